Source: an optimization exercise on an open RTL-to-GDS flow (aim: small area). Production flows keep margins and buffers that such runs may drop. RTL that was checked went through simulation tests only; none was proved equivalent to the original. The runs stand in the order in which they began. Some may have run side by side, so a run need not build on the results above it, and the first need not be the original design. Some runs may be left out. An edit can pass the tests and still lose a function that they never use. Function not checked in runs 7 and 8: the RTL went through the layout flow alone. Power is estimated from default activity; no workload was simulated.

<file path="flow/run.sh">
#!/bin/bash
# synth_recipe.tcl (not shown) runs the flow's synth.tcl, then flattens the netlist and writes it again
# the make line also repeats each setting of config.mk as NAME=value (left out here)
make -C /OpenROAD-flow-scripts/flow DESIGN_CONFIG=/design/flow/config.mk WORK_HOME=/design/flow/orfs CLKGATE_MAP_FILE= SYNTH_SCRIPT=/design/flow/synth_recipe.tcl finish
</file>
<file path="flow/config.mk">
export PLATFORM = sky130hd
export DESIGN_NAME = cpu_top
export DESIGN_NICKNAME = cpu_top
export VERILOG_FILES = /design/flow/design.v
export SDC_FILE = /design/flow/constraint.sdc
export NUM_CORES = 4
export LEC_CHECK = 0
export CAP_MARGIN = 20
export CORE_MARGIN = 2
export CORE_UTILIZATION = 40
export SLEW_MARGIN = 20
</file>
<file path="flow/constraint.sdc">
create_clock -name core_clock -period 8.0 [get_ports {clk}]
set_input_delay 1.6000 -clock core_clock [delete_from_list [all_inputs] [get_ports {clk}]]
set_output_delay 1.6000 -clock core_clock [all_outputs]
set_load 0.01 [all_outputs]
</file>
<file path="flow/design.v">
`timescale 1ns/10ps
package isa_pkg;
    localparam int INSTR_W = 18;
    localparam int OPCODE_MSB = 17;
    localparam int OPCODE_LSB = 14;
    localparam int R1_LSB = 10;
    localparam int R2_LSB = 6;
    localparam int R3_LSB = 2;
    localparam int IMM_W = 6;          
    localparam int JUMP_TGT_LSB = 4;   
    typedef enum logic [OPCODE_MSB-OPCODE_LSB:0] {
        OP_ADD     = 4'b0000,
        OP_ADDI    = 4'b0001,
        OP_NOR     = 4'b0010,
        OP_CMP     = 4'b0011,
        OP_AND     = 4'b0100,
        OP_ANDI    = 4'b0101,
        OP_NAND    = 4'b0110,
        OP_ILLEGAL = 4'b0111,   
        OP_LD      = 4'b1000,
        OP_ST      = 4'b1001,
        OP_JE      = 4'b1010,   
        OP_JA      = 4'b1011,   
        OP_JB      = 4'b1100,   
        OP_JAE     = 4'b1101,   
        OP_JBE     = 4'b1110,   
        OP_JUMP    = 4'b1111    
    } opcode_e;
endpackage
`timescale 1ns/10ps
package core_pkg;
    localparam int WORD_W = 18;
    localparam int ADDR_W = 10;       
    localparam int REG_ADDR_W = 4;
    localparam int NUM_REGS = 16;
    typedef enum logic [3:0] {
        S_INIT   = 4'd0,
        S_FETCH  = 4'd1,
        S_DECODE = 4'd2,
        S_ALU    = 4'd3,
        S_CMP    = 4'd4,
        S_LD     = 4'd5,
        S_ST     = 4'd6,
        S_JUMP   = 4'd7,
        S_WRITE  = 4'd8
    } state_e;
    typedef enum logic [1:0] {
        ALU_ADD  = 2'b00,
        ALU_NOR  = 2'b01,
        ALU_AND  = 2'b10,
        ALU_NAND = 2'b11
    } alu_op_e;
endpackage
`timescale 1ns/10ps
import core_pkg::*;
import isa_pkg::*;
module fetch_unit (
    input  logic                        clk,
    input  logic                        reset,
    input  logic                        ir_load,
    input  logic                        pc_load,
    input  logic [isa_pkg::INSTR_W-1:0] instr_data,
    output logic [core_pkg::ADDR_W-1:0] pc,
    output logic [isa_pkg::INSTR_W-1:0] ir
);
    always_ff @(posedge clk or posedge reset) begin
        if (reset) begin
            pc <= '0;
        end else if (pc_load) begin
            pc <= ir[JUMP_TGT_LSB +: ADDR_W];   
        end else if (ir_load) begin
            pc <= pc + 1'b1;   
        end
    end
    always_ff @(posedge clk or posedge reset) begin
        if (reset) begin
            ir <= '0;
        end else if (ir_load) begin
            ir <= instr_data;
        end
    end
endmodule
`timescale 1ns/10ps
import core_pkg::*;
import isa_pkg::*;
module control_fsm (
    input  logic             clk,
    input  logic             reset,
    input  logic [3:0]       opcode,
    output logic             ir_load,
    output logic             pc_load,
    output logic             mem_we,
    output logic             mem_re,
    output core_pkg::alu_op_e alu_op,
    output logic             use_imm,
    output logic             reg_we,
    output logic             flag_we,
    output logic             wb_from_mem,
    input  logic             zero_flag,
    input  logic             carry_flag
);
    core_pkg::state_e state;
    core_pkg::state_e next_state;
    logic   is_alu;
    logic   jump_taken;
    always_ff @(posedge clk or posedge reset) begin
        if (reset) begin
            state <= S_INIT;
        end else begin
            state <= next_state;
        end
    end
    always_comb begin
        next_state = state;
        case (state)
            S_INIT:   next_state = S_FETCH;
            S_FETCH:  next_state = S_DECODE;
            S_DECODE: begin
                case (opcode)
                    OP_ADD, OP_ADDI, OP_NOR, OP_AND, OP_ANDI, OP_NAND: begin
                        next_state = S_ALU;
                    end
                    OP_CMP:  next_state = S_CMP;
                    OP_LD:   next_state = S_LD;
                    OP_ST:   next_state = S_ST;
                    OP_JE, OP_JA, OP_JB, OP_JAE, OP_JBE, OP_JUMP: begin
                        next_state = S_JUMP;
                    end
                    default: next_state = S_WRITE;   
                endcase
            end
            S_ALU, S_CMP, S_LD, S_ST, S_JUMP: begin
                next_state = S_WRITE;
            end
            default:  next_state = S_INIT;   
        endcase
    end
    always_comb begin
        is_alu = 1'b0;
        alu_op = ALU_ADD;
        case (opcode)
            OP_ADD, OP_ADDI: begin
                is_alu = 1'b1;
                alu_op = ALU_ADD;
            end
            OP_NOR: begin
                is_alu = 1'b1;
                alu_op = ALU_NOR;
            end
            OP_AND, OP_ANDI: begin
                is_alu = 1'b1;
                alu_op = ALU_AND;
            end
            OP_NAND: begin
                is_alu = 1'b1;
                alu_op = ALU_NAND;
            end
            default: begin
                is_alu = 1'b0;
                alu_op = ALU_ADD;
            end
        endcase
    end
    assign use_imm     = (opcode == OP_ADDI) || (opcode == OP_ANDI);
    assign wb_from_mem = (opcode == OP_LD);
    always_comb begin
        case (opcode)
            OP_JE:   jump_taken = zero_flag && !carry_flag;
            OP_JA:   jump_taken = !zero_flag && !carry_flag;
            OP_JB:   jump_taken = carry_flag && !zero_flag;
            OP_JAE:  jump_taken = !carry_flag;
            OP_JBE:  jump_taken = carry_flag || zero_flag;
            OP_JUMP: jump_taken = 1'b1;
            default: jump_taken = 1'b0;
        endcase
    end
    assign ir_load      = (state == S_FETCH);
    assign mem_re       = (state == S_LD);
    assign mem_we       = (state == S_ST);
    assign pc_load      = (state == S_JUMP) && jump_taken;
    assign reg_we  = (state == S_WRITE) && (is_alu || opcode == OP_LD);
    assign flag_we = (state == S_WRITE) && (opcode == OP_CMP);
endmodule
`timescale 1ns/10ps
import core_pkg::*;
module register_file (
    input  logic                            clk,
    input  logic                            reset,
    input  logic                            we,
    input  logic [core_pkg::REG_ADDR_W-1:0] waddr,
    input  logic [core_pkg::WORD_W-1:0]     wdata,
    input  logic [core_pkg::REG_ADDR_W-1:0] raddr_a,
    input  logic [core_pkg::REG_ADDR_W-1:0] raddr_b,
    input  logic [core_pkg::REG_ADDR_W-1:0] raddr_c,
    output logic [core_pkg::WORD_W-1:0]     rdata_a,
    output logic [core_pkg::WORD_W-1:0]     rdata_b,
    output logic [core_pkg::WORD_W-1:0]     rdata_c
);
    logic [WORD_W-1:0] regs [NUM_REGS];
    always_ff @(posedge clk or posedge reset) begin
        if (reset) begin
            for (int i = 0; i < NUM_REGS; i++) begin
                regs[i] <= '0;
            end
        end else if (we) begin
            regs[waddr] <= wdata;
        end
    end
    assign rdata_a = regs[raddr_a];   
    assign rdata_b = regs[raddr_b];   
    assign rdata_c = regs[raddr_c];   
endmodule
`timescale 1ns/10ps
import core_pkg::*;
import isa_pkg::*;
module execute_unit (
    input  logic                        clk,
    input  logic                        reset,
    input  logic [core_pkg::WORD_W-1:0] r1_data,
    input  logic [core_pkg::WORD_W-1:0] r2_data,
    input  logic [core_pkg::WORD_W-1:0] r3_data,
    input  logic [isa_pkg::IMM_W-1:0]   imm,
    input  logic [core_pkg::WORD_W-1:0] mem_rdata,
    output logic [core_pkg::WORD_W-1:0] wb_data,
    input  core_pkg::alu_op_e           alu_op,
    input  logic                        use_imm,
    input  logic                        flag_we,
    input  logic                        wb_from_mem,
    output logic                        zero_flag,
    output logic                        carry_flag
);
    logic [WORD_W-1:0] operand_b;
    logic [WORD_W-1:0] alu_result;
    logic              cmp_equal;
    logic              cmp_below;
    logic              zero_q;
    logic              carry_q;
    assign operand_b = use_imm ? {{(WORD_W-IMM_W){1'b0}}, imm} : r3_data;
    always_comb begin
        case (alu_op)
            ALU_ADD:  alu_result = r2_data + operand_b;   
            ALU_NOR:  alu_result = ~(r2_data | operand_b);
            ALU_AND:  alu_result = r2_data & operand_b;
            ALU_NAND: alu_result = ~(r2_data & operand_b);
            default:  alu_result = r2_data + operand_b;
        endcase
    end
    assign cmp_equal = (r1_data == r2_data);
    assign cmp_below = (r1_data < r2_data);
    always_ff @(posedge clk or posedge reset) begin
        if (reset) begin
            zero_q  <= 1'b0;
            carry_q <= 1'b0;
        end else if (flag_we) begin
            zero_q  <= cmp_equal;
            carry_q <= cmp_below;
        end
    end
    assign zero_flag  = zero_q;
    assign carry_flag = carry_q;
    assign wb_data = wb_from_mem ? mem_rdata : alu_result;
endmodule
`timescale 1ns/10ps
import core_pkg::*;
import isa_pkg::*;
module cpu_top (
    input  logic                        clk,
    input  logic                        reset,
    output logic [core_pkg::ADDR_W-1:0] instr_addr,
    input  logic [isa_pkg::INSTR_W-1:0] instr_data,
    output logic [core_pkg::ADDR_W-1:0] mem_addr,
    output logic [core_pkg::WORD_W-1:0] mem_wdata,
    output logic                        mem_we,
    output logic                        mem_re,
    input  logic [core_pkg::WORD_W-1:0] mem_rdata
);
    logic [INSTR_W-1:0]    ir;
    logic                  ir_load;
    logic                  pc_load;
    logic [3:0]            opcode;
    logic [REG_ADDR_W-1:0] r1_addr;
    logic [REG_ADDR_W-1:0] r2_addr;
    logic [REG_ADDR_W-1:0] r3_addr;
    logic [IMM_W-1:0]      imm;
    logic [WORD_W-1:0]     r1_data;
    logic [WORD_W-1:0]     r2_data;
    logic [WORD_W-1:0]     r3_data;
    logic [WORD_W-1:0]     wb_data;
    core_pkg::alu_op_e               alu_op;
    logic                  use_imm;
    logic                  reg_we;
    logic                  flag_we;
    logic                  wb_from_mem;
    logic                  zero_flag;
    logic                  carry_flag;
    assign opcode   = ir[OPCODE_MSB:OPCODE_LSB];
    assign r1_addr  = ir[R1_LSB +: REG_ADDR_W];
    assign r2_addr  = ir[R2_LSB +: REG_ADDR_W];
    assign r3_addr  = ir[R3_LSB +: REG_ADDR_W];
    assign imm      = ir[IMM_W-1:0];
    assign mem_addr = ir[ADDR_W-1:0];
    assign mem_wdata = r1_data;   
    fetch_unit i_fetch_unit (
        .clk        (clk),
        .reset      (reset),
        .ir_load    (ir_load),
        .pc_load    (pc_load),
        .instr_data (instr_data),
        .pc         (instr_addr),
        .ir         (ir)
    );
    control_fsm i_control_fsm (
        .clk     (clk),
        .reset   (reset),
        .opcode  (opcode),
        .ir_load (ir_load),
        .pc_load (pc_load),
        .mem_we  (mem_we),
        .mem_re      (mem_re),
        .alu_op      (alu_op),
        .use_imm     (use_imm),
        .reg_we      (reg_we),
        .flag_we     (flag_we),
        .wb_from_mem (wb_from_mem),
        .zero_flag   (zero_flag),
        .carry_flag  (carry_flag)
    );
    register_file i_register_file (
        .clk     (clk),
        .reset   (reset),
        .we      (reg_we),
        .waddr   (r1_addr),
        .wdata   (wb_data),
        .raddr_a (r1_addr),
        .raddr_b (r2_addr),
        .raddr_c (r3_addr),
        .rdata_a (r1_data),
        .rdata_b (r2_data),
        .rdata_c (r3_data)
    );
    execute_unit i_execute_unit (
        .clk       (clk),
        .reset     (reset),
        .r1_data   (r1_data),
        .r2_data   (r2_data),
        .r3_data   (r3_data),
        .imm       (imm),
        .mem_rdata (mem_rdata),
        .wb_data     (wb_data),
        .alu_op      (alu_op),
        .use_imm     (use_imm),
        .flag_we     (flag_we),
        .wb_from_mem (wb_from_mem),
        .zero_flag   (zero_flag),
        .carry_flag  (carry_flag)
    );
endmodule
</file>
==> results of run 1 <==
==> kinds of logic after synthesis <==
kind of cell / after synthesis / synth area share, %
mux: 92 / 4.71
buf+inv: 236 / 4.85
fa+ha+maj: 56 / 3.30
compound gates: 957 / 30.5
simple gates: 853 / 18.8
flops: 322 / 37.6
xor+xnor: 8 / 0.327
==> cells in the mapped netlist, drive strengths merged (9+ instances only) <==
cell type / n / area (µm²)
o211ai: 16 / 120
and2: 14 / 87.6
a22oi: 192 / 1440
a32oi: 19 / 166
inv: 30 / 113
buf: 75 / 433
mux2: 61 / 687
ha: 55 / 688
nor2: 238 / 921
nor3b: 15 / 134
a221oi: 28 / 258
nand4: 30 / 188
nor3: 47 / 284
o22ai: 18 / 113
a211oi: 14 / 115
o21ai: 239 / 1210
a22o: 39 / 342
nor2b: 24 / 150
a21o: 19 / 143
nand2: 306 / 1150
o21a: 10 / 75.1
o32a: 14 / 140
a222oi: 34 / 340
o211a: 9 / 90.1
o221ai: 9 / 78.8
and3: 22 / 138
or2: 9 / 56.3
a221o: 9 / 90.1
dfrtp: 322 / 8060
a21oi: 181 / 943
nand2b: 30 / 188
o2111ai: 9 / 78.8
clkbuf: 130 / 490
nand3: 77 / 385
mux2i: 31 / 323
a31oi: 40 / 256
==> worst paths after layout <==
path                            slack (ps)  cells past startpoint                        start                      endpoint
worst min-delay path                   540                      2  i_register_file.regs[7][13]   i_register_file.regs[7][13]
min in group asynchronous             1330                      2                        reset    i_register_file.regs[2][9]
worst max register to register        1660                     14           i_fetch_unit.ir[7]  i_register_file.regs[10][14]
worst max-delay path                  1440                      6          i_fetch_unit.ir[12]                  mem_wdata[8]
max in group asynchronous             5260                      4                        reset  i_register_file.regs[14][13]
worst min register to register         540                      2  i_register_file.regs[7][13]   i_register_file.regs[7][13]
==> per-layer routing <==
metal  up-vias  global-route usage (%)
li1       9593                       -
met1     11900                    60.4
met2      2129                    63.4
met3       549                    21.3
met4        16                    22.8
met5         -                    2.25
==> placed cells by master (no fill, tap or decap), types with 12 or more instances in the layout <==
cell	netlist	layout
a211oi_1	12	12
a21o_1	19	19
a21oi_1	171	171
a221oi_1	26	26
a222oi_1	34	34
a22o_1	39	39
a22oi_1	192	192
a31oi_1	39	39
a32oi_1	19	19
and2_1	14	14
and3_1	22	22
buf_4	17	104
clkbuf_16	0	39
clkdlybuf4s50_1	0	77
dfrtp_1	322	318
ha_1	55	55
inv_1	30	29
mux2_2	61	61
mux2i_1	30	30
nand2_1	305	304
nand2b_1	30	30
nand3_1	77	77
nand4_1	30	30
nor2_1	229	220
nor2_2	8	15
nor2b_1	24	23
nor3_1	41	28
nor3_2	3	13
nor3b_1	12	12
o211ai_1	16	16
o21ai_0	209	207
o21ai_1	29	29
o22ai_1	18	18
o32a_1	14	14
==> area by class of cell <==
class,instances,area (µm²),share of cell area (%)
diodes,4,10.0,0.0409
clock inverters,17,219,0.894
repair buffers,184,1610,6.58
inverters,31,120,0.490
flip-flops and latches,322,8060,32.9
multi-input cells,1966,12500,51.2
well taps,688,861,3.51
clock buffers,52,1060,4.35
==> stage by stage <==
stage / utilization [%] / cell area (µm²)
after global placement: 43.9 / 23200
after detailed placement: 43.9 / 23200
final: 46.4 / 24500
after global routing: 46.4 / 24500
after floorplan: - / 21500
after CTS: 46.4 / 24500
==> worst min-delay path, delay by kind of cell, from the launching register on <==
family	cells	cell delay (ps)
flops	1	340
compound gates	1	110
simple gates	1	50
==> flip-flops by register name, indices dropped and copies added, names as in the netlist <==
register	cells
i_fetch_unit.ir	18
i_execute_unit.zero_q	1
i_register_file.regs	288
i_execute_unit.carry_q	1
i_fetch_unit.pc	10
i_control_fsm.state	4
==> results_dict.tcl, run 1 <==
set metrics [dict create \
    root_buffer "clkbuf_16" \
    areaGrowthSynthToFinish_pct 14.2 \
    syn-instance-count 2524 \
    cap_violations 0 \
    clkSinkCount 322 \
    fmax_ghz 0.152 \
    tightest_slew_ps 1380 \
    gr-total-overflow 0 \
    fin_ws_ps 1440 \
    path_clk_slew_ps 60 \
    vias_per_cell 7.40 \
    wirelength_um 131000 \
    cts_max_level 2 \
    drt-initial-drc-count 4515 \
    synth_nets 2618 \
    postCtsSetupBuffers 0 \
    place_congestion 1.08 \
    avgSynthCellArea_um2 8.50 \
    synth-edff-count 0 \
    worstPathCellList "nand2b_1 -> nor2_4 -> a22oi_1 -> and3_1 -> a41oi_1 -> clkdlybuf4s50_1" \
    path_class "flip-flop to output pin" \
    nNetsFinal 2638 \
    hp-class "flip-flop to flip-flop" \
    rsz0062_at_grt "false" \
    drive_above_1_share_pct 12.4 \
    synth_async_sr_flop_share_pct 100 \
    worst-path-buf-inv 1 \
    grt_pass1_wl_um 181000 \
    pin_count 78 \
    final-setup-viol-count 0 \
    antenna_left 0 \
    cts_tree "built" \
    post-place-ws_ps 2020 \
    placedCellCount 3190 \
    cpMaxStageDelayCell "nor2_4" \
    netlist_area_um2 21500 \
    grt_max_degree 146 \
    ctsHoldBuffers 0 \
    finalCriticalPeriod_ps 6560 \
    track_usage_pct 46.1 \
    crit_fanout 13 \
    critPathMaxStageDelay_ps 960 \
    cp-start-kind "flip-flop" \
    cp.arrival_ps 4960 \
    synth_cell_types 96 \
    port_buffers 77 \
    start_util_pct 40.7 \
    rows 84 \
    hold_violations 0 \
    hold_ws_ps 541 \
    wl_per_cell_um 40.2 \
    coreArea_um2 52800 \
    grt_pass1_vias 22400 \
    die_h_um 236 \
    antenna_found_initial 10 \
    fillCellCount 5157 \
    wl_met2_um 51300 \
    fin_cells 3264 \
    place_hpwl_um 94600 \
    chipWidth_um 236 \
    cts_resized 0 \
    status "no timing/DRC/antenna violations" \
    drc 0 \
    clock_latency_ps 580 \
    vias 24200 \
    cpLargestDelayFamily "simple AND/OR/NAND/NOR gates" \
    maxSlewHeadroom_pct 7.28 \
    fin_crit_sh_pct 82.1 \
    ys_ff_latch 322 \
    fin_worst_skew_ps 19.7 \
    die_area_um2 55500 \
    met3_length_um 20200 \
    cts_max_path_buffers 3 \
    cts_buffers 39 \
    slew_violations 0 \
    setup_tns_ps 0 \
    wl_met1_um 51100 \
    synth_ff_type "dfrtp_1" \
    yosysSeqAreaShare_pct 37.6 \
    yosys_warnings 5 \
    top_layer "met5" \
    cp-end-kind "output pin" \
    required_ps 6400 \
    drtPass1Iterations 12 \
]
Power of run 1 is not shown: default switching activity piles up to over one toggle a cycle in this logic, so the estimate is an artifact.
==> run 2, diff against run 1 <==
==> flow/design.v (replaced) <==
`timescale 1ns/10ps
package isa_pkg;
    localparam int INSTR_W = 18;
    localparam int OPCODE_MSB = 17;
    localparam int OPCODE_LSB = 14;
    localparam int R1_LSB = 10;
    localparam int R2_LSB = 6;
    localparam int R3_LSB = 2;
    localparam int IMM_W = 6;          
    localparam int JUMP_TGT_LSB = 4;   
    typedef enum logic [OPCODE_MSB-OPCODE_LSB:0] {
        OP_ADD     = 4'b0000,
        OP_ADDI    = 4'b0001,
        OP_NOR     = 4'b0010,
        OP_CMP     = 4'b0011,
        OP_AND     = 4'b0100,
        OP_ANDI    = 4'b0101,
        OP_NAND    = 4'b0110,
        OP_ILLEGAL = 4'b0111,   
        OP_LD      = 4'b1000,
        OP_ST      = 4'b1001,
        OP_JE      = 4'b1010,   
        OP_JA      = 4'b1011,   
        OP_JB      = 4'b1100,   
        OP_JAE     = 4'b1101,   
        OP_JBE     = 4'b1110,   
        OP_JUMP    = 4'b1111    
    } opcode_e;
endpackage
`timescale 1ns/10ps
package core_pkg;
    localparam int WORD_W = 18;
    localparam int ADDR_W = 10;       
    localparam int REG_ADDR_W = 4;
    localparam int NUM_REGS = 16;
    typedef enum logic [3:0] {
        S_INIT   = 4'd0,
        S_FETCH  = 4'd1,
        S_DECODE = 4'd2,
        S_ALU    = 4'd3,
        S_CMP    = 4'd4,
        S_LD     = 4'd5,
        S_ST     = 4'd6,
        S_JUMP   = 4'd7,
        S_WRITE  = 4'd8
    } state_e;
    typedef enum logic [1:0] {
        ALU_ADD  = 2'b00,
        ALU_NOR  = 2'b01,
        ALU_AND  = 2'b10,
        ALU_NAND = 2'b11
    } alu_op_e;
endpackage
`timescale 1ns/10ps
module fetch_unit (
    input  logic       clk,
    input  logic       reset,
    input  logic       step,
    input  logic       jump,
    input  logic [9:0] target,
    output logic [9:0] pc
);
    always_ff @(posedge clk or posedge reset) begin
        if (reset) begin
            pc <= '0;
        end else if (step) begin
            pc <= jump ? target : pc + 1'b1;
        end
    end
endmodule
`timescale 1ns/10ps
module control_fsm (
    input  logic clk,
    input  logic reset,
    output logic p0,
    output logic p7,
    output logic p8,
    output logic [3:0] ph,
    output logic init
);
    always_ff @(posedge clk or posedge reset) begin
        if (reset) begin
            ph   <= '0;
            init <= 1'b1;
        end else begin
            ph   <= ph[3] ? 4'd0 : ph + 1'b1;
            if (ph[3]) init <= 1'b0;
        end
    end
    assign p0 = ~|ph;
    assign p7 = &ph[2:0];
    assign p8 = ph[3];
endmodule
`timescale 1ns/10ps
module register_file (
    input  logic        clk,
    input  logic [15:0] we,
    input  logic [1:0]  wdata,
    input  logic [3:0]  raddr_a,
    input  logic [3:0]  raddr_b,
    output logic [1:0]  rdata_a,
    output logic [1:0]  rdata_b
);
    logic [8:0] lane0 [16];
    logic [8:0] lane1 [16];
    always_ff @(posedge clk) begin
        for (int r = 0; r < 16; r++) begin
            lane0[r] <= {we[r] ? wdata[0] : lane0[r][0], lane0[r][8:1]};
            lane1[r] <= {we[r] ? wdata[1] : lane1[r][0], lane1[r][8:1]};
        end
    end
    assign rdata_a = {lane1[raddr_a][0], lane0[raddr_a][0]};
    assign rdata_b = {lane1[raddr_b][0], lane0[raddr_b][0]};
endmodule
`timescale 1ns/10ps
module execute_unit (
    input  logic       clk,
    input  logic       reset,
    input  logic [3:0] op,
    input  logic       p0,
    input  logic       p8,
    input  logic [1:0] a,        
    input  logic [1:0] b,        
    output logic [1:0] res,
    output logic       zero_flag,
    output logic       carry_flag
);
    logic       is_cmp;
    logic       cy;
    logic       cin;
    logic [1:0] x;
    logic [2:0] sum;
    assign is_cmp = (op == 4'b0011);
    assign x      = is_cmp ? ~a : a;              
    assign cin    = p0 ? is_cmp : cy;
    assign sum    = {1'b0, x} + {1'b0, b} + {2'b00, cin};
    always_ff @(posedge clk) begin
        cy <= sum[2];
    end
    always_comb begin
        case (op[2:1])
            2'b00:   res = op[3] ? b : sum[1:0];    
            2'b01:   res = ~(a | b);                
            2'b10:   res = a & b;                   
            default: res = ~(a & b);                
        endcase
    end
    always_ff @(posedge clk or posedge reset) begin
        if (reset) begin
            zero_flag  <= 1'b0;
            carry_flag <= 1'b0;
        end else if (is_cmp) begin
            zero_flag <= (p0 | zero_flag) & (a == b);
            if (p8) carry_flag <= ~sum[2];
        end
    end
endmodule
`timescale 1ns/10ps
module cpu_top (
    input  logic        clk,
    input  logic        reset,
    output logic [9:0]  instr_addr,
    input  logic [17:0] instr_data,
    output logic [9:0]  mem_addr,
    output logic [17:0] mem_wdata,
    output logic        mem_we,
    output logic        mem_re,
    input  logic [17:0] mem_rdata
);
    logic [3:0]  op;
    logic [3:0]  ph;
    logic        p0, p7, p8, init;
    logic        is_alu, is_cmp, is_ld, is_st, use_imm, rb_r1;
    logic        taken;
    logic [3:0]  ra, rb;
    logic [1:0]  tap_a, tap_b;
    logic [1:0]  a, bp, b, imm2, res;
    logic [17:0] t;
    logic        pend;
    logic [3:0]  rd;
    logic [15:0] we;
    logic        zf, cf;
    assign op      = instr_data[17:14];
    assign is_alu  = ~op[3] & ~(op[1] & op[0]);
    assign is_cmp  = (op == 4'b0011);
    assign is_ld   = (op == 4'b1000);
    assign is_st   = (op == 4'b1001);
    assign use_imm = ~op[3] & ~op[1] & op[0];
    assign rb_r1   = is_cmp | is_st;
    always_comb begin
        case (op)
            4'b1010: taken = zf & ~cf;
            4'b1011: taken = ~zf & ~cf;
            4'b1100: taken = cf & ~zf;
            4'b1101: taken = ~cf;
            4'b1110: taken = cf | zf;
            4'b1111: taken = 1'b1;
            default: taken = 1'b0;
        endcase
    end
    control_fsm i_control_fsm (
        .clk   (clk),
        .reset (reset),
        .p0    (p0),
        .p7    (p7),
        .p8    (p8),
        .ph    (ph),
        .init  (init)
    );
    fetch_unit i_fetch_unit (
        .clk    (clk),
        .reset  (reset),
        .step   (p7),
        .jump   (taken),
        .target (instr_data[13:4]),
        .pc     (instr_addr)
    );
    always_ff @(posedge clk or posedge reset) begin
        if (reset) begin
            pend <= 1'b0;
        end else if (p8) begin
            pend <= is_alu | is_ld;
        end
    end
    always_ff @(posedge clk) begin
        if (p8) rd <= instr_data[13:10];
    end
    always_comb begin
        for (int r = 0; r < 16; r++) we[r] = init | (pend & (rd == 4'(r)));
    end
    assign ra = instr_data[9:6];
    assign rb = rb_r1 ? instr_data[13:10] : instr_data[5:2];
    register_file i_register_file (
        .clk     (clk),
        .we      (we),
        .wdata   (t[1:0] & {2{~init}}),
        .raddr_a (ra),
        .raddr_b (rb),
        .rdata_a (tap_a),
        .rdata_b (tap_b)
    );
    assign a  = init ? 2'b00 : (pend & (rd == ra)) ? t[1:0] : tap_a;
    assign bp = init ? 2'b00 : (pend & (rd == rb)) ? t[1:0] : tap_b;
    always_comb begin
        case (ph)
            4'd0:    imm2 = instr_data[1:0];
            4'd1:    imm2 = instr_data[3:2];
            4'd2:    imm2 = instr_data[5:4];
            default: imm2 = 2'b00;
        endcase
    end
    assign b = use_imm ? imm2 : bp;
    execute_unit i_execute_unit (
        .clk        (clk),
        .reset      (reset),
        .op         (op),
        .p0         (p0),
        .p8         (p8),
        .a          (a),
        .b          (b),
        .res        (res),
        .zero_flag  (zf),
        .carry_flag (cf)
    );
    always_ff @(posedge clk) begin
        if (p8 & is_ld) t <= mem_rdata;
        else            t <= {res, t[17:2]};
    end
    assign mem_addr  = instr_data[9:0];
    assign mem_re    = p7 & is_ld;
    assign mem_we    = p8 & is_st;
    assign mem_wdata = {bp, t[17:2]};
endmodule
==> run 2 against run 1 <==
Compared with the run above:
- register-to-register slack improved by 2400 ps
- largest cell class is now flip-flops and latches
- setup slack got worse by 46 ps
- final cell count decreased by 61%
- first-iteration DRC count decreased by 85%
- still clean on timing, DRC and antenna
==> results_dict.tcl, run 2 <==
set metrics [dict create \
    grt_max_degree 40 \
    tightest_slew_ps 940 \
    clock_latency_ps 540 \
    rsz0062_at_grt "false" \
    post-place-ws_ps 1400 \
    gr-total-overflow 0 \
    p_int_mw 2.67 \
    fin_worst_skew_ps 8.70 \
    power_density_nw_per_um2 288 \
    status "no timing/DRC/antenna violations" \
    ir_drop_mv 0.145 \
    synth-edff-count 4 \
    drt-initial-drc-count 676 \
    yosysSeqAreaShare_pct 66.7 \
    crit_fanout 13 \
    coreArea_um2 25000 \
    p_leak_nw 4.65 \
    setup_tns_ps 0 \
    min_from "i_register_file.lane0[2][2]" \
    vias 6358 \
    use_met1_pct 22.7 \
    drc 0 \
    synth_cell_types 67 \
    fin_ws_ps 1390 \
    track_usage_pct 16.4 \
    met2_usage_pct 26.0 \
    final_common_cell "dfxtp_1" \
    synth_ff_type "dfxtp_1" \
    required_ps 6400 \
    yosys_warnings 7 \
    start_util_pct 40.4 \
    hold_violations 0 \
    synth_top_area_cell "dfxtp_1" \
    combPwrFrac_pct 7.7 \
    netlist_area_um2 10100 \
    yosysMostFrequentCell "dfxtp_1" \
    n_antenna_cell 0 \
    ys_ff_latch 329 \
    nNetsFinal 973 \
    grt_pass1_wl_um 33500 \
    grt_busiest_layer "met2" \
    p_seq_share_pct 51.9 \
    seq_area_um2 6720 \
    place_hpwl_um 15100 \
    critPathMaxStageDelay_ps 780 \
    cap_violations 0 \
    drive_above_1_share_pct 7.29 \
    fillCellCount 2277 \
    wl_per_cell_um 17.1 \
    reg2reg_from "rd[2]" \
    hold_path_depth 0 \
    synthTopCellsByCount "dfxtp_1 (307), nand2_1 (69), a21oi_1 (57)" \
    cts_buffers 30 \
    cp-end-kind "output pin" \
    synthTopCellsByArea "dfxtp_1 (61%), dfrtp_1 (4.2%), a21oi_1 (2.8%), nand2_1 (2.6%), o21ai_0 (2.5%)" \
    multi_input_area_um2 2920 \
    fmax_ghz 0.151 \
    worstPathCellList "clkdlybuf4s50_1 -> xor2_1 -> buf_4 -> nand2_1 -> mux2_4 -> a22o_1 -> a2111oi_2 -> a21boi_1 -> nor2b_1 -> clkdlybuf4s50_1" \
    ctsHoldBuffers 0 \
    cp-start-kind "input pin" \
    areaGrowthSynthToFinish_pct 18.1 \
    wirelength_um 21800 \
    crit_start "instr_data[15]" \
    place_congestion 0.885 \
    pwr-share-clk_pct 40.4 \
    swShare_pct 22.0 \
    vias_per_cell 4.98 \
    slew_violations 0 \
    cts_max_level 1 \
    placed_area_um2 10900 \
    finalCriticalPeriod_ps 6610 \
    final-setup-viol-count 0 \
    antenna_left 0 \
    drtPass1Iterations 5 \
    clkSinkCount 329 \
    cts_resized 0 \
    root_buffer "clkbuf_16" \
    use_met3_pct 2.90 \
    cp.arrival_ps 5010 \
    final_cell_mix "dfxtp_1 (307), clkdlybuf4s50_1 (77), nand2_1 (69), a21oi_1 (57), nor2_1 (54)" \
    die_h_um 163 \
    path_clk_slew_ps 70 \
    cts_max_path_buffers 3 \
    reg_top3 "i_register_file.lane0 x144, i_register_file.lane1 x144, t x18" \
    pin_count 78 \
    hp-class "flip-flop to flip-flop" \
    fin_crit_sh_pct 82.6 \
    postCtsSetupBuffers 0 \
    maxSlewHeadroom_pct 37.1 \
    cpMostUsedCell "clkdlybuf4s50_1" \
    rows 58 \
    port_buffers 77 \
    grt_pass1_vias 5979 \
    syn-instance-count 882 \
    synth_nets 932 \
    die_area_um2 26500 \
    switchingPower_uw 756 \
    avgSynthCellArea_um2 11.4 \
    synth_async_sr_flop_share_pct 5.47 \
    chipWidth_um 163 \
    cpMaxStageDelayCell "clkdlybuf4s50_1" \
    final_cell_area_um2 11900 \
    antenna_found_initial 1 \
    cts_tree "built" \
    synth_top_area_share_pct 61.0 \
    rr_worst_depth 10 \
    path_class "input pin to output pin" \
]
[run 2: cell types whose count changed after synthesis, sizes merged, moves of 42 or more]
cell / before / now
o21ai: 239 / 54
a21oi: 181 / 57
nand2: 306 / 69
dfxtp: 0 / 307
clkbuf: 130 / 37
nor2: 238 / 55
mux2: 61 / 19
a22oi: 192 / 5
ha: 55 / 10
nand3: 77 / 28
dfrtp: 322 / 17
nor3: 47 / 4
[run 2: path summary, 6_finish.rpt]
path / to / slack, ps
max in group asynchronous: i_execute_unit.carry_flag / 6050
hold / removal: i_register_file.lane0[2][1] / 320
setup reg to reg: t[17] / 4090
hold reg to reg: i_register_file.lane0[2][1] / 320
setup / recovery: mem_wdata[16] / 1390
min in group asynchronous: i_fetch_unit.pc[0] / 1480
[run 2: power by group through the flow]
stage	clock network, mW	registers, mW	logic (mW)
final	1.38	1.78	0.265
after global routing	1.49	1.79	0.290
after CTS	1.42	1.78	0.265
after detailed placement	0	1.82	0.264
after global placement	0	1.81	0.263
after floorplan	0	1.80	0.164
[run 2: kinds of logic after synthesis]
logic type	share of synthesized area, %
AO/OA/AOI/OAI	11.2
XOR/XNOR	0.944
adder cells (fa/ha/maj)	1.64
buffers and inverters	4.32
flip-flops	66.7
multiplexers	3.87
AND/OR/NAND/NOR	11.3
[run 2: layout make-up]
cell class                 instances  area share [%]
sequential                       329            56.5
multi-input combinational        467            24.6
clock buffer                      43            7.24
timing repair buffer              81            6.73
tap                              330            3.47
clock inverter                    12            1.07
inverter                          14           0.442
[run 2: layer usage]
layer	up-vias	part of all wire, %
met1	3001	47
met4	2	2.7
li1	3090	-
met3	45	6.2
met5	-	0.051
met2	220	44
[run 2: critical path, delay by kind of cell]
kind	cells	cell delay, ps
xor+xnor	1	190
mux	1	410
simple gates	2	490
compound gates	3	810
buf+inv	3	1510
[run 2: metrics by stage]
stage | instances | util [%] | hold slack [ps] | power [mW]
after floorplan | 882 | - | 310 | 1.96
after global placement | 1221 | 43.7 | 310 | 2.08
after detailed placement | 1221 | 43.7 | 312 | 2.08
after CTS | 1276 | 47.6 | 321 | 3.47
after global routing | 1276 | 47.6 | 323 | 3.57
final | 1276 | 47.6 | 319 | 3.43
==> run 3, diff against run 2 <==
--- a/flow/config.mk
+++ b/flow/config.mk
@@ -5,7 +5,10 @@
 export SDC_FILE = /design/flow/constraint.sdc
 export NUM_CORES = 4
 export LEC_CHECK = 0
+export ABC_AREA = 1
 export CAP_MARGIN = 20
 export CORE_MARGIN = 2
 export CORE_UTILIZATION = 40
+export CTS_BUF_LIST = sky130_fd_sc_hd__clkbuf_2 sky130_fd_sc_hd__clkbuf_4
+export CTS_CLUSTER_SIZE = 20
 export SLEW_MARGIN = 20
==> run 3 against run 2 <==
Compared with the run above:
- fmax is 12% higher
- die area is 4.9% lower
- first-iteration DRC count is 56% lower
- clock skew is 39 ps higher
- routed wire length is 13% lower
- count of clock-buffer cells in the layout is 73 higher
- sequential share of layout area is 1.9 points higher
- non-clock buffer count is 3 lower
- final cell count is 9.2% higher
- setup slack better by 700 ps
- core utilization is 1.4 points higher
- register-to-register slack better by 700 ps
- critical path type unchanged
- largest cell class unchanged
- largest power group unchanged
==> results_dict.tcl, run 3 <==
set metrics [dict create \
    status "no timing/DRC/antenna violations" \
    seq_area_um2 6720 \
    fillCellCount 2240 \
    synth-edff-count 4 \
    synthTopCellsByCount "dfxtp_1 (307), nand2_1 (164), nand3_1 (84)" \
    reg_top3 "i_register_file.lane0 x144, i_register_file.lane1 x144, t x18" \
    yosysMostFrequentCell "dfxtp_1" \
    wirelength_um 19000 \
    hold_ws_ps 280 \
    min_from "i_register_file.lane1[13][8]" \
    p_leak_nw 5.04 \
    cp-start-kind "input pin" \
    rows 56 \
    start_util_pct 40.8 \
    critPathMaxStageDelay_ps 610 \
    grt_max_degree 20 \
    hp-class "flip-flop to flip-flop" \
    pin_count 78 \
    yosys_warnings 7 \
    setup_tns_ps 0 \
    coreArea_um2 23500 \
    synth_nets 946 \
    areaGrowthSynthToFinish_pct 20.3 \
    grt_pass1_vias 5719 \
    crit_fanout 11 \
    drtPass1Iterations 5 \
    synth_top_area_cell "dfxtp_1" \
    fin_crit_sh_pct 73.8 \
    ys_ff_latch 329 \
    antenna_found_initial 2 \
    rr_worst_depth 13 \
    cts_buffers 78 \
    cts_resized 0 \
    cpMaxStageDelayCell "clkdlybuf4s50_1" \
    drt-initial-drc-count 297 \
    slew_violations 0 \
    worst-path-buf-inv 3 \
    fin_total_pwr_mw 3.34 \
    syn-instance-count 896 \
    gr-total-overflow 0 \
    required_ps 6400 \
    drive_above_1_share_pct 14.5 \
    hold_violations 0 \
    cp-end-kind "output pin" \
    path_clk_slew_ps 70 \
    synth_async_sr_flop_share_pct 5.47 \
    cap_violations 0 \
    vias 6241 \
    nNetsFinal 1065 \
    power_density_nw_per_um2 290 \
    ctsHoldBuffers 0 \
    avgSynthCellArea_um2 10.7 \
    cp.arrival_ps 4310 \
    finalCriticalPeriod_ps 5910 \
    cpMostUsedCell "nand2_1" \
    wl_per_cell_um 13.6 \
    drc 0 \
    final_common_cell "dfxtp_1" \
    path_class "input pin to output pin" \
    synth_ff_type "dfxtp_1" \
    multi_input_area_um2 2330 \
    die_area_um2 25200 \
    cts_tree "built" \
    antenna_left 0 \
    chipWidth_um 159 \
    vias_per_cell 4.48 \
    reg2reg_slack_ps 4790 \
    clock_latency_ps 690 \
    final_cell_mix "dfxtp_1 (307), nand2_1 (164), clkbuf_4 (116), nand3_1 (84), clkdlybuf4s50_1 (77)" \
    synth_cell_types 37 \
    rsz0062_at_grt "false" \
    synthTopCellsByArea "dfxtp_1 (64%), nand2_1 (6.4%), dfrtp_1 (4.4%), nand3_1 (4.4%), o21ai_0 (3.2%)" \
    netlist_area_um2 9570 \
    yosysSeqAreaShare_pct 70.2 \
    port_buffers 77 \
    cts_max_level 3 \
    reg2reg_from "pend" \
    min_to "i_register_file.lane1[13][7]" \
    final-setup-viol-count 0 \
    track_usage_pct 15.4 \
    cpLargestDelayFamily "simple AND/OR/NAND/NOR gates" \
    maxSlewHeadroom_pct 52.2 \
    hold_path_depth 0 \
    place_congestion 0.901 \
    synth_top_area_share_pct 64.2 \
    tightest_slew_ps 716 \
    ir_drop_mv 0.138 \
    root_buffer "clkbuf_4" \
    clkSinkCount 329 \
    place_hpwl_um 13200 \
    worstPathCellList "clkdlybuf4s50_1 -> nor2_2 -> nand2_4 -> nand2_4 -> nand2_1 -> nand2_2 -> nor2_4 -> nand3_1 -> nand2_1 -> nor2_1 -> nand2_1 -> o21ai_1 -> nand2_1 -> nand2_2 -> inv_1 -> clkdlybuf4s50_1" \
    postCtsSetupBuffers 0 \
    die_h_um 159 \
    fmax_ghz 0.169 \
    fin_worst_skew_ps 47.9 \
    reg2reg_to "t[17]" \
    cts_max_path_buffers 3 \
    grt_pass1_wl_um 29300 \
]
==> run 3: cell type report <==
| type | instances | share of cell area, % |
|---|---|---|
| sequential | 329 | 58.4 |
| multi-input combinational | 457 | 20.2 |
| clock buffer | 116 | 7.57 |
| timing repair buffer | 78 | 6.76 |
| tap | 319 | 3.47 |
| inverter | 71 | 2.32 |
| clock inverter | 21 | 1.26 |
| antenna | 2 | 0.0435 |
==> run 3: kinds of logic (layout without fill, tap and decap cells) <==
kind of cell | Yosys count | count (layout) | share of synthesized area (%)
AND/OR/NAND/NOR | 332 | 332 | 15.9
adder cells (fa/ha/maj) | 12 | 12 | 1.73
buffers and inverters | 110 | 286 | 5.49
other | 0 | 2 | 0
flip-flops | 329 | 329 | 70.2
AO/OA/AOI/OAI | 107 | 107 | 6.18
XOR/XNOR | 6 | 6 | 0.549
==> run 3: worst register-to-register path, cell delays in order, from the launching register on <==
cell and delay, ps:
dfrtp_1 570, inv_1 210, a221oi_1 260, o2111ai_1 330, o2111ai_1 190, nand2_1 160, xor2_1 190, fa_1 440
fa_1 490, a21oi_1 70, nand2_1 80, nand2_1 50, nand2_1 50, nand2_1 40
==> run 3: metrics by stage <==
step | instances | utilization, % | area, µm² | worst slack (ps)
4_1_cts | 1391 | 49.0 | 11500 | 2080
5_1_grt | 1393 | 49.0 | 11500 | 1860
6_report | 1393 | 49.0 | 11500 | 2090
3_3_place_gp | 1254 | 44.7 | 10500 | 2120
2_1_floorplan | 896 | - | 9570 | 3530
3_5_place_dp | 1254 | 44.7 | 10500 | 2100
==> run 3: worst max path at each step <==
stage	start	end	slack, ps	depth (start not counted)
after floorplan	instr_data[15]	mem_wdata[16]	3530	16
after global placement	instr_data[15]	mem_wdata[17]	2120	17
after detailed placement	instr_data[15]	mem_wdata[17]	2100	16
after CTS	instr_data[15]	mem_wdata[17]	2080	16
after global routing	instr_data[15]	mem_wdata[17]	1860	16
final	instr_data[15]	mem_wdata[17]	2090	16
==> run 3: power breakdown <==
group | switching [mW] | total [mW] | internal (mW)
registers | 0.0419 | 1.76 | 1.72
logic | 0.134 | 0.249 | 0.115
clock network | 0.597 | 1.33 | 0.731
total | 0.772 | 3.34 | 2.56
==> run 3: routing by layer <==
metal | vias to the layer above | global-route usage [%] | share of wire [%]
met3 | 37 | 4.60 | 5.8
met4 | 0 | 6.99 | 2.5
li1 | 3170 | - | -
met5 | - | 0 | 0
met1 | 2859 | 19.8 | 47
met2 | 175 | 23.8 | 45
==> run 4, diff against run 3 <==
--- a/flow/config.mk
+++ b/flow/config.mk
@@ -9,6 +9,5 @@
 export CAP_MARGIN = 20
 export CORE_MARGIN = 2
 export CORE_UTILIZATION = 40
-export CTS_BUF_LIST = sky130_fd_sc_hd__clkbuf_2 sky130_fd_sc_hd__clkbuf_4
-export CTS_CLUSTER_SIZE = 20
+export CTS_BUF_LIST = sky130_fd_sc_hd__clkbuf_4
 export SLEW_MARGIN = 20
==> run 4 against run 3 <==
Compared with the run above:
- power is the same
- sequential cell count unchanged
- via count did not move
- die area stayed put
- sequential power barely moved
- routed wire length stayed put
- synthesized cell count stayed put
- register-to-register slack hardly changed
- worst hold slack is the same
- count of clock-buffer cells in the layout unchanged
- first-iteration DRC count did not move
- highest routed layer unchanged
==> results_dict.tcl, run 4 <==
set metrics [dict create \
    required_ps 6400 \
    final_common_cell "dfxtp_1" \
    tightest_slew_ps 716 \
    place_congestion 0.901 \
    finalCriticalPeriod_ps 5910 \
    final-setup-viol-count 0 \
    nNetsFinal 1065 \
    reg2reg_to "t[17]" \
    pwr-share-clk_pct 39.8 \
    fin_cells 1393 \
    clock_latency_ps 690 \
    cp-start-kind "input pin" \
    p_seq_share_pct 52.8 \
    maxSlewHeadroom_pct 52.2 \
    yosysSeqAreaShare_pct 70.2 \
    synth_cell_types 37 \
    combPwrFrac_pct 7.5 \
    power_density_nw_per_um2 290 \
    root_buffer "clkbuf_4" \
    switchingPower_uw 772 \
    rows 56 \
    clkSinkCount 329 \
    fin_worst_skew_ps 47.9 \
    grt_pass1_vias 5719 \
    grt_max_degree 20 \
    netlist_area_um2 9570 \
    synth_ff_type "dfxtp_1" \
    fin_crit_sh_pct 73.8 \
    vias 6241 \
    synth-edff-count 4 \
    drc 0 \
    postCtsSetupBuffers 0 \
    path_clk_slew_ps 70 \
    die_area_um2 25200 \
    ctsHoldBuffers 0 \
    pin_count 78 \
    cts_max_path_buffers 3 \
    yosys_warnings 7 \
    reg_top3 "i_register_file.lane0 x144, i_register_file.lane1 x144, t x18" \
    fin_ws_ps 2090 \
    post-place-ws_ps 2100 \
    p_int_mw 2.56 \
    cts_resized 0 \
    ys_ff_latch 329 \
    swShare_pct 23.1 \
    drtPass1Iterations 5 \
    cap_violations 0 \
    placedCellCount 1254 \
    drive_above_1_share_pct 14.5 \
    reg2reg_from "pend" \
    cp-end-kind "output pin" \
    fmax_ghz 0.169 \
    start_util_pct 40.8 \
    hold_ws_ps 280 \
    p_leak_nw 5.04 \
    cts_max_level 3 \
    min_from "i_register_file.lane1[13][8]" \
    fin_util_pct 49.0 \
    synth_nets 946 \
    rr_worst_depth 13 \
    synth_top_area_share_pct 64.2 \
    rsz0062_at_grt "false" \
    avgSynthCellArea_um2 10.7 \
    reg2reg_slack_ps 4790 \
    place_hpwl_um 13200 \
    coreArea_um2 23500 \
    wirelength_um 19000 \
    status "no timing/DRC/antenna violations" \
    cp.arrival_ps 4310 \
    cp-endpoint "mem_wdata[17]" \
    yosysMostFrequentCell "dfxtp_1" \
    cts_tree "built" \
    wl_per_cell_um 13.6 \
    ir_drop_mv 0.138 \
    antenna_left 0 \
    fillCellCount 2240 \
    antenna_found_initial 2 \
    synthTopCellsByCount "dfxtp_1 (307), nand2_1 (164), nand3_1 (84)" \
    chipWidth_um 159 \
    final_cell_mix "dfxtp_1 (307), nand2_1 (164), clkbuf_4 (116), nand3_1 (84), clkdlybuf4s50_1 (77)" \
    setup_tns_ps 0 \
    path_class "input pin to output pin" \
    drt-initial-drc-count 297 \
    die_h_um 159 \
    gr-total-overflow 0 \
    syn-instance-count 896 \
    grt_pass1_wl_um 29300 \
    areaGrowthSynthToFinish_pct 20.3 \
    hp-class "flip-flop to flip-flop" \
    synth_async_sr_flop_share_pct 5.47 \
    synth_top_area_cell "dfxtp_1" \
    vias_per_cell 4.48 \
    track_usage_pct 15.4 \
    hold_violations 0 \
    port_buffers 77 \
    synthTopCellsByArea "dfxtp_1 (64%), nand2_1 (6.4%), dfrtp_1 (4.4%), nand3_1 (4.4%), o21ai_0 (3.2%)" \
    slew_violations 0 \
    crit_fanout 11 \
    cts_buffers 78 \
    crit_start "instr_data[15]" \
]
-- run 4: cell families after synthesis --
logic type / count (synthesis) / synth area share [%]
fa+ha+maj: 12 / 1.73
flops: 329 / 70.2
xor+xnor: 6 / 0.549
compound gates: 107 / 6.18
simple gates: 332 / 15.9
buf+inv: 110 / 5.49
-- run 4: worst min path at each step --
stage / to / cells past startpoint
after floorplan: i_register_file.lane0[0][0] / 0
after global placement: i_register_file.lane0[6][5] / 0
after detailed placement: i_register_file.lane0[14][5] / 0
after CTS: i_register_file.lane0[9][4] / 0
after global routing: i_register_file.lane1[13][7] / 0
final: i_register_file.lane1[13][7] / 0
-- run 4: area by class of cell --
type / instances / area, µm² / share of cell area (%)
flip-flops and latches: 329 / 6720 / 58.4
multi-input cells: 457 / 2330 / 20.2
clock buffers: 116 / 871 / 7.57
repair buffers: 78 / 778 / 6.76
well taps: 319 / 399 / 3.47
inverters: 71 / 267 / 2.32
clock inverters: 21 / 145 / 1.26
diodes: 2 / 5.00 / 0.0435
-- run 4: power groups by stage --
stage | sequential (mW) | clock [mW] | combinational [mW]
final | 1.76 | 1.33 | 0.249
after global routing | 1.77 | 1.48 | 0.276
after CTS | 1.76 | 1.39 | 0.250
after detailed placement | 1.80 | 0 | 0.249
after global placement | 1.79 | 0 | 0.246
after floorplan | 1.79 | 0 | 0.139
-- run 4: per-stage QoR --
stage	cell area [µm²]	power (mW)
after floorplan	9570	1.93
after global placement	10500	2.04
after detailed placement	10500	2.05
after CTS	11500	3.40
after global routing	11500	3.52
final	11500	3.34
-- run 4: worst max-delay path, stage by stage --
cell and delay [ps]:
clkdlybuf4s50_1 610, nor2_2 280, nand2_4 140, nand2_4 130
nand2_1 70, nand2_2 150, nor2_4 90, nand3_1 90
nand2_1 70, nor2_1 110, nand2_1 60, o21ai_1 180
nand2_1 100, nand2_2 90, inv_1 40, clkdlybuf4s50_1 480
-- run 4: routing by layer --
metal | GRT usage (%) | vias up | part of all wire [%]
li1 | - | 3170 | -
met1 | 19.8 | 2859 | 47
met2 | 23.8 | 175 | 45
met3 | 4.60 | 37 | 5.8
met4 | 6.99 | 0 | 2.5
met5 | 0 | - | 0
==> run 5, diff against run 4 <==
--- a/flow/design.v
+++ b/flow/design.v
@@ -63,8 +63,10 @@
     always_ff @(posedge clk or posedge reset) begin
         if (reset) begin
             pc <= '0;
-        end else if (step) begin
-            pc <= jump ? target : pc + 1'b1;
+        end else if (step & jump) begin
+            pc <= target;
+        end else begin
+            pc <= pc + {9'd0, step};
         end
     end
 endmodule
@@ -84,7 +86,7 @@
             init <= 1'b1;
         end else begin
             ph   <= ph[3] ? 4'd0 : ph + 1'b1;
-            if (ph[3]) init <= 1'b0;
+            if (p7) init <= 1'b0;
         end
     end
     assign p0 = ~|ph;
@@ -105,8 +107,8 @@
     logic [8:0] lane1 [16];
     always_ff @(posedge clk) begin
         for (int r = 0; r < 16; r++) begin
-            lane0[r] <= {we[r] ? wdata[0] : lane0[r][0], lane0[r][8:1]};
-            lane1[r] <= {we[r] ? wdata[1] : lane1[r][0], lane1[r][8:1]};
+            lane0[r] <= {lane0[r][0], lane0[r][8:2], we[r] ? wdata[0] : lane0[r][1]};
+            lane1[r] <= {lane1[r][0], lane1[r][8:2], we[r] ? wdata[1] : lane1[r][1]};
         end
     end
     assign rdata_a = {lane1[raddr_a][0], lane0[raddr_a][0]};
@@ -173,9 +175,8 @@
     logic        is_alu, is_cmp, is_ld, is_st, use_imm, rb_r1;
     logic        taken;
     logic [3:0]  ra, rb;
-    logic [1:0]  tap_a, tap_b;
-    logic [1:0]  a, bp, b, imm2, res;
-    logic [17:0] t;
+    logic [1:0]  a, bp, b, imm2, res, wd;
+    logic [15:0] t;
     logic        pend;
     logic [3:0]  rd;
     logic [15:0] we;
@@ -218,29 +219,28 @@
     always_ff @(posedge clk or posedge reset) begin
         if (reset) begin
             pend <= 1'b0;
-        end else if (p8) begin
+        end else if (p7) begin
             pend <= is_alu | is_ld;
         end
     end
     always_ff @(posedge clk) begin
-        if (p8) rd <= instr_data[13:10];
+        if (p7) rd <= instr_data[13:10];
     end
     always_comb begin
         for (int r = 0; r < 16; r++) we[r] = init | (pend & (rd == 4'(r)));
     end
+    assign wd = init ? 2'b00 : (p8 & is_ld) ? mem_rdata[1:0] : t[1:0];
     assign ra = instr_data[9:6];
     assign rb = rb_r1 ? instr_data[13:10] : instr_data[5:2];
     register_file i_register_file (
         .clk     (clk),
         .we      (we),
-        .wdata   (t[1:0] & {2{~init}}),
+        .wdata   (wd),
         .raddr_a (ra),
         .raddr_b (rb),
-        .rdata_a (tap_a),
-        .rdata_b (tap_b)
-    );
-    assign a  = init ? 2'b00 : (pend & (rd == ra)) ? t[1:0] : tap_a;
-    assign bp = init ? 2'b00 : (pend & (rd == rb)) ? t[1:0] : tap_b;
+        .rdata_a (a),
+        .rdata_b (bp)
+    );
     always_comb begin
         case (ph)
             4'd0:    imm2 = instr_data[1:0];
@@ -263,11 +263,11 @@
         .carry_flag (cf)
     );
     always_ff @(posedge clk) begin
-        if (p8 & is_ld) t <= mem_rdata;
-        else            t <= {res, t[17:2]};
+        if (p8 & is_ld) t <= mem_rdata[17:2];
+        else            t <= {res, t[15:2]};
     end
     assign mem_addr  = instr_data[9:0];
     assign mem_re    = p7 & is_ld;
     assign mem_we    = p8 & is_st;
-    assign mem_wdata = {bp, t[17:2]};
-endmodule
+    assign mem_wdata = {bp, t};
+endmodule
==> flow/flow/run.sh (new file) <==
#!/bin/bash
# Standard ORFS layout (standard.sh) with two changes that only
# affect buffering: the port buffers use the smallest buffer cell, and the
# clock tree uses the given buffers and clustering, without dummy loads.
set -euo pipefail
export BUFFER_PORTS_ARGS="-buffer_cell sky130_fd_sc_hd__buf_1"
export CTS_ARGS="-sink_clustering_enable -repair_clock_nets -dont_use_dummy_load -buf_list sky130_fd_sc_hd__clkbuf_16 -sink_clustering_size 25 -sink_clustering_max_diameter 80"
bash standard.sh > run_standard.log 2>&1
==> flow/standard.sh (new file) <==
#!/bin/bash
# synth_recipe.tcl (not shown) runs the flow's synth.tcl, then flattens the netlist and writes it again
# the make line also repeats each setting of config.mk as NAME=value (left out here)
make -C /OpenROAD-flow-scripts/flow DESIGN_CONFIG=/design/flow/config.mk WORK_HOME=/design/flow/orfs CLKGATE_MAP_FILE= SYNTH_SCRIPT=/design/flow/synth_recipe.tcl "${@:-finish}"
--- a/flow/config.mk
+++ b/flow/config.mk
@@ -9,5 +9,4 @@
 export CAP_MARGIN = 20
 export CORE_MARGIN = 2
 export CORE_UTILIZATION = 40
-export CTS_BUF_LIST = sky130_fd_sc_hd__clkbuf_4
 export SLEW_MARGIN = 20
removed: flow/run.sh
==> run 5 against run 4 <==
Compared with the run above:
- still clean
- critical path type unchanged
- final cell count shrank 15%
- global-route usage shrank 1.0 points
- via count shrank 13%
==> results_dict.tcl, run 5 <==
set metrics [dict create \
    status "no timing/DRC/antenna violations" \
    cp-end-kind "output pin" \
    start_util_pct 40.6 \
    synthTopCellsByCount "dfxtp_1 (305), nand2_1 (139), nand3_1 (72)" \
    synth_async_sr_flop_share_pct 5.50 \
    grt_pass1_vias 4903 \
    drt-initial-drc-count 330 \
    crit_start "instr_data[16]" \
    gr-total-overflow 0 \
    syn-instance-count 817 \
    cts_resized 0 \
    port_buffers 77 \
    drive_above_1_share_pct 6.15 \
    die_h_um 155 \
    drtPass1Iterations 5 \
    antenna_left 0 \
    placed_area_um2 9710 \
    cap_violations 0 \
    synthTopCellsByArea "dfxtp_1 (67%), nand2_1 (5.7%), dfrtp_1 (4.6%), nand3_1 (3.9%), o21ai_0 (2.5%)" \
    drc 0 \
    fin_ws_ps 2950 \
    synth_top_area_share_pct 66.6 \
    antenna_found_initial 0 \
    hold_ws_ps 326 \
    nNetsFinal 947 \
    path_class "input pin to output pin" \
    wl_per_cell_um 14.6 \
    synth-edff-count 4 \
    synth_cell_types 43 \
    placedCellCount 1162 \
    cts_buffers 17 \
    rows 55 \
    worstPathCellList "buf_1 -> nor2_1 -> nand2_2 -> nand2_4 -> nand2_1 -> nand2_1 -> nor2_2 -> nand3_1 -> nand2_1 -> nor2_1 -> nand2_2 -> o21ai_2 -> inv_1 -> buf_1" \
    n_antenna_cell 0 \
    worst-path-stages 14 \
    cp-start-kind "input pin" \
    pin_count 78 \
    required_ps 6400 \
    synth_ff_type "dfxtp_1" \
    track_usage_pct 14.3 \
    post-place-ws_ps 2970 \
    chipWidth_um 155 \
    fin_crit_sh_pct 63.1 \
    synth_nets 868 \
    cts_tree "built" \
    clkSinkCount 327 \
    final_cell_area_um2 10100 \
    place_hpwl_um 12500 \
    setup_tns_ps 0 \
    reg2reg_from "i_register_file.lane0[6][0]" \
    fin_util_pct 44.9 \
    tightest_slew_ps 740 \
    netlist_area_um2 9160 \
    cpLargestDelayFamily "simple AND/OR/NAND/NOR gates" \
    fin_total_pwr_mw 2.80 \
    finalCriticalPeriod_ps 5050 \
    final_common_cell "dfxtp_1" \
    reg_top3 "i_register_file.lane0 x144, i_register_file.lane1 x144, t x16" \
    clock_latency_ps 500 \
    cp.arrival_ps 3450 \
    hp-class "flip-flop to flip-flop" \
    reg2reg_to "t[15]" \
    path_clk_slew_ps 90 \
    rsz0062_at_grt "false" \
    synth_top_area_cell "dfxtp_1" \
    final-setup-viol-count 0 \
    root_buffer "clkbuf_16" \
    cpMostUsedCell "nand2_1" \
    rr_worst_depth 13 \
    avgSynthCellArea_um2 11.2 \
    crit_fanout 11 \
    slew_violations 0 \
    cts_max_level 1 \
    p_leak_nw 4.33 \
    grt_max_degree 26 \
    coreArea_um2 22600 \
    final_cell_mix "dfxtp_1 (305), nand2_1 (139), buf_1 (77), nand3_1 (72), inv_1 (59)" \
    vias_per_cell 4.62 \
    critPathMaxStageDelay_ps 320 \
    yosysSeqAreaShare_pct 72.9 \
    cp-endpoint "mem_wdata[17]" \
    cts_max_path_buffers 3 \
    maxSlewHeadroom_pct 50.5 \
    yosysMostFrequentCell "dfxtp_1" \
    reg2reg_slack_ps 5190 \
    ys_ff_latch 327 \
    ctsHoldBuffers 0 \
    areaGrowthSynthToFinish_pct 10.6 \
    ir_drop_mv 0.144 \
    hold_violations 0 \
    cpMaxStageDelayCell "nor2_2" \
    die_area_um2 24100 \
    worst-path-buf-inv 3 \
    place_congestion 0.950 \
    fmax_ghz 0.198 \
    power_density_nw_per_um2 276 \
    grt_pass1_wl_um 26700 \
    wirelength_um 17200 \
    vias 5450 \
    fin_worst_skew_ps 52.7 \
    fin_cells 1179 \
    postCtsSetupBuffers 0 \
    yosys_warnings 7 \
]
==> run 5: per-layer routing <==
metal,wire (µm),global-route usage [%]
met4,522,5.07
met3,1170,2.62
met5,0,0
met1,7870,20.2
met2,7620,22.3
==> run 5: power breakdown <==
group / switching (mW) / internal (mW)
registers: 0.0482 / 1.72
clock network: 0.455 / 0.381
logic: 0.125 / 0.0681
total: 0.629 / 2.17
==> run 5: cells by family (layout without fill, tap and decap cells) <==
kind of cell	count (synthesis)	in the layout	synth area share, %
fa+ha+maj	13	13	1.94
buf+inv	83	160	3.92
compound gates	77	77	4.93
mux	6	6	0.655
flops	327	327	72.9
xor+xnor	6	6	0.573
simple gates	305	305	15.1
==> run 5: worst register-to-register path, cell delays in order (launching register included) <==
cell and delay (ps):
dfxtp_1 360, nand3_1 100, nand2_1 50, a221oi_1 230, nand4_1 140, o22ai_1 390, xor2_1 160, fa_1 440
fa_1 520, a21oi_1 70, nand2_1 100, nand2_1 60, nand2_1 50, nand2_1 40
==> run 5: how the worst min path moves through the flow <==
stage | startpoint | endpoint | slack, ps | depth (start not counted)
5_1_grt | i_register_file.lane1[0][3] | i_register_file.lane1[0][2] | 340 | 0
3_5_place_dp | i_register_file.lane0[10][4] | i_register_file.lane0[10][3] | 310 | 0
4_1_cts | i_register_file.lane0[9][2] | i_register_file.lane0[9][1] | 330 | 0
2_1_floorplan | i_register_file.lane0[0][2] | i_register_file.lane0[0][1] | 310 | 0
3_3_place_gp | i_register_file.lane1[7][5] | i_register_file.lane1[7][4] | 310 | 0
6_report | i_register_file.lane0[14][7] | i_register_file.lane0[14][6] | 330 | 0
==> run 5: final cells by class <==
type                            instances  area, µm²
Clock buffer                           17        425
Fill cell                            2107      12400
Inverter                               63        236
Multi-Input combinational cell        407       2130
Sequential cell                       327       6680
Tap cell                              285        357
Timing Repair Buffer                   80        312
==> run 6, diff against run 5 <==
==> flow/flow/run.sh (replaced) <==
#!/bin/bash
# Standard ORFS layout (standard.sh) with two changes that only
# affect buffering: the port buffers use the smallest buffer cell, and the
# clock tree uses the given buffers and clustering, without dummy loads.
set -euo pipefail
export BUFFER_PORTS_ARGS="-buffer_cell sky130_fd_sc_hd__buf_1"
export CTS_ARGS="-sink_clustering_enable -repair_clock_nets -dont_use_dummy_load -buf_list sky130_fd_sc_hd__clkbuf_8 -sink_clustering_size 16 -sink_clustering_max_diameter 60"
bash standard.sh > run_standard.log 2>&1
==> run 6 against run 5 <==
Compared with the run above:
- still clean on timing, DRC and antenna
- power decreased by 4.4%
- final cell count is 0.59% higher
- clock power decreased by 15%
- area after synthesis stayed put
- final area fell by 0.94%
- first-iteration DRC count fell by 3.3%
- combinational power about the same
- critical endpoint unchanged
==> results_dict.tcl, run 6 <==
set metrics [dict create \
    status "no timing/DRC/antenna violations" \
    nNetsFinal 954 \
    grt_max_degree 21 \
    final-setup-viol-count 0 \
    port_buffers 77 \
    synth_top_area_share_pct 66.6 \
    yosysSeqAreaShare_pct 72.9 \
    drive_above_1_share_pct 6.88 \
    vias_per_cell 4.61 \
    synthTopCellsByCount "dfxtp_1 (305), nand2_1 (139), nand3_1 (72)" \
    drt-initial-drc-count 319 \
    cts_resized 0 \
    fmax_ghz 0.198 \
    synth_nets 868 \
    maxSlewHeadroom_pct 50.5 \
    areaGrowthSynthToFinish_pct 9.56 \
    crit_fanout 11 \
    clock_latency_ps 530 \
    coreArea_um2 22600 \
    synthTopCellsByArea "dfxtp_1 (67%), nand2_1 (5.7%), dfrtp_1 (4.6%), nand3_1 (3.9%), o21ai_0 (2.5%)" \
    cts_max_level 1 \
    final_cell_mix "dfxtp_1 (305), nand2_1 (139), buf_1 (77), nand3_1 (72), inv_1 (59)" \
    place_congestion 0.950 \
    fin_crit_sh_pct 63.0 \
    reg_top3 "i_register_file.lane0 x144, i_register_file.lane1 x144, t x16" \
    hp-class "flip-flop to flip-flop" \
    rows 55 \
    cpLargestDelayFamily "simple AND/OR/NAND/NOR gates" \
    ys_ff_latch 327 \
    ctsHoldBuffers 0 \
    grt_pass1_wl_um 26900 \
    postCtsSetupBuffers 0 \
    antenna_left 0 \
    synth-edff-count 4 \
    n_antenna_cell 0 \
    cpMaxStageDelayCell "nor2_2" \
    path_clk_slew_ps 90 \
    fin_ws_ps 2960 \
    grt_pass1_vias 4941 \
    worstPathCellList "buf_1 -> nor2_1 -> nand2_2 -> nand2_4 -> nand2_1 -> nand2_1 -> nor2_2 -> nand3_1 -> nand2_1 -> nor2_1 -> nand2_2 -> o21ai_2 -> inv_1 -> buf_1" \
    critPathMaxStageDelay_ps 320 \
    synth_async_sr_flop_share_pct 5.50 \
    rsz0062_at_grt "false" \
    placedCellCount 1162 \
    cts_max_path_buffers 3 \
    drtPass1Iterations 5 \
    drc 0 \
    root_buffer "clkbuf_8" \
    die_area_um2 24100 \
    pin_count 78 \
    antenna_found_initial 0 \
    cp-start-kind "input pin" \
    synth_cell_types 43 \
    clkSinkCount 327 \
    power_density_nw_per_um2 266 \
    chipWidth_um 155 \
    p_leak_nw 4.29 \
    tightest_slew_ps 741 \
    hold_ws_ps 311 \
    die_h_um 155 \
    yosysMostFrequentCell "dfxtp_1" \
    finalCriticalPeriod_ps 5040 \
    wirelength_um 17100 \
    worst-path-buf-inv 3 \
    place_hpwl_um 12500 \
    path_class "input pin to output pin" \
    required_ps 6400 \
    cap_violations 0 \
    cp-end-kind "output pin" \
    cpMostUsedCell "nand2_1" \
    fin_worst_skew_ps 33.5 \
    track_usage_pct 14.4 \
    avgSynthCellArea_um2 11.2 \
    fillCellCount 2129 \
    syn-instance-count 817 \
    yosys_warnings 7 \
    cp.arrival_ps 3440 \
    post-place-ws_ps 2970 \
    start_util_pct 40.6 \
    ir_drop_mv 0.163 \
    final_common_cell "dfxtp_1" \
    cts_tree "built" \
    slew_violations 0 \
    fin_util_pct 44.5 \
    hold_violations 0 \
    vias 5463 \
    gr-total-overflow 0 \
    fin_cells 1186 \
    wl_per_cell_um 14.4 \
    setup_tns_ps 0 \
    netlist_area_um2 9160 \
    cts_buffers 24 \
    synth_top_area_cell "dfxtp_1" \
    synth_ff_type "dfxtp_1" \
]
-- run 6: cell count changes in the layout (fill, tap and decap cells not counted) --
cell and delta:
clkbuf_8 +24, clkbuf_16 -17
-- run 6: through the flow --
stage                     area [µm²]  power, mW
final                          10000       2.67
after global routing           10000       2.80
after CTS                      10000       2.71
after detailed placement        9710       2.00
after global placement          9710       2.00
after floorplan                 9160       1.91
-- run 6: final timing paths --
check	startpoint	to	slack, ps	depth (start not counted)
worst max-delay path	instr_data[16]	mem_wdata[17]	2960	14
worst min-delay path	i_register_file.lane1[6][7]	i_register_file.lane1[6][6]	310	0
worst max register to register	i_register_file.lane0[12][0]	t[15]	5190	13
worst min register to register	i_register_file.lane1[6][7]	i_register_file.lane1[6][6]	310	0
max in group asynchronous	reset	i_fetch_unit.pc[3]	6360	2
min in group asynchronous	reset	pend	1150	2
-- run 6: layout make-up --
cell class | instances | area (µm²) | area share [%]
Timing Repair Buffer | 80 | 312 | 3.10
Inverter | 63 | 236 | 2.36
Multi-Input combinational cell | 407 | 2130 | 21.2
Sequential cell | 327 | 6680 | 66.5
Clock buffer | 24 | 330 | 3.29
Tap cell | 285 | 357 | 3.55
-- run 6: cells by family (layout without fill, tap and decap cells) --
group / Yosys count / in the layout / share of synthesized area, %
AND/OR/NAND/NOR: 305 / 305 / 15.1
multiplexers: 6 / 6 / 0.655
flip-flops: 327 / 327 / 72.9
adder cells (fa/ha/maj): 13 / 13 / 1.94
AO/OA/AOI/OAI: 77 / 77 / 4.93
XOR/XNOR: 6 / 6 / 0.573
buffers and inverters: 83 / 167 / 3.92
-- run 6: report_power, final --
part / internal [mW] / switching (mW) / leakage, nW
logic: 0.0681 / 0.126 / 1.35
registers: 1.72 / 0.0484 / 2.77
clock network: 0.270 / 0.442 / 0.173
total: 2.06 / 0.616 / 4.29
-- run 6: layer usage --
layer | GRT usage, % | part of all wire (%) | vias to the layer above
li1 | - | - | 2763
met1 | 20.3 | 46 | 2469
met2 | 22.7 | 44 | 194
met3 | 2.67 | 7.0 | 37
met4 | 4.63 | 2.5 | 0
met5 | 0 | 0 | -
==> run 7, diff against run 6 <==
--- a/flow/design.v
+++ b/flow/design.v
@@ -111,8 +111,29 @@
             lane1[r] <= {lane1[r][0], lane1[r][8:2], we[r] ? wdata[1] : lane1[r][1]};
         end
     end
-    assign rdata_a = {lane1[raddr_a][0], lane0[raddr_a][0]};
-    assign rdata_b = {lane1[raddr_b][0], lane0[raddr_b][0]};
+    logic [15:0] head0, head1;
+    always_comb begin
+        for (int r = 0; r < 16; r++) begin
+            head0[r] = lane0[r][0];
+            head1[r] = lane1[r][0];
+        end
+    end
+    function automatic logic sel16(input logic [15:0] d, input logic [3:0] lo, input logic [3:0] hi);
+        logic [3:0] m;
+        for (int g = 0; g < 4; g++) m[g] = |(d[4*g +: 4] & lo);
+        sel16 = |(m & hi);
+    endfunction
+    logic [3:0] lo_a, hi_a, lo_b, hi_b;
+    always_comb begin
+        for (int i = 0; i < 4; i++) begin
+            lo_a[i] = (raddr_a[1:0] == 2'(i));
+            hi_a[i] = (raddr_a[3:2] == 2'(i));
+            lo_b[i] = (raddr_b[1:0] == 2'(i));
+            hi_b[i] = (raddr_b[3:2] == 2'(i));
+        end
+    end
+    assign rdata_a = {sel16(head1, lo_a, hi_a), sel16(head0, lo_a, hi_a)};
+    assign rdata_b = {sel16(head1, lo_b, hi_b), sel16(head0, lo_b, hi_b)};
 endmodule
 `timescale 1ns/10ps
 module execute_unit (
==> run 7 against run 6 <==
Compared with the run above:
- still clean on timing, DRC and antenna
- final cell count decreased by 1.3%
- fmax is 0.42% higher
- count of clock-buffer cells in the layout up 1
- sequential share of layout area increased by 0.75 points
- worst hold slack worse by 40 ps
- area after synthesis is 0.90% lower
- clock power up 2%
- critical path type unchanged
- critical endpoint unchanged
- largest power group unchanged
- highest routed layer unchanged
==> results_dict.tcl, run 7 <==
set metrics [dict create \
    fmax_ghz 0.199 \
    synth_async_sr_flop_share_pct 5.50 \
    gr-total-overflow 0 \
    die_area_um2 23900 \
    tightest_slew_ps 946 \
    die_h_um 155 \
    synth_cell_types 37 \
    coreArea_um2 22400 \
    finalCriticalPeriod_ps 5020 \
    fin_worst_skew_ps 48.8 \
    chipWidth_um 155 \
    root_buffer "clkbuf_8" \
    maxSlewHeadroom_pct 36.4 \
    required_ps 6400 \
    vias 5275 \
    fin_cells 1170 \
    final_cell_mix "dfxtp_1 (305), nand2_1 (135), buf_1 (77), inv_1 (63), nor2_1 (58)" \
    yosys_warnings 7 \
    synth_ff_type "dfxtp_1" \
    cts_max_level 1 \
    fin_ws_ps 2980 \
    p_seq_share_pct 66.0 \
    rows 55 \
    drtPass1Iterations 5 \
    ctsHoldBuffers 0 \
    areaGrowthSynthToFinish_pct 9.33 \
    slew_violations 0 \
    cap_violations 0 \
    drc 0 \
    fin_crit_sh_pct 62.8 \
    fillCellCount 2112 \
    use_met1_pct 20.8 \
    setup_tns_ps 0 \
    start_util_pct 40.5 \
    grt_pass1_vias 4957 \
    power_density_nw_per_um2 267 \
    grt_pass1_wl_um 26800 \
    n_antenna_cell 0 \
    use_met3_pct 2.75 \
    rsz0062_at_grt "false" \
    met2_usage_pct 22.4 \
    synth_nets 858 \
    synth_top_area_share_pct 67.2 \
    switchingPower_uw 603 \
    final-setup-viol-count 0 \
    ir_drop_mv 0.157 \
    path_class "input pin to output pin" \
    netlist_area_um2 9080 \
    p_leak_nw 4.16 \
    yosysSeqAreaShare_pct 73.5 \
    grt_max_degree 20 \
    combPwrFrac_pct 6.5 \
    swShare_pct 22.7 \
    path_clk_slew_ps 90 \
    pwr-share-clk_pct 27.4 \
    placedCellCount 1145 \
    antenna_left 0 \
    postCtsSetupBuffers 0 \
    yosysMostFrequentCell "dfxtp_1" \
    grt_busiest_layer "met2" \
    drt-initial-drc-count 298 \
    nNetsFinal 938 \
    port_buffers 77 \
    cp-start-kind "input pin" \
    cts_resized 0 \
    hold_violations 0 \
    wirelength_um 17000 \
    crit_fanout 10 \
    status "no timing/DRC/antenna violations" \
    synth_top_area_cell "dfxtp_1" \
    avgSynthCellArea_um2 11.3 \
    post-place-ws_ps 3020 \
    vias_per_cell 4.51 \
    track_usage_pct 14.5 \
    p_int_mw 2.05 \
    clkSinkCount 327 \
    synthTopCellsByArea "dfxtp_1 (67%), nand2_1 (5.6%), dfrtp_1 (4.7%), nand3_1 (3.0%), inv_1 (2.6%)" \
    hp-class "flip-flop to flip-flop" \
    drive_above_1_share_pct 5.65 \
    place_hpwl_um 12200 \
    pin_count 78 \
    syn-instance-count 807 \
    wl_per_cell_um 14.6 \
    cts_tree "built" \
    cts_max_path_buffers 3 \
    final_common_cell "dfxtp_1" \
    synthTopCellsByCount "dfxtp_1 (305), nand2_1 (135), inv_1 (63)" \
    cp-end-kind "output pin" \
    ys_ff_latch 327 \
    antenna_found_initial 0 \
    place_congestion 0.892 \
    clock_latency_ps 540 \
    synth-edff-count 4 \
    cts_buffers 25 \
    cp.arrival_ps 3420 \
    reg_top3 "i_register_file.lane0 x144, i_register_file.lane1 x144, t x16" \
]
## run 7: through the flow
stage,utilization (%),cell area (µm²),power (mW),hold slack (ps)
after floorplan,-,9080,1.89,310
after global placement,42.7,9580,1.96,310
after detailed placement,42.7,9580,1.96,312
after CTS,44.3,9930,2.69,272
after global routing,44.3,9930,2.77,269
final,44.3,9930,2.65,271
## run 7: cell families (layout without fill, tap and decap cells)
group	after synthesis	in the layout	synth area share, %
DFF	327	327	73.5
AOI/OAI and AO/OA	87	87	5.59
buffers and inverters	94	172	4.51
adders and majority gates	13	13	1.96
muxes	7	7	0.785
xor gates and xnor gates	9	9	0.868
and+or+nand+nor	270	270	12.8
## run 7: worst paths after layout
kind / startpoint / to / slack (ps) / depth (start not counted)
setup / recovery: instr_data[15] / mem_wdata[17] / 2980 / 14
setup reg to reg: i_register_file.lane0[2][0] / t[15] / 5130 / 11
max in group asynchronous: reset / i_control_fsm.ph[3] / 6390 / 2
min in group asynchronous: reset / i_fetch_unit.pc[9] / 1150 / 2
hold reg to reg: i_register_file.lane0[12][8] / i_register_file.lane0[12][7] / 270 / 0
hold / removal: i_register_file.lane0[12][8] / i_register_file.lane0[12][7] / 270 / 0
## run 7: layer usage
metal,wire length [µm],vias up,part of all wire (%)
met5,0,-,0
met4,344,0,2.0
met3,1030,25,6.1
met2,7330,177,43
met1,8330,2370,49
li1,-,2703,-
## run 7: cell type report
| cell class | count | area (µm²) | share of cell area, % |
|---|---|---|---|
| Multi-Input combinational cell | 386 | 1990 | 20.1 |
| Sequential cell | 327 | 6680 | 67.3 |
| Timing Repair Buffer | 78 | 297 | 2.99 |
| Tap cell | 285 | 357 | 3.59 |
| Clock buffer | 25 | 344 | 3.47 |
| Inverter | 69 | 259 | 2.61 |
## run 7: worst max-delay path: stages
cell and delay [ps]:
buf_1 310, nand2_1 120, inv_2 90, nand2_2 110
nand2_4 150, nand2_2 80, nand2_4 120, nand2_1 140
o22ai_1 180, nor2_1 80, nor2_1 80, nor2_1 70
nand2_1 110, buf_1 170
## run 7: power by group through the flow
stage	logic (mW)	clock network (mW)	registers, mW
global placement	0.176	0	1.79
detailed placement	0.175	0	1.79
CTS	0.176	0.758	1.75
floorplan	0.101	0	1.79
finish	0.174	0.727	1.75
global route	0.197	0.817	1.76
==> run 8, diff against run 7 <==
==> flow/flow/run.sh (replaced) <==
#!/bin/bash
# Standard ORFS layout (standard.sh) with two changes that only
# affect buffering: the port buffers use the smallest buffer cell, and the
# clock tree uses the given buffers and clustering, without dummy loads.
set -euo pipefail
export BUFFER_PORTS_ARGS="-buffer_cell sky130_fd_sc_hd__buf_1"
export CTS_ARGS="-sink_clustering_enable -repair_clock_nets -dont_use_dummy_load -buf_list {sky130_fd_sc_hd__clkbuf_4 sky130_fd_sc_hd__clkbuf_8} -sink_clustering_size 10 -sink_clustering_max_diameter 40"
bash standard.sh > run_standard.log 2>&1
==> run 8 against run 7 <==
Compared with the run above:
- critical endpoint unchanged
- final cell count up 1.4%
- area after synthesis unchanged
- via count up 0.87%
- largest power group unchanged
==> results_dict.tcl, run 8 <==
set metrics [dict create \
    tightest_slew_ps 922 \
    synthTopCellsByArea "dfxtp_1 (67%), nand2_1 (5.6%), dfrtp_1 (4.7%), nand3_1 (3.0%), inv_1 (2.6%)" \
    hold_ws_ps 302 \
    fin_crit_sh_pct 63.0 \
    wl_per_cell_um 14.6 \
    synth_top_area_cell "dfxtp_1" \
    fin_util_pct 45.2 \
    maxSlewHeadroom_pct 38.0 \
    finalCriticalPeriod_ps 5040 \
    synthTopCellsByCount "dfxtp_1 (305), nand2_1 (135), inv_1 (63)" \
    antenna_left 0 \
    vias_per_cell 4.49 \
    drtPass1Iterations 5 \
    post-place-ws_ps 3020 \
    hold_violations 0 \
    yosys_warnings 7 \
    status "no timing/DRC/antenna violations" \
    avgSynthCellArea_um2 11.3 \
    clock_latency_ps 530 \
    die_h_um 155 \
    yosysSeqAreaShare_pct 73.5 \
    synth_ff_type "dfxtp_1" \
    synth-edff-count 4 \
    slew_violations 0 \
    drt-initial-drc-count 304 \
    fin_ws_ps 2960 \
    placed_area_um2 9580 \
    final_cell_mix "dfxtp_1 (305), nand2_1 (135), buf_1 (77), inv_1 (63), nor2_1 (58)" \
    required_ps 6400 \
    drive_above_1_share_pct 7.33 \
    cts_buffers 41 \
    cts_max_path_buffers 3 \
    hp-class "flip-flop to flip-flop" \
    port_buffers 77 \
    final_cell_area_um2 10100 \
    cp.arrival_ps 3440 \
    grt_pass1_wl_um 27600 \
    final_common_cell "dfxtp_1" \
    root_buffer "clkbuf_8" \
    drc 0 \
    fillCellCount 2099 \
    cts_max_level 2 \
    final-setup-viol-count 0 \
    coreArea_um2 22400 \
    place_congestion 0.892 \
    critPathMaxStageDelay_ps 320 \
    setup_tns_ps 0 \
    placedCellCount 1145 \
    yosysMostFrequentCell "dfxtp_1" \
    fin_worst_skew_ps 48.0 \
    die_area_um2 23900 \
    track_usage_pct 15.0 \
    synth_nets 858 \
    synth_cell_types 37 \
    syn-instance-count 807 \
    pin_count 78 \
    crit_fanout 10 \
    worstPathCellList "buf_1 -> nand2_1 -> inv_2 -> nand2_2 -> nand2_4 -> nand2_2 -> nand2_4 -> nand2_1 -> o22ai_1 -> nor2_1 -> nor2_1 -> nor2_1 -> nand2_1 -> buf_1" \
    netlist_area_um2 9080 \
    ys_ff_latch 327 \
    path_clk_slew_ps 60 \
    cts_tree "built" \
    path_class "input pin to output pin" \
    clkSinkCount 327 \
    cts_resized 0 \
    cp-start-kind "input pin" \
    fin_cells 1186 \
    n_antenna_cell 0 \
    cpMaxStageDelayCell "buf_1" \
    nNetsFinal 954 \
    reg_top3 "i_register_file.lane0 x144, i_register_file.lane1 x144, t x16" \
    fmax_ghz 0.199 \
    grt_max_degree 20 \
    synth_top_area_share_pct 67.2 \
    vias 5321 \
    synth_async_sr_flop_share_pct 5.50 \
    grt_pass1_vias 5081 \
    cap_violations 0 \
    p_leak_nw 4.27 \
    fin_total_pwr_mw 2.88 \
    chipWidth_um 155 \
    ctsHoldBuffers 0 \
    start_util_pct 40.5 \
    postCtsSetupBuffers 0 \
    areaGrowthSynthToFinish_pct 11.8 \
    place_hpwl_um 12200 \
    rows 55 \
    rsz0062_at_grt "false" \
    antenna_found_initial 0 \
    cp-end-kind "output pin" \
    wirelength_um 17300 \
    gr-total-overflow 0 \
    ir_drop_mv 0.145 \
    power_density_nw_per_um2 283 \
]
run 8: cell families after synthesis:
family	after synthesis	share of synthesized area, %
DFF	327	73.5
and+or+nand+nor	270	12.8
buffers and inverters	94	4.51
AOI/OAI and AO/OA	87	5.59
adders and majority gates	13	1.96
xor gates and xnor gates	9	0.868
muxes	7	0.785
run 8: path summary, 6_finish.rpt:
path                                           endpoint                         start  slack [ps]  depth (start not counted)
max                                       mem_wdata[17]                instr_data[15]        2960                         14
min                        i_register_file.lane1[12][7]  i_register_file.lane1[12][8]         300                          0
max reg2reg                                       t[15]   i_register_file.lane0[2][0]        5130                         11
min reg2reg                i_register_file.lane1[12][7]  i_register_file.lane1[12][8]         300                          0
max in group asynchronous                          pend                         reset        6340                          2
min in group asynchronous            i_fetch_unit.pc[5]                         reset        1170                          2
run 8: routing by layer:
metal	GRT usage, %	wire length, µm	vias up
li1	-	-	2732
met1	21.1	8530	2387
met2	22.4	7380	172
met3	3.81	974	30
met4	5.47	420	0
met5	0	0	-
run 8: where the power goes:
group | total (mW) | switching, mW | internal, mW
combinational | 0.173 | 0.115 | 0.0587
sequential | 1.75 | 0.0410 | 1.71
clock | 0.948 | 0.494 | 0.454
total | 2.88 | 0.650 | 2.23
run 8: area by class of cell:
class	count	area [µm²]	area share [%]
clock buffers	41	564	5.56
inverters	69	259	2.55
multi-input cells	386	1990	19.7
flip-flops and latches	327	6680	65.8
well taps	285	357	3.51
repair buffers	78	297	2.92
run 8: critical path, delay by kind of cell:
kind                   cells  cell delay [ps]
AOI/OAI and AO/OA          1              180
buffers and inverters      3              580
and+or+nand+nor           10             1080
==> run 9, diff against run 8 <==
--- a/flow/design.v
+++ b/flow/design.v
@@ -140,6 +140,7 @@
     input  logic       clk,
     input  logic       reset,
     input  logic [3:0] op,
+    input  logic       is_alu,
     input  logic       p0,
     input  logic       p8,
     input  logic [1:0] a,        
@@ -161,12 +162,15 @@
         cy <= sum[2];
     end
     always_comb begin
-        case (op[2:1])
-            2'b00:   res = op[3] ? b : sum[1:0];    
-            2'b01:   res = ~(a | b);                
-            2'b10:   res = a & b;                   
-            default: res = ~(a & b);                
-        endcase
+        if (!is_alu) res = b;
+        else begin
+            case (op[2:1])
+                2'b00:   res = sum[1:0];            
+                2'b01:   res = ~(a | b);            
+                2'b10:   res = a & b;               
+                default: res = ~(a & b);            
+            endcase
+        end
     end
     always_ff @(posedge clk or posedge reset) begin
         if (reset) begin
@@ -193,12 +197,11 @@
     logic [3:0]  op;
     logic [3:0]  ph;
     logic        p0, p7, p8, init;
-    logic        is_alu, is_cmp, is_ld, is_st, use_imm, rb_r1;
+    logic        is_alu, is_cmp, is_ld, is_st, use_imm;
     logic        taken;
     logic [3:0]  ra, rb;
     logic [1:0]  a, bp, b, imm2, res, wd;
     logic [15:0] t;
-    logic        pend;
     logic [3:0]  rd;
     logic [15:0] we;
     logic        zf, cf;
@@ -208,7 +211,6 @@
     assign is_ld   = (op == 4'b1000);
     assign is_st   = (op == 4'b1001);
     assign use_imm = ~op[3] & ~op[1] & op[0];
-    assign rb_r1   = is_cmp | is_st;
     always_comb begin
         case (op)
             4'b1010: taken = zf & ~cf;
@@ -237,22 +239,15 @@
         .target (instr_data[13:4]),
         .pc     (instr_addr)
     );
-    always_ff @(posedge clk or posedge reset) begin
-        if (reset) begin
-            pend <= 1'b0;
-        end else if (p7) begin
-            pend <= is_alu | is_ld;
-        end
-    end
     always_ff @(posedge clk) begin
         if (p7) rd <= instr_data[13:10];
     end
     always_comb begin
-        for (int r = 0; r < 16; r++) we[r] = init | (pend & (rd == 4'(r)));
+        for (int r = 0; r < 16; r++) we[r] = init | (rd == 4'(r));
     end
     assign wd = init ? 2'b00 : (p8 & is_ld) ? mem_rdata[1:0] : t[1:0];
     assign ra = instr_data[9:6];
-    assign rb = rb_r1 ? instr_data[13:10] : instr_data[5:2];
+    assign rb = is_alu ? instr_data[5:2] : instr_data[13:10];
     register_file i_register_file (
         .clk     (clk),
         .we      (we),
@@ -275,6 +270,7 @@
         .clk        (clk),
         .reset      (reset),
         .op         (op),
+        .is_alu     (is_alu),
         .p0         (p0),
         .p8         (p8),
         .a          (a),
==> flow/flow/run.sh (replaced) <==
#!/bin/bash
# The standard layout (standard.sh) with three changes:
# - synthesis maps the logic with an area-oriented ABC script (flow/abc_area.script)
#   in place of ORFS's; everything else in synthesis is unchanged;
# - the port buffers use the smallest buffer cell;
# - the clock tree uses the given buffers and clustering, without dummy loads.
set -euo pipefail
rm -rf synth_scripts
cp -r "$FLOW_HOME/scripts" synth_scripts
cp flow/abc_area.script synth_scripts/abc_area.script
SCRIPTS_DIR="$PWD/synth_scripts" bash standard.sh synth > run_synth.log 2>&1
export BUFFER_PORTS_ARGS="-buffer_cell sky130_fd_sc_hd__buf_1"
export CTS_ARGS="-sink_clustering_enable -repair_clock_nets -dont_use_dummy_load -buf_list sky130_fd_sc_hd__clkbuf_8 -sink_clustering_size 16 -sink_clustering_max_diameter 60"
bash standard.sh > run_standard.log 2>&1
==> flow/flow/abc_area.script (new file) <==
strash
balance
rewrite
refactor
balance
rewrite
rewrite -z
balance
refactor -z
rewrite -z
balance
dch -f
map -a
topo
==> run 9 against run 8 <==
Compared with the run above:
- largest cell class unchanged
- register-to-register slack worse by 140 ps
- sequential share of layout area increased by 3.8 points
- setup slack got worse by 660 ps
- largest power group unchanged
- highest routed layer unchanged
- critical path type unchanged
- sequential cell count fell by 1
==> results_dict.tcl, run 9 <==
set metrics [dict create \
    fin_ws_ps 2300 \
    use_met3_pct 2.41 \
    yosysSeqAreaShare_pct 77.0 \
    post-place-ws_ps 2340 \
    gr-total-overflow 0 \
    track_usage_pct 13.7 \
    hold_violations 0 \
    rsz0062_at_grt "false" \
    drtPass1Iterations 5 \
    grt_busiest_layer "met1" \
    finalCriticalPeriod_ps 5700 \
    critPathMaxStageDelay_ps 560 \
    postCtsSetupBuffers 0 \
    die_area_um2 22800 \
    cts_buffers 25 \
    worstPathCellList "buf_1 -> nand2_1 -> nand2_1 -> clkinv_1 -> nand2_1 -> nand2_1 -> nor2_1 -> a22oi_1 -> nand3_1 -> a22oi_1 -> nand2_1 -> buf_1" \
    path_class "input pin to output pin" \
    cp-end-kind "output pin" \
    hp-class "flip-flop to flip-flop" \
    rows 53 \
    vias 4987 \
    antenna_left 0 \
    synth_top_area_share_pct 70.6 \
    areaGrowthSynthToFinish_pct 10.5 \
    hold_ws_ps 263 \
    cts_max_level 1 \
    grt_pass1_vias 4455 \
    yosysMostFrequentCell "dfxtp_1" \
    cpMostUsedCell "nand2_1" \
    cp.arrival_ps 4100 \
    final_cell_mix "dfxtp_1 (305), nand2_1 (103), buf_1 (77), nand3_1 (67), o21ai_0 (45)" \
    synth_ff_type "dfxtp_1" \
    reg_top3 "i_register_file.lane0 x144, i_register_file.lane1 x144, t x16" \
    place_hpwl_um 10800 \
    cts_resized 0 \
    fin_worst_skew_ps 54.5 \
    drc 0 \
    n_antenna_cell 0 \
    clock_latency_ps 520 \
    syn-instance-count 714 \
    use_met1_pct 20.7 \
    synthTopCellsByArea "dfxtp_1 (71%), dfrtp_1 (4.6%), nand2_1 (4.5%), nand3_1 (3.9%), o21ai_0 (2.6%)" \
    nNetsFinal 860 \
    tightest_slew_ps 867 \
    fmax_ghz 0.175 \
    cp-start-kind "input pin" \
    slew_violations 0 \
    synth-edff-count 4 \
    setup_tns_ps 0 \
    power_density_nw_per_um2 278 \
    pin_count 78 \
    wl_per_cell_um 14.5 \
    ir_drop_mv 0.144 \
    root_buffer "clkbuf_8" \
    cts_tree "built" \
    p_leak_nw 3.83 \
    netlist_area_um2 8640 \
    cap_violations 0 \
    coreArea_um2 21100 \
    fin_crit_sh_pct 71.2 \
    required_ps 6400 \
    avgSynthCellArea_um2 12.1 \
    port_buffers 77 \
    ys_ff_latch 326 \
    grt_pass1_wl_um 23900 \
    wirelength_um 15600 \
    final-setup-viol-count 0 \
    path_clk_slew_ps 90 \
    final_common_cell "dfxtp_1" \
    status "no timing/DRC/antenna violations" \
    vias_per_cell 4.61 \
    antenna_found_initial 0 \
    place_congestion 0.861 \
    grt_max_degree 30 \
    maxSlewHeadroom_pct 41.9 \
    cts_max_path_buffers 3 \
    chipWidth_um 151 \
    synth_top_area_cell "dfxtp_1" \
    synth_cell_types 25 \
    yosys_warnings 7 \
    cpMaxStageDelayCell "nor2_1" \
    drt-initial-drc-count 297 \
    crit_fanout 18 \
    synth_nets 765 \
    synthTopCellsByCount "dfxtp_1 (305), nand2_1 (103), nand3_1 (67)" \
    synth_async_sr_flop_share_pct 5.21 \
    die_h_um 151 \
    drive_above_1_share_pct 3.59 \
    start_util_pct 41.0 \
    clkSinkCount 326 \
    ctsHoldBuffers 0 \
    met2_usage_pct 19.9 \
]
## run 9: cell count changes after synthesis, moves of 12 or more
cell	delta
inv_1	-63
clkinv_1	+36
nand2_1	-32
a22oi_1	+28
nor2_1	-15
o22ai_1	-14
nand3_1	+12
## run 9: report_power, final
group / switching [mW] / internal (mW)
registers: 0.0474 / 1.72
logic: 0.101 / 0.0566
clock network: 0.449 / 0.280
total: 0.597 / 2.06
## run 9: through the flow
| step | std cells | utilization (%) | power [mW] | instance area [µm²] |
|---|---|---|---|---|
| after floorplan | 714 | - | 1.89 | 8640 |
| after global placement | 1057 | 43.7 | 1.96 | 9210 |
| after detailed placement | 1057 | 43.7 | 1.96 | 9210 |
| after CTS | 1082 | 45.3 | 2.69 | 9550 |
| after global routing | 1082 | 45.3 | 2.78 | 9550 |
| final | 1082 | 45.3 | 2.65 | 9550 |
## run 9: cell type report
cell class,instances,area (µm²)
well taps,275,344
inverters,36,135
flip-flops and latches,326,6650
repair buffers,80,312
multi-input cells,340,1770
fillers,1996,11500
clock buffers,25,344
## run 9: worst paths after layout
check / from / to / slack, ps / depth (start not counted)
min reg2reg: i_register_file.lane1[6][4] / i_register_file.lane1[6][3] / 260 / 0
max: instr_data[15] / mem_wdata[16] / 2300 / 12
min: i_register_file.lane1[6][4] / i_register_file.lane1[6][3] / 260 / 0
max reg2reg: i_control_fsm.ph[0] / t[15] / 4990 / 12
max in group asynchronous: reset / i_control_fsm.init / 6570 / 2
min in group asynchronous: reset / i_execute_unit.carry_flag / 1050 / 2
## run 9: logic make-up after synthesis
group / Yosys count / synth area share [%]
compound gates: 96 / 6.64
xor+xnor: 9 / 0.912
fa+ha+maj: 13 / 2.06
buf+inv: 48 / 2.61
flops: 326 / 77.0
simple gates: 222 / 10.8
## run 9: per-layer routing
| layer | vias up | routed length, µm |
|---|---|---|
| met5 | - | 0 |
| met4 | 0 | 394 |
| met3 | 37 | 745 |
| met2 | 140 | 6600 |
| met1 | 2285 | 7910 |
| li1 | 2525 | - |
## run 9: critical path: cells and delay by family
kind	cells	cell delay (ps)
buffers and inverters	3	690
AND/OR/NAND/NOR	7	1540
AO/OA/AOI/OAI	2	260
==> run 10, diff against run 9 <==
==> flow/flow/abc_area.script (replaced) <==
strash
dch
map -a
topo
==> run 10 against run 9 <==
Compared with the run above:
- non-clock buffer count up 1
- combinational power decreased by 6%
- final cell count down 0.65%
- die area is essentially flat
- sequential share of layout area hardly changed
- setup slack better by 57 ps
- core utilization is 0.15 points lower
- critical path type unchanged
- highest routed layer unchanged
==> results_dict.tcl, run 10 <==
set metrics [dict create \
    chipWidth_um 151 \
    swShare_pct 22.2 \
    track_usage_pct 13.8 \
    place_congestion 0.882 \
    die_h_um 151 \
    vias 4969 \
    cts_buffers 24 \
    synth_ff_type "dfxtp_1" \
    synthTopCellsByCount "dfxtp_1 (305), nand2_1 (95), clkinv_1 (52)" \
    die_area_um2 22800 \
    cts_max_level 1 \
    tightest_slew_ps 806 \
    cts_resized 0 \
    yosysSeqAreaShare_pct 76.9 \
    drt-initial-drc-count 307 \
    required_ps 6400 \
    final-setup-viol-count 0 \
    status "no timing/DRC/antenna violations" \
    fmax_ghz 0.177 \
    p_int_mw 2.04 \
    setup_tns_ps 0 \
    reg_top3 "i_register_file.lane0 x144, i_register_file.lane1 x144, t x16" \
    cp.arrival_ps 4040 \
    vias_per_cell 4.62 \
    fin_worst_skew_ps 34.4 \
    synth_top_area_cell "dfxtp_1" \
    grt_max_degree 30 \
    ctsHoldBuffers 0 \
    fin_total_pwr_mw 2.62 \
    antenna_found_initial 0 \
    final_cell_mix "dfxtp_1 (305), nand2_1 (95), buf_1 (77), clkinv_1 (52), o21ai_0 (50)" \
    postCtsSetupBuffers 0 \
    fillCellCount 1936 \
    slew_violations 0 \
    yosys_warnings 7 \
    crit_fanout 8 \
    drtPass1Iterations 5 \
    clock_latency_ps 520 \
    synthTopCellsByArea "dfxtp_1 (71%), dfrtp_1 (4.6%), nand2_1 (4.1%), o21ai_0 (2.9%), nand3_1 (2.5%)" \
    power_density_nw_per_um2 274 \
    fin_crit_sh_pct 70.5 \
    syn-instance-count 707 \
    maxSlewHeadroom_pct 45.9 \
    grt_pass1_wl_um 24200 \
    path_clk_slew_ps 90 \
    synth_cell_types 28 \
    final_common_cell "dfxtp_1" \
    areaGrowthSynthToFinish_pct 10.4 \
    synth_async_sr_flop_share_pct 5.21 \
    n_antenna_cell 0 \
    finalCriticalPeriod_ps 5640 \
    drc 0 \
    yosysMostFrequentCell "dfxtp_1" \
    port_buffers 77 \
    switchingPower_uw 580 \
    cap_violations 0 \
    drive_above_1_share_pct 3.75 \
    wl_per_cell_um 14.6 \
    combPwrFrac_pct 5.6 \
    gr-total-overflow 0 \
    nNetsFinal 853 \
    clkSinkCount 326 \
    cts_tree "built" \
    cp-start-kind "input pin" \
    coreArea_um2 21200 \
    netlist_area_um2 8650 \
    root_buffer "clkbuf_8" \
    grt_pass1_vias 4564 \
    start_util_pct 40.9 \
    wirelength_um 15700 \
    avgSynthCellArea_um2 12.2 \
    cts_max_path_buffers 3 \
    synth-edff-count 4 \
    hold_violations 0 \
    ys_ff_latch 326 \
    pin_count 78 \
    pwr-share-clk_pct 27.1 \
    antenna_left 0 \
    p_seq_share_pct 67.3 \
    rsz0062_at_grt "false" \
    rows 53 \
    synth_top_area_share_pct 70.6 \
    ir_drop_mv 0.159 \
    p_leak_nw 3.76 \
    place_hpwl_um 11100 \
    path_class "input pin to output pin" \
    hp-class "flip-flop to flip-flop" \
    synth_nets 758 \
    cp-end-kind "output pin" \
]
[run 10: cell count changes in the layout (fill, tap and decap cells not counted), sizes merged, moves of 4 or more]
cell	change
clkinv	+16
o21ai	+5
o221ai	+15
a22oi	-5
nor3	-4
a21oi	-8
nand3	-23
nand2	-8
[run 10: path summary, 6_finish.rpt]
path / from / to / slack [ps] / cells past startpoint
min in group asynchronous: reset / i_fetch_unit.pc[0] / 1060 / 2
setup / recovery: instr_data[15] / mem_wdata[16] / 2360 / 13
setup reg to reg: i_control_fsm.ph[0] / t[15] / 5140 / 13
hold / removal: i_register_file.lane0[13][6] / i_register_file.lane0[13][5] / 290 / 0
hold reg to reg: i_register_file.lane0[13][6] / i_register_file.lane0[13][5] / 290 / 0
max in group asynchronous: reset / i_control_fsm.ph[3] / 6570 / 2
[run 10: per-layer routing]
layer | routed length, µm | track usage [%] | up-vias
li1 | - | - | 2492
met1 | 7600 | 19.5 | 2293
met2 | 6770 | 21.7 | 154
met3 | 847 | 2.23 | 30
met4 | 468 | 4.86 | 0
met5 | 0 | 0 | -
[run 10: power groups by stage]
| stage | logic [mW] | clock network [mW] | registers [mW] |
|---|---|---|---|
| global placement | 0.144 | 0 | 1.80 |
| detailed placement | 0.147 | 0 | 1.80 |
| floorplan | 0.0766 | 0 | 1.80 |
| global route | 0.165 | 0.801 | 1.77 |
| finish | 0.147 | 0.709 | 1.76 |
| CTS | 0.149 | 0.740 | 1.76 |
[run 10: area by class of cell]
cell class / instances / area, µm² / share of cell area (%)
multi-input combinational: 317 / 1710 / 17.9
inverter: 52 / 195 / 2.04
timing repair buffer: 81 / 319 / 3.34
tap: 275 / 344 / 3.60
sequential: 326 / 6650 / 69.6
clock buffer: 24 / 330 / 3.46
[run 10: stage by stage]
stage | utilization, % | hold WS [ps] | cells | cell area (µm²) | worst slack, ps
CTS | 45.2 | 292 | 1075 | 9550 | 2400
detailed placement | 43.6 | 312 | 1051 | 9220 | 2410
global route | 45.2 | 292 | 1075 | 9550 | 2060
global placement | 43.6 | 310 | 1051 | 9220 | 2490
floorplan | - | 310 | 707 | 8650 | 3060
finish | 45.2 | 288 | 1075 | 9550 | 2360
[run 10: cell families (layout without fill, tap and decap cells)]
family | count (synthesis) | in the layout | share of synthesized area (%)
AOI/OAI and AO/OA | 101 | 101 | 7.35
xor gates and xnor gates | 8 | 8 | 0.810
adders and majority gates | 13 | 13 | 2.05
buffers and inverters | 64 | 157 | 3.30
DFF | 326 | 326 | 76.9
muxes | 1 | 1 | 0.130
and+or+nand+nor | 194 | 194 | 9.43
[run 10: critical path: stages]
cell and delay, ps:
buf_1 150, clkinv_1 130, nor2_1 50, nor2_1 290, clkinv_1 270, o21ai_0 330, clkinv_1 140, nor2_1 400
a22oi_1 130, o221ai_1 120, a22oi_1 130, nand2_1 130, buf_1 170
==> run 11, diff against run 10 <==
--- a/flow/flow/run.sh
+++ b/flow/flow/run.sh
@@ -10,5 +10,5 @@
 cp flow/abc_area.script synth_scripts/abc_area.script
 SCRIPTS_DIR="$PWD/synth_scripts" bash standard.sh synth > run_synth.log 2>&1
 export BUFFER_PORTS_ARGS="-buffer_cell sky130_fd_sc_hd__buf_1"
-export CTS_ARGS="-sink_clustering_enable -repair_clock_nets -dont_use_dummy_load -buf_list sky130_fd_sc_hd__clkbuf_8 -sink_clustering_size 16 -sink_clustering_max_diameter 60"
+export CTS_ARGS="-sink_clustering_enable -repair_clock_nets -dont_use_dummy_load -buf_list sky130_fd_sc_hd__clkbuf_8 -sink_clustering_size 20 -sink_clustering_max_diameter 50"
 bash standard.sh > run_standard.log 2>&1
==> run 11 against run 10 <==
Compared with the run above:
- register-to-register slack worse by 100 ps
- setup slack gained 36 ps
- via count fell by 0.24%
- final cell count did not move
- sequential cell count did not move
- count of clock-buffer cells in the layout unchanged
- sequential share of layout area did not move
- critical path depth unchanged
- worst hold slack got worse by 6.6 ps
- final area is the same
==> results_dict.tcl, run 11 <==
set metrics [dict create \
    synth_top_area_share_pct 70.6 \
    cts_resized 0 \
    pwr-share-clk_pct 27.3 \
    final_cell_area_um2 9550 \
    crit_start "instr_data[15]" \
    drtPass1Iterations 7 \
    place_hpwl_um 11100 \
    postCtsSetupBuffers 0 \
    drive_above_1_share_pct 3.75 \
    fin_worst_skew_ps 85.6 \
    synth_async_sr_flop_share_pct 5.21 \
    final-setup-viol-count 0 \
    cts_tree "built" \
    status "no timing/DRC/antenna violations" \
    cp-endpoint "mem_wdata[16]" \
    cpMaxStageDelayCell "nor2_1" \
    cts_buffers 24 \
    cts_max_level 1 \
    reg_top3 "i_register_file.lane0 x144, i_register_file.lane1 x144, t x16" \
    drc 0 \
    fillCellCount 1921 \
    cp-start-kind "input pin" \
    gr-total-overflow 0 \
    crit_fanout 8 \
    antenna_left 0 \
    tightest_slew_ps 799 \
    path_class "input pin to output pin" \
    reg2reg_to "t[15]" \
    clkSinkCount 326 \
    netlist_area_um2 8650 \
    antenna_found_initial 0 \
    final_common_cell "dfxtp_1" \
    required_ps 6400 \
    ctsHoldBuffers 0 \
    seq_area_um2 6650 \
    areaGrowthSynthToFinish_pct 10.4 \
    cp-end-kind "output pin" \
    grt_pass1_vias 4549 \
    coreArea_um2 21200 \
    rsz0062_at_grt "false" \
    p_seq_share_pct 67.1 \
    root_buffer "clkbuf_8" \
    hold_violations 0 \
    final_cell_mix "dfxtp_1 (305), nand2_1 (95), buf_1 (77), clkinv_1 (52), o21ai_0 (50)" \
    place_congestion 0.882 \
    maxSlewHeadroom_pct 46.4 \
    port_buffers 77 \
    p_int_mw 2.04 \
    p_leak_nw 3.76 \
    fin_crit_sh_pct 70.1 \
    switchingPower_uw 587 \
    combPwrFrac_pct 5.6 \
    fmax_ghz 0.178 \
    die_area_um2 22800 \
    swShare_pct 22.4 \
    drt-initial-drc-count 325 \
    yosys_warnings 7 \
    die_h_um 151 \
    placed_area_um2 9220 \
    synthTopCellsByArea "dfxtp_1 (71%), dfrtp_1 (4.6%), nand2_1 (4.1%), o21ai_0 (2.9%), nand3_1 (2.5%)" \
    chipWidth_um 151 \
    synth_cell_types 28 \
    syn-instance-count 707 \
    cp.arrival_ps 4010 \
    finalCriticalPeriod_ps 5610 \
    ir_drop_mv 0.165 \
    pin_count 78 \
    cts_max_path_buffers 3 \
    synth_top_area_cell "dfxtp_1" \
    multi_input_area_um2 1710 \
    ys_ff_latch 326 \
    rr_worst_depth 13 \
    reg2reg_from "i_control_fsm.ph[0]" \
    avgSynthCellArea_um2 12.2 \
    synth_nets 758 \
    grt_max_degree 30 \
    yosysSeqAreaShare_pct 76.9 \
    grt_pass1_wl_um 24200 \
    hp-class "flip-flop to flip-flop" \
    power_density_nw_per_um2 275 \
    nNetsFinal 853 \
    synth_ff_type "dfxtp_1" \
    fin_util_pct 45.2 \
    slew_violations 0 \
    wl_per_cell_um 14.6 \
    path_clk_slew_ps 110 \
    n_antenna_cell 0 \
    synthTopCellsByCount "dfxtp_1 (305), nand2_1 (95), clkinv_1 (52)" \
    rows 53 \
    worstPathCellList "buf_1 -> clkinv_1 -> nor2_1 -> nor2_1 -> clkinv_1 -> o21ai_0 -> clkinv_1 -> nor2_1 -> a22oi_1 -> o221ai_1 -> a22oi_1 -> nand2_1 -> buf_1" \
    hold_ws_ps 282 \
    cap_violations 0 \
    synth-edff-count 4 \
    clock_latency_ps 560 \
    reg2reg_slack_ps 5040 \
    wirelength_um 15700 \
    vias_per_cell 4.61 \
    track_usage_pct 13.9 \
    setup_tns_ps 0 \
    critPathMaxStageDelay_ps 390 \
    yosysMostFrequentCell "dfxtp_1" \
    vias 4957 \
    start_util_pct 40.9 \
]
==> run 11: worst max-delay path: cells and delay by family <==
family / cells / cell delay, ps
buffers and inverters: 5 / 840
AND/OR/NAND/NOR: 4 / 850
AO/OA/AOI/OAI: 4 / 700
==> run 11: kinds of logic (layout without fill, tap and decap cells) <==
family                   after synthesis  after routing  share of synthesized area (%)
multiplexers                           1              1                          0.130
XOR/XNOR                               8              8                          0.810
AO/OA/AOI/OAI                        101            101                           7.35
AND/OR/NAND/NOR                      194            194                           9.43
buffers and inverters                 64            157                           3.30
adder cells (fa/ha/maj)               13             13                           2.05
flip-flops                           326            326                           76.9
==> run 11: area by class of cell <==
| cell class | instances | share of cell area [%] |
|---|---|---|
| flip-flops and latches | 326 | 69.6 |
| multi-input cells | 317 | 17.9 |
| well taps | 275 | 3.60 |
| clock buffers | 24 | 3.46 |
| repair buffers | 81 | 3.34 |
| inverters | 52 | 2.04 |
==> run 11: through the flow <==
| stage | power, mW | worst slack (ps) | std cells |
|---|---|---|---|
| 5_1_grt | 2.74 | 2080 | 1075 |
| 6_report | 2.62 | 2390 | 1075 |
| 3_3_place_gp | 1.94 | 2490 | 1051 |
| 3_5_place_dp | 1.94 | 2410 | 1051 |
| 2_1_floorplan | 1.87 | 3060 | 707 |
| 4_1_cts | 2.66 | 2410 | 1075 |
==> run 11: how the worst min path moves through the flow <==
stage                                       startpoint                           end  cells past startpoint
after global placement    i_register_file.lane0[11][3]  i_register_file.lane0[11][2]                      0
after CTS                  i_register_file.lane1[4][5]   i_register_file.lane1[4][4]                      0
after floorplan            i_register_file.lane0[0][2]   i_register_file.lane0[0][1]                      0
after detailed placement   i_register_file.lane1[5][2]   i_register_file.lane1[5][1]                      0
after global routing       i_register_file.lane1[4][5]   i_register_file.lane1[4][4]                      0
final                      i_register_file.lane1[4][5]   i_register_file.lane1[4][4]                      0
==> run 11: power by group through the flow <==
| stage | combinational (mW) | clock [mW] | sequential (mW) |
|---|---|---|---|
| 2_1_floorplan | 0.0766 | 0 | 1.80 |
| 3_3_place_gp | 0.144 | 0 | 1.80 |
| 3_5_place_dp | 0.147 | 0 | 1.80 |
| 4_1_cts | 0.148 | 0.747 | 1.76 |
| 5_1_grt | 0.165 | 0.810 | 1.77 |
| 6_report | 0.147 | 0.717 | 1.76 |
==> run 11: layer usage <==
layer	wire length, µm	global-route usage [%]	up-vias
li1	-	-	2499
met2	6710	21.3	141
met1	7660	19.7	2278
met5	0	0	-
met3	789	2.50	39
met4	510	5.47	0
==> run 12, diff against run 11 <==
--- a/flow/flow/run.sh
+++ b/flow/flow/run.sh
@@ -10,5 +10,5 @@
 cp flow/abc_area.script synth_scripts/abc_area.script
 SCRIPTS_DIR="$PWD/synth_scripts" bash standard.sh synth > run_synth.log 2>&1
 export BUFFER_PORTS_ARGS="-buffer_cell sky130_fd_sc_hd__buf_1"
-export CTS_ARGS="-sink_clustering_enable -repair_clock_nets -dont_use_dummy_load -buf_list sky130_fd_sc_hd__clkbuf_8 -sink_clustering_size 20 -sink_clustering_max_diameter 50"
+export CTS_ARGS="-sink_clustering_enable -repair_clock_nets -dont_use_dummy_load -buf_list sky130_fd_sc_hd__clkbuf_8 -sink_clustering_size 20 -sink_clustering_max_diameter 80"
 bash standard.sh > run_standard.log 2>&1
==> run 12 against run 11 <==
Compared with the run above:
- register-to-register slack improved by 60 ps
- clock skew fell by 38 ps
- synthesized cell count unchanged
- routed wire length is the same
- fmax fell by 0.58%
==> results_dict.tcl, run 12 <==
set metrics [dict create \
    yosysMostFrequentCell "dfxtp_1" \
    post-place-ws_ps 2410 \
    postCtsSetupBuffers 0 \
    synthTopCellsByCount "dfxtp_1 (305), nand2_1 (95), clkinv_1 (52)" \
    port_buffers 77 \
    antenna_left 0 \
    cp-endpoint "mem_wdata[16]" \
    areaGrowthSynthToFinish_pct 9.81 \
    synth_ff_type "dfxtp_1" \
    required_ps 6400 \
    path_class "input pin to output pin" \
    synth_top_area_cell "dfxtp_1" \
    slew_violations 0 \
    wl_per_cell_um 14.6 \
    synth_cell_types 28 \
    chipWidth_um 151 \
    drt-initial-drc-count 263 \
    place_congestion 0.882 \
    ctsHoldBuffers 0 \
    power_density_nw_per_um2 271 \
    placedCellCount 1051 \
    grt_max_degree 30 \
    reg2reg_slack_ps 5100 \
    synth-edff-count 4 \
    vias 4960 \
    n_antenna_cell 0 \
    synth_nets 758 \
    clock_latency_ps 530 \
    fillCellCount 1938 \
    worstPathCellList "buf_1 -> clkinv_1 -> nor2_1 -> nor2_1 -> clkinv_1 -> o21ai_0 -> clkinv_1 -> nor2_1 -> a22oi_1 -> o221ai_1 -> a22oi_1 -> nand2_1 -> buf_1" \
    p_int_mw 1.99 \
    path_clk_slew_ps 110 \
    avgSynthCellArea_um2 12.2 \
    drtPass1Iterations 5 \
    place_hpwl_um 11100 \
    drc 0 \
    die_area_um2 22800 \
    combPwrFrac_pct 5.7 \
    gr-total-overflow 0 \
    syn-instance-count 707 \
    hold_violations 0 \
    swShare_pct 22.5 \
    placed_area_um2 9220 \
    reg2reg_to "t[15]" \
    cts_max_path_buffers 3 \
    cp-end-kind "output pin" \
    rsz0062_at_grt "false" \
    reg_top3 "i_register_file.lane0 x144, i_register_file.lane1 x144, t x16" \
    grt_pass1_wl_um 24100 \
    final_cell_mix "dfxtp_1 (305), nand2_1 (95), buf_1 (77), clkinv_1 (52), o21ai_0 (50)" \
    clkSinkCount 326 \
    p_leak_nw 3.73 \
    final-setup-viol-count 0 \
    tightest_slew_ps 802 \
    final_common_cell "dfxtp_1" \
    crit_start "instr_data[15]" \
    pwr-share-clk_pct 25.9 \
    fin_worst_skew_ps 48.0 \
    synthTopCellsByArea "dfxtp_1 (71%), dfrtp_1 (4.6%), nand2_1 (4.1%), o21ai_0 (2.9%), nand3_1 (2.5%)" \
    start_util_pct 40.9 \
    fmax_ghz 0.177 \
    cts_buffers 20 \
    fin_cells 1071 \
    cp-start-kind "input pin" \
    antenna_found_initial 0 \
    root_buffer "clkbuf_8" \
    hp-class "flip-flop to flip-flop" \
    fin_crit_sh_pct 70.5 \
    maxSlewHeadroom_pct 46.2 \
    p_seq_share_pct 68.4 \
    setup_tns_ps 0 \
    track_usage_pct 13.9 \
    cts_max_level 1 \
    yosysSeqAreaShare_pct 76.9 \
    fin_total_pwr_mw 2.57 \
    cts_tree "built" \
    yosys_warnings 7 \
    cts_resized 0 \
    finalCriticalPeriod_ps 5640 \
    nNetsFinal 849 \
    drive_above_1_share_pct 3.27 \
    coreArea_um2 21200 \
    ys_ff_latch 326 \
    synth_top_area_share_pct 70.6 \
    die_h_um 151 \
    fin_util_pct 44.9 \
    critPathMaxStageDelay_ps 400 \
    netlist_area_um2 8650 \
    hold_ws_ps 270 \
    switchingPower_uw 578 \
    rows 53 \
    final_cell_area_um2 9500 \
    pin_count 78 \
    status "no timing/DRC/antenna violations" \
    cp.arrival_ps 4040 \
    cpMaxStageDelayCell "nor2_1" \
    cap_violations 0 \
    crit_fanout 8 \
    reg2reg_from "i_control_fsm.ph[0]" \
    wirelength_um 15700 \
    synth_async_sr_flop_share_pct 5.21 \
    rr_worst_depth 13 \
    fin_ws_ps 2360 \
    grt_pass1_vias 4523 \
    vias_per_cell 4.63 \
    ir_drop_mv 0.171 \
]
[run 12: cell counts after synthesis]
No cell type changed its count.
[run 12: worst min path at each step]
stage / slack (ps) / endpoint / start / depth (start not counted)
6_report: 270 / i_register_file.lane0[13][4] / i_register_file.lane0[13][5] / 0
2_1_floorplan: 310 / i_register_file.lane0[0][1] / i_register_file.lane0[0][2] / 0
3_3_place_gp: 310 / i_register_file.lane0[11][2] / i_register_file.lane0[11][3] / 0
3_5_place_dp: 310 / i_register_file.lane1[5][1] / i_register_file.lane1[5][2] / 0
5_1_grt: 270 / i_register_file.lane0[13][4] / i_register_file.lane0[13][5] / 0
4_1_cts: 270 / i_register_file.lane0[13][4] / i_register_file.lane0[13][5] / 0
[run 12: critical path, delay by kind of cell]
kind            cells  cell delay (ps)
simple gates        4              870
compound gates      4              700
buf+inv             5              860
[run 12: metal layers]
metal	part of all wire [%]	track usage [%]
met1	48	19.6
met2	43	21.4
met3	5.9	2.56
met4	2.9	5.14
met5	0	0
[run 12: kinds of logic after synthesis]
kind of cell               Yosys count  synth area share, %
xor gates and xnor gates             8                0.810
muxes                                1                0.130
and+or+nand+nor                    194                 9.43
AOI/OAI and AO/OA                  101                 7.35
adders and majority gates           13                 2.05
buffers and inverters               64                 3.30
DFF                                326                 76.9
[run 12: cell type report]
type | instances | area (µm²) | share of cell area (%)
repair buffers | 81 | 319 | 3.36
flip-flops and latches | 326 | 6650 | 70.1
well taps | 275 | 344 | 3.62
multi-input cells | 317 | 1710 | 18.0
inverters | 52 | 195 | 2.06
clock buffers | 20 | 275 | 2.90
[run 12: power groups by stage]
stage | Sequential [mW] | Clock (mW) | Combinational [mW]
global placement | 1.80 | 0 | 0.144
CTS | 1.76 | 0.691 | 0.148
detailed placement | 1.80 | 0 | 0.147
floorplan | 1.80 | 0 | 0.0766
global route | 1.77 | 0.755 | 0.165
finish | 1.76 | 0.665 | 0.147
==> run 13, diff against run 12 <==
--- a/flow/flow/run.sh
+++ b/flow/flow/run.sh
@@ -10,5 +10,5 @@
 cp flow/abc_area.script synth_scripts/abc_area.script
 SCRIPTS_DIR="$PWD/synth_scripts" bash standard.sh synth > run_synth.log 2>&1
 export BUFFER_PORTS_ARGS="-buffer_cell sky130_fd_sc_hd__buf_1"
-export CTS_ARGS="-sink_clustering_enable -repair_clock_nets -dont_use_dummy_load -buf_list sky130_fd_sc_hd__clkbuf_8 -sink_clustering_size 20 -sink_clustering_max_diameter 80"
+export CTS_ARGS="-sink_clustering_enable -repair_clock_nets -dont_use_dummy_load -buf_list sky130_fd_sc_hd__clkbuf_8 -sink_clustering_size 19 -sink_clustering_max_diameter 80"
 bash standard.sh > run_standard.log 2>&1
==> run 13 against run 12 <==
Compared with the run above:
- clock skew grew 13 ps
- critical endpoint unchanged
- largest power group unchanged
- core utilization grew 0.065 points
- via count grew 0.77%
- non-clock buffer count is the same
- highest routed layer unchanged
- count of clock-buffer cells in the layout grew 1
- setup slack gained 5.1 ps
- power grew 0.37%
- global-route usage is essentially flat
- fmax is essentially flat
==> results_dict.tcl, run 13 <==
set metrics [dict create \
    status "no timing/DRC/antenna violations" \
    cp.arrival_ps 4030 \
    chipWidth_um 151 \
    cts_max_level 1 \
    antenna_left 0 \
    synth_ff_type "dfxtp_1" \
    reg2reg_from "i_control_fsm.ph[0]" \
    seq_area_um2 6650 \
    ir_drop_mv 0.163 \
    nNetsFinal 850 \
    synthTopCellsByArea "dfxtp_1 (71%), dfrtp_1 (4.6%), nand2_1 (4.1%), o21ai_0 (2.9%), nand3_1 (2.5%)" \
    drtPass1Iterations 5 \
    ys_ff_latch 326 \
    place_hpwl_um 11100 \
    synthTopCellsByCount "dfxtp_1 (305), nand2_1 (95), clkinv_1 (52)" \
    hold_violations 0 \
    final-setup-viol-count 0 \
    hp-class "flip-flop to flip-flop" \
    n_antenna_cell 0 \
    grt_max_degree 30 \
    cts_tree "built" \
    fmax_ghz 0.177 \
    synth_top_area_share_pct 70.6 \
    cts_resized 0 \
    synth-edff-count 4 \
    path_class "input pin to output pin" \
    fin_worst_skew_ps 61.2 \
    drt-initial-drc-count 300 \
    p_leak_nw 3.74 \
    wirelength_um 15600 \
    reg_top3 "i_register_file.lane0 x144, i_register_file.lane1 x144, t x16" \
    synth_async_sr_flop_share_pct 5.21 \
    tightest_slew_ps 814 \
    synth_cell_types 28 \
    power_density_nw_per_um2 271 \
    syn-instance-count 707 \
    coreArea_um2 21200 \
    netlist_area_um2 8650 \
    clkSinkCount 326 \
    fin_util_pct 45.0 \
    vias 4998 \
    final_cell_mix "dfxtp_1 (305), nand2_1 (95), buf_1 (77), clkinv_1 (52), o21ai_0 (50)" \
    cts_buffers 21 \
    postCtsSetupBuffers 0 \
    cp-start-kind "input pin" \
    wl_per_cell_um 14.6 \
    synth_top_area_cell "dfxtp_1" \
    drc 0 \
    yosys_warnings 7 \
    hold_ws_ps 253 \
    yosysSeqAreaShare_pct 76.9 \
    areaGrowthSynthToFinish_pct 9.97 \
    finalCriticalPeriod_ps 5630 \
    clock_latency_ps 540 \
    multi_input_area_um2 1710 \
    rsz0062_at_grt "false" \
    path_clk_slew_ps 100 \
    ctsHoldBuffers 0 \
    yosysMostFrequentCell "dfxtp_1" \
    synth_nets 758 \
    crit_start "instr_data[15]" \
    cap_violations 0 \
    die_h_um 151 \
    port_buffers 77 \
    die_area_um2 22800 \
    rows 53 \
    grt_pass1_vias 4518 \
    maxSlewHeadroom_pct 45.4 \
    pin_count 78 \
    grt_pass1_wl_um 24200 \
    cp-end-kind "output pin" \
    crit_fanout 8 \
    gr-total-overflow 0 \
    final_common_cell "dfxtp_1" \
    min_from "i_register_file.lane1[8][8]" \
    place_congestion 0.882 \
    setup_tns_ps 0 \
    antenna_found_initial 0 \
    fillCellCount 1938 \
    required_ps 6400 \
    fin_crit_sh_pct 70.4 \
    slew_violations 0 \
    drive_above_1_share_pct 3.39 \
    start_util_pct 40.9 \
    cts_max_path_buffers 3 \
    vias_per_cell 4.66 \
    track_usage_pct 13.9 \
    avgSynthCellArea_um2 12.2 \
    root_buffer "clkbuf_8" \
]
## run 13: where the power goes
part | internal [mW] | leakage (nW) | total (mW) | switching [mW]
logic | 0.0530 | 0.824 | 0.147 | 0.0940
clock network | 0.237 | 0.151 | 0.675 | 0.438
registers | 1.71 | 2.76 | 1.76 | 0.0456
total | 2.00 | 3.74 | 2.58 | 0.578
## run 13: layout make-up
| type | count | share of cell area [%] |
|---|---|---|
| Sequential cell | 326 | 70.0 |
| Multi-Input combinational cell | 317 | 18.0 |
| Tap cell | 275 | 3.62 |
| Timing Repair Buffer | 81 | 3.35 |
| Clock buffer | 21 | 3.04 |
| Inverter | 52 | 2.05 |
## run 13: cells by family (layout without fill, tap and decap cells)
kind of cell               count (synthesis)  count (layout)  share of synthesized area (%)
adders and majority gates                 13              13                           2.05
xor gates and xnor gates                   8               8                          0.810
muxes                                      1               1                          0.130
and+or+nand+nor                          194             194                           9.43
AOI/OAI and AO/OA                        101             101                           7.35
DFF                                      326             326                           76.9
buffers and inverters                     64             154                           3.30
## run 13: through the flow
| stage | power (mW) | cell area [µm²] | setup slack, ps | cells |
|---|---|---|---|---|
| floorplan | 1.87 | 8650 | 3060 | 707 |
| global placement | 1.94 | 9220 | 2490 | 1051 |
| detailed placement | 1.94 | 9220 | 2410 | 1051 |
| CTS | 2.62 | 9510 | 2410 | 1072 |
| global route | 2.71 | 9510 | 2080 | 1072 |
| finish | 2.58 | 9510 | 2370 | 1072 |
## run 13: final timing paths
path | slack [ps] | depth (start not counted) | end
max reg2reg | 5120 | 13 | t[15]
min reg2reg | 250 | 0 | i_register_file.lane1[8][7]
max in group asynchronous | 6590 | 2 | i_control_fsm.init
min in group asynchronous | 1020 | 2 | i_execute_unit.carry_flag
min | 250 | 0 | i_register_file.lane1[8][7]
max | 2370 | 13 | mem_wdata[16]
## run 13: critical path: stages
cell and delay [ps]:
buf_1 150, clkinv_1 130, nor2_1 50, nor2_1 280
clkinv_1 260, o21ai_0 330, clkinv_1 140, nor2_1 410
a22oi_1 130, o221ai_1 120, a22oi_1 130, nand2_1 130
buf_1 180
## run 13: per-layer routing
layer | part of all wire, % | track usage [%] | routed length, µm
met1 | 47 | 19.8 | 7380
met2 | 43 | 21.4 | 6750
met3 | 6.5 | 2.32 | 1020
met4 | 2.9 | 5.14 | 460
met5 | 0 | 0 | 0
==> run 14, diff against run 13 <==
--- a/flow/flow/run.sh
+++ b/flow/flow/run.sh
@@ -10,5 +10,5 @@
 cp flow/abc_area.script synth_scripts/abc_area.script
 SCRIPTS_DIR="$PWD/synth_scripts" bash standard.sh synth > run_synth.log 2>&1
 export BUFFER_PORTS_ARGS="-buffer_cell sky130_fd_sc_hd__buf_1"
-export CTS_ARGS="-sink_clustering_enable -repair_clock_nets -dont_use_dummy_load -buf_list sky130_fd_sc_hd__clkbuf_8 -sink_clustering_size 19 -sink_clustering_max_diameter 80"
+export CTS_ARGS="-sink_clustering_enable -repair_clock_nets -dont_use_dummy_load -buf_list sky130_fd_sc_hd__clkbuf_8 -sink_clustering_size 20 -sink_clustering_max_diameter 80"
 bash standard.sh > run_standard.log 2>&1
==> flow/flow/abc_area.script (replaced) <==
strash
dch -f
map -a
strash
dch -f
map -a
topo
==> run 14 against run 13 <==
Compared with the run above:
- still clean on timing, DRC and antenna
- final cell count hardly changed
- die area is 0.13% lower
- synthesized cell count is 0.42% higher
- final area is 0.34% lower
- worst hold slack better by 47 ps
- sequential share of layout area is 0.24 points higher
- non-clock buffer count is 1 lower
- first-iteration DRC count is 8.0% higher
- clock skew is 28 ps lower
- core utilization hardly changed
- power hardly changed
- largest cell class unchanged
- highest routed layer unchanged
==> results_dict.tcl, run 14 <==
set metrics [dict create \
    required_ps 6400 \
    fmax_ghz 0.188 \
    cts_resized 0 \
    place_hpwl_um 10700 \
    rsz0062_at_grt "false" \
    worst-path-buf-inv 3 \
    min_to "i_register_file.lane0[4][2]" \
    ys_ff_latch 326 \
    status "no timing/DRC/antenna violations" \
    place_congestion 0.861 \
    ctsHoldBuffers 0 \
    cts_tree "built" \
    n_antenna_cell 0 \
    hold_path_depth 0 \
    drtPass1Iterations 5 \
    power_density_nw_per_um2 272 \
    nNetsFinal 851 \
    path_clk_slew_ps 110 \
    vias_per_cell 4.58 \
    yosysMostFrequentCell "dfxtp_1" \
    grt_pass1_vias 4471 \
    ir_drop_mv 0.145 \
    fin_util_pct 44.9 \
    syn-instance-count 710 \
    synth_top_area_share_pct 70.7 \
    clock_latency_ps 530 \
    synth_top_area_cell "dfxtp_1" \
    drive_above_1_share_pct 3.76 \
    root_buffer "clkbuf_8" \
    path_class "input pin to output pin" \
    rr_worst_depth 12 \
    p_leak_nw 3.76 \
    min_from "i_register_file.lane0[4][3]" \
    finalCriticalPeriod_ps 5310 \
    reg2reg_slack_ps 5010 \
    placed_area_um2 9200 \
    cap_violations 0 \
    port_buffers 77 \
    tightest_slew_ps 837 \
    cts_buffers 20 \
    die_h_um 151 \
    slew_violations 0 \
    wl_per_cell_um 14.3 \
    cpMostUsedCell "nand2_1" \
    coreArea_um2 21100 \
    antenna_found_initial 0 \
    cp-end-kind "output pin" \
    synth_async_sr_flop_share_pct 5.21 \
    worstPathCellList "buf_1 -> nand2_1 -> nand2_1 -> clkinv_1 -> nand2_1 -> nand2_1 -> nor2_1 -> a22oi_1 -> nand2_1 -> a22oi_1 -> nand2_1 -> buf_1" \
    postCtsSetupBuffers 0 \
    pin_count 78 \
    grt_pass1_wl_um 24000 \
    cp-start-kind "input pin" \
    hp-class "flip-flop to flip-flop" \
    fin_crit_sh_pct 66.4 \
    cpMaxStageDelayCell "nor2_1" \
    hold_violations 0 \
    antenna_left 0 \
    switchingPower_uw 580 \
    vias 4914 \
    track_usage_pct 13.7 \
    swShare_pct 22.5 \
    pwr-share-clk_pct 25.8 \
    rows 53 \
    fin_worst_skew_ps 32.8 \
    synthTopCellsByCount "dfxtp_1 (305), nand2_1 (104), o21ai_0 (52)" \
    reg2reg_from "i_register_file.lane0[9][0]" \
    final_cell_mix "dfxtp_1 (305), nand2_1 (104), buf_1 (77), o21ai_0 (52), nor2_1 (46)" \
    fillCellCount 2003 \
    synth_ff_type "dfxtp_1" \
    final_common_cell "dfxtp_1" \
    cts_max_level 1 \
    setup_tns_ps 0 \
    wirelength_um 15300 \
    synth_nets 761 \
    drc 0 \
    yosys_warnings 7 \
    areaGrowthSynthToFinish_pct 9.73 \
    avgSynthCellArea_um2 12.2 \
    fin_ws_ps 2690 \
    p_seq_share_pct 68.3 \
    clkSinkCount 326 \
    die_area_um2 22800 \
    grt_max_degree 30 \
    combPwrFrac_pct 5.9 \
    maxSlewHeadroom_pct 43.9 \
    yosysSeqAreaShare_pct 77.0 \
    cp.arrival_ps 3710 \
    start_util_pct 41.0 \
    critPathMaxStageDelay_ps 440 \
    post-place-ws_ps 2700 \
    crit_fanout 9 \
    synth_cell_types 33 \
    final-setup-viol-count 0 \
    p_int_mw 2.00 \
    netlist_area_um2 8640 \
    reg2reg_to "t[15]" \
    synthTopCellsByArea "dfxtp_1 (71%), dfrtp_1 (4.6%), nand2_1 (4.5%), o21ai_0 (3.0%), a22oi_1 (2.4%)" \
    reg_top3 "i_register_file.lane0 x144, i_register_file.lane1 x144, t x16" \
    drt-initial-drc-count 324 \
    cpLargestDelayFamily "simple AND/OR/NAND/NOR gates" \
    chipWidth_um 151 \
    cts_max_path_buffers 3 \
    final_cell_area_um2 9480 \
    gr-total-overflow 0 \
    synth-edff-count 4 \
]
-- run 14: cell count changes after synthesis, sizes merged, moves of 3 or more --
cell | before | now
o221ai | 16 | 0
a22oi | 23 | 28
a21oi | 7 | 17
clkinv | 52 | 39
nor3 | 1 | 4
nand2 | 95 | 104
-- run 14: logic make-up (layout without fill, tap and decap cells) --
| family | after synthesis | in the layout | share of synthesized area (%) |
|---|---|---|---|
| flops | 326 | 326 | 77.0 |
| simple gates | 204 | 204 | 9.81 |
| compound gates | 107 | 107 | 7.40 |
| buf+inv | 51 | 139 | 2.74 |
| fa+ha+maj | 13 | 13 | 2.06 |
| xor+xnor | 7 | 7 | 0.710 |
| mux | 2 | 2 | 0.261 |
-- run 14: area by class of cell --
cell class | count | area [µm²] | area share, %
inverters | 39 | 146 | 1.54
well taps | 275 | 344 | 3.63
multi-input cells | 333 | 1750 | 18.4
flip-flops and latches | 326 | 6650 | 70.2
repair buffers | 80 | 312 | 3.29
clock buffers | 20 | 275 | 2.90
-- run 14: power by group through the flow --
stage               logic, mW  registers [mW]  clock network [mW]
floorplan              0.0841            1.80                   0
global placement        0.151            1.80                   0
detailed placement      0.154            1.80                   0
CTS                     0.154            1.76               0.694
global route            0.176            1.77               0.754
finish                  0.152            1.76               0.666
-- run 14: metal layers --
| layer | routed length, µm | global-route usage (%) | share of wire [%] |
|---|---|---|---|
| met5 | 0 | 0 | 0 |
| met4 | 357 | 4.07 | 2.3 |
| met3 | 1010 | 2.56 | 6.6 |
| met2 | 6360 | 20.3 | 42 |
| met1 | 7570 | 20.5 | 49 |
-- run 14: metrics by stage --
step	instances	hold slack [ps]	power, mW
2_1_floorplan	710	310	1.88
3_3_place_gp	1053	310	1.95
3_5_place_dp	1053	312	1.95
4_1_cts	1073	304	2.61
5_1_grt	1073	306	2.70
6_report	1073	301	2.58
-- run 14: worst max-delay path by stage --
| stage | startpoint | end | slack (ps) | cells after the start |
|---|---|---|---|---|
| 4_1_cts | instr_data[15] | mem_wdata[17] | 2690 | 12 |
| 3_3_place_gp | instr_data[15] | mem_wdata[17] | 2810 | 12 |
| 6_report | instr_data[15] | mem_wdata[17] | 2690 | 12 |
| 3_5_place_dp | instr_data[15] | mem_wdata[17] | 2700 | 12 |
| 2_1_floorplan | instr_data[17] | mem_wdata[17] | 3510 | 11 |
| 5_1_grt | instr_data[15] | mem_wdata[17] | 2390 | 12 |
==> run 15, diff against run 14 <==
==> flow/flow/run.sh (replaced) <==
#!/bin/bash
# The standard layout (standard.sh) with three changes:
# - synthesis maps all logic, adders included, with an area-oriented ABC script
#   (flow/abc_area.script) in place of ORFS's adder cells and ABC script;
#   everything else in synthesis is unchanged;
# - the port buffers use the smallest buffer cell;
# - the clock tree uses the given buffers and clustering, without dummy loads.
set -euo pipefail
rm -rf synth_scripts
cp -r "$FLOW_HOME/scripts" synth_scripts
cp flow/abc_area.script synth_scripts/abc_area.script
ADDER_MAP_FILE= SCRIPTS_DIR="$PWD/synth_scripts" bash standard.sh synth > run_synth.log 2>&1
export BUFFER_PORTS_ARGS="-buffer_cell sky130_fd_sc_hd__buf_1"
export CTS_ARGS="-sink_clustering_enable -repair_clock_nets -dont_use_dummy_load -buf_list sky130_fd_sc_hd__clkbuf_8 -sink_clustering_size 20 -sink_clustering_max_diameter 80"
bash standard.sh > run_standard.log 2>&1
==> run 15 against run 14 <==
Compared with the run above:
- sequential power is essentially flat
- sequential cell count is the same
- first-iteration DRC count shrank 19%
- register-to-register slack gained 230 ps
- power shrank 1.4%
- still clean on timing, DRC and antenna
- core utilization shrank 0.22 points
- global-route usage is essentially flat
- highest routed layer unchanged
- routed wire length grew 1.1%
- fmax grew 2.8%
==> results_dict.tcl, run 15 <==
set metrics [dict create \
    status "no timing/DRC/antenna violations" \
    cts_buffers 20 \
    grt_pass1_vias 4447 \
    yosysMostFrequentCell "dfxtp_1" \
    ir_drop_mv 0.145 \
    die_area_um2 22500 \
    pin_count 78 \
    vias_per_cell 4.61 \
    setup_tns_ps 0 \
    start_util_pct 40.7 \
    antenna_left 0 \
    cts_max_level 1 \
    critPathMaxStageDelay_ps 460 \
    synth_top_area_share_pct 71.6 \
    clkSinkCount 326 \
    synthTopCellsByCount "dfxtp_1 (305), nand2_1 (106), nor2_1 (60)" \
    port_buffers 77 \
    antenna_found_initial 0 \
    gr-total-overflow 0 \
    final_cell_mix "dfxtp_1 (305), nand2_1 (106), buf_1 (77), nor2_1 (60), o21ai_0 (56)" \
    grt_pass1_wl_um 23700 \
    switchingPower_uw 558 \
    reg2reg_from "i_control_fsm.ph[0]" \
    yosysSeqAreaShare_pct 78.0 \
    cts_tree "built" \
    cts_max_path_buffers 3 \
    crit_fanout 8 \
    p_seq_share_pct 68.6 \
    cp.arrival_ps 3560 \
    final-setup-viol-count 0 \
    rsz0062_at_grt "false" \
    synth-edff-count 4 \
    final_common_cell "dfxtp_1" \
    yosys_warnings 7 \
    n_antenna_cell 0 \
    drtPass1Iterations 5 \
    netlist_area_um2 8530 \
    drc 0 \
    placedCellCount 1062 \
    worst-path-stages 11 \
    clock_latency_ps 520 \
    rr_worst_depth 19 \
    finalCriticalPeriod_ps 5160 \
    areaGrowthSynthToFinish_pct 9.86 \
    reg_top3 "i_register_file.lane0 x144, i_register_file.lane1 x144, t x16" \
    swShare_pct 22.0 \
    fin_crit_sh_pct 64.5 \
    cpLargestDelayFamily "simple AND/OR/NAND/NOR gates" \
    synth_nets 757 \
    reg2reg_to "i_fetch_unit.pc[9]" \
    avgSynthCellArea_um2 11.9 \
    drive_above_1_share_pct 3.10 \
    place_congestion 0.844 \
    p_leak_nw 3.69 \
    worst-path-buf-inv 3 \
    path_class "input pin to output pin" \
    hold_violations 0 \
    p_int_mw 1.98 \
    fin_cells 1082 \
    reg2reg_slack_ps 5240 \
    cap_violations 0 \
    crit_start "instr_data[15]" \
    slew_violations 0 \
    synth_cell_types 25 \
    ys_ff_latch 326 \
    coreArea_um2 21000 \
    drt-initial-drc-count 261 \
    place_hpwl_um 11200 \
    wl_per_cell_um 14.3 \
    combPwrFrac_pct 5.4 \
    grt_max_degree 30 \
    track_usage_pct 13.8 \
    postCtsSetupBuffers 0 \
    pwr-share-clk_pct 26.0 \
    die_h_um 150 \
    cp-end-kind "output pin" \
    fin_worst_skew_ps 33.5 \
    tightest_slew_ps 861 \
    root_buffer "clkbuf_8" \
    worstPathCellList "buf_1 -> nand2_1 -> nand2_1 -> o21ai_0 -> clkinv_1 -> nor2_1 -> a22oi_1 -> nand2_1 -> nand2_1 -> nand3_1 -> buf_1" \
    syn-instance-count 719 \
    fmax_ghz 0.194 \
    vias 4993 \
    maxSlewHeadroom_pct 42.2 \
    cts_resized 0 \
    synth_async_sr_flop_share_pct 5.21 \
    required_ps 6400 \
    synthTopCellsByArea "dfxtp_1 (72%), dfrtp_1 (4.7%), nand2_1 (4.7%), o21ai_0 (3.3%), a22oi_1 (3.1%)" \
    wirelength_um 15500 \
    cpMaxStageDelayCell "nor2_1" \
    rows 53 \
    cpMostUsedCell "nand2_1" \
    ctsHoldBuffers 0 \
    cp-endpoint "mem_wdata[16]" \
    cp-start-kind "input pin" \
    chipWidth_um 150 \
    power_density_nw_per_um2 271 \
    synth_ff_type "dfxtp_1" \
    nNetsFinal 847 \
    hp-class "flip-flop to flip-flop" \
    synth_top_area_cell "dfxtp_1" \
    path_clk_slew_ps 110 \
    fin_util_pct 44.7 \
]
-- run 15: cell count changes in the layout (fill, tap and decap cells not counted), sizes merged, moves of 4 or more --
cell	before	now
a22oi	28	35
a21oi	17	9
ha	11	0
nor2	46	60
clkinv	39	47
o21ai	52	56
-- run 15: per-stage QoR --
step	area [µm²]	hold slack [ps]	power (mW)	worst slack, ps
finish	9370	290	2.54	2840
global route	9370	303	2.66	2570
CTS	9370	294	2.57	2860
detailed placement	9100	312	1.92	2860
global placement	9100	310	1.91	2970
floorplan	8530	310	1.86	3470
-- run 15: worst min-delay path by stage --
stage	endpoint	startpoint	cells after the start
after detailed placement	i_register_file.lane0[8][1]	i_register_file.lane0[8][2]	0
after CTS	i_register_file.lane1[6][2]	i_register_file.lane1[6][3]	0
after global routing	i_register_file.lane0[11][1]	i_register_file.lane0[11][2]	0
after floorplan	i_register_file.lane0[0][1]	i_register_file.lane0[0][2]	0
after global placement	i_register_file.lane0[4][3]	i_register_file.lane0[4][4]	0
final	i_register_file.lane1[6][2]	i_register_file.lane1[6][3]	0
-- run 15: power groups by stage --
| stage | sequential [mW] | clock, mW | combinational [mW] |
|---|---|---|---|
| after floorplan | 1.78 | 0 | 0.0762 |
| after global placement | 1.78 | 0 | 0.134 |
| after detailed placement | 1.78 | 0 | 0.137 |
| after CTS | 1.74 | 0.690 | 0.138 |
| after global routing | 1.75 | 0.751 | 0.154 |
| final | 1.74 | 0.662 | 0.137 |
-- run 15: kinds of logic after synthesis --
logic type / Yosys count / share of synthesized area (%)
xor+xnor: 5 / 0.513
flops: 326 / 78.0
compound gates: 112 / 7.95
buf+inv: 59 / 3.12
simple gates: 217 / 10.4
-- run 15: metal layers --
layer,track usage [%],wire [µm]
met4,4.25,318
met2,20.5,6820
met1,20.3,7690
met3,2.53,631
met5,0,0
-- run 15: final cells by class --
type / instances / area (µm²)
fill: 2001 / 11600
inverter: 47 / 176
timing repair buffer: 80 / 312
sequential: 326 / 6650
clock buffer: 20 / 275
tap: 275 / 344
multi-input combinational: 334 / 1610
-- run 15: worst register-to-register path: cells and delay by family, from the launching register on --
kind	cells	cell delay, ps
xor gates and xnor gates	1	140
DFF	1	420
and+or+nand+nor	11	1460
AOI/OAI and AO/OA	1	80
buffers and inverters	6	540
==> run 16, diff against run 15 <==
--- a/flow/design.v
+++ b/flow/design.v
@@ -85,7 +85,10 @@
             ph   <= '0;
             init <= 1'b1;
         end else begin
-            ph   <= ph[3] ? 4'd0 : ph + 1'b1;
+            ph[0] <= ~(ph[0] | ph[3]);
+            ph[1] <= ph[1] ^ ph[0];
+            ph[2] <= ph[2] ^ (ph[1] & ph[0]);
+            ph[3] <= p7;
             if (p7) init <= 1'b0;
         end
     end
==> run 16 against run 15 <==
Compared with the run above:
- global-route usage fell by 0.35 points
- first-iteration DRC count rose by 51%
- combinational power barely moved
- largest cell class unchanged
- sequential power barely moved
- area after synthesis barely moved
- non-clock buffer count did not move
- critical path type unchanged
==> results_dict.tcl, run 16 <==
set metrics [dict create \
    nNetsFinal 848 \
    yosys_warnings 7 \
    place_congestion 0.857 \
    reg2reg_from "i_control_fsm.ph[1]" \
    ctsHoldBuffers 0 \
    reg2reg_to "i_fetch_unit.pc[9]" \
    min_to "i_register_file.lane1[6][5]" \
    pwr-share-clk_pct 26.1 \
    status "no timing/DRC/antenna violations" \
    gr-total-overflow 0 \
    final-setup-viol-count 0 \
    tightest_slew_ps 822 \
    coreArea_um2 21000 \
    hold_violations 0 \
    synth_ff_type "dfxtp_1" \
    path_class "input pin to output pin" \
    rows 53 \
    cts_buffers 20 \
    multi_input_area_um2 1620 \
    wl_per_cell_um 13.9 \
    setup_tns_ps 0 \
    synth-edff-count 4 \
    pin_count 78 \
    ir_drop_mv 0.168 \
    slew_violations 0 \
    root_buffer "clkbuf_8" \
    finalCriticalPeriod_ps 5170 \
    hp-class "flip-flop to flip-flop" \
    crit_fanout 10 \
    vias 4957 \
    required_ps 6400 \
    switchingPower_uw 567 \
    chipWidth_um 150 \
    n_antenna_cell 0 \
    seq_area_um2 6650 \
    die_area_um2 22500 \
    path_clk_slew_ps 110 \
    grt_pass1_wl_um 23400 \
    cp.arrival_ps 3570 \
    synth_async_sr_flop_share_pct 5.21 \
    synth_top_area_cell "dfxtp_1" \
    reg_top3 "i_register_file.lane0 x144, i_register_file.lane1 x144, t x16" \
    avgSynthCellArea_um2 11.8 \
    drc 0 \
    drive_above_1_share_pct 3.22 \
    yosysMostFrequentCell "dfxtp_1" \
    synthTopCellsByArea "dfxtp_1 (72%), nand2_1 (5.0%), dfrtp_1 (4.7%), a22oi_1 (3.1%), o21ai_0 (3.0%)" \
    track_usage_pct 13.4 \
    synth_cell_types 24 \
    postCtsSetupBuffers 0 \
    synth_top_area_share_pct 71.6 \
    placed_area_um2 9090 \
    clkSinkCount 326 \
    yosysSeqAreaShare_pct 78.0 \
    p_leak_nw 3.71 \
    port_buffers 77 \
    fin_total_pwr_mw 2.55 \
    cts_tree "built" \
    cts_max_level 1 \
    rsz0062_at_grt "false" \
    wirelength_um 15000 \
    synthTopCellsByCount "dfxtp_1 (305), nand2_1 (113), nor2_1 (58)" \
    ys_ff_latch 326 \
    grt_max_degree 30 \
    power_density_nw_per_um2 273 \
    die_h_um 150 \
    hold_path_depth 0 \
    fmax_ghz 0.193 \
    final_cell_area_um2 9370 \
    cap_violations 0 \
    syn-instance-count 720 \
    cp-end-kind "output pin" \
    maxSlewHeadroom_pct 44.9 \
    cp-start-kind "input pin" \
    grt_pass1_vias 4423 \
    drt-initial-drc-count 393 \
    swShare_pct 22.2 \
    combPwrFrac_pct 5.4 \
    p_int_mw 1.99 \
    netlist_area_um2 8530 \
    fin_cells 1083 \
    antenna_left 0 \
    rr_worst_depth 17 \
    cts_resized 0 \
    min_from "i_register_file.lane1[6][6]" \
    final_common_cell "dfxtp_1" \
    start_util_pct 40.7 \
    cts_max_path_buffers 3 \
    place_hpwl_um 10400 \
    p_seq_share_pct 68.4 \
    vias_per_cell 4.58 \
    antenna_found_initial 0 \
    clock_latency_ps 560 \
    reg2reg_slack_ps 5340 \
    fin_crit_sh_pct 64.6 \
    fillCellCount 1993 \
    placedCellCount 1063 \
    drtPass1Iterations 7 \
    hold_ws_ps 262 \
    areaGrowthSynthToFinish_pct 9.86 \
    fin_worst_skew_ps 67.4 \
    synth_nets 758 \
    final_cell_mix "dfxtp_1 (305), nand2_1 (113), buf_1 (77), nor2_1 (58), o21ai_0 (51)" \
]
## run 16: cell types whose count changed in the layout (fill, tap and decap cells not counted), sizes merged, moves of 2 or more
cell	before	now
nor3	5	3
nor2	60	58
o21ai	56	51
nand4	2	6
clkinv	47	45
nand2	106	113
nand3	40	42
or2	0	2
## run 16: per-layer routing
layer | vias up | wire, µm | GRT usage, %
met3 | 33 | 885 | 2.50
met4 | 0 | 424 | 4.62
met1 | 2257 | 7490 | 19.8
li1 | 2525 | - | -
met2 | 142 | 6210 | 19.8
met5 | - | 0 | 0
## run 16: power groups by stage
stage / Clock [mW] / Combinational [mW] / Sequential, mW
4_1_cts: 0.692 / 0.140 / 1.75
5_1_grt: 0.752 / 0.158 / 1.76
3_3_place_gp: 0 / 0.137 / 1.78
6_report: 0.667 / 0.139 / 1.75
3_5_place_dp: 0 / 0.139 / 1.79
2_1_floorplan: 0 / 0.0775 / 1.78
## run 16: cells by family after synthesis
logic type      count (synthesis)  share of synthesized area, %
flops                         326                          78.0
xor+xnor                        4                         0.411
simple gates                  227                          11.0
compound gates                106                          7.57
buf+inv                        57                          3.04
## run 16: through the flow
stage	util, %	worst slack (ps)
after floorplan	-	3500
after global placement	43.4	2990
after detailed placement	43.4	2870
after CTS	44.7	2860
after global routing	44.7	2530
final	44.7	2830
## run 16: cell type report
type / count / share of cell area, %
inverter: 45 / 1.80
clock buffer: 20 / 2.94
multi-input combinational: 337 / 17.3
sequential: 326 / 71.0
timing repair buffer: 80 / 3.32
tap: 275 / 3.67
## run 16: worst max-delay path, stage by stage
cell and delay (ps):
buf_1 180, nand2_1 100, nand2_1 130, clkinv_1 220, nand2_1 110, nand2_1 90
nor2_1 460, a22oi_1 190, nand2_1 110, a22oi_1 90, nand3_1 140, buf_1 170
## run 16: how the worst max path moves through the flow
stage / depth (start not counted) / to / startpoint / slack (ps)
finish: 12 / mem_wdata[16] / instr_data[15] / 2830
global route: 12 / mem_wdata[17] / instr_data[15] / 2530
CTS: 12 / mem_wdata[16] / instr_data[15] / 2860
detailed placement: 12 / mem_wdata[16] / instr_data[15] / 2870
global placement: 12 / mem_wdata[16] / instr_data[15] / 2990
floorplan: 11 / mem_wdata[16] / instr_data[17] / 3500
==> run 17, diff against run 16 <==
--- a/flow/design.v
+++ b/flow/design.v
@@ -60,13 +60,20 @@
     input  logic [9:0] target,
     output logic [9:0] pc
 );
+    logic [10:0] c;
+    logic [9:0]  nxt;
+    always_comb begin
+        c[0] = step & ~jump;
+        for (int i = 0; i < 10; i++) begin
+            nxt[i]   = (step & jump) ? target[i] : pc[i] ^ c[i];
+            c[i + 1] = c[i] & pc[i];
+        end
+    end
     always_ff @(posedge clk or posedge reset) begin
         if (reset) begin
             pc <= '0;
-        end else if (step & jump) begin
-            pc <= target;
         end else begin
-            pc <= pc + {9'd0, step};
+            pc <= nxt;
         end
     end
 endmodule
@@ -260,14 +267,9 @@
         .rdata_a (a),
         .rdata_b (bp)
     );
-    always_comb begin
-        case (ph)
-            4'd0:    imm2 = instr_data[1:0];
-            4'd1:    imm2 = instr_data[3:2];
-            4'd2:    imm2 = instr_data[5:4];
-            default: imm2 = 2'b00;
-        endcase
-    end
+    assign imm2 = ({2{p0}} & instr_data[1:0])
+                | ({2{~ph[2] & ~ph[1] & ph[0]}} & instr_data[3:2])
+                | ({2{~ph[2] & ph[1] & ~ph[0]}} & instr_data[5:4]);
     assign b = use_imm ? imm2 : bp;
     execute_unit i_execute_unit (
         .clk        (clk),
--- a/flow/flow/run.sh
+++ b/flow/flow/run.sh
@@ -11,5 +11,5 @@
 cp flow/abc_area.script synth_scripts/abc_area.script
 ADDER_MAP_FILE= SCRIPTS_DIR="$PWD/synth_scripts" bash standard.sh synth > run_synth.log 2>&1
 export BUFFER_PORTS_ARGS="-buffer_cell sky130_fd_sc_hd__buf_1"
-export CTS_ARGS="-sink_clustering_enable -repair_clock_nets -dont_use_dummy_load -buf_list sky130_fd_sc_hd__clkbuf_8 -sink_clustering_size 20 -sink_clustering_max_diameter 80"
+export CTS_ARGS="-sink_clustering_enable -repair_clock_nets -dont_use_dummy_load -buf_list sky130_fd_sc_hd__clkbuf_8 -sink_clustering_size 18 -sink_clustering_max_diameter 70"
 bash standard.sh > run_standard.log 2>&1
==> run 17 against run 16 <==
Compared with the run above:
- still clean
- count of clock-buffer cells in the layout rose by 2
- non-clock buffer count did not move
- combinational power rose by 16%
- setup slack got worse by 330 ps
- sequential power barely moved
- synthesized cell count fell by 1.4%
- largest power group unchanged
==> results_dict.tcl, run 17 <==
set metrics [dict create \
    status "no timing/DRC/antenna violations" \
    required_ps 6400 \
    chipWidth_um 150 \
    fin_cells 1075 \
    reg2reg_slack_ps 5520 \
    cts_buffers 22 \
    root_buffer "clkbuf_8" \
    areaGrowthSynthToFinish_pct 10.2 \
    rows 53 \
    hold_path_depth 0 \
    final_common_cell "dfxtp_1" \
    p_leak_nw 3.71 \
    cpMostUsedCell "nand2_1" \
    path_clk_slew_ps 100 \
    worst-path-stages 13 \
    cts_max_path_buffers 3 \
    synth-edff-count 4 \
    min_to "i_register_file.lane0[14][4]" \
    finalCriticalPeriod_ps 5510 \
    hold_violations 0 \
    synth_top_area_share_pct 71.8 \
    synth_ff_type "dfxtp_1" \
    reg2reg_to "t[15]" \
    hold_ws_ps 311 \
    netlist_area_um2 8500 \
    crit_fanout 10 \
    cp.arrival_ps 3910 \
    cp-end-kind "output pin" \
    fin_ws_ps 2490 \
    placedCellCount 1053 \
    cpLargestDelayFamily "simple AND/OR/NAND/NOR gates" \
    rr_worst_depth 12 \
    cpMaxStageDelayCell "nor2_1" \
    final-setup-viol-count 0 \
    clkSinkCount 326 \
    path_class "input pin to output pin" \
    cts_max_level 1 \
    ctsHoldBuffers 0 \
    postCtsSetupBuffers 0 \
    pin_count 78 \
    die_area_um2 22400 \
    cp-start-kind "input pin" \
    tightest_slew_ps 838 \
    ir_drop_mv 0.123 \
    synth_async_sr_flop_share_pct 5.21 \
    reg_top3 "i_register_file.lane0 x144, i_register_file.lane1 x144, t x16" \
    syn-instance-count 710 \
    place_hpwl_um 11000 \
    port_buffers 77 \
    yosys_warnings 7 \
    synth_cell_types 24 \
    wl_per_cell_um 14.6 \
    cap_violations 0 \
    use_met3_pct 2.71 \
    fin_worst_skew_ps 24.0 \
    final_cell_mix "dfxtp_1 (305), nand2_1 (107), buf_1 (77), nor2_1 (55)" \
    gr-total-overflow 0 \
    grt_pass1_wl_um 24300 \
    maxSlewHeadroom_pct 43.8 \
    fin_total_pwr_mw 2.62 \
    worst-path-buf-inv 4 \
    met2_usage_pct 20.2 \
    slew_violations 0 \
    final_cell_area_um2 9370 \
    drt-initial-drc-count 420 \
    start_util_pct 40.6 \
    clock_latency_ps 520 \
    synthTopCellsByArea "dfxtp_1 (72%), nand2_1 (4.7%), dfrtp_1 (4.7%), a22oi_1 (3.3%), o21ai_0 (2.8%)" \
    cts_resized 0 \
    placed_area_um2 9060 \
    fin_crit_sh_pct 68.8 \
    drtPass1Iterations 5 \
    rsz0062_at_grt "false" \
    n_antenna_cell 0 \
    synth_top_area_cell "dfxtp_1" \
    worstPathCellList "buf_1 -> clkinv_1 -> nor2_1 -> nor2_1 -> clkinv_1 -> nand2_1 -> nand2_1 -> nor2_1 -> a22oi_1 -> nand2_1 -> a22oi_1 -> nand2_1 -> buf_1" \
    use_met1_pct 21.3 \
    nNetsFinal 840 \
    drc 0 \
    track_usage_pct 14.1 \
    post-place-ws_ps 2570 \
    drive_above_1_share_pct 3.50 \
    avgSynthCellArea_um2 12.0 \
    yosysMostFrequentCell "dfxtp_1" \
    coreArea_um2 21000 \
    setup_tns_ps 0 \
    antenna_found_initial 0 \
    place_congestion 0.897 \
    power_density_nw_per_um2 280 \
    vias 4948 \
    grt_busiest_layer "met1" \
    fmax_ghz 0.182 \
    hp-class "flip-flop to flip-flop" \
    die_h_um 150 \
    ys_ff_latch 326 \
    wirelength_um 15700 \
    reg2reg_from "i_register_file.lane0[12][0]" \
    grt_max_degree 30 \
    fillCellCount 2005 \
    yosysSeqAreaShare_pct 78.3 \
    critPathMaxStageDelay_ps 440 \
    synthTopCellsByCount "dfxtp_1 (305), nand2_1 (107), nor2_1 (55)" \
    cts_tree "built" \
    min_from "i_register_file.lane0[14][5]" \
    vias_per_cell 4.60 \
    synth_nets 748 \
    grt_pass1_vias 4505 \
    fin_util_pct 44.7 \
    antenna_left 0 \
]
==> run 17: changes by cell type after synthesis, moves of 4 or more <==
| cell | before | now |
|---|---|---|
| o22ai_1 | 2 | 8 |
| o21ai_0 | 51 | 47 |
| nand3_1 | 42 | 46 |
| nand2_1 | 113 | 107 |
| clkinv_1 | 45 | 41 |
| nand4_1 | 6 | 2 |
==> run 17: cells by family (layout without fill, tap and decap cells) <==
| logic type | Yosys count | after routing | synth area share (%) |
|---|---|---|---|
| flip-flops | 326 | 326 | 78.3 |
| buffers and inverters | 53 | 143 | 2.87 |
| AND/OR/NAND/NOR | 214 | 214 | 10.3 |
| AO/OA/AOI/OAI | 112 | 112 | 8.07 |
| XOR/XNOR | 5 | 5 | 0.515 |
==> run 17: worst max-delay path by stage <==
stage / slack [ps] / from / to
after detailed placement: 2570 / instr_data[15] / mem_wdata[16]
after global routing: 2170 / instr_data[15] / mem_wdata[16]
final: 2490 / instr_data[15] / mem_wdata[16]
after global placement: 2720 / instr_data[15] / mem_wdata[16]
after floorplan: 3270 / instr_data[14] / mem_wdata[16]
after CTS: 2550 / instr_data[15] / mem_wdata[17]
==> run 17: final cells by class <==
class                   instances  area (µm²)  area share [%]
flip-flops and latches        326        6650            71.0
repair buffers                 80         312            3.33
well taps                     275         344            3.67
inverters                      41         154            1.64
clock buffers                  22         303            3.23
multi-input cells             331        1600            17.1
==> run 17: power by group <==
group / switching (mW) / leakage (nW) / internal, mW / total [mW]
Combinational: 0.104 / 0.792 / 0.0566 / 0.161
Sequential: 0.0427 / 2.76 / 1.72 / 1.76
Clock: 0.449 / 0.158 / 0.248 / 0.697
Total: 0.596 / 3.71 / 2.03 / 2.62
==> run 17: routing by layer <==
metal  part of all wire [%]  up-vias  wire [µm]
li1                       -     2510          -
met4                    3.0        0        473
met1                     50     2227       7870
met2                     41      173       6540
met3                    5.5       38        872
met5                      0        -          0
==> run 17: worst reg2reg max path: cells and delay by family (launching register included) <==
family          cells  cell delay (ps)
simple gates        5              700
compound gates      6             1180
flops               1              400
buf+inv             1              160
==> run 18, diff against run 17 <==
--- a/flow/flow/run.sh
+++ b/flow/flow/run.sh
@@ -11,5 +11,5 @@
 cp flow/abc_area.script synth_scripts/abc_area.script
 ADDER_MAP_FILE= SCRIPTS_DIR="$PWD/synth_scripts" bash standard.sh synth > run_synth.log 2>&1
 export BUFFER_PORTS_ARGS="-buffer_cell sky130_fd_sc_hd__buf_1"
-export CTS_ARGS="-sink_clustering_enable -repair_clock_nets -dont_use_dummy_load -buf_list sky130_fd_sc_hd__clkbuf_8 -sink_clustering_size 18 -sink_clustering_max_diameter 70"
+export CTS_ARGS="-sink_clustering_enable -repair_clock_nets -dont_use_dummy_load -buf_list sky130_fd_sc_hd__clkbuf_8 -sink_clustering_size 20 -sink_clustering_max_diameter 60"
 bash standard.sh > run_standard.log 2>&1
==> run 18 against run 17 <==
Compared with the run above:
- synthesized cell count unchanged
- global-route usage about the same
- fmax down 0.28%
- combinational power about the same
- clock power down 2.9%
- routed wire length down 1.1%
- setup slack worse by 15 ps
- core utilization down 0.066 points
- final area down 0.15%
- critical endpoint unchanged
- largest cell class unchanged
==> results_dict.tcl, run 18 <==
set metrics [dict create \
    nNetsFinal 839 \
    grt_max_degree 30 \
    grt_pass1_vias 4465 \
    syn-instance-count 710 \
    cpMostUsedCell "nand2_1" \
    cp-end-kind "output pin" \
    critPathMaxStageDelay_ps 450 \
    worstPathCellList "buf_1 -> clkinv_1 -> nor2_1 -> nor2_1 -> clkinv_1 -> nand2_1 -> nand2_1 -> nor2_1 -> a22oi_1 -> nand2_1 -> a22oi_1 -> nand2_1 -> buf_1" \
    fin_crit_sh_pct 69.0 \
    met3_length_um 753 \
    synth_top_area_cell "dfxtp_1" \
    power_density_nw_per_um2 278 \
    postCtsSetupBuffers 0 \
    pin_count 78 \
    tightest_slew_ps 841 \
    yosysSeqAreaShare_pct 78.3 \
    netlist_area_um2 8500 \
    place_congestion 0.897 \
    path_clk_slew_ps 100 \
    cts_max_path_buffers 3 \
    vias 4942 \
    synthTopCellsByCount "dfxtp_1 (305), nand2_1 (107), nor2_1 (55)" \
    clock_latency_ps 540 \
    fin_util_pct 44.6 \
    status "no timing/DRC/antenna violations" \
    wl_per_cell_um 14.5 \
    yosys_warnings 7 \
    ctsHoldBuffers 0 \
    areaGrowthSynthToFinish_pct 10.1 \
    ys_ff_latch 326 \
    avgSynthCellArea_um2 12.0 \
    cts_tree "built" \
    drt-initial-drc-count 442 \
    cp.arrival_ps 3920 \
    synthTopCellsByArea "dfxtp_1 (72%), nand2_1 (4.7%), dfrtp_1 (4.7%), a22oi_1 (3.3%), o21ai_0 (2.8%)" \
    p_leak_nw 3.70 \
    maxSlewHeadroom_pct 43.6 \
    grt_pass1_wl_um 24300 \
    synth_async_sr_flop_share_pct 5.21 \
    hold_violations 0 \
    crit_fanout 10 \
    place_hpwl_um 11000 \
    ir_drop_mv 0.113 \
    multi_input_area_um2 1600 \
    coreArea_um2 21000 \
    cts_max_level 1 \
    rows 53 \
    clkSinkCount 326 \
    antenna_found_initial 0 \
    start_util_pct 40.6 \
    cap_violations 0 \
    slew_violations 0 \
    synth_ff_type "dfxtp_1" \
    path_class "input pin to output pin" \
    cpMaxStageDelayCell "nor2_1" \
    finalCriticalPeriod_ps 5520 \
    final-setup-viol-count 0 \
    cpLargestDelayFamily "simple AND/OR/NAND/NOR gates" \
    cp-start-kind "input pin" \
    required_ps 6400 \
    synth_top_area_share_pct 71.8 \
    synth_nets 748 \
    yosysMostFrequentCell "dfxtp_1" \
    wl_met2_um 6600 \
    gr-total-overflow 0 \
    die_h_um 150 \
    setup_tns_ps 0 \
    wirelength_um 15600 \
    track_usage_pct 14.1 \
    fmax_ghz 0.181 \
    drtPass1Iterations 5 \
    vias_per_cell 4.60 \
    antenna_left 0 \
    seq_area_um2 6650 \
    synth_cell_types 24 \
    cts_buffers 21 \
    fin_worst_skew_ps 65.1 \
    worst-path-buf-inv 4 \
    drive_above_1_share_pct 3.38 \
    die_area_um2 22400 \
    wl_met1_um 7780 \
    fillCellCount 2000 \
    cts_resized 0 \
    root_buffer "clkbuf_8" \
    port_buffers 77 \
    final_common_cell "dfxtp_1" \
    n_antenna_cell 0 \
    reg_top3 "i_register_file.lane0 x144, i_register_file.lane1 x144, t x16" \
    final_cell_mix "dfxtp_1 (305), nand2_1 (107), buf_1 (77), nor2_1 (55)" \
    synth-edff-count 4 \
    hp-class "flip-flop to flip-flop" \
    drc 0 \
    rsz0062_at_grt "false" \
    top_layer "met4" \
    chipWidth_um 150 \
]
-- run 18: cell counts after synthesis --
No cell type changed its count.
-- run 18: report_power, final --
group          switching (mW)  internal [mW]
logic                   0.104         0.0566
registers              0.0427           1.72
clock network           0.440          0.237
-- run 18: area by class of cell --
cell class,instances,area share (%)
flip-flops and latches,326,71.1
multi-input cells,331,17.1
well taps,275,3.68
repair buffers,80,3.33
clock buffers,21,3.09
inverters,41,1.65
-- run 18: worst reg2reg max path, stage by stage, from the launching register on --
cell      delay, ps
dfxtp_1         390
a22oi_1         230
nand2_1          80
a22oi_1         170
nand2_1         140
o21ai_0         180
clkinv_1        160
or2_2           320
a21boi_0        280
nor2_1           70
o21ai_0         180
nand3_1          90
a21oi_1         140
-- run 18: stage by stage --
step	area (µm²)	hold WS, ps	cells	total power [mW]	setup slack [ps]
after floorplan	8500	310	710	1.89	3270
after global placement	9060	310	1053	1.96	2720
after detailed placement	9060	312	1053	1.96	2570
after CTS	9350	248	1074	2.63	2550
after global routing	9350	258	1074	2.72	2170
final	9350	250	1074	2.60	2480
-- run 18: final timing paths --
check | from | endpoint | slack, ps | cells past startpoint
max in group asynchronous | reset | i_control_fsm.init | 6600 | 2
worst max-delay path | instr_data[15] | mem_wdata[16] | 2480 | 13
min in group asynchronous | reset | i_fetch_unit.pc[1] | 1020 | 2
worst max register to register | i_register_file.lane0[12][0] | t[15] | 5510 | 12
worst min register to register | i_register_file.lane0[13][4] | i_register_file.lane0[13][3] | 250 | 0
worst min-delay path | i_register_file.lane0[13][4] | i_register_file.lane0[13][3] | 250 | 0
-- run 18: cell families after synthesis --
family | after synthesis | synth area share, %
AO/OA/AOI/OAI | 112 | 8.07
XOR/XNOR | 5 | 0.515
buffers and inverters | 53 | 2.87
flip-flops | 326 | 78.3
AND/OR/NAND/NOR | 214 | 10.3
-- run 18: per-layer routing --
layer | up-vias | GRT usage, %
li1 | 2509 | -
met1 | 2256 | 21.5
met2 | 146 | 20.0
met3 | 31 | 2.47
met4 | 0 | 4.72
met5 | - | 0
==> run 19, diff against run 18 <==
--- a/flow/flow/run.sh
+++ b/flow/flow/run.sh
@@ -11,5 +11,5 @@
 cp flow/abc_area.script synth_scripts/abc_area.script
 ADDER_MAP_FILE= SCRIPTS_DIR="$PWD/synth_scripts" bash standard.sh synth > run_synth.log 2>&1
 export BUFFER_PORTS_ARGS="-buffer_cell sky130_fd_sc_hd__buf_1"
-export CTS_ARGS="-sink_clustering_enable -repair_clock_nets -dont_use_dummy_load -buf_list sky130_fd_sc_hd__clkbuf_8 -sink_clustering_size 20 -sink_clustering_max_diameter 60"
+export CTS_ARGS="-sink_clustering_enable -repair_clock_nets -dont_use_dummy_load -buf_list sky130_fd_sc_hd__clkbuf_8 -root_buf sky130_fd_sc_hd__clkbuf_4 -sink_clustering_size 20 -sink_clustering_max_diameter 60"
 bash standard.sh > run_standard.log 2>&1
==> run 19 against run 18 <==
Compared with the run above:
- via count decreased by 0.20%
- first-iteration DRC count is 7.0% lower
- count of clock-buffer cells in the layout unchanged
- final area down 0.12%
- routed wire length increased by 0.52%
- non-clock buffer count is the same
- critical path depth unchanged
- sequential share of layout area rose by 0.086 points
- area after synthesis stayed put
- power shrank 0.84%
- core utilization decreased by 0.054 points
- critical path type unchanged
==> results_dict.tcl, run 19 <==
set metrics [dict create \
    cap_violations 0 \
    path_class "input pin to output pin" \
    coreArea_um2 21000 \
    synth_ff_type "dfxtp_1" \
    antenna_found_initial 1 \
    cp-end-kind "output pin" \
    root_buffer "clkbuf_4" \
    die_area_um2 22400 \
    antenna_left 0 \
    synth_nets 748 \
    ir_drop_mv 0.109 \
    final_cell_area_um2 9340 \
    setup_tns_ps 0 \
    worst-path-buf-inv 4 \
    synthTopCellsByArea "dfxtp_1 (72%), nand2_1 (4.7%), dfrtp_1 (4.7%), a22oi_1 (3.3%), o21ai_0 (2.8%)" \
    crit_fanout 10 \
    clkSinkCount 326 \
    synth_cell_types 24 \
    power_density_nw_per_um2 276 \
    place_hpwl_um 11000 \
    fin_crit_sh_pct 69.0 \
    ctsHoldBuffers 0 \
    synthTopCellsByCount "dfxtp_1 (305), nand2_1 (107), nor2_1 (55)" \
    fmax_ghz 0.181 \
    drive_above_1_share_pct 3.38 \
    hold_violations 0 \
    chipWidth_um 150 \
    worstPathCellList "buf_1 -> clkinv_1 -> nor2_1 -> nor2_1 -> clkinv_1 -> nand2_1 -> nand2_1 -> nor2_1 -> a22oi_1 -> nand2_1 -> a22oi_1 -> nand2_1 -> buf_1" \
    grt_max_degree 30 \
    fin_cells 1077 \
    areaGrowthSynthToFinish_pct 9.92 \
    syn-instance-count 710 \
    postCtsSetupBuffers 0 \
    placedCellCount 1053 \
    die_h_um 150 \
    final_cell_mix "dfxtp_1 (305), nand2_1 (107), buf_1 (77), nor2_1 (55)" \
    place_congestion 0.897 \
    cts_tree "built" \
    drtPass1Iterations 5 \
    tightest_slew_ps 841 \
    grt_pass1_vias 4456 \
    port_buffers 77 \
    hp-class "flip-flop to flip-flop" \
    placed_area_um2 9060 \
    reg_top3 "i_register_file.lane0 x144, i_register_file.lane1 x144, t x16" \
    cts_max_level 1 \
    vias 4932 \
    post-place-ws_ps 2570 \
    ys_ff_latch 326 \
    pin_count 78 \
    clock_latency_ps 650 \
    fin_ws_ps 2480 \
    gr-total-overflow 0 \
    rsz0062_at_grt "false" \
    synth_top_area_cell "dfxtp_1" \
    cts_resized 0 \
    vias_per_cell 4.58 \
    cp.arrival_ps 3920 \
    synth_async_sr_flop_share_pct 5.21 \
    cpMostUsedCell "nand2_1" \
    grt_pass1_wl_um 24200 \
    fin_worst_skew_ps 66.0 \
    cp-start-kind "input pin" \
    drt-initial-drc-count 411 \
    maxSlewHeadroom_pct 43.6 \
    critPathMaxStageDelay_ps 450 \
    yosysSeqAreaShare_pct 78.3 \
    rows 53 \
    yosysMostFrequentCell "dfxtp_1" \
    drc 0 \
    required_ps 6400 \
    synth_top_area_share_pct 71.8 \
    slew_violations 0 \
    status "no timing/DRC/antenna violations" \
    nNetsFinal 839 \
    final-setup-viol-count 0 \
    yosys_warnings 7 \
    cts_max_path_buffers 3 \
    wl_per_cell_um 14.5 \
    p_leak_nw 3.69 \
    synth-edff-count 4 \
    start_util_pct 40.6 \
    final_common_cell "dfxtp_1" \
    netlist_area_um2 8500 \
    path_clk_slew_ps 110 \
    wirelength_um 15600 \
    cpMaxStageDelayCell "nor2_1" \
    fin_util_pct 44.6 \
    cpLargestDelayFamily "simple AND/OR/NAND/NOR gates" \
    cts_buffers 21 \
    avgSynthCellArea_um2 12.0 \
    finalCriticalPeriod_ps 5520 \
    track_usage_pct 14.0 \
]
==> run 19: logic make-up (layout without fill, tap and decap cells) <==
| logic type | Yosys count | after routing | synth area share, % |
|---|---|---|---|
| AND/OR/NAND/NOR | 214 | 214 | 10.3 |
| buffers and inverters | 53 | 142 | 2.87 |
| flip-flops | 326 | 326 | 78.3 |
| other | 0 | 3 | 0 |
| AO/OA/AOI/OAI | 112 | 112 | 8.07 |
| XOR/XNOR | 5 | 5 | 0.515 |
==> run 19: metrics by stage <==
step	power, mW	hold slack [ps]
2_1_floorplan	1.89	310
3_3_place_gp	1.96	310
3_5_place_dp	1.96	312
4_1_cts	2.61	248
5_1_grt	2.70	258
6_report	2.58	250
==> run 19: where the power goes <==
part	total (mW)	internal [mW]	switching (mW)
sequential	1.76	1.72	0.0428
clock	0.655	0.218	0.437
combinational	0.161	0.0566	0.105
total	2.58	1.99	0.584
==> run 19: final cells by class <==
cell class                      count  area [µm²]
Antenna cell                        3        7.51
Multi-Input combinational cell    331        1600
Fill cell                        2004       11600
Tap cell                          275         344
Clock buffer                       21         270
Sequential cell                   326        6650
Inverter                           41         154
Timing Repair Buffer               80         312
==> run 19: worst reg2reg max path: stages (launching register included) <==
cell and delay, ps:
dfxtp_1 390, a22oi_1 200, nand2_1 80, a22oi_1 160, nand2_1 140, o21ai_0 180, clkinv_1 150, or2_2 320
a21boi_0 280, nor2_1 70, o21ai_0 180, nand3_1 90, a21oi_1 140
==> run 19: routing by layer <==
| metal | part of all wire (%) | up-vias | global-route usage, % | wire length, µm |
|---|---|---|---|---|
| met3 | 5.6 | 25 | 2.65 | 870 |
| met4 | 2.3 | 0 | 3.82 | 364 |
| met2 | 42 | 152 | 20.0 | 6610 |
| li1 | - | 2514 | - | - |
| met5 | 0 | - | 0 | 0 |
| met1 | 50 | 2241 | 21.5 | 7810 |
==> run 19: worst paths after layout <==
kind | from | to | slack [ps] | depth (start not counted)
min in group asynchronous | reset | i_fetch_unit.pc[1] | 910 | 2
worst min-delay path | i_register_file.lane0[13][4] | i_register_file.lane0[13][3] | 250 | 0
worst max-delay path | instr_data[15] | mem_wdata[16] | 2480 | 13
worst min register to register | i_register_file.lane0[13][4] | i_register_file.lane0[13][3] | 250 | 0
worst max register to register | i_register_file.lane0[13][0] | t[15] | 5530 | 12
max in group asynchronous | reset | i_control_fsm.init | 6710 | 2
==> run 20, diff against run 19 <==
--- a/flow/config.mk
+++ b/flow/config.mk
@@ -6,7 +6,7 @@
 export NUM_CORES = 4
 export LEC_CHECK = 0
 export ABC_AREA = 1
-export CAP_MARGIN = 20
+export CAP_MARGIN = 5
 export CORE_MARGIN = 2
 export CORE_UTILIZATION = 40
-export SLEW_MARGIN = 20
+export SLEW_MARGIN = 5
==> run 20 against run 19 <==
Compared with the run above:
- critical path depth unchanged
- still clean on timing, DRC and antenna
- combinational power about the same
- final area is the same
- largest power group unchanged
- final cell count stayed put
- critical endpoint unchanged
- global-route usage did not move
- largest cell class unchanged
- via count unchanged
==> results_dict.tcl, run 20 <==
set metrics [dict create \
    finalCriticalPeriod_ps 5520 \
    ir_drop_mv 0.109 \
    status "no timing/DRC/antenna violations" \
    vias_per_cell 4.58 \
    grt_pass1_vias 4456 \
    postCtsSetupBuffers 0 \
    required_ps 6400 \
    vias 4932 \
    tightest_slew_ps 841 \
    fin_crit_sh_pct 69.0 \
    grt_busiest_layer "met1" \
    synth-edff-count 4 \
    place_hpwl_um 11000 \
    areaGrowthSynthToFinish_pct 9.92 \
    synth_top_area_cell "dfxtp_1" \
    final_common_cell "dfxtp_1" \
    cp.arrival_ps 3920 \
    cap_violations 0 \
    cp-start-kind "input pin" \
    cts_resized 0 \
    cp-end-kind "output pin" \
    avgSynthCellArea_um2 12.0 \
    final_cell_mix "dfxtp_1 (305), nand2_1 (107), buf_1 (77), nor2_1 (55)" \
    fmax_ghz 0.181 \
    place_congestion 0.897 \
    min_from "i_register_file.lane0[13][4]" \
    fin_util_pct 44.6 \
    fin_total_pwr_mw 2.58 \
    die_area_um2 22400 \
    synth_comb_area_leader "simple AND/OR/NAND/NOR gates" \
    crit_fanout 10 \
    use_met1_pct 21.5 \
    cts_max_path_buffers 3 \
    track_usage_pct 14.0 \
    synthTopCellsByCount "dfxtp_1 (305), nand2_1 (107), nor2_1 (55)" \
    synth_top_area_share_pct 71.8 \
    coreArea_um2 21000 \
    clkSinkCount 326 \
    grt_pass1_wl_um 24200 \
    crit_start "instr_data[15]" \
    cts_max_level 1 \
    synth_async_sr_flop_share_pct 5.21 \
    rr_worst_depth 12 \
    gr-total-overflow 0 \
    synth_fa_ha_area_share_pct 0 \
    slew_violations 0 \
    synth_compound_area_share_pct 8.07 \
    met2_usage_pct 20.0 \
    antenna_left 0 \
    drt-initial-drc-count 411 \
    fin_cells 1077 \
    use_met3_pct 2.65 \
    setup_tns_ps 0 \
    hp-class "flip-flop to flip-flop" \
    cts_buffers 21 \
    grt_max_degree 30 \
    antenna_found_initial 1 \
    cts_tree "built" \
    reg_top3 "i_register_file.lane0 x144, i_register_file.lane1 x144, t x16" \
    seq_area_um2 6650 \
    power_density_nw_per_um2 276 \
    fillCellCount 2004 \
    yosysMostFrequentCell "dfxtp_1" \
    wirelength_um 15600 \
    yosys.area_share.xor_xnor_pct 0.515 \
    ys_ff_latch 326 \
    drtPass1Iterations 5 \
    rsz0062_at_grt "false" \
    yosysSeqAreaShare_pct 78.3 \
    synthTopCellsByArea "dfxtp_1 (72%), nand2_1 (4.7%), dfrtp_1 (4.7%), a22oi_1 (3.3%), o21ai_0 (2.8%)" \
    placedCellCount 1053 \
    drc 0 \
    placed_area_um2 9060 \
    synth_nets 748 \
    die_h_um 150 \
    nNetsFinal 839 \
    netlist_area_um2 8500 \
    multi_input_area_um2 1600 \
    yosys_warnings 7 \
    ctsHoldBuffers 0 \
    synth_ff_type "dfxtp_1" \
    drive_above_1_share_pct 3.38 \
    rows 53 \
    reg2reg_from "i_register_file.lane0[13][0]" \
    p_leak_nw 3.69 \
    wl_per_cell_um 14.5 \
    final-setup-viol-count 0 \
    reg2reg_to "t[15]" \
    maxSlewHeadroom_pct 43.6 \
    chipWidth_um 150 \
    syn-instance-count 710 \
    start_util_pct 40.6 \
    clock_latency_ps 650 \
    final_cell_area_um2 9340 \
    port_buffers 77 \
    reg2reg_slack_ps 5530 \
    synth_cell_types 24 \
    synth-simple-area-share_pct 10.3 \
    synth_mux_area_share_pct 0 \
    pin_count 78 \
    path_class "input pin to output pin" \
    root_buffer "clkbuf_4" \
    path_clk_slew_ps 110 \
    cp-endpoint "mem_wdata[16]" \
    hold_violations 0 \
    fin_worst_skew_ps 66.0 \
]
## run 20: cell counts after synthesis
Identical to the previous run, type by type.
## run 20: power breakdown
group | switching [mW] | leakage, nW | internal (mW) | total (mW)
Clock | 0.437 | 0.143 | 0.218 | 0.655
Sequential | 0.0428 | 2.76 | 1.72 | 1.76
Combinational | 0.105 | 0.792 | 0.0566 | 0.161
## run 20: cell type report
cell class | count | area share (%)
Clock buffer | 21 | 2.89
Timing Repair Buffer | 80 | 3.33
Antenna cell | 3 | 0.0804
Tap cell | 275 | 3.68
Inverter | 41 | 1.65
Sequential cell | 326 | 71.2
Multi-Input combinational cell | 331 | 17.2
## run 20: per-stage QoR
step	hold slack, ps	setup WS (ps)
finish	250	2480
global route	258	2170
CTS	248	2550
detailed placement	312	2570
global placement	310	2720
floorplan	310	3270
## run 20: worst min-delay path by stage
stage / to / slack, ps / cells after the start
floorplan: i_register_file.lane0[0][1] / 310 / 0
global placement: i_register_file.lane0[8][6] / 310 / 0
detailed placement: i_register_file.lane0[0][4] / 310 / 0
CTS: i_register_file.lane0[13][3] / 250 / 0
global route: i_register_file.lane0[13][3] / 260 / 0
finish: i_register_file.lane0[13][3] / 250 / 0
## run 20: logic make-up after synthesis
group / Yosys count
AO/OA/AOI/OAI: 112
AND/OR/NAND/NOR: 214
buffers and inverters: 53
flip-flops: 326
XOR/XNOR: 5
## run 20: routing by layer
metal,vias to the layer above,wire (µm)
li1,2514,-
met1,2241,7810
met2,152,6610
met3,25,870
met4,0,364
met5,-,0
## run 20: critical path: stages
cell      delay [ps]
buf_1            150
clkinv_1         100
nor2_1            60
nor2_1           450
clkinv_1         220
nand2_1          110
nand2_1           80
nor2_1           450
a22oi_1          190
nand2_1          110
a22oi_1           80
nand2_1          150
buf_1            170

==> port drivers added, routing unchanged <==
In the flow no input, the clock included, has a driving cell. The finished layouts below were timed again as built, in two steps. Step 1, drivers: a clkbuf_16 drives clk and a buf_2 each remaining input, both assumed. Step 2, shift: input delay + t, output delay - t, t = (earliest + latest rising clock arrival at the registers) / 2. This alone moves slack from input paths to output paths. Three values: ideal ports, drivers, drivers and shift; two values: the first two.
run	shift t [ns]	setup WS [ns]	hold slack, ns	latest minus earliest clock arrival (ns)	pins driven straight from the clock port
run 1	0.638	1.436 / 1.368 / 1.660	0.541 / 0.541 / 0.541	0.020 / 0.020	1
run 2	0.577	1.390 / 1.364 / 1.364	0.319 / 0.319 / 0.319	0.011 / 0.011	1
run 3	0.702	2.095 / 2.067 / 2.067	0.280 / 0.280 / 0.280	0.055 / 0.055	1
run 4	0.702	2.095 / 2.067 / 2.067	0.280 / 0.280 / 0.280	0.055 / 0.055	1
run 5	0.519	2.952 / 2.925 / 2.925	0.326 / 0.326 / 0.326	0.053 / 0.052	1
run 6	0.558	2.959 / 2.932 / 2.932	0.311 / 0.311 / 0.311	0.036 / 0.035	1
run 7	0.552	2.979 / 2.954 / 2.954	0.271 / 0.271 / 0.271	0.049 / 0.049	1
run 8	0.549	2.964 / 2.939 / 2.939	0.302 / 0.302 / 0.302	0.049 / 0.050	1
run 9	0.541	2.301 / 2.281 / 2.281	0.263 / 0.263 / 0.263	0.062 / 0.062	1
run 10	0.538	2.358 / 2.339 / 2.339	0.288 / 0.288 / 0.288	0.035 / 0.034	1
run 11	0.557	2.394 / 2.375 / 2.375	0.282 / 0.282 / 0.282	0.085 / 0.086	1
run 12	0.545	2.361 / 2.342 / 2.342	0.270 / 0.270 / 0.270	0.058 / 0.058	1
run 13	0.555	2.366 / 2.347 / 2.347	0.253 / 0.253 / 0.253	0.073 / 0.074	1
run 14	0.559	2.690 / 2.667 / 2.667	0.301 / 0.301 / 0.301	0.033 / 0.033	1
run 15	0.547	2.837 / 2.818 / 2.818	0.290 / 0.290 / 0.290	0.038 / 0.037	1
run 16	0.564	2.829 / 2.806 / 2.806	0.262 / 0.262 / 0.262	0.070 / 0.069	1
run 17	0.558	2.494 / 2.463 / 2.463	0.311 / 0.311 / 0.311	0.038 / 0.038	1
run 18	0.546	2.479 / 2.448 / 2.448	0.250 / 0.250 / 0.250	0.074 / 0.073	1
run 19	0.662	2.476 / 2.445 / 2.445	0.250 / 0.250 / 0.250	0.076 / 0.076	1
run 20	0.662	2.476 / 2.445 / 2.445	0.250 / 0.250 / 0.250	0.076 / 0.076	1
After both steps setup and hold are still met in every run listed.
